Background: an optimization exercise with open tools, aiming at small area, a short achievable clock period and few clock cycles per item. Do not read the settings as production practice. At most, simulation tests tie the RTL to the original design; equivalence was not proved. Order is by start time. A run may have started before the one above it ended, and the first run may already hold edits. Not every run is shown, and edits may drop behaviour that the tests do not exercise. Only the layout flow was run in run 2; the RTL was not checked for function there.

===== design/flow/run.sh =====
#!/bin/bash
# synth_recipe.tcl (not shown) runs the flow's synth.tcl, then flattens the netlist and writes it again
# the make line also repeats each setting of config.mk as NAME=value (left out here)
make -C /OpenROAD-flow-scripts/flow DESIGN_CONFIG=/design/flow/config.mk WORK_HOME=/design/flow/orfs CLKGATE_MAP_FILE= SYNTH_SCRIPT=/design/flow/synth_recipe.tcl finish

===== design/flow/config.mk =====
export PLATFORM = sky130hd
export DESIGN_NAME = rgb_hsv_converter
export DESIGN_NICKNAME = rgb_hsv_converter
export VERILOG_FILES = /design/flow/design.v
export SDC_FILE = /design/flow/constraint.sdc
export NUM_CORES = 4
export LEC_CHECK = 0
export CAP_MARGIN = 20
export CORE_MARGIN = 2
export CORE_UTILIZATION = 40
export SLEW_MARGIN = 20

===== design/flow/constraint.sdc =====
create_clock -name core_clock -period 10.0 [get_ports {clk_i}]
set_input_delay 2.0000 -clock core_clock [delete_from_list [all_inputs] [get_ports {clk_i}]]
set_output_delay 2.0000 -clock core_clock [all_outputs]
set_load 0.01 [all_outputs]

===== design/flow/design.v =====
package rhc_pkg;
  localparam int unsigned HUE_BITS   = 9;
  localparam int unsigned HUE_FULL   = 360;
  localparam int unsigned SECTOR_DEG = 60;
  typedef enum logic [1:0] {
    MAX_RED,
    MAX_GREEN,
    MAX_BLUE
  } max_sel_e;
  typedef struct packed {
    logic [2:0] sector;
    logic [5:0] frac;
  } hue_split_t;
  function automatic hue_split_t hue_split(input logic [HUE_BITS-1:0] h);
    logic [HUE_BITS-1:0] hh;
    logic [3:0]          cnt;
    logic [2:0]          sec;
    hh  = h;
    cnt = 4'd0;
    for (int k = 0; k < 8; k++) begin
      if (hh >= HUE_BITS'(SECTOR_DEG)) begin
        hh  = hh - HUE_BITS'(SECTOR_DEG);
        cnt = cnt + 4'd1;
      end
    end
    sec = (cnt >= 4'd6) ? 3'(cnt - 4'd6) : cnt[2:0];
    hue_split = {sec, hh[5:0]};
  endfunction
endpackage
module rhc_div #(
  parameter int unsigned NW = 26,
  parameter int unsigned DW = 15,
  parameter int unsigned QW = 9
) (
  input  logic          clk_i,
  input  logic          en_i,
  input  logic [NW-1:0] num_i,
  input  logic [DW-1:0] den_i,
  output logic [QW-1:0] quo_o
);
  localparam int unsigned W = (NW > DW + QW) ? NW : DW + QW;
  logic [W-1:0]  rem_q [QW];
  logic [DW-1:0] den_q [QW];
  logic [QW-1:0] quo_q [QW];
  for (genvar k = 0; k < QW; k++) begin : g_stage
    logic [W-1:0]  rem_in;
    logic [DW-1:0] den_in;
    logic [QW-1:0] quo_in;
    logic [W-1:0]  shifted;
    logic          take;
    if (k == 0) begin : g_first
      assign rem_in = W'(num_i);
      assign den_in = den_i;
      assign quo_in = '0;
    end else begin : g_next
      assign rem_in = rem_q[k-1];
      assign den_in = den_q[k-1];
      assign quo_in = quo_q[k-1];
    end
    assign shifted = W'(den_in) << (QW - 1 - k);
    assign take    = (rem_in >= shifted);
    always_ff @(posedge clk_i) begin
      if (en_i) begin
        rem_q[k] <= take ? (rem_in - shifted) : rem_in;
        den_q[k] <= den_in;
        quo_q[k] <= quo_in | (QW'(take) << (QW - 1 - k));
      end
    end
  end
  assign quo_o = quo_q[QW-1];
endmodule
module rgb_hsv_converter #(
  parameter int unsigned CHANNEL_BITS = 8
) (
  input  logic                         clk_i,
  input  logic                         rst_ni,
  input  logic                         cfg_we_i,
  input  logic                         cfg_wdata_i,
  input  logic                         pix_i_valid,
  output logic                         pix_i_ready,
  input  logic [CHANNEL_BITS-1:0]      pix_i_red,
  input  logic [CHANNEL_BITS-1:0]      pix_i_green,
  input  logic [CHANNEL_BITS-1:0]      pix_i_blue,
  input  logic [rhc_pkg::HUE_BITS-1:0] pix_i_hue,
  input  logic [CHANNEL_BITS-1:0]      pix_i_saturation,
  input  logic [CHANNEL_BITS-1:0]      pix_i_brightness,
  input  logic [CHANNEL_BITS-1:0]      pix_i_alpha,
  output logic                         pix_o_valid,
  input  logic                         pix_o_ready,
  output logic [CHANNEL_BITS-1:0]      pix_o_out_red,
  output logic [CHANNEL_BITS-1:0]      pix_o_out_green,
  output logic [CHANNEL_BITS-1:0]      pix_o_out_blue,
  output logic [rhc_pkg::HUE_BITS-1:0] pix_o_out_hue,
  output logic [CHANNEL_BITS-1:0]      pix_o_out_saturation,
  output logic [CHANNEL_BITS-1:0]      pix_o_out_brightness,
  output logic [CHANNEL_BITS-1:0]      pix_o_out_alpha
);
  localparam int unsigned C    = CHANNEL_BITS;
  localparam int unsigned HB   = rhc_pkg::HUE_BITS;
  localparam int unsigned NW   = 2 * C + 10;
  localparam int unsigned DW   = C + 7;
  localparam int unsigned QW   = (C > HB) ? C : HB;
  localparam int unsigned PW   = C + 6;
  localparam logic [C-1:0]  MAXV = {C{1'b1}};
  localparam logic [PW-1:0] DEN  = PW'((2 ** C - 1) * rhc_pkg::SECTOR_DEG);
  logic dir_q;
  logic en;
  logic out_vld_q;
  always_ff @(posedge clk_i or negedge rst_ni) begin
    if (!rst_ni) begin
      dir_q <= 1'b0;
    end else if (cfg_we_i) begin
      dir_q <= cfg_wdata_i;
    end
  end
  assign en          = !out_vld_q || pix_o_ready;
  assign pix_i_ready = en;
  logic [C-1:0] mx_d, mn_d;
  rhc_pkg::max_sel_e sel_d;
  rhc_pkg::hue_split_t hs_d;
  always_comb begin
    mx_d = pix_i_red;
    if (pix_i_green > mx_d) mx_d = pix_i_green;
    if (pix_i_blue > mx_d) mx_d = pix_i_blue;
    mn_d = pix_i_red;
    if (pix_i_green < mn_d) mn_d = pix_i_green;
    if (pix_i_blue < mn_d) mn_d = pix_i_blue;
    if (mx_d == pix_i_red) sel_d = rhc_pkg::MAX_RED;
    else if (mx_d == pix_i_green) sel_d = rhc_pkg::MAX_GREEN;
    else sel_d = rhc_pkg::MAX_BLUE;
    hs_d = rhc_pkg::hue_split(pix_i_hue);
  end
  logic v1_q, dir1_q;
  logic [C-1:0] r1_q, g1_q, b1_q, mx1_q, mn1_q, s1_q, val1_q, a1_q;
  rhc_pkg::max_sel_e sel1_q;
  rhc_pkg::hue_split_t hs1_q;
  logic [C-1:0]  dif_d;
  logic [NW-1:0] hnum_d;
  logic [2*C-1:0] md_d;
  logic [PW-1:0] fs_d, gs_d, ps_d;
  always_comb begin
    dif_d = mx1_q - mn1_q;
    md_d  = (2*C)'(MAXV) * (2*C)'(dif_d);
    case (sel1_q)
      rhc_pkg::MAX_RED: begin
        if (g1_q >= b1_q) begin
          hnum_d = NW'(rhc_pkg::SECTOR_DEG) * (NW'(g1_q) - NW'(b1_q));
        end else begin
          hnum_d = NW'(rhc_pkg::HUE_FULL) * NW'(dif_d)
                 - NW'(rhc_pkg::SECTOR_DEG) * (NW'(b1_q) - NW'(g1_q));
        end
      end
      rhc_pkg::MAX_GREEN: begin
        hnum_d = NW'(2 * rhc_pkg::SECTOR_DEG) * NW'(dif_d)
               + NW'(rhc_pkg::SECTOR_DEG) * NW'(b1_q)
               - NW'(rhc_pkg::SECTOR_DEG) * NW'(r1_q);
      end
      default: begin
        hnum_d = NW'(4 * rhc_pkg::SECTOR_DEG) * NW'(dif_d)
               + NW'(rhc_pkg::SECTOR_DEG) * NW'(r1_q)
               - NW'(rhc_pkg::SECTOR_DEG) * NW'(g1_q);
      end
    endcase
    fs_d = PW'(hs1_q.frac) * PW'(s1_q);
    gs_d = (PW'(rhc_pkg::SECTOR_DEG) - PW'(hs1_q.frac)) * PW'(s1_q);
    ps_d = PW'(MAXV - s1_q) * PW'(rhc_pkg::SECTOR_DEG);
  end
  logic v2_q, dir2_q, grey2_q;
  logic [C-1:0] mx2_q, dif2_q, val2_q, a2_q;
  logic [2:0] sec2_q;
  logic [NW-1:0] hnum2_q;
  logic [2*C-1:0] md2_q;
  logic [PW-1:0] fs2_q, gs2_q, ps2_q;
  logic [NW-1:0] n0_d, n1_d, n2_d;
  logic [DW-1:0] d0_d, d1_d, d2_d;
  logic [NW-1:0] vp_d, vq_d, vt_d;
  always_comb begin
    vp_d = NW'(val2_q) * NW'(ps2_q);
    vq_d = NW'(val2_q) * NW'(DEN - fs2_q);
    vt_d = NW'(val2_q) * NW'(DEN - gs2_q);
    if (!dir2_q) begin
      n0_d = (NW'(md2_q) << 1) + NW'(mx2_q);
      d0_d = DW'(mx2_q) << 1;
      n1_d = (hnum2_q << 1) + NW'(dif2_q);
      d1_d = DW'(dif2_q) << 1;
      n2_d = '0;
      d2_d = DW'(1);
    end else begin
      n0_d = (vp_d << 1) + NW'(DEN);
      n1_d = (vq_d << 1) + NW'(DEN);
      n2_d = (vt_d << 1) + NW'(DEN);
      d0_d = DW'(DEN) << 1;
      d1_d = DW'(DEN) << 1;
      d2_d = DW'(DEN) << 1;
    end
  end
  logic v3_q, dir3_q, grey3_q;
  logic [C-1:0] mx3_q, val3_q, a3_q;
  logic [2:0] sec3_q;
  logic [NW-1:0] n0_q, n1_q, n2_q;
  logic [DW-1:0] d0_q, d1_q, d2_q;
  always_ff @(posedge clk_i or negedge rst_ni) begin
    if (!rst_ni) begin
      v1_q <= 1'b0;
      v2_q <= 1'b0;
      v3_q <= 1'b0;
    end else if (en) begin
      v1_q <= pix_i_valid;
      v2_q <= v1_q;
      v3_q <= v2_q;
    end
  end
  always_ff @(posedge clk_i) begin
    if (en) begin
      dir1_q  <= dir_q;
      r1_q    <= pix_i_red;
      g1_q    <= pix_i_green;
      b1_q    <= pix_i_blue;
      mx1_q   <= mx_d;
      mn1_q   <= mn_d;
      sel1_q  <= sel_d;
      hs1_q   <= hs_d;
      s1_q    <= pix_i_saturation;
      val1_q  <= pix_i_brightness;
      a1_q    <= pix_i_alpha;
      dir2_q  <= dir1_q;
      grey2_q <= (mx1_q == mn1_q);
      mx2_q   <= mx1_q;
      dif2_q  <= dif_d;
      val2_q  <= val1_q;
      a2_q    <= a1_q;
      sec2_q  <= hs1_q.sector;
      hnum2_q <= hnum_d;
      md2_q   <= md_d;
      fs2_q   <= fs_d;
      gs2_q   <= gs_d;
      ps2_q   <= ps_d;
      dir3_q  <= dir2_q;
      grey3_q <= grey2_q;
      mx3_q   <= mx2_q;
      val3_q  <= val2_q;
      a3_q    <= a2_q;
      sec3_q  <= sec2_q;
      n0_q    <= n0_d;
      n1_q    <= n1_d;
      n2_q    <= n2_d;
      d0_q    <= d0_d;
      d1_q    <= d1_d;
      d2_q    <= d2_d;
    end
  end
  logic [QW-1:0] q0, q1, q2;
  rhc_div #(.NW(NW), .DW(DW), .QW(QW)) u_div0 (
    .clk_i(clk_i), .en_i(en), .num_i(n0_q), .den_i(d0_q), .quo_o(q0)
  );
  rhc_div #(.NW(NW), .DW(DW), .QW(QW)) u_div1 (
    .clk_i(clk_i), .en_i(en), .num_i(n1_q), .den_i(d1_q), .quo_o(q1)
  );
  rhc_div #(.NW(NW), .DW(DW), .QW(QW)) u_div2 (
    .clk_i(clk_i), .en_i(en), .num_i(n2_q), .den_i(d2_q), .quo_o(q2)
  );
  logic         sv_q   [QW];
  logic         sdir_q [QW];
  logic         sgrey_q[QW];
  logic [C-1:0] smx_q  [QW];
  logic [C-1:0] sval_q [QW];
  logic [C-1:0] sa_q   [QW];
  logic [2:0]   ssec_q [QW];
  always_ff @(posedge clk_i or negedge rst_ni) begin
    if (!rst_ni) begin
      for (int k = 0; k < QW; k++) sv_q[k] <= 1'b0;
    end else if (en) begin
      sv_q[0] <= v3_q;
      for (int k = 1; k < QW; k++) sv_q[k] <= sv_q[k-1];
    end
  end
  always_ff @(posedge clk_i) begin
    if (en) begin
      sdir_q[0]  <= dir3_q;
      sgrey_q[0] <= grey3_q;
      smx_q[0]   <= mx3_q;
      sval_q[0]  <= val3_q;
      sa_q[0]    <= a3_q;
      ssec_q[0]  <= sec3_q;
      for (int k = 1; k < QW; k++) begin
        sdir_q[k]  <= sdir_q[k-1];
        sgrey_q[k] <= sgrey_q[k-1];
        smx_q[k]   <= smx_q[k-1];
        sval_q[k]  <= sval_q[k-1];
        sa_q[k]    <= sa_q[k-1];
        ssec_q[k]  <= ssec_q[k-1];
      end
    end
  end
  logic [C-1:0]  red_d, green_d, blue_d, sat_d, bri_d;
  logic [HB-1:0] hue_d;
  logic [C-1:0]  pv, qv, tv, vv;
  always_comb begin
    pv = q0[C-1:0];
    qv = q1[C-1:0];
    tv = q2[C-1:0];
    vv = sval_q[QW-1];
    red_d   = '0;
    green_d = '0;
    blue_d  = '0;
    hue_d   = '0;
    sat_d   = '0;
    bri_d   = '0;
    if (!sdir_q[QW-1]) begin
      bri_d = smx_q[QW-1];
      if (!sgrey_q[QW-1]) begin
        hue_d = q1[HB-1:0];
        sat_d = q0[C-1:0];
      end
    end else begin
      case (ssec_q[QW-1])
        3'd0: begin red_d = vv; green_d = tv; blue_d = pv; end
        3'd1: begin red_d = qv; green_d = vv; blue_d = pv; end
        3'd2: begin red_d = pv; green_d = vv; blue_d = tv; end
        3'd3: begin red_d = pv; green_d = qv; blue_d = vv; end
        3'd4: begin red_d = tv; green_d = pv; blue_d = vv; end
        default: begin red_d = vv; green_d = pv; blue_d = qv; end
      endcase
    end
  end
  logic [C-1:0]  ored_q, ogreen_q, oblue_q, osat_q, obri_q, oa_q;
  logic [HB-1:0] ohue_q;
  always_ff @(posedge clk_i or negedge rst_ni) begin
    if (!rst_ni) begin
      out_vld_q <= 1'b0;
    end else if (en) begin
      out_vld_q <= sv_q[QW-1];
    end
  end
  always_ff @(posedge clk_i) begin
    if (en) begin
      ored_q   <= red_d;
      ogreen_q <= green_d;
      oblue_q  <= blue_d;
      ohue_q   <= hue_d;
      osat_q   <= sat_d;
      obri_q   <= bri_d;
      oa_q     <= sa_q[QW-1];
    end
  end
  assign pix_o_valid          = out_vld_q;
  assign pix_o_out_red        = ored_q;
  assign pix_o_out_green      = ogreen_q;
  assign pix_o_out_blue       = oblue_q;
  assign pix_o_out_hue        = ohue_q;
  assign pix_o_out_saturation = osat_q;
  assign pix_o_out_brightness = obri_q;
  assign pix_o_out_alpha      = oa_q;
endmodule

==> flow_metrics.env, run 1 <==
export IMPL_status="no timing/DRC/antenna violations"
export IMPL_track_usage=0.156
export IMPL_start_kind="input pin"
export IMPL_synth_adder_area_share=0.200
export IMPL_synthesis_instances=8627
export IMPL_maxCapViolations=0
export IMPL_wl_per_cell_um=15.6
export IMPL_post_route_period_util=0.970
export IMPL_ys_top_cells_by_area="edfxtp_1, ha_1, fa_1"
export IMPL_holdBufCountCts=0
export IMPL_synth_comb_area_leader="adder cells"
export IMPL_synth_edf_count=1480
export IMPL_required_ns=10.57
export IMPL_whs_ns=0.404
export IMPL_cts_sinks=1494
export IMPL_synthMuxAreaShare=0.00752
export IMPL_crit_slowest_cell="or3_1"
export IMPL_holdPathEnd="u_div2.quo_q[5][6]$_DFFE_PP_"
export IMPL_chipHeight_um=498
export IMPL_period_needed_ns=9.70
export IMPL_clk_pin_slew_ns=0.06
export IMPL_layout_commonest_cell="edfxtp_1"
export IMPL_ys_ff_latch=1494
export IMPL_htreeDepth=4
export IMPL_yosys_area_top_type="edfxtp_1"
export IMPL_avgSynthCellArea_um2=11.3
export IMPL_crit_path_max_fanout=5
export IMPL_num_io_pins=122
export IMPL_cts_tree="built"
export IMPL_antenna_found_initial=1
export IMPL_die_x_um=498
export IMPL_worstPathArrival_ns=10.27
export IMPL_timing_rr_start="fs2_q[0]$_DFFE_PP_"
export IMPL_cp_slowest_stage_delay_ns=0.43
export IMPL_dpl_instance_area_um2=104000
export IMPL_reg2reg_to="n1_q[24]$_DFFE_PP_"
export IMPL_async_reset_ff_frac=0.00937
export IMPL_cts_root_buf="clkbuf_16"
export IMPL_netlist_area_um2=97500
export IMPL_ant_nets=0
export IMPL_drive_gt1_frac=0.0673
export IMPL_vias_per_cell=4.98
export IMPL_gp_congestion=0.851
export IMPL_ys_flop_type="edfxtp_1"
export IMPL_finalSetupViolCount=0
export IMPL_yosys_area_share_simple=0.116
export IMPL_fin_util=0.451
export IMPL_rows=181
export IMPL_hp_start="u_div2.quo_q[4][6]$_DFFE_PP_"
export IMPL_hold_depth=0
export IMPL_yosysSeqAreaShare=0.459
export IMPL_setup_tns_ns=0
export IMPL_syn_num_nets=9964
export IMPL_max_freq_ghz=0.103
export IMPL_port_buffers=121
export IMPL_nets=10300
export IMPL_detailroute_via_count=61300
export IMPL_yosysTopAreaCellShare=0.456
export IMPL_yosysUniqueCellTypes=108
export IMPL_grt_max_degree=209
export IMPL_routed_wl_um=193000
export IMPL_slew_headroom=0.209
export IMPL_grt_pass1_wl_um=321000
export IMPL_rrSetupSlack_ns=2.01
export IMPL_syn_to_final_growth_pct=12.4
export IMPL_crit_type="in -> reg"
export IMPL_tightest_slew_ns=1.19
export IMPL_dp_hpwl_um=150000
export IMPL_hold_viol=0
export IMPL_clock_path_buffers=3
export IMPL_coreArea_um2=243000
export IMPL_cts_made_buffers=166
export IMPL_slew_viol_final=0
export IMPL_layout_common_cells="edfxtp_1, inv_1, ha_1"
export IMPL_grt_pass1_vias=63400
export IMPL_drtPass1Iterations=5
export IMPL_drt_iter0_markers=3130
export IMPL_crit_top_cell="nand2_2"
export IMPL_start_util=0.402
export IMPL_synth_xor_area_share=0.0674
export IMPL_clock_latency_ns=0.83
export IMPL_final_area_um2=110000
export IMPL_r2r_cells=34
export IMPL_clock_skew_ns=0.0293
export IMPL_synth_compound_area_frac=0.102
export IMPL_grt_overflow=0
export IMPL_endpoint_kind="flop"
export IMPL_hold_path_class="reg -> reg"
export IMPL_yosysWarnings=12
export IMPL_die_area_um2=248000
export IMPL_drc=0
## final cells by class
class | instances | area [um^2]
Antenna cell | 2 | 5.00
Clock buffer | 198 | 4320
Clock inverter | 101 | 1160
Fill cell | 22000 | 133000
Inverter | 1031 | 3890
Multi-Input combinational cell | 5929 | 48400
Sequential cell | 1494 | 44800
Tap cell | 3202 | 4010
Timing Repair Buffer | 349 | 2990
## registers in the layout, summed over array words and instances (netlist names), 13 cells and up
name / count
u_div1.quo_q: 45
u_div2.den_q: 13
u_div0.rem_q: 208
u_div2.rem_q: 200
u_div0.quo_q: 36
smx_q: 72
sa_q: 72
sval_q: 72
ssec_q: 27
md2_q: 15
gs2_q: 13
u_div1.den_q: 56
u_div0.den_q: 59
hnum2_q: 23
fs2_q: 14
n1_q: 25
u_div2.quo_q: 36
n0_q: 23
n2_q: 25
u_div1.rem_q: 208
## logic make-up (layout without fill, tap and decap cells)
group / count (synthesis) / after routing
simple gates: 2269 / 2269
buf+inv: 1204 / 1679
fa+ha+maj: 1274 / 1274
xor+xnor: 744 / 744
other cells: 0 / 2
mux: 69 / 69
compound gates: 1573 / 1573
flops: 1494 / 1494
## per-layer routing
| layer | GRT usage | share of wire |
|---|---|---|
| met1 | 0.196 | 0.44 |
| met2 | 0.277 | 0.50 |
| met3 | 0.0214 | 0.030 |
| met4 | 0.0523 | 0.030 |
| met5 | 0 | 0 |
## synth_stat cells, types with 44 or more instances
library cell / instances
nor3_1: 139
edfxtp_1: 1480
nand3_1: 93
o21ai_0: 264
ha_1: 794
nor4_1: 89
xnor2_1: 474
nand4_1: 68
o21a_1: 92
mux2i_1: 44
o31ai_1: 47
fa_1: 480
nand2b_1: 151
xor2_1: 265
nor2b_1: 124
a21o_1: 184
clkbuf_1: 147
o21bai_1: 132
inv_1: 1028
and2_1: 255
nor2_1: 517
a21oi_1: 590
nand2_1: 619
## per-stage QoR
step	setup slack, ns	cells
finish	0.298	12300
global route	-0.0160	12300
CTS	0.0152	12300
detailed placement	-0.884	12000
global placement	-0.833	12000
floorplan	-0.912	8627
## how the worst max path moves through the flow
stage	slack, ns	endpoint	start
2_1_floorplan	-0.91	hs1_q[3]$_DFFE_PP_	pix_i_hue[0]
3_3_place_gp	-0.83	hs1_q[3]$_DFFE_PP_	pix_i_hue[2]
3_5_place_dp	-0.88	hs1_q[8]$_DFFE_PP_	pix_i_hue[2]
4_1_cts	0.02	hs1_q[3]$_DFFE_PP_	pix_i_hue[2]
5_1_grt	-0.02	hs1_q[3]$_DFFE_PP_	pix_i_hue[1]
6_report	0.30	hs1_q[3]$_DFFE_PP_	pix_i_hue[1]
## timing repair
| action | in CTS | in global routing |
|---|---|---|
| endpoints found under the setup margin | 0 | 6 |
| gates resized for setup | 0 | 21 |
| setup buffers | 0 | 9 |
## worst max-delay path: cells and delay by family
family                     cells  cell delay (ns)
buffers and inverters          7             0.90
adders and majority gates      6             1.07
and+or+nand+nor               13             1.89
AOI/OAI and AO/OA             14             2.54
xor gates and xnor gates       1             0.18
muxes                          6             1.65
Testbench counts, summed over its fixed seeds: cycles 19,432, items 19,200.
Power of run 1 is left out: the tool's default activity adds up to more than one toggle a clock period on the data nets, which glitch-free logic cannot reach.
==> run 2: changes to the inputs <==
==> design/flow/design.v (replaced) <==
package rhc_pkg;
  localparam int unsigned HUE_BITS   = 9;
  localparam int unsigned HUE_FULL   = 360;
  localparam int unsigned SECTOR_DEG = 60;
  typedef enum logic [1:0] {
    HB_RED,
    HB_GREEN,
    HB_BLUE,
    HB_RED_NEG
  } hue_base_e;
  typedef struct packed {
    logic [2:0] sector;
    logic [5:0] frac;
  } hue_split_t;
  function automatic hue_split_t hue_split(input logic [HUE_BITS-1:0] h);
    logic [3:0] cnt;
    logic [HUE_BITS-1:0] hh;
    logic [2:0] sec;
    cnt = 4'd0;
    for (int k = 1; k <= 8; k++) begin
      if (h >= HUE_BITS'(k * SECTOR_DEG)) cnt = 4'(k);
    end
    hh  = h - HUE_BITS'(cnt * SECTOR_DEG);
    sec = (cnt >= 4'd6) ? 3'(cnt - 4'd6) : cnt[2:0];
    hue_split = {sec, hh[5:0]};
  endfunction
endpackage
module rhc_div #(
  parameter int unsigned RW  = 20,
  parameter int unsigned DW  = 12,
  parameter int unsigned TOP = 7,
  parameter int unsigned NS  = 4
) (
  input  logic [RW-1:0] rem_i,
  input  logic [DW-1:0] den_i,
  output logic [RW-1:0] rem_o,
  output logic [NS-1:0] quo_o
);
  always_comb begin
    logic [RW-1:0] r;
    logic [DW:0]   t;
    logic [DW+1:0] diff;
    r = rem_i;
    for (int k = 0; k < NS; k++) begin
      t    = r[(TOP - k) +: DW + 1];
      diff = {1'b0, t} - {2'b00, den_i};
      quo_o[NS-1-k] = !diff[DW+1];
      if (!diff[DW+1]) r[(TOP - k) +: DW + 1] = diff[DW:0];
    end
    rem_o = r;
  end
endmodule
module rgb_hsv_converter #(
  parameter int unsigned CHANNEL_BITS = 8
) (
  input  logic                         clk_i,
  input  logic                         rst_ni,
  input  logic                         cfg_we_i,
  input  logic                         cfg_wdata_i,
  input  logic                         pix_i_valid,
  output logic                         pix_i_ready,
  input  logic [CHANNEL_BITS-1:0]      pix_i_red,
  input  logic [CHANNEL_BITS-1:0]      pix_i_green,
  input  logic [CHANNEL_BITS-1:0]      pix_i_blue,
  input  logic [rhc_pkg::HUE_BITS-1:0] pix_i_hue,
  input  logic [CHANNEL_BITS-1:0]      pix_i_saturation,
  input  logic [CHANNEL_BITS-1:0]      pix_i_brightness,
  input  logic [CHANNEL_BITS-1:0]      pix_i_alpha,
  output logic                         pix_o_valid,
  input  logic                         pix_o_ready,
  output logic [CHANNEL_BITS-1:0]      pix_o_out_red,
  output logic [CHANNEL_BITS-1:0]      pix_o_out_green,
  output logic [CHANNEL_BITS-1:0]      pix_o_out_blue,
  output logic [rhc_pkg::HUE_BITS-1:0] pix_o_out_hue,
  output logic [CHANNEL_BITS-1:0]      pix_o_out_saturation,
  output logic [CHANNEL_BITS-1:0]      pix_o_out_brightness,
  output logic [CHANNEL_BITS-1:0]      pix_o_out_alpha
);
  localparam int unsigned HB = rhc_pkg::HUE_BITS;
  logic dir_q;
  logic en;
  logic out_vld_q;
  always_ff @(posedge clk_i or negedge rst_ni) begin
    if (!rst_ni) begin
      dir_q <= 1'b0;
    end else if (cfg_we_i) begin
      dir_q <= cfg_wdata_i;
    end
  end
  assign en          = !out_vld_q || pix_o_ready;
  assign pix_i_ready = en;
  logic [7:0] r0, g0, b0;
  logic [7:0] mx0, mid0, mn0, d0, y0;
  logic       neg0;
  rhc_pkg::hue_base_e base0;
  logic [7:0] fa0, fb0;
  logic [8:0] fc0;
  always_comb begin
    logic g_gt_r, b_gt_r, b_gt_g;
    r0 = pix_i_red;
    g0 = pix_i_green;
    b0 = pix_i_blue;
    g_gt_r = g0 > r0;
    b_gt_r = b0 > r0;
    b_gt_g = b0 > g0;
    if (!g_gt_r && !b_gt_r) begin
      mx0  = r0;
      mid0 = b_gt_g ? b0 : g0;
      mn0  = b_gt_g ? g0 : b0;
      neg0 = b_gt_g;
      base0 = b_gt_g ? rhc_pkg::HB_RED_NEG : rhc_pkg::HB_RED;
    end else if (!b_gt_g) begin
      mx0  = g0;
      mid0 = b_gt_r ? b0 : r0;
      mn0  = b_gt_r ? r0 : b0;
      neg0 = !b_gt_r && (b0 != r0);
      base0 = rhc_pkg::HB_GREEN;
    end else begin
      mx0  = b0;
      mid0 = g_gt_r ? g0 : r0;
      mn0  = g_gt_r ? r0 : g0;
      neg0 = g_gt_r;
      base0 = rhc_pkg::HB_BLUE;
    end
    d0 = mx0 - mn0;
    y0 = mid0 - mn0;
    if (dir_q) begin
      fa0 = pix_i_brightness;
      fb0 = pix_i_saturation;
      fc0 = pix_i_hue;
    end else begin
      fa0 = mx0;
      fb0 = d0;
      fc0 = {y0, neg0};
    end
  end
  logic       v1_q, dir1_q;
  logic [7:0] fa1_q, fb1_q, a1_q;
  logic [8:0] fc1_q;
  rhc_pkg::hue_base_e base1_q;
  logic [15:0] nsat1;
  logic [13:0] nhue1, rhue1;
  logic [1:0]  qhue1;
  logic        grey1;
  logic [15:0] prod1;
  rhc_pkg::hue_split_t hs1;
  always_comb begin
    logic [7:0] dd, yy;
    logic       ng;
    dd    = fb1_q;
    yy    = fc1_q[8:1];
    ng    = fc1_q[0];
    nsat1 = {dd, 8'd0} - 16'(dd) + 16'(fa1_q[7:1]);
    nhue1 = ({yy, 6'd0} - {4'd0, yy, 2'd0}) + 14'((dd - 8'(ng)) >> 1);
    grey1 = (dd == 8'd0);
    prod1 = fa1_q * fb1_q;
    hs1   = rhc_pkg::hue_split(fc1_q);
  end
  rhc_div #(.RW(14), .DW(8), .TOP(5), .NS(2)) u_hdiv1 (
    .rem_i(nhue1), .den_i(fb1_q), .rem_o(rhue1), .quo_o(qhue1)
  );
  logic        v2_q, dir2_q;
  logic [7:0]  a2_q;
  logic [15:0] fa2_q;    
  logic [7:0]  fb2_q;    
  logic [11:0] fc2_q;    
  logic [7:0]  fd2_q;    
  logic [3:0]  fe2_q;    
  rhc_pkg::hue_base_e base2_q;
  logic [11:0] rhue2;
  logic [3:0]  qhue2;
  logic [5:0]  qh2;
  logic [8:0]  hue2;
  logic [21:0] z2;
  logic [7:0]  a0_2, r0_2;
  logic [5:0]  f2;
  logic [2:0]  sec2;
  rhc_div #(.RW(12), .DW(8), .TOP(3), .NS(4)) u_hdiv2 (
    .rem_i(fc2_q), .den_i(fd2_q), .rem_o(rhue2), .quo_o(qhue2)
  );
  always_comb begin
    logic [16:0] t;
    f2   = fd2_q[7:2];
    sec2 = {fd2_q[1:0], fe2_q[3]};
    qh2  = {fe2_q[3:2], qhue2};
    case (base2_q)
      rhc_pkg::HB_RED:     hue2 = 9'd0;
      rhc_pkg::HB_GREEN:   hue2 = 9'd120;
      rhc_pkg::HB_BLUE:    hue2 = 9'd240;
      default:             hue2 = 9'd360;
    endcase
    hue2 = fe2_q[0] ? hue2 - 9'(qh2) : hue2 + 9'(qh2);
    if (fe2_q[1]) hue2 = '0;
    z2   = 22'(f2) * 22'(fa2_q) + 22'd7649;
    t    = 17'(fa2_q) + 17'(fa2_q[15:8]) + 17'd1;
    a0_2 = t[15:8];
    r0_2 = fa2_q[7:0] + a0_2;
  end
  logic        v3_q, dir3_q;
  logic [7:0]  a3_q;
  logic [19:0] fa3_q;    
  logic [7:0]  fb3_q;    
  logic [8:0]  fc3_q;    
  logic [7:0]  fd3_q;    
  logic [5:0]  fe3_q;    
  logic [11:0] den3;
  logic [19:0] rem3;
  logic [3:0]  quo3;
  assign den3 = dir3_q ? 12'd3825 : 12'(fb3_q);
  rhc_div #(.RW(20), .DW(12), .TOP(7), .NS(4)) u_div3 (
    .rem_i(fa3_q), .den_i(den3), .rem_o(rem3), .quo_o(quo3)
  );
  logic        v4_q, dir4_q;
  logic [7:0]  a4_q;
  logic [15:0] fa4_q;
  logic [3:0]  q4_q;
  logic [7:0]  fb4_q;
  logic [8:0]  fc4_q;
  logic [7:0]  fd4_q;
  logic [5:0]  fe4_q;
  logic [11:0] den4;
  logic [15:0] rem4;
  logic [3:0]  quo4;
  assign den4 = dir4_q ? 12'd3825 : 12'(fb4_q);
  rhc_div #(.RW(16), .DW(12), .TOP(3), .NS(4)) u_div4 (
    .rem_i(fa4_q), .den_i(den4), .rem_o(rem4), .quo_o(quo4)
  );
  logic        v5_q, dir5_q;
  logic [7:0]  a5_q;
  logic [11:0] fa5_q;    
  logic [7:0]  q5_q;
  logic [7:0]  fb5_q;
  logic [8:0]  fc5_q;
  logic [7:0]  fd5_q;
  logic [5:0]  fe5_q;
  logic [7:0] o0_5, o1_5, o2_5;
  logic       o3_5;
  always_comb begin
    logic [7:0]  v, a0, r0, qd, p, q, t, r0p;
    logic [11:0] k15;
    logic [1:0]  zl;
    logic [2:0]  sec;
    logic        c;
    v   = fb5_q;
    a0  = fc5_q[8:1];
    r0  = fd5_q;
    zl  = fe5_q[5:4];
    sec = fe5_q[3:1];
    qd  = q5_q;
    r0p = (r0 == 8'd0) ? 8'd255 : r0;
    k15 = {r0p, 4'd0} - 12'(r0p);
    c   = (zl == 2'd3) ? (k15 <= fa5_q + 12'd1) : (k15 <= fa5_q);
    p   = v - a0 - 8'(r0[7]);
    q   = v - qd;
    t   = v - a0 - 8'(r0 != 8'd0) + qd + 8'(c);
    if (dir5_q) begin
      o3_5 = 1'b0;
      case (sec)
        3'd0:    begin o0_5 = v; o1_5 = t; o2_5 = p; end
        3'd1:    begin o0_5 = q; o1_5 = v; o2_5 = p; end
        3'd2:    begin o0_5 = p; o1_5 = v; o2_5 = t; end
        3'd3:    begin o0_5 = p; o1_5 = q; o2_5 = v; end
        3'd4:    begin o0_5 = t; o1_5 = p; o2_5 = v; end
        default: begin o0_5 = v; o1_5 = p; o2_5 = q; end
      endcase
    end else begin
      o0_5 = fe5_q[5] ? 8'd0 : q5_q;
      o1_5 = v;
      {o3_5, o2_5} = fc5_q;
    end
  end
  logic [7:0] o0_q, o1_q, o2_q, oa_q;
  logic       o3_q, odir_q;
  always_ff @(posedge clk_i or negedge rst_ni) begin
    if (!rst_ni) begin
      v1_q      <= 1'b0;
      v2_q      <= 1'b0;
      v3_q      <= 1'b0;
      v4_q      <= 1'b0;
      v5_q      <= 1'b0;
      out_vld_q <= 1'b0;
    end else if (en) begin
      v1_q      <= pix_i_valid;
      v2_q      <= v1_q;
      v3_q      <= v2_q;
      v4_q      <= v3_q;
      v5_q      <= v4_q;
      out_vld_q <= v5_q;
    end
  end
  always_ff @(posedge clk_i) begin
    if (en) begin
      dir1_q  <= dir_q;
      dir2_q  <= dir1_q;
      dir3_q  <= dir2_q;
      dir4_q  <= dir3_q;
      dir5_q  <= dir4_q;
      odir_q  <= dir5_q;
      a1_q    <= pix_i_alpha;
      fa1_q   <= fa0;
      fb1_q   <= fb0;
      fc1_q   <= fc0;
      base1_q <= base0;
      a2_q    <= a1_q;
      base2_q <= base1_q;
      if (dir1_q) begin
        fa2_q <= prod1;
        fb2_q <= fa1_q;
        fc2_q <= '0;
        fd2_q <= {hs1.frac, hs1.sector[2:1]};
        fe2_q <= {hs1.sector[0], 3'b000};
      end else begin
        fa2_q <= nsat1;
        fb2_q <= fa1_q;
        fc2_q <= rhue1[11:0];
        fd2_q <= fb1_q;
        fe2_q <= {qhue1, grey1, fc1_q[0]};
      end
      a3_q  <= a2_q;
      fb3_q <= fb2_q;
      fd3_q <= r0_2;
      if (dir2_q) begin
        fa3_q <= z2[21:2];
        fc3_q <= {a0_2, 1'b0};
        fe3_q <= {z2[1:0], sec2, 1'b0};
      end else begin
        fa3_q <= {4'd0, fa2_q};
        fc3_q <= hue2;
        fe3_q <= {fe2_q[1], 5'd0};
      end
      a4_q  <= a3_q;
      fa4_q <= rem3[15:0];
      q4_q  <= quo3;
      fb4_q <= fb3_q;
      fc4_q <= fc3_q;
      fd4_q <= fd3_q;
      fe4_q <= fe3_q;
      a5_q  <= a4_q;
      fa5_q <= rem4[11:0];
      q5_q  <= {q4_q, quo4};
      fb5_q <= fb4_q;
      fc5_q <= fc4_q;
      fd5_q <= fd4_q;
      fe5_q <= fe4_q;
      o0_q  <= o0_5;
      o1_q  <= o1_5;
      o2_q  <= o2_5;
      o3_q  <= o3_5;
      oa_q  <= a5_q;
    end
  end
  assign pix_o_valid          = out_vld_q;
  assign pix_o_out_red        = odir_q ? o0_q : 8'd0;
  assign pix_o_out_green      = odir_q ? o1_q : 8'd0;
  assign pix_o_out_blue       = odir_q ? o2_q : 8'd0;
  assign pix_o_out_saturation = odir_q ? 8'd0 : o0_q;
  assign pix_o_out_brightness = odir_q ? 8'd0 : o1_q;
  assign pix_o_out_hue        = odir_q ? 9'd0 : {o3_q, o2_q};
  assign pix_o_out_alpha      = oa_q;
endmodule
==> flow_metrics.env, run 2 <==
export IMPL_dp_hpwl_um=54200
export IMPL_synth_most_common_cell="ha_1"
export IMPL_nFillCells=7192
export IMPL_rrSetupSlack_ns=0.57
export IMPL_chipHeight_um=278
export IMPL_hold_path_class="reg -> reg"
export IMPL_cp_slowest_stage_delay_ns=0.49
export IMPL_yosysTopAreaCellShare=0.306
export IMPL_yosysSeqAreaShare=0.312
export IMPL_layout_common_cells="ha_1, inv_1, edfxtp_1"
export IMPL_maxCapViolations=0
export IMPL_clock_latency_ns=0.56
export IMPL_htreeDepth=2
export IMPL_yosysWarnings=5
export IMPL_async_reset_ff_frac=0.0224
export IMPL_crit_slowest_cell="edfxtp_1"
export IMPL_clock_skew_ns=0.0266
export IMPL_ys_ff_latch=313
export IMPL_route_met3_wl_um=2710
export IMPL_drive_gt1_frac=0.0751
export IMPL_grt_overflow=0
export IMPL_start_util=0.404
export IMPL_clock_path_buffers=3
export IMPL_diodes=0
export IMPL_yosysUniqueCellTypes=83
export IMPL_met2_wirelength_um=33700
export IMPL_avgSynthCellArea_um2=9.49
export IMPL_required_ns=10.32
export IMPL_die_area_um2=77200
export IMPL_detailroute_via_count=22500
export IMPL_num_io_pins=122
export IMPL_cts_tree="built"
export IMPL_endpoint_kind="flop"
export IMPL_ys_top_cells_by_area="edfxtp_1, ha_1, fa_1"
export IMPL_grt_max_degree=171
export IMPL_tightest_slew_ns=1.08
export IMPL_ys_flop_type="edfxtp_1"
export IMPL_drc=0
export IMPL_drt_iter0_markers=1227
export IMPL_period_needed_ns=9.43
export IMPL_track_usage=0.179
export IMPL_worstPathArrival_ns=9.74
export IMPL_crit_path_max_fanout=17
export IMPL_gp_congestion=0.854
export IMPL_vias_per_cell=5.22
export IMPL_holdBufCountCts=0
export IMPL_routed_wl_um=68800
export IMPL_syn_to_final_growth_pct=13.8
export IMPL_multi_input_area_um2=19200
export IMPL_start_kind="flop"
export IMPL_cts_made_buffers=38
export IMPL_die_x_um=278
export IMPL_nets=3874
export IMPL_netlist_area_um2=30000
export IMPL_routed_top_layer="met4"
export IMPL_yosys_area_top_type="edfxtp_1"
export IMPL_syn_num_nets=3722
export IMPL_rows=100
export IMPL_cts_root_buf="clkbuf_16"
export IMPL_port_buffers=121
export IMPL_ant_nets=0
export IMPL_crit_type="reg -> reg"
export IMPL_coreArea_um2=74300
export IMPL_antenna_found_initial=1
export IMPL_fin_util=0.459
export IMPL_top_regs="fa3_q: 20 flops, fa2_q: 16 flops, fa4_q: 16 flops"
export IMPL_largest_reg_flops=20
export IMPL_max_freq_ghz=0.106
export IMPL_status="no timing/DRC/antenna violations"
export IMPL_crit_top_cell="ha_1"
export IMPL_slew_headroom=0.278
export IMPL_grt_pass1_wl_um=113000
export IMPL_post_route_period_util=0.943
export IMPL_clk_pin_slew_ns=0.07
export IMPL_wl_met1_um=30800
export IMPL_drtPass1Iterations=7
export IMPL_slew_viol_final=0
export IMPL_regMostFlops="fa3_q"
export IMPL_seq_area_um2=9360
export IMPL_hold_viol=0
export IMPL_cts_sinks=313
export IMPL_layout_commonest_cell="ha_1"
export IMPL_synthTopCellsByCount="ha_1, inv_1, edfxtp_1"
export IMPL_synthesis_instances=3161
export IMPL_grt_setup_unrepaired="yes"
export IMPL_grt_pass1_vias=22000
export IMPL_synth_edf_count=306
export IMPL_finalSetupViolCount=0
export IMPL_wl_per_cell_um=15.9
-- run 2: cell types whose count changed after synthesis, sizes merged, moves of 295 or more --
cell    previous run  this run
nor2             520       225
fa               480       118
nand2            621       297
edfxtp          1480       306
ha               794       380
inv             1029       325
xnor2            477       151
a21oi            591       168
-- run 2: timing repair --
item                       4_1_cts  5_1_grt
resized for setup                0       36
setup endpoints to repair        0       30
setup buffers                    0       17
-- run 2: layout make-up --
cell class,count,area share
Clock inverter,24,0.00777
Sequential cell,313,0.274
Timing Repair Buffer,200,0.0541
Tap cell,969,0.0355
Multi-Input combinational cell,2432,0.562
Clock buffer,46,0.0294
Inverter,328,0.0363
-- run 2: metal layers --
| metal | global-route usage | up-vias |
|---|---|---|
| met4 | 0.0481 | 0 |
| met1 | 0.231 | 10500 |
| met2 | 0.316 | 430 |
| met5 | 0 | - |
| met3 | 0.0206 | 103 |
| li1 | - | 11500 |
-- run 2: logic make-up after synthesis --
| family | after synthesis | synth area share |
|---|---|---|
| adders and majority gates | 498 | 0.237 |
| AOI/OAI and AO/OA | 728 | 0.156 |
| buffers and inverters | 416 | 0.0526 |
| xor gates and xnor gates | 214 | 0.0625 |
| and+or+nand+nor | 883 | 0.139 |
| muxes | 109 | 0.0400 |
| DFF | 313 | 0.312 |
-- run 2: metrics by stage --
step | area (um^2) | worst slack (ns) | instances | TNS, ns | hold WS, ns
after floorplan | 30000 | 0.0149 | 3161 | 0 | 0.400
after global placement | 32600 | 0.238 | 4224 | 0 | 0.400
after detailed placement | 32600 | 0.0841 | 4225 | 0 | 0.405
after CTS | 33800 | 0.0334 | 4295 | 0 | 0.401
after global routing | 34100 | -0.0311 | 4312 | -0.0634 | 0.418
final | 34100 | 0.575 | 4312 | 0 | 0.405
-- run 2: worst paths after layout --
kind                                    start                     to  cells past startpoint
setup / recovery             dir3_q$_DFFE_PP_     fa4_q[6]$_DFFE_PP_                     44
hold / removal             fd3_q[0]$_DFFE_PP_     fd4_q[0]$_DFFE_PP_                      0
setup reg to reg             dir3_q$_DFFE_PP_     fa4_q[6]$_DFFE_PP_                     44
hold reg to reg            fd3_q[0]$_DFFE_PP_     fd4_q[0]$_DFFE_PP_                      0
max in group asynchronous              rst_ni  out_vld_q$_DFFE_PN0P_                      1
min in group asynchronous              rst_ni       v2_q$_DFFE_PN0P_                      1
-- run 2: worst max-delay path: cells and delay by family (launching register included) --
kind	cells	cell delay [ns]
AND/OR/NAND/NOR	8	1.59
flip-flops	1	0.49
buffers and inverters	5	0.71
adder cells (fa/ha/maj)	5	1.28
multiplexers	3	0.83
XOR/XNOR	1	0.18
AO/OA/AOI/OAI	22	4.11
Power of run 2 is left out for the same reason.
==> run 3: changes to the inputs <==
==> design/flow/design.v (replaced) <==
package rhc_pkg;
  localparam int unsigned HUE_BITS   = 9;
  localparam int unsigned HUE_FULL   = 360;
  localparam int unsigned SECTOR_DEG = 60;
  typedef enum logic [1:0] {
    HB_RED,
    HB_GREEN,
    HB_BLUE,
    HB_RED_NEG
  } hue_base_e;
  typedef struct packed {
    logic [2:0] sector;
    logic [5:0] frac;
  } hue_split_t;
  function automatic hue_split_t hue_split(input logic [HUE_BITS-1:0] h);
    logic [3:0] cnt;
    logic [HUE_BITS-1:0] hh;
    logic [2:0] sec;
    cnt = 4'd0;
    for (int k = 1; k <= 8; k++) begin
      if (h >= HUE_BITS'(k * SECTOR_DEG)) cnt = 4'(k);
    end
    hh  = h - HUE_BITS'(cnt * SECTOR_DEG);
    sec = (cnt >= 4'd6) ? 3'(cnt - 4'd6) : cnt[2:0];
    hue_split = {sec, hh[5:0]};
  endfunction
endpackage
module rhc_div #(
  parameter int unsigned RW  = 20,
  parameter int unsigned DW  = 12,
  parameter int unsigned TOP = 7,
  parameter int unsigned NS  = 4
) (
  input  logic [RW-1:0] rem_i,
  input  logic [DW-1:0] den_i,
  output logic [RW-1:0] rem_o,
  output logic [NS-1:0] quo_o
);
  always_comb begin
    logic [RW-1:0] r;
    logic [DW:0]   t;
    logic [DW+1:0] diff;
    r = rem_i;
    for (int k = 0; k < NS; k++) begin
      t    = r[(TOP - k) +: DW + 1];
      diff = {1'b0, t} - {2'b00, den_i};
      quo_o[NS-1-k] = !diff[DW+1];
      if (!diff[DW+1]) r[(TOP - k) +: DW + 1] = diff[DW:0];
    end
    rem_o = r;
  end
endmodule
module rgb_hsv_converter #(
  parameter int unsigned CHANNEL_BITS = 8
) (
  input  logic                         clk_i,
  input  logic                         rst_ni,
  input  logic                         cfg_we_i,
  input  logic                         cfg_wdata_i,
  input  logic                         pix_i_valid,
  output logic                         pix_i_ready,
  input  logic [CHANNEL_BITS-1:0]      pix_i_red,
  input  logic [CHANNEL_BITS-1:0]      pix_i_green,
  input  logic [CHANNEL_BITS-1:0]      pix_i_blue,
  input  logic [rhc_pkg::HUE_BITS-1:0] pix_i_hue,
  input  logic [CHANNEL_BITS-1:0]      pix_i_saturation,
  input  logic [CHANNEL_BITS-1:0]      pix_i_brightness,
  input  logic [CHANNEL_BITS-1:0]      pix_i_alpha,
  output logic                         pix_o_valid,
  input  logic                         pix_o_ready,
  output logic [CHANNEL_BITS-1:0]      pix_o_out_red,
  output logic [CHANNEL_BITS-1:0]      pix_o_out_green,
  output logic [CHANNEL_BITS-1:0]      pix_o_out_blue,
  output logic [rhc_pkg::HUE_BITS-1:0] pix_o_out_hue,
  output logic [CHANNEL_BITS-1:0]      pix_o_out_saturation,
  output logic [CHANNEL_BITS-1:0]      pix_o_out_brightness,
  output logic [CHANNEL_BITS-1:0]      pix_o_out_alpha
);
  localparam int unsigned NST = 8;   
  logic dir_q;
  logic en;
  always_ff @(posedge clk_i or negedge rst_ni) begin
    if (!rst_ni) begin
      dir_q <= 1'b0;
    end else if (cfg_we_i) begin
      dir_q <= cfg_wdata_i;
    end
  end
  logic [NST:1] vld_q;
  logic [NST:1] dir_s;
  logic [7:0]   alpha_s [NST+1];
  assign en          = !vld_q[NST] || pix_o_ready;
  assign pix_i_ready = en;
  always_ff @(posedge clk_i or negedge rst_ni) begin
    if (!rst_ni) begin
      vld_q <= '0;
    end else if (en) begin
      vld_q <= {vld_q[NST-1:1], pix_i_valid};
    end
  end
  assign alpha_s[0] = pix_i_alpha;
  always_ff @(posedge clk_i) begin
    if (en) begin
      dir_s <= {dir_s[NST-1:1], dir_q};
      for (int k = 1; k <= NST; k++) alpha_s[k] <= alpha_s[k-1];
    end
  end
  logic [24:0] f1_d;
  logic [2:0]  c1_d;
  always_comb begin
    if (dir_q) begin
      f1_d = {pix_i_hue, pix_i_saturation, pix_i_brightness};
      c1_d = '0;
    end else begin
      f1_d = {1'b0, pix_i_red, pix_i_green, pix_i_blue};
      c1_d = {pix_i_green > pix_i_red, pix_i_blue > pix_i_red, pix_i_blue > pix_i_green};
    end
  end
  logic [24:0] f1_q;
  logic [2:0]  c1_q;
  logic [15:0] u2_d;   
  logic [7:0]  v2_d;   
  logic [13:0] h2_d;   
  logic [7:0]  d2_d;   
  logic [3:0]  e2_d;   
  rhc_pkg::hue_split_t hs1;
  assign hs1 = rhc_pkg::hue_split(f1_q[24:16]);
  always_comb begin
    logic [7:0] r, g, b, mx, mid, mn, d, y;
    logic       g_gt_r, b_gt_r, b_gt_g, neg;
    rhc_pkg::hue_base_e base;
    {r, g, b} = f1_q[23:0];
    {g_gt_r, b_gt_r, b_gt_g} = c1_q;
    if (!g_gt_r && !b_gt_r) begin
      mx   = r;
      mid  = b_gt_g ? b : g;
      mn   = b_gt_g ? g : b;
      neg  = b_gt_g;
      base = b_gt_g ? rhc_pkg::HB_RED_NEG : rhc_pkg::HB_RED;
    end else if (!b_gt_g) begin
      mx   = g;
      mid  = b_gt_r ? b : r;
      mn   = b_gt_r ? r : b;
      neg  = !b_gt_r && (b != r);
      base = rhc_pkg::HB_GREEN;
    end else begin
      mx   = b;
      mid  = g_gt_r ? g : r;
      mn   = g_gt_r ? r : g;
      neg  = g_gt_r;
      base = rhc_pkg::HB_BLUE;
    end
    d = mx - mn;
    y = mid - mn;
    if (dir_s[1]) begin
      u2_d = f1_q[7:0] * f1_q[15:8];
      v2_d = f1_q[7:0];
      h2_d = {hs1.frac, hs1.sector, 5'd0};
      d2_d = '0;
      e2_d = '0;
    end else begin
      u2_d = {d, 8'd0} - 16'(d) + 16'(mx[7:1]);
      v2_d = mx;
      h2_d = ({y, 6'd0} - {4'd0, y, 2'd0}) + 14'((d - 8'(neg)) >> 1);
      d2_d = d;
      e2_d = {base, neg, (d == 8'd0)};
    end
  end
  logic [15:0] u2_q;
  logic [7:0]  v2_q;
  logic [13:0] h2_q;
  logic [7:0]  d2_q;
  logic [3:0]  e2_q;
  logic [19:0] u3_d;   
  logic [25:0] x3_d;   
  logic [13:0] rh2;
  logic [1:0]  qh2;
  rhc_div #(.RW(14), .DW(8), .TOP(5), .NS(2)) u_hdiv2 (
    .rem_i(h2_q), .den_i(d2_q), .rem_o(rh2), .quo_o(qh2)
  );
  always_comb begin
    logic [21:0] z;
    logic [16:0] t;
    logic [7:0]  a0, r0;
    z  = 22'(h2_q[13:8]) * 22'(u2_q) + 22'd7649;
    t  = 17'(u2_q) + 17'(u2_q[15:8]) + 17'd1;
    a0 = t[15:8];
    r0 = u2_q[7:0] + a0;
    if (dir_s[2]) begin
      u3_d = z[21:2];
      x3_d = {5'd0, z[1:0], h2_q[7:5], a0, r0};
    end else begin
      u3_d = {4'd0, u2_q};
      x3_d = {rh2[11:0], d2_q, qh2, e2_q};
    end
  end
  logic [19:0] u3_q;
  logic [7:0]  v3_q;
  logic [25:0] x3_q;
  logic [11:0] den3;
  logic [19:0] lr3;
  logic [1:0]  lq3;
  logic [11:0] rh3;
  logic [1:0]  qh3;
  logic [25:0] x4_d;
  assign den3 = dir_s[3] ? 12'd3825 : 12'(v3_q);
  rhc_div #(.RW(20), .DW(12), .TOP(7), .NS(2)) u_ldiv3 (
    .rem_i(u3_q), .den_i(den3), .rem_o(lr3), .quo_o(lq3)
  );
  rhc_div #(.RW(12), .DW(8), .TOP(3), .NS(2)) u_hdiv3 (
    .rem_i(x3_q[25:14]), .den_i(x3_q[13:6]), .rem_o(rh3), .quo_o(qh3)
  );
  assign x4_d = dir_s[3] ? x3_q : {rh3[9:0], x3_q[13:6], x3_q[5:4], qh3, x3_q[3:0]};
  logic [17:0] lr4_q;
  logic [1:0]  lq4_q;
  logic [7:0]  v4_q;
  logic [25:0] x4_q;
  logic [11:0] den4;
  logic [17:0] lr4;
  logic [1:0]  lq4;
  logic [9:0]  rh4;
  logic [1:0]  qh4;
  logic [20:0] x5_d;
  assign den4 = dir_s[4] ? 12'd3825 : 12'(v4_q);
  rhc_div #(.RW(18), .DW(12), .TOP(5), .NS(2)) u_ldiv4 (
    .rem_i(lr4_q), .den_i(den4), .rem_o(lr4), .quo_o(lq4)
  );
  rhc_div #(.RW(10), .DW(8), .TOP(1), .NS(2)) u_hdiv4 (
    .rem_i(x4_q[25:16]), .den_i(x4_q[15:8]), .rem_o(rh4), .quo_o(qh4)
  );
  assign x5_d = dir_s[4] ? x4_q[20:0] : {11'd0, x4_q[7:4], qh4, x4_q[3:0]};
  logic [15:0] lr5_q;
  logic [3:0]  lq5_q;
  logic [7:0]  v5_q;
  logic [20:0] x5_q;
  logic [11:0] den5;
  logic [15:0] lr5;
  logic [1:0]  lq5;
  logic [20:0] x6_d;
  assign den5 = dir_s[5] ? 12'd3825 : 12'(v5_q);
  rhc_div #(.RW(16), .DW(12), .TOP(3), .NS(2)) u_ldiv5 (
    .rem_i(lr5_q), .den_i(den5), .rem_o(lr5), .quo_o(lq5)
  );
  always_comb begin
    logic [5:0] qh;
    logic [8:0] hue;
    qh = x5_q[9:4];
    case (x5_q[3:2])
      2'(rhc_pkg::HB_RED):   hue = 9'd0;
      2'(rhc_pkg::HB_GREEN): hue = 9'd120;
      2'(rhc_pkg::HB_BLUE):  hue = 9'd240;
      default:               hue = 9'd360;
    endcase
    hue = x5_q[1] ? hue - 9'(qh) : hue + 9'(qh);
    if (x5_q[0]) hue = '0;
    x6_d = dir_s[5] ? x5_q : {11'd0, hue, x5_q[0]};
  end
  logic [13:0] lr6_q;
  logic [5:0]  lq6_q;
  logic [7:0]  v6_q;
  logic [20:0] x6_q;
  logic [11:0] den6;
  logic [13:0] lr6;
  logic [1:0]  lq6;
  logic [32:0] x7_d;
  assign den6 = dir_s[6] ? 12'd3825 : 12'(v6_q);
  rhc_div #(.RW(14), .DW(12), .TOP(1), .NS(2)) u_ldiv6 (
    .rem_i(lr6_q), .den_i(den6), .rem_o(lr6), .quo_o(lq6)
  );
  always_comb begin
    logic [7:0]  v, a0, r0, r0p, p, t0;
    logic [11:0] k15;
    v   = v6_q;
    a0  = x6_q[15:8];
    r0  = x6_q[7:0];
    r0p = (r0 == 8'd0) ? 8'd255 : r0;
    k15 = {r0p, 4'd0} - 12'(r0p);
    p   = v - a0 - 8'(r0[7]);
    t0  = v - a0 - 8'(r0 != 8'd0);
    x7_d = dir_s[6] ? {x6_q[20:16], k15, p, t0} : {23'd0, x6_q[9:0]};
  end
  logic [11:0] lr7_q;
  logic [7:0]  lq7_q;
  logic [7:0]  v7_q;
  logic [32:0] x7_q;
  logic [7:0] o0_d, o1_d, o2_d;
  logic       o3_d;
  always_comb begin
    logic [7:0]  v, qd, p, q, t, t0;
    logic [11:0] k15;
    logic [1:0]  zl;
    logic [2:0]  sec;
    logic        c;
    v   = v7_q;
    qd  = lq7_q;
    {zl, sec, k15, p, t0} = x7_q;
    c   = (zl == 2'd3) ? (k15 <= lr7_q + 12'd1) : (k15 <= lr7_q);
    q   = v - qd;
    t   = t0 + qd + 8'(c);
    if (dir_s[7]) begin
      o3_d = 1'b0;
      case (sec)
        3'd0:    begin o0_d = v; o1_d = t; o2_d = p; end
        3'd1:    begin o0_d = q; o1_d = v; o2_d = p; end
        3'd2:    begin o0_d = p; o1_d = v; o2_d = t; end
        3'd3:    begin o0_d = p; o1_d = q; o2_d = v; end
        3'd4:    begin o0_d = t; o1_d = p; o2_d = v; end
        default: begin o0_d = v; o1_d = p; o2_d = q; end
      endcase
    end else begin
      o0_d = x7_q[0] ? 8'd0 : qd;
      o1_d = v;
      {o3_d, o2_d} = x7_q[9:1];
    end
  end
  logic [7:0] o0_q, o1_q, o2_q;
  logic       o3_q;
  always_ff @(posedge clk_i) begin
    if (en) begin
      f1_q  <= f1_d;
      c1_q  <= c1_d;
      u2_q  <= u2_d;
      v2_q  <= v2_d;
      h2_q  <= h2_d;
      d2_q  <= d2_d;
      e2_q  <= e2_d;
      u3_q  <= u3_d;
      v3_q  <= v2_q;
      x3_q  <= x3_d;
      lr4_q <= lr3[17:0];
      lq4_q <= lq3;
      v4_q  <= v3_q;
      x4_q  <= x4_d;
      lr5_q <= lr4[15:0];
      lq5_q <= {lq4_q, lq4};
      v5_q  <= v4_q;
      x5_q  <= x5_d;
      lr6_q <= lr5[13:0];
      lq6_q <= {lq5_q, lq5};
      v6_q  <= v5_q;
      x6_q  <= x6_d;
      lr7_q <= lr6[11:0];
      lq7_q <= {lq6_q, lq6};
      v7_q  <= v6_q;
      x7_q  <= x7_d;
      o0_q  <= o0_d;
      o1_q  <= o1_d;
      o2_q  <= o2_d;
      o3_q  <= o3_d;
    end
  end
  assign pix_o_valid          = vld_q[NST];
  assign pix_o_out_red        = dir_s[NST] ? o0_q : 8'd0;
  assign pix_o_out_green      = dir_s[NST] ? o1_q : 8'd0;
  assign pix_o_out_blue       = dir_s[NST] ? o2_q : 8'd0;
  assign pix_o_out_saturation = dir_s[NST] ? 8'd0 : o0_q;
  assign pix_o_out_brightness = dir_s[NST] ? 8'd0 : o1_q;
  assign pix_o_out_hue        = dir_s[NST] ? 9'd0 : {o3_q, o2_q};
  assign pix_o_out_alpha      = alpha_s[NST];
endmodule
==> flow_metrics.env, run 3 <==
export IMPL_status="no timing/DRC/antenna violations"
export IMPL_worstPathCellList="inv_1, nand2_1, ha_1, nor2b_1, o21a_1, a311oi_1, a211o_1, and2_1, o21ai_1, buf_4, o21ai_0, inv_1, ha_1, nor2b_1, o21a_1, o21ai_0, a21oi_1, or4_1, a21oi_1, o21ai_1, a21o_1, mux2_2"
export IMPL_setup_tns_ns=0
export IMPL_holdBufCountCts=0
export IMPL_synth_edf_count=442
export IMPL_chipHeight_um=303
export IMPL_slew_viol_final=0
export IMPL_diodes=0
export IMPL_grt_max_degree=83
export IMPL_layout_commonest_cell="edfxtp_1"
export IMPL_synthTopCellsByCount="edfxtp_1, ha_1, inv_1"
export IMPL_crit_path_max_fanout=40
export IMPL_drive_gt1_frac=0.0769
export IMPL_grt_overflow=0
export IMPL_die_area_um2=91800
export IMPL_coreArea_um2=88500
export IMPL_port_buffers=121
export IMPL_slew_headroom=0.282
export IMPL_dp_hpwl_um=61000
export IMPL_drt_iter0_markers=1362
export IMPL_grt_busiest_layer="met2"
export IMPL_layout_common_cells="edfxtp_1, ha_1, inv_1"
export IMPL_endpoint_kind="flop"
export IMPL_nFillCells=8333
export IMPL_path_delay_family="compound AO/OA/AOI/OAI gates"
export IMPL_netlist_area_um2=35700
export IMPL_die_x_um=303
export IMPL_cts_sinks=451
export IMPL_yosysWarnings=9
export IMPL_ys_top_cells_by_area="edfxtp_1, ha_1, fa_1"
export IMPL_async_reset_ff_frac=0.0200
export IMPL_place_inst=4719
export IMPL_track_usage=0.174
export IMPL_htreeDepth=2
export IMPL_grt_pass1_wl_um=129000
export IMPL_tightest_slew_ns=1.07
export IMPL_yosys_area_top_type="edfxtp_1"
export IMPL_start_kind="flop"
export IMPL_cts_made_buffers=53
export IMPL_dpl_instance_area_um2=38000
export IMPL_detailroute_via_count=25100
export IMPL_cp_slowest_stage_delay_ns=1.04
export IMPL_hold_path_class="reg -> reg"
export IMPL_drc=0
export IMPL_whs_ns=0.412
export IMPL_cts_root_buf="clkbuf_16"
export IMPL_wl_per_cell_um=16.5
export IMPL_synth_most_common_cell="edfxtp_1"
export IMPL_clock_skew_ns=0.0310
export IMPL_num_io_pins=122
export IMPL_ys_flop_type="edfxtp_1"
export IMPL_cts_tree="built"
export IMPL_routed_wl_um=79300
export IMPL_clk_pin_slew_ns=0.06
export IMPL_grt_pass1_vias=24600
export IMPL_vias_per_cell=5.21
export IMPL_max_freq_ghz=0.142
export IMPL_maxCapViolations=0
export IMPL_post_route_period_util=0.702
export IMPL_largest_reg_flops=64
export IMPL_antenna_found_initial=0
export IMPL_use_met3=0.0165
export IMPL_regMostFlops="alpha_s"
export IMPL_top_regs="alpha_s: 64 flops, x7_q: 33 flops"
export IMPL_cp_buffers_inverters=3
export IMPL_cts_setup_buffers=0
export IMPL_drtPass1Iterations=25
export IMPL_finalSetupViolCount=0
export IMPL_nets=4156
export IMPL_syn_num_nets=4089
export IMPL_finalNonFillerCells=4818
export IMPL_grtUsageMet2=0.314
export IMPL_period_needed_ns=7.02
export IMPL_gp_congestion=0.861
export IMPL_rows=109
export IMPL_crit_slowest_cell="edfxtp_1"
export IMPL_clock_path_buffers=3
export IMPL_ant_nets=0
export IMPL_required_ns=10.34
export IMPL_start_util=0.404
export IMPL_syn_to_final_growth_pct=11.3
export IMPL_clock_latency_ns=0.62
export IMPL_yosysTopAreaCellShare=0.371
export IMPL_worstPathArrival_ns=7.36
export IMPL_grt_setup_unrepaired="no"
export IMPL_synthesis_instances=3543
export IMPL_hold_viol=0
export IMPL_yosysUniqueCellTypes=89
export IMPL_ys_ff_latch=451
export IMPL_grt_use_met1=0.220
export IMPL_cts_resized=0
export IMPL_yosysSeqAreaShare=0.378
export IMPL_avgSynthCellArea_um2=10.1
export IMPL_crit_type="reg -> reg"
export IMPL_final_area_um2=39800
-- run 3: cells by family (layout without fill, tap and decap cells) --
family	after synthesis	in the layout	share of synthesized area
compound gates	745	745	0.132
xor+xnor	232	232	0.0580
fa+ha+maj	487	487	0.195
buf+inv	461	571	0.0495
flops	451	451	0.378
mux	187	187	0.0579
simple gates	980	980	0.130
-- run 3: metal layers --
layer,up-vias,routed length [um]
met5,-,0
met4,0,1860
met3,106,2260
met2,373,40200
met1,12000,34900
li1,12700,-
-- run 3: worst paths after layout --
kind	end	startpoint	depth (start not counted)	slack (ns)
max	lr4_q[13]$_DFFE_PP_	dir_s[3]$_DFFE_PP_	22	2.98
min	alpha_s[8][2]$_DFFE_PP_	alpha_s[7][2]$_DFFE_PP_	0	0.41
max reg2reg	lr4_q[13]$_DFFE_PP_	dir_s[3]$_DFFE_PP_	22	2.98
min reg2reg	alpha_s[8][2]$_DFFE_PP_	alpha_s[7][2]$_DFFE_PP_	0	0.41
max in group asynchronous	vld_q[5]$_DFFE_PN0P_	rst_ni	1	8.02
min in group asynchronous	vld_q[1]$_DFFE_PN0P_	rst_ni	1	1.70
-- run 3: cell type report --
cell class	count	area, um^2	share of cell area
multi-input cells	2631	20500	0.515
clock inverters	35	317	0.00796
inverters	329	1230	0.0311
flip-flops and latches	451	13500	0.339
well taps	1165	1460	0.0367
repair buffers	144	1390	0.0350
clock buffers	63	1380	0.0348
-- run 3: metrics by stage --
stage | util | worst slack, ns
after floorplan | - | 0.292
after global placement | 0.430 | 2.99
after detailed placement | 0.430 | 2.91
after CTS | 0.449 | 2.88
after global routing | 0.449 | 2.27
final | 0.449 | 2.98
Testbench counts for the RTL of run 3, summed over its fixed seeds: cycles 19,352, items 19,200.
Power of run 3 is left out for the same reason.
==> run 4: changes to the inputs <==
--- a/design/flow/design.v
+++ b/design/flow/design.v
@@ -78,3 +78,3 @@
 );
-  localparam int unsigned NST = 8;   
+  localparam int unsigned NST = 9;   
   logic dir_q;
@@ -107,28 +107,13 @@
   end
-  logic [24:0] f1_d;
-  logic [2:0]  c1_d;
+  logic [26:0] f1_d;   
   always_comb begin
-    if (dir_q) begin
-      f1_d = {pix_i_hue, pix_i_saturation, pix_i_brightness};
-      c1_d = '0;
-    end else begin
-      f1_d = {1'b0, pix_i_red, pix_i_green, pix_i_blue};
-      c1_d = {pix_i_green > pix_i_red, pix_i_blue > pix_i_red, pix_i_blue > pix_i_green};
-    end
-  end
-  logic [24:0] f1_q;
-  logic [2:0]  c1_q;
-  logic [15:0] u2_d;   
-  logic [7:0]  v2_d;   
-  logic [13:0] h2_d;   
-  logic [7:0]  d2_d;   
-  logic [3:0]  e2_d;   
-  rhc_pkg::hue_split_t hs1;
-  assign hs1 = rhc_pkg::hue_split(f1_q[24:16]);
-  always_comb begin
-    logic [7:0] r, g, b, mx, mid, mn, d, y;
+    logic [7:0] r, g, b, mx, mid, mn;
     logic       g_gt_r, b_gt_r, b_gt_g, neg;
     rhc_pkg::hue_base_e base;
-    {r, g, b} = f1_q[23:0];
-    {g_gt_r, b_gt_r, b_gt_g} = c1_q;
+    r = pix_i_red;
+    g = pix_i_green;
+    b = pix_i_blue;
+    g_gt_r = g > r;
+    b_gt_r = b > r;
+    b_gt_g = b > g;
     if (!g_gt_r && !b_gt_r) begin
@@ -152,2 +137,18 @@
     end
+    if (dir_q) f1_d = {2'b00, pix_i_hue, pix_i_saturation, pix_i_brightness};
+    else       f1_d = {mx, mid, mn, base, neg};
+  end
+  logic [26:0] f1_q;
+  logic [15:0] u2_d;   
+  logic [7:0]  v2_d;   
+  logic [13:0] h2_d;   
+  logic [7:0]  d2_d;   
+  logic [3:0]  e2_d;   
+  rhc_pkg::hue_split_t hs1;
+  assign hs1 = rhc_pkg::hue_split(f1_q[24:16]);
+  always_comb begin
+    logic [7:0] mx, mid, mn, d, y;
+    logic       neg;
+    {mx, mid, mn} = f1_q[26:3];
+    neg = f1_q[0];
     d = mx - mn;
@@ -165,3 +166,3 @@
       d2_d = d;
-      e2_d = {base, neg, (d == 8'd0)};
+      e2_d = {f1_q[2:0], (d == 8'd0)};
     end
@@ -173,3 +174,3 @@
   logic [3:0]  e2_q;
-  logic [19:0] u3_d;   
+  logic [21:0] z3_d;   
   logic [25:0] x3_d;   
@@ -181,14 +182,7 @@
   always_comb begin
-    logic [21:0] z;
-    logic [16:0] t;
-    logic [7:0]  a0, r0;
-    z  = 22'(h2_q[13:8]) * 22'(u2_q) + 22'd7649;
-    t  = 17'(u2_q) + 17'(u2_q[15:8]) + 17'd1;
-    a0 = t[15:8];
-    r0 = u2_q[7:0] + a0;
     if (dir_s[2]) begin
-      u3_d = z[21:2];
-      x3_d = {5'd0, z[1:0], h2_q[7:5], a0, r0};
+      z3_d = 22'(h2_q[13:8]) * 22'(u2_q) + 22'd7649;
+      x3_d = {7'd0, h2_q[7:5], u2_q};
     end else begin
-      u3_d = {4'd0, u2_q};
+      z3_d = {6'd0, u2_q};
       x3_d = {rh2[11:0], d2_q, qh2, e2_q};
@@ -196,15 +190,9 @@
   end
-  logic [19:0] u3_q;
+  logic [21:0] z3_q;
   logic [7:0]  v3_q;
   logic [25:0] x3_q;
-  logic [11:0] den3;
-  logic [19:0] lr3;
-  logic [1:0]  lq3;
+  logic [15:0] n4_d;   
+  logic [26:0] x4_d;   
   logic [11:0] rh3;
   logic [1:0]  qh3;
-  logic [25:0] x4_d;
-  assign den3 = dir_s[3] ? 12'd3825 : 12'(v3_q);
-  rhc_div #(.RW(20), .DW(12), .TOP(7), .NS(2)) u_ldiv3 (
-    .rem_i(u3_q), .den_i(den3), .rem_o(lr3), .quo_o(lq3)
-  );
   rhc_div #(.RW(12), .DW(8), .TOP(3), .NS(2)) u_hdiv3 (
@@ -212,9 +200,26 @@
   );
-  assign x4_d = dir_s[3] ? x3_q : {rh3[9:0], x3_q[13:6], x3_q[5:4], qh3, x3_q[3:0]};
-  logic [17:0] lr4_q;
-  logic [1:0]  lq4_q;
+  always_comb begin
+    logic [22:0] zs;
+    logic [13:0] xq;
+    logic [7:0]  wr, a0, r0;
+    logic [16:0] t;
+    zs = 23'(z3_q) + 23'(z3_q[21:8]) + 23'(z3_q[21:16]) + 23'd1;
+    xq = zs[21:8];
+    wr = z3_q[7:0] + xq[7:0];
+    t  = 17'(x3_q[15:0]) + 17'(x3_q[15:8]) + 17'd1;
+    a0 = t[15:8];
+    r0 = x3_q[7:0] + a0;
+    if (dir_s[3]) begin
+      n4_d = {2'b00, xq};
+      x4_d = {x3_q[18:16], wr, a0, r0};
+    end else begin
+      n4_d = z3_q[15:0];
+      x4_d = {1'b0, rh3[9:0], x3_q[13:6], x3_q[5:4], qh3, x3_q[3:0]};
+    end
+  end
+  logic [15:0] n4_q;
   logic [7:0]  v4_q;
-  logic [25:0] x4_q;
-  logic [11:0] den4;
-  logic [17:0] lr4;
+  logic [26:0] x4_q;
+  logic [7:0]  den4;
+  logic [15:0] lr4;
   logic [1:0]  lq4;
@@ -222,6 +227,6 @@
   logic [1:0]  qh4;
-  logic [20:0] x5_d;
-  assign den4 = dir_s[4] ? 12'd3825 : 12'(v4_q);
-  rhc_div #(.RW(18), .DW(12), .TOP(5), .NS(2)) u_ldiv4 (
-    .rem_i(lr4_q), .den_i(den4), .rem_o(lr4), .quo_o(lq4)
+  logic [25:0] x5_d;   
+  assign den4 = dir_s[4] ? 8'd60 : v4_q;
+  rhc_div #(.RW(16), .DW(8), .TOP(7), .NS(2)) u_ldiv4 (
+    .rem_i(n4_q), .den_i(den4), .rem_o(lr4), .quo_o(lq4)
   );
@@ -230,13 +235,28 @@
   );
-  assign x5_d = dir_s[4] ? x4_q[20:0] : {11'd0, x4_q[7:4], qh4, x4_q[3:0]};
-  logic [15:0] lr5_q;
-  logic [3:0]  lq5_q;
+  always_comb begin
+    logic [7:0]  v, wr, a0, r0, r0p, p, t0;
+    logic [14:0] n;
+    logic [15:0] nq;
+    logic [6:0]  m;
+    v   = v4_q;
+    {wr, a0, r0} = x4_q[23:0];
+    r0p = (r0 == 8'd0) ? 8'd255 : r0;
+    p   = v - a0 - 8'(r0[7]);
+    t0  = v - a0 - 8'(r0 != 8'd0);
+    n   = {1'b0, r0p, 6'd0} - {5'd0, r0p, 2'd0} - 15'd2 - 15'(wr);
+    nq  = 16'(n[13:0]) + 16'(n[13:8]) + 16'd1;
+    m   = n[14] ? 7'h7f : {1'b0, nq[13:8]};
+    if (dir_s[4]) x5_d = {x4_q[26:24], p, t0, m};
+    else          x5_d = {16'd0, x4_q[7:4], qh4, x4_q[3:0]};
+  end
+  logic [13:0] lr5_q;
+  logic [1:0]  lq5_q;
   logic [7:0]  v5_q;
-  logic [20:0] x5_q;
-  logic [11:0] den5;
-  logic [15:0] lr5;
+  logic [25:0] x5_q;
+  logic [7:0]  den5;
+  logic [13:0] lr5;
   logic [1:0]  lq5;
-  logic [20:0] x6_d;
-  assign den5 = dir_s[5] ? 12'd3825 : 12'(v5_q);
-  rhc_div #(.RW(16), .DW(12), .TOP(3), .NS(2)) u_ldiv5 (
+  logic [25:0] x6_d;   
+  assign den5 = dir_s[5] ? 8'd60 : v5_q;
+  rhc_div #(.RW(14), .DW(8), .TOP(5), .NS(2)) u_ldiv5 (
     .rem_i(lr5_q), .den_i(den5), .rem_o(lr5), .quo_o(lq5)
@@ -255,32 +275,30 @@
     if (x5_q[0]) hue = '0;
-    x6_d = dir_s[5] ? x5_q : {11'd0, hue, x5_q[0]};
+    x6_d = dir_s[5] ? x5_q : {16'd0, hue, x5_q[0]};
   end
-  logic [13:0] lr6_q;
-  logic [5:0]  lq6_q;
+  logic [11:0] lr6_q;
+  logic [3:0]  lq6_q;
   logic [7:0]  v6_q;
-  logic [20:0] x6_q;
-  logic [11:0] den6;
-  logic [13:0] lr6;
+  logic [25:0] x6_q;
+  logic [7:0]  den6;
+  logic [11:0] lr6;
   logic [1:0]  lq6;
-  logic [32:0] x7_d;
-  assign den6 = dir_s[6] ? 12'd3825 : 12'(v6_q);
-  rhc_div #(.RW(14), .DW(12), .TOP(1), .NS(2)) u_ldiv6 (
+  assign den6 = dir_s[6] ? 8'd60 : v6_q;
+  rhc_div #(.RW(12), .DW(8), .TOP(3), .NS(2)) u_ldiv6 (
     .rem_i(lr6_q), .den_i(den6), .rem_o(lr6), .quo_o(lq6)
   );
-  always_comb begin
-    logic [7:0]  v, a0, r0, r0p, p, t0;
-    logic [11:0] k15;
-    v   = v6_q;
-    a0  = x6_q[15:8];
-    r0  = x6_q[7:0];
-    r0p = (r0 == 8'd0) ? 8'd255 : r0;
-    k15 = {r0p, 4'd0} - 12'(r0p);
-    p   = v - a0 - 8'(r0[7]);
-    t0  = v - a0 - 8'(r0 != 8'd0);
-    x7_d = dir_s[6] ? {x6_q[20:16], k15, p, t0} : {23'd0, x6_q[9:0]};
-  end
-  logic [11:0] lr7_q;
-  logic [7:0]  lq7_q;
+  logic [9:0]  lr7_q;
+  logic [5:0]  lq7_q;
   logic [7:0]  v7_q;
-  logic [32:0] x7_q;
+  logic [25:0] x7_q;
+  logic [7:0]  den7;
+  logic [9:0]  lr7;
+  logic [1:0]  lq7;
+  assign den7 = dir_s[7] ? 8'd60 : v7_q;
+  rhc_div #(.RW(10), .DW(8), .TOP(1), .NS(2)) u_ldiv7 (
+    .rem_i(lr7_q), .den_i(den7), .rem_o(lr7), .quo_o(lq7)
+  );
+  logic [7:0]  lr8_q;
+  logic [7:0]  lq8_q;
+  logic [7:0]  v8_q;
+  logic [25:0] x8_q;
   logic [7:0] o0_d, o1_d, o2_d;
@@ -288,14 +306,13 @@
   always_comb begin
-    logic [7:0]  v, qd, p, q, t, t0;
-    logic [11:0] k15;
-    logic [1:0]  zl;
-    logic [2:0]  sec;
-    logic        c;
-    v   = v7_q;
-    qd  = lq7_q;
-    {zl, sec, k15, p, t0} = x7_q;
-    c   = (zl == 2'd3) ? (k15 <= lr7_q + 12'd1) : (k15 <= lr7_q);
+    logic [7:0] v, qd, p, q, t, t0;
+    logic [6:0] m;
+    logic [2:0] sec;
+    logic       c;
+    v   = v8_q;
+    qd  = lq8_q;
+    {sec, p, t0, m} = x8_q[25:0];
+    c   = (m == 7'h7f) || (lr8_q[5:0] > m[5:0]);
     q   = v - qd;
     t   = t0 + qd + 8'(c);
-    if (dir_s[7]) begin
+    if (dir_s[8]) begin
       o3_d = 1'b0;
@@ -310,5 +327,5 @@
     end else begin
-      o0_d = x7_q[0] ? 8'd0 : qd;
+      o0_d = x8_q[0] ? 8'd0 : qd;
       o1_d = v;
-      {o3_d, o2_d} = x7_q[9:1];
+      {o3_d, o2_d} = x8_q[9:1];
     end
@@ -320,3 +337,2 @@
       f1_q  <= f1_d;
-      c1_q  <= c1_d;
       u2_q  <= u2_d;
@@ -326,14 +342,13 @@
       e2_q  <= e2_d;
-      u3_q  <= u3_d;
+      z3_q  <= z3_d;
       v3_q  <= v2_q;
       x3_q  <= x3_d;
-      lr4_q <= lr3[17:0];
-      lq4_q <= lq3;
+      n4_q  <= n4_d;
       v4_q  <= v3_q;
       x4_q  <= x4_d;
-      lr5_q <= lr4[15:0];
-      lq5_q <= {lq4_q, lq4};
+      lr5_q <= lr4[13:0];
+      lq5_q <= lq4;
       v5_q  <= v4_q;
       x5_q  <= x5_d;
-      lr6_q <= lr5[13:0];
+      lr6_q <= lr5[11:0];
       lq6_q <= {lq5_q, lq5};
@@ -341,6 +356,10 @@
       x6_q  <= x6_d;
-      lr7_q <= lr6[11:0];
+      lr7_q <= lr6[9:0];
       lq7_q <= {lq6_q, lq6};
       v7_q  <= v6_q;
-      x7_q  <= x7_d;
+      x7_q  <= x6_q;
+      lr8_q <= lr7[7:0];
+      lq8_q <= {lq7_q, lq7};
+      v8_q  <= v7_q;
+      x8_q  <= x7_q;
       o0_q  <= o0_d;
--- a/design/flow/config.mk
+++ b/design/flow/config.mk
@@ -10,2 +10,3 @@
 export CORE_UTILIZATION = 40
+export SETUP_SLACK_MARGIN = 5
 export SLEW_MARGIN = 20
==> flow_metrics.env, run 4 <==
export IMPL_drt_iter0_markers=1187
export IMPL_ant_nets=0
export IMPL_die_area_um2=92400
export IMPL_tightest_slew_ns=1.12
export IMPL_netlist_area_um2=36000
export IMPL_clk_pin_slew_ns=0.06
export IMPL_coreArea_um2=89600
export IMPL_routed_wl_um=79500
export IMPL_die_x_um=304
export IMPL_track_usage=0.171
export IMPL_layout_commonest_cell="edfxtp_1"
export IMPL_endpoint_kind="flop"
export IMPL_period_needed_ns=5.03
export IMPL_yosysWarnings=6
export IMPL_grt_pass1_wl_um=127000
export IMPL_rows=110
export IMPL_synth_most_common_cell="edfxtp_1"
export IMPL_crit_path_max_fanout=3
export IMPL_cts_tree="built"
export IMPL_yosysUniqueCellTypes=86
export IMPL_yosysSeqAreaShare=0.414
export IMPL_largest_reg_flops=72
export IMPL_async_reset_ff_frac=0.0201
export IMPL_slew_headroom=0.251
export IMPL_post_route_period_util=0.503
export IMPL_cp_slowest_stage_delay_ns=0.53
export IMPL_start_util=0.402
export IMPL_worstPathCellList="and2_4, fa_1, inv_1, fa_1, fa_1, inv_1, fa_1, ha_4, o21a_1, o22a_1, a41o_1, a211oi_2, o41a_1, nor2b_1, o21a_1, or3_1, and3_1"
export IMPL_yosys_area_top_type="edfxtp_1"
export IMPL_max_freq_ghz=0.199
export IMPL_crit_top_cell="fa_1"
export IMPL_ys_ff_latch=498
export IMPL_antenna_found_initial=2
export IMPL_cts_made_buffers=54
export IMPL_dpl_instance_area_um2=38500
export IMPL_grt_overflow=0
export IMPL_regMostFlops="alpha_s"
export IMPL_htreeDepth=2
export IMPL_yosysTopAreaCellShare=0.407
export IMPL_maxCapViolations=0
export IMPL_drive_gt1_frac=0.130
export IMPL_ys_top_cells_by_area="edfxtp_1, ha_1, fa_1"
export IMPL_hold_viol=0
export IMPL_top_regs="alpha_s: 72 flops, f1_q: 27 flops, x4_q: 27 flops"
export IMPL_path_delay_family="adder cells"
export IMPL_cts_root_buf="clkbuf_16"
export IMPL_syn_num_nets=3915
export IMPL_grt_pass1_vias=23900
export IMPL_avgSynthCellArea_um2=10.8
export IMPL_clock_skew_ns=0.0250
export IMPL_diodes=0
export IMPL_slew_viol_final=0
export IMPL_crit_type="reg -> reg"
export IMPL_final_area_um2=41800
export IMPL_synth_edf_count=488
export IMPL_nets=4140
export IMPL_wl_per_cell_um=16.6
export IMPL_status="no timing/DRC/antenna violations"
export IMPL_ys_flop_type="edfxtp_1"
export IMPL_clock_path_buffers=3
export IMPL_vias_per_cell=5.11
export IMPL_cp_buffers_inverters=2
export IMPL_seq_area_um2=14900
export IMPL_gp_congestion=0.850
export IMPL_holdBufCountCts=0
export IMPL_setup_tns_ns=0
export IMPL_drtPass1Iterations=5
export IMPL_hold_path_class="reg -> reg"
export IMPL_finalSetupViolCount=0
export IMPL_layout_common_cells="edfxtp_1, ha_1, inv_1"
export IMPL_drc=0
export IMPL_critPathLaunch="u2_q[2]$_DFFE_PP_"
export IMPL_synthTopCellsByCount="edfxtp_1, ha_1, inv_1"
export IMPL_start_kind="flop"
export IMPL_required_ns=10.34
export IMPL_port_buffers=121
export IMPL_cts_sinks=498
export IMPL_syn_to_final_growth_pct=16.1
export IMPL_worstPathArrival_ns=5.37
export IMPL_timing_rr_start="u2_q[2]$_DFFE_PP_"
export IMPL_chipHeight_um=304
export IMPL_grt_max_degree=211
export IMPL_grt_setup_unrepaired="yes"
export IMPL_multi_input_area_um2=20000
export IMPL_nFillCells=8277
export IMPL_detailroute_via_count=24500
export IMPL_num_io_pins=122
export IMPL_dp_hpwl_um=58100
export IMPL_crit_slowest_cell="fa_1"
export IMPL_synthesis_instances=3348
export IMPL_hp_start="x6_q[13]$_SDFFCE_PN0P_"
export IMPL_clock_latency_ns=0.60
## run 4: changes by cell type after synthesis, sizes merged, moves of 15 or more
| cell | delta |
|---|---|
| a21oi | -31 |
| edfxtp | +46 |
| nor2 | -37 |
| nand2b | +18 |
| clkbuf | -29 |
| nand2 | -50 |
| nor2b | +19 |
| xor2 | -15 |
| o21ai | -43 |
## run 4: repair_timing
action / CTS / global route
cloned: 2 / 1
setup buffers: 77 / 42
gates resized for setup: 24 / 100
setup endpoints to repair: 61 / 76
pin swaps: 16 / 32
## run 4: kinds of logic (layout without fill, tap and decap cells)
kind of cell / after synthesis / count (layout) / share of synthesized area
xor gates and xnor gates: 206 / 206 / 0.0505
buffers and inverters: 420 / 685 / 0.0441
AOI/OAI and AO/OA: 634 / 634 / 0.113
muxes: 180 / 180 / 0.0543
and+or+nand+nor: 904 / 907 / 0.122
DFF: 498 / 498 / 0.414
adders and majority gates: 506 / 506 / 0.202
## run 4: final cells by class
class	instances	share of cell area
Inverter	328	0.0295
Timing Repair Buffer	258	0.0553
Sequential cell	498	0.357
Clock inverter	38	0.0110
Multi-Input combinational cell	2433	0.478
Tap cell	1176	0.0352
Clock buffer	61	0.0339
## run 4: final timing paths
path,slack [ns],depth (start not counted),end
max reg2reg,4.97,17,z3_q[20]$_SDFFCE_PN0P_
min,0.40,0,x7_q[13]$_DFFE_PP_
min in group asynchronous,1.75,1,dir_q$_DFFE_PN0P_
min reg2reg,0.40,0,x7_q[13]$_DFFE_PP_
max in group asynchronous,7.91,1,vld_q[1]$_DFFE_PN0P_
max,4.97,17,z3_q[20]$_SDFFCE_PN0P_
## run 4: per-stage QoR
stage | util | setup slack, ns | cells | hold slack, ns
CTS | 0.459 | 4.89 | 4749 | 0.399
floorplan | - | 4.63 | 3348 | 0.400
global route | 0.467 | 4.80 | 4792 | 0.415
detailed placement | 0.430 | 3.87 | 4571 | 0.405
global placement | 0.430 | 3.86 | 4571 | 0.401
finish | 0.467 | 4.97 | 4792 | 0.402
## run 4: metal layers
| metal | routed length (um) | track usage | up-vias |
|---|---|---|---|
| met4 | 3290 | 0.0692 | 4 |
| met3 | 2840 | 0.0212 | 162 |
| met5 | 28 | 0 | - |
| met1 | 34900 | 0.219 | 11600 |
| met2 | 38400 | 0.292 | 439 |
| li1 | - | - | 12300 |
Testbench counts for the RTL of run 4, summed over its fixed seeds: cycles 19,368, items 19,200.
Power of run 4 is left out for the same reason.
==> run 5: changes to the inputs <==
--- a/design/flow/design.v
+++ b/design/flow/design.v
@@ -174,4 +174,3 @@
   logic [3:0]  e2_q;
-  logic [21:0] z3_d;   
-  logic [25:0] x3_d;   
+  logic [41:0] y3_d;   
   logic [13:0] rh2;
@@ -183,12 +182,9 @@
     if (dir_s[2]) begin
-      z3_d = 22'(h2_q[13:8]) * 22'(u2_q) + 22'd7649;
-      x3_d = {7'd0, h2_q[7:5], u2_q};
+      y3_d = {1'b0, 22'(h2_q[13:8]) * 22'(u2_q) + 22'd7649, h2_q[7:5], u2_q};
     end else begin
-      z3_d = {6'd0, u2_q};
-      x3_d = {rh2[11:0], d2_q, qh2, e2_q};
+      y3_d = {u2_q, rh2[11:0], d2_q, qh2, e2_q};
     end
   end
-  logic [21:0] z3_q;
+  logic [41:0] y3_q;
   logic [7:0]  v3_q;
-  logic [25:0] x3_q;
   logic [15:0] n4_d;   
@@ -198,3 +194,3 @@
   rhc_div #(.RW(12), .DW(8), .TOP(3), .NS(2)) u_hdiv3 (
-    .rem_i(x3_q[25:14]), .den_i(x3_q[13:6]), .rem_o(rh3), .quo_o(qh3)
+    .rem_i(y3_q[25:14]), .den_i(y3_q[13:6]), .rem_o(rh3), .quo_o(qh3)
   );
@@ -205,14 +201,16 @@
     logic [16:0] t;
-    zs = 23'(z3_q) + 23'(z3_q[21:8]) + 23'(z3_q[21:16]) + 23'd1;
+    logic [21:0] z;
+    z  = y3_q[40:19];
+    zs = 23'(z) + 23'(z[21:8]) + 23'(z[21:16]) + 23'd1;
     xq = zs[21:8];
-    wr = z3_q[7:0] + xq[7:0];
-    t  = 17'(x3_q[15:0]) + 17'(x3_q[15:8]) + 17'd1;
+    wr = z[7:0] + xq[7:0];
+    t  = 17'(y3_q[15:0]) + 17'(y3_q[15:8]) + 17'd1;
     a0 = t[15:8];
-    r0 = x3_q[7:0] + a0;
+    r0 = y3_q[7:0] + a0;
     if (dir_s[3]) begin
       n4_d = {2'b00, xq};
-      x4_d = {x3_q[18:16], wr, a0, r0};
+      x4_d = {y3_q[18:16], wr, a0, r0};
     end else begin
-      n4_d = z3_q[15:0];
-      x4_d = {1'b0, rh3[9:0], x3_q[13:6], x3_q[5:4], qh3, x3_q[3:0]};
+      n4_d = y3_q[41:26];
+      x4_d = {1'b0, rh3[9:0], y3_q[13:6], y3_q[5:4], qh3, y3_q[3:0]};
     end
@@ -227,3 +225,3 @@
   logic [1:0]  qh4;
-  logic [25:0] x5_d;   
+  logic [18:0] x5_d;   
   assign den4 = dir_s[4] ? 8'd60 : v4_q;
@@ -236,3 +234,4 @@
   always_comb begin
-    logic [7:0]  v, wr, a0, r0, r0p, p, t0;
+    logic [7:0]  v, wr, a0, r0, r0p, p;
+    logic        dt;
     logic [14:0] n;
@@ -244,3 +243,3 @@
     p   = v - a0 - 8'(r0[7]);
-    t0  = v - a0 - 8'(r0 != 8'd0);
+    dt  = (r0 != 8'd0) && !r0[7];
     n   = {1'b0, r0p, 6'd0} - {5'd0, r0p, 2'd0} - 15'd2 - 15'(wr);
@@ -248,4 +247,4 @@
     m   = n[14] ? 7'h7f : {1'b0, nq[13:8]};
-    if (dir_s[4]) x5_d = {x4_q[26:24], p, t0, m};
-    else          x5_d = {16'd0, x4_q[7:4], qh4, x4_q[3:0]};
+    if (dir_s[4]) x5_d = {x4_q[26:24], p, dt, m};
+    else          x5_d = {9'd0, x4_q[7:4], qh4, x4_q[3:0]};
   end
@@ -254,3 +253,3 @@
   logic [7:0]  v5_q;
-  logic [25:0] x5_q;
+  logic [18:0] x5_q;
   logic [7:0]  den5;
@@ -258,3 +257,3 @@
   logic [1:0]  lq5;
-  logic [25:0] x6_d;   
+  logic [18:0] x6_d;   
   assign den5 = dir_s[5] ? 8'd60 : v5_q;
@@ -275,3 +274,3 @@
     if (x5_q[0]) hue = '0;
-    x6_d = dir_s[5] ? x5_q : {16'd0, hue, x5_q[0]};
+    x6_d = dir_s[5] ? x5_q : {9'd0, hue, x5_q[0]};
   end
@@ -280,3 +279,3 @@
   logic [7:0]  v6_q;
-  logic [25:0] x6_q;
+  logic [18:0] x6_q;
   logic [7:0]  den6;
@@ -291,3 +290,3 @@
   logic [7:0]  v7_q;
-  logic [25:0] x7_q;
+  logic [18:0] x7_q;
   logic [7:0]  den7;
@@ -299,6 +298,6 @@
   );
-  logic [7:0]  lr8_q;
+  logic [5:0]  lr8_q;
   logic [7:0]  lq8_q;
   logic [7:0]  v8_q;
-  logic [25:0] x8_q;
+  logic [18:0] x8_q;
   logic [7:0] o0_d, o1_d, o2_d;
@@ -306,3 +305,4 @@
   always_comb begin
-    logic [7:0] v, qd, p, q, t, t0;
+    logic [7:0] v, qd, p, q, t;
+    logic       dt;
     logic [6:0] m;
@@ -312,6 +312,6 @@
     qd  = lq8_q;
-    {sec, p, t0, m} = x8_q[25:0];
-    c   = (m == 7'h7f) || (lr8_q[5:0] > m[5:0]);
+    {sec, p, dt, m} = x8_q;
+    c   = (m == 7'h7f) || (lr8_q > m[5:0]);
     q   = v - qd;
-    t   = t0 + qd + 8'(c);
+    t   = p + qd + 8'(c) - 8'(dt);
     if (dir_s[8]) begin
@@ -342,5 +342,4 @@
       e2_q  <= e2_d;
-      z3_q  <= z3_d;
+      y3_q  <= y3_d;
       v3_q  <= v2_q;
-      x3_q  <= x3_d;
       n4_q  <= n4_d;
@@ -360,3 +359,3 @@
       x7_q  <= x6_q;
-      lr8_q <= lr7[7:0];
+      lr8_q <= lr7[5:0];
       lq8_q <= {lq7_q, lq7};
==> flow_metrics.env, run 5 <==
export IMPL_tightest_slew_ns=0.983
export IMPL_clk_pin_slew_ns=0.06
export IMPL_synthTopCellsByCount="edfxtp_1, ha_1, inv_1"
export IMPL_post_route_period_util=0.495
export IMPL_hp_start="alpha_s[1][6]$_DFFE_PP_"
export IMPL_worstPathArrival_ns=2.95
export IMPL_wl_per_cell_um=17.1
export IMPL_status="no timing/DRC/antenna violations"
export IMPL_nets=4185
export IMPL_yosysTopAreaCellShare=0.389
export IMPL_routed_wl_um=82400
export IMPL_max_freq_ghz=0.202
export IMPL_ys_flop_type="edfxtp_1"
export IMPL_syn_to_final_growth_pct=17.9
export IMPL_maxCapViolations=0
export IMPL_antenna_found_initial=2
export IMPL_cts_tree="built"
export IMPL_syn_num_nets=3920
export IMPL_slew_headroom=0.344
export IMPL_finalNonFillerCells=4808
export IMPL_largest_reg_flops=72
export IMPL_avgSynthCellArea_um2=10.5
export IMPL_yosysWarnings=6
export IMPL_vias_per_cell=5.15
export IMPL_drive_gt1_frac=0.149
export IMPL_cts_sinks=464
export IMPL_hold_path_class="reg -> reg"
export IMPL_detailroute_via_count=24800
export IMPL_cts_made_buffers=50
export IMPL_track_usage=0.181
export IMPL_drt_iter0_markers=1355
export IMPL_async_reset_ff_frac=0.0216
export IMPL_layout_common_cells="edfxtp_1, ha_1, inv_1"
export IMPL_cts_root_buf="clkbuf_16"
export IMPL_synth_edf_count=454
export IMPL_grt_setup_unrepaired="yes"
export IMPL_endpoint_kind="output port"
export IMPL_yosysUniqueCellTypes=76
export IMPL_chipHeight_um=300
export IMPL_grt_max_degree=86
export IMPL_required_ns=8.00
export IMPL_die_area_um2=90000
export IMPL_clock_latency_ns=0.62
export IMPL_port_buffers=121
export IMPL_ys_top_cells_by_area="edfxtp_1, ha_1, fa_1"
export IMPL_seq_area_um2=13900
export IMPL_grt_pass1_vias=23900
export IMPL_grt_overflow=0
export IMPL_holdBufCountCts=0
export IMPL_timing_rr_start="f1_q[2]$_DFFE_PP_"
export IMPL_multi_input_area_um2=20300
export IMPL_htreeDepth=2
export IMPL_place_inst=4550
export IMPL_die_x_um=300
export IMPL_hold_viol=0
export IMPL_drc=0
export IMPL_regMostFlops="alpha_s"
export IMPL_finalSetupViolCount=0
export IMPL_ant_nets=0
export IMPL_grt_pass1_wl_um=130000
export IMPL_clock_path_buffers=3
export IMPL_ys_ff_latch=464
export IMPL_clock_skew_ns=0.0386
export IMPL_layout_commonest_cell="edfxtp_1"
export IMPL_period_needed_ns=4.95
export IMPL_nFillCells=8056
export IMPL_num_io_pins=122
export IMPL_netlist_area_um2=35100
export IMPL_slew_viol_final=0
export IMPL_start_util=0.404
export IMPL_synth_most_common_cell="edfxtp_1"
export IMPL_final_area_um2=41300
export IMPL_setup_tns_ns=0
export IMPL_coreArea_um2=86800
export IMPL_yosys_area_top_type="edfxtp_1"
export IMPL_dpl_instance_area_um2=37600
export IMPL_rows=108
export IMPL_rrSetupSlack_ns=5.10
export IMPL_crit_type="in -> out"
export IMPL_critPathLaunch="pix_o_ready"
export IMPL_top_regs="alpha_s: 72 flops, y3_q: 42 flops"
export IMPL_drtPass1Iterations=5
export IMPL_crit_path_max_fanout=2
export IMPL_synthesis_instances=3346
export IMPL_dp_hpwl_um=60000
export IMPL_yosysSeqAreaShare=0.396
export IMPL_gp_congestion=0.873
export IMPL_start_kind="input pin"
run 5: cell count changes in the layout (fill, tap and decap cells not counted), moves of 11 or more:
cell and change:
a21o_1 +16, buf_4 +36, nor2b_1 -12, o21ai_0 +11, edfxtp_1 -34, or3_1 -11, inv_1 +31, xnor2_1 -25
run 5: metrics by stage:
stage | utilization | setup WS (ns) | hold WS (ns)
final | 0.477 | 5.05 | 0.387
after global placement | 0.433 | 4.00 | 0.400
after global routing | 0.477 | 4.89 | 0.377
after CTS | 0.465 | 4.93 | 0.368
after floorplan | - | 4.70 | 0.400
after detailed placement | 0.433 | 3.96 | 0.405
run 5: area by class of cell:
cell class | instances | area share
diodes | 1 | 0.0000605
clock buffers | 55 | 0.0312
clock inverters | 38 | 0.00850
inverters | 364 | 0.0332
multi-input cells | 2427 | 0.491
flip-flops and latches | 464 | 0.336
well taps | 1155 | 0.0350
repair buffers | 304 | 0.0653
run 5: critical path: stages:
cell             delay (ns)
clkdlybuf4s50_1        0.46
nand2b_4               0.22
clkdlybuf4s15_2        0.26
run 5: what timing repair did:
| action | 4_1_cts | 5_1_grt |
|---|---|---|
| cloned | 1 | 1 |
| setup buffers | 104 | 57 |
| resized for setup | 62 | 156 |
| pin swaps | 12 | 94 |
| endpoints found under the setup margin | 163 | 141 |
run 5: per-layer routing:
metal	global-route usage	part of all wire	routed length (um)
met1	0.234	0.44	36100
met5	0	0	0
met2	0.322	0.51	41800
met4	0.0456	0.021	1750
met3	0.0191	0.035	2860
run 5: logic make-up after synthesis:
group | after synthesis | share of synthesized area
DFF | 464 | 0.396
xor gates and xnor gates | 187 | 0.0473
adders and majority gates | 513 | 0.210
muxes | 191 | 0.0589
and+or+nand+nor | 872 | 0.119
buffers and inverters | 456 | 0.0490
AOI/OAI and AO/OA | 663 | 0.119
run 5: final timing paths:
check                                     endpoint  depth (start not counted)
max                                    pix_i_ready                          3
min                        alpha_s[2][6]$_DFFE_PP_                          0
max reg2reg                     u2_q[15]$_DFFE_PP_                         16
min reg2reg                alpha_s[2][6]$_DFFE_PP_                          0
max in group asynchronous     vld_q[3]$_DFFE_PN0P_                          1
min in group asynchronous        dir_q$_DFFE_PN0P_                          1
Testbench counts for the RTL of run 5, summed over its fixed seeds: cycles 19,368, items 19,200.
Power of run 5 is left out for the same reason.
==> run 6: changes to the inputs <==
--- a/design/flow/config.mk
+++ b/design/flow/config.mk
@@ -9,3 +9,5 @@
 export CORE_MARGIN = 2
-export CORE_UTILIZATION = 40
+export CORE_UTILIZATION = 65
+export CTS_BUF_LIST = sky130_fd_sc_hd__clkbuf_4 sky130_fd_sc_hd__clkbuf_8
+export PLACE_DENSITY = 0.75
 export SETUP_SLACK_MARGIN = 5
==> flow_metrics.env, run 6 <==
export IMPL_layout_common_cells="edfxtp_1, ha_1, inv_1"
export IMPL_drc=0
export IMPL_avgSynthCellArea_um2=10.5
export IMPL_grt_pass1_wl_um=134000
export IMPL_holdBufCountCts=0
export IMPL_cts_tree="built"
export IMPL_crit_path_max_fanout=5
export IMPL_yosysWarnings=6
export IMPL_synthesis_instances=3346
export IMPL_wl_per_cell_um=19.4
export IMPL_die_x_um=236
export IMPL_cts_sinks=464
export IMPL_num_io_pins=122
export IMPL_nets=4202
export IMPL_dp_hpwl_um=59900
export IMPL_holdPathEnd="alpha_s[8][6]$_DFFE_PP_"
export IMPL_async_reset_ff_frac=0.0216
export IMPL_hold_viol=0
export IMPL_reg2reg_to="y3_q[36]$_DFFE_PP_"
export IMPL_max_freq_ghz=0.197
export IMPL_tightest_slew_ns=1.02
export IMPL_worstPathCellList="buf_4, and2_1, fa_1, ha_1, inv_1, fa_1, inv_1, ha_1, ha_1, a31o_2, a21o_1, a21oi_4, a2bb2oi_4, nor3_2, or3_4, a21oi_2, xnor2_1, mux2_4"
export IMPL_htreeDepth=3
export IMPL_gp_congestion=0.921
export IMPL_chipHeight_um=236
export IMPL_top_regs="alpha_s: 72 flops, y3_q: 42 flops"
export IMPL_whs_ns=0.410
export IMPL_antenna_found_initial=1
export IMPL_track_usage=0.301
export IMPL_grt_overflow=0
export IMPL_regMostFlops="alpha_s"
export IMPL_layout_commonest_cell="edfxtp_1"
export IMPL_coreArea_um2=53600
export IMPL_syn_to_final_growth_pct=15.8
export IMPL_nFillCells=3540
export IMPL_routed_wl_um=84900
export IMPL_yosysUniqueCellTypes=76
export IMPL_clock_latency_ns=0.65
export IMPL_grt_setup_unrepaired="yes"
export IMPL_slew_viol_final=0
export IMPL_grt_pass1_vias=26200
export IMPL_hold_depth=0
export IMPL_rows=85
export IMPL_endpoint_kind="flop"
export IMPL_slew_headroom=0.317
export IMPL_cts_made_buffers=79
export IMPL_drive_gt1_frac=0.153
export IMPL_netlist_area_um2=35100
export IMPL_ant_nets=0
export IMPL_clock_path_buffers=3
export IMPL_crit_type="reg -> reg"
export IMPL_multi_input_area_um2=20200
export IMPL_rrSetupSlack_ns=4.93
export IMPL_synth_edf_count=454
export IMPL_seq_area_um2=13900
export IMPL_crit_slowest_cell="edfxtp_1"
export IMPL_worstPathArrival_ns=5.47
export IMPL_drt_iter0_markers=1825
export IMPL_yosysTopAreaCellShare=0.389
export IMPL_required_ns=10.40
export IMPL_setup_tns_ns=0
export IMPL_finalSetupViolCount=0
export IMPL_r2r_cells=18
export IMPL_vias_per_cell=5.96
export IMPL_synthTopCellsByCount="edfxtp_1, ha_1, inv_1"
export IMPL_ys_top_cells_by_area="edfxtp_1, ha_1, fa_1"
export IMPL_die_area_um2=55800
export IMPL_syn_num_nets=3920
export IMPL_dpl_instance_area_um2=37000
export IMPL_final_area_um2=40600
export IMPL_drtPass1Iterations=6
export IMPL_crit_top_cell="ha_1"
export IMPL_ys_flop_type="edfxtp_1"
export IMPL_yosysSeqAreaShare=0.396
export IMPL_maxCapViolations=0
export IMPL_hold_path_class="reg -> reg"
export IMPL_period_needed_ns=5.07
export IMPL_synth_most_common_cell="edfxtp_1"
export IMPL_cts_root_buf="clkbuf_8"
export IMPL_start_util=0.654
export IMPL_status="no timing/DRC/antenna violations"
export IMPL_port_buffers=121
export IMPL_cp_slowest_stage_delay_ns=0.52
export IMPL_clk_pin_slew_ns=0.06
export IMPL_largest_reg_flops=72
export IMPL_grt_max_degree=92
export IMPL_start_kind="flop"
export IMPL_ys_ff_latch=464
export IMPL_hp_start="alpha_s[7][6]$_DFFE_PP_"
export IMPL_yosys_area_top_type="edfxtp_1"
export IMPL_clock_skew_ns=0.0263
export IMPL_timing_rr_start="u2_q[3]$_DFFE_PP_"
export IMPL_detailroute_via_count=26100
export IMPL_post_route_period_util=0.507
## run 6: routing by layer
layer,global-route usage,wire length (um)
met4,0.120,3200
met5,0,0
met2,0.527,43000
met1,0.380,33900
met3,0.0400,4760
## run 6: timing repair
item                       4_1_cts  5_1_grt
cloned                           3        0
pin swaps                       22       68
setup endpoints to repair      255      163
gates resized for setup         59      137
setup buffers                   98       49
## run 6: worst max-delay path, delay by kind of cell, from the launching register on
family                     cells  cell delay [ns]
muxes                          1             0.27
buffers and inverters          3             0.32
xor gates and xnor gates       1             0.11
DFF                            1             0.52
AOI/OAI and AO/OA              5             1.02
adders and majority gates      5             1.92
and+or+nand+nor                3             0.66
## run 6: cell families (layout without fill, tap and decap cells)
| family | count (synthesis) | count (layout) | synth area share |
|---|---|---|---|
| and+or+nand+nor | 872 | 875 | 0.119 |
| AOI/OAI and AO/OA | 663 | 663 | 0.119 |
| adders and majority gates | 513 | 513 | 0.210 |
| DFF | 464 | 464 | 0.396 |
| buffers and inverters | 456 | 792 | 0.0490 |
| muxes | 191 | 191 | 0.0589 |
| xor gates and xnor gates | 187 | 187 | 0.0473 |
| other | 0 | 2 | 0 |
## run 6: layout make-up
class                      count  area share
timing repair buffer         290      0.0632
tap                          696      0.0214
clock buffer                 102      0.0315
clock inverter                36     0.00998
multi-input combinational   2429       0.498
sequential                   464       0.342
antenna                        2    0.000123
inverter                     364      0.0337
## run 6: worst max path at each step
stage	from	end	slack (ns)
floorplan	pix_o_ready	pix_i_ready	4.70
global placement	pix_o_ready	dir_s[3]$_DFFE_PP_	3.84
detailed placement	pix_o_ready	y3_q[39]$_DFFE_PP_	3.74
CTS	pix_o_ready	pix_i_ready	4.86
global route	u2_q[3]$_DFFE_PP_	y3_q[36]$_DFFE_PP_	4.85
finish	u2_q[3]$_DFFE_PP_	y3_q[36]$_DFFE_PP_	4.93
## run 6: metrics by stage
stage,cells,util,worst slack (ns)
6_report,4383,0.757,4.93
4_1_cts,4331,0.741,4.86
2_1_floorplan,3346,-,4.70
3_5_place_dp,4092,0.690,3.74
5_1_grt,4382,0.757,4.85
3_3_place_gp,4092,0.690,3.84
Power of run 6 is left out for the same reason.
==> run 7: changes to the inputs <==
--- a/design/flow/config.mk
+++ b/design/flow/config.mk
@@ -10,3 +10,2 @@
 export CORE_UTILIZATION = 65
-export CTS_BUF_LIST = sky130_fd_sc_hd__clkbuf_4 sky130_fd_sc_hd__clkbuf_8
 export PLACE_DENSITY = 0.75
==> flow_metrics.env, run 7 <==
export IMPL_start_util=0.654
export IMPL_wl_per_cell_um=19.7
export IMPL_syn_to_final_growth_pct=16.0
export IMPL_required_ns=10.40
export IMPL_crit_path_max_fanout=8
export IMPL_synthesis_instances=3346
export IMPL_rrSetupSlack_ns=4.95
export IMPL_clock_latency_ns=0.59
export IMPL_htreeDepth=2
export IMPL_avgSynthCellArea_um2=10.5
export IMPL_drtPass1Iterations=6
export IMPL_max_freq_ghz=0.198
export IMPL_track_usage=0.301
export IMPL_clock_skew_ns=0.0261
export IMPL_synthTopCellsByCount="edfxtp_1, ha_1, inv_1"
export IMPL_drive_gt1_frac=0.143
export IMPL_ys_ff_latch=464
export IMPL_num_io_pins=122
export IMPL_cts_tree="built"
export IMPL_coreArea_um2=53600
export IMPL_setup_tns_ns=0
export IMPL_whs_ns=0.402
export IMPL_routed_wl_um=85200
export IMPL_detailroute_via_count=25900
export IMPL_status="no timing/DRC/antenna violations"
export IMPL_cts_root_buf="clkbuf_16"
export IMPL_tightest_slew_ns=0.980
export IMPL_slew_headroom=0.346
export IMPL_holdBufCountCts=0
export IMPL_dp_hpwl_um=59900
export IMPL_top_regs="alpha_s: 72 flops, y3_q: 42 flops"
export IMPL_yosys_area_top_type="edfxtp_1"
export IMPL_yosysTopAreaCellShare=0.389
export IMPL_yosysWarnings=6
export IMPL_regMostFlops="alpha_s"
export IMPL_cts_sinks=464
export IMPL_period_needed_ns=5.05
export IMPL_slew_viol_final=0
export IMPL_netlist_area_um2=35100
export IMPL_endpoint_kind="flop"
export IMPL_die_x_um=236
export IMPL_layout_commonest_cell="edfxtp_1"
export IMPL_clock_path_buffers=3
export IMPL_maxCapViolations=0
export IMPL_yosysUniqueCellTypes=76
export IMPL_grt_setup_unrepaired="yes"
export IMPL_chipHeight_um=236
export IMPL_largest_reg_flops=72
export IMPL_multi_input_area_um2=20300
export IMPL_async_reset_ff_frac=0.0216
export IMPL_synth_edf_count=454
export IMPL_port_buffers=121
export IMPL_antenna_found_initial=1
export IMPL_gp_congestion=0.921
export IMPL_grt_max_degree=92
export IMPL_synth_most_common_cell="edfxtp_1"
export IMPL_hold_viol=0
export IMPL_rows=85
export IMPL_layout_common_cells="edfxtp_1, ha_1, inv_1"
export IMPL_syn_num_nets=3920
export IMPL_drc=0
export IMPL_grt_overflow=0
export IMPL_finalSetupViolCount=0
export IMPL_seq_area_um2=13900
export IMPL_grt_pass1_vias=26100
export IMPL_worstPathArrival_ns=5.45
export IMPL_vias_per_cell=5.98
export IMPL_drt_iter0_markers=1923
export IMPL_crit_type="reg -> reg"
export IMPL_clk_pin_slew_ns=0.06
export IMPL_nFillCells=3501
export IMPL_hold_path_class="reg -> reg"
export IMPL_cts_made_buffers=49
export IMPL_ys_flop_type="edfxtp_1"
export IMPL_ant_nets=0
export IMPL_ys_top_cells_by_area="edfxtp_1, ha_1, fa_1"
export IMPL_nets=4171
export IMPL_start_kind="flop"
export IMPL_yosysSeqAreaShare=0.396
export IMPL_post_route_period_util=0.505
export IMPL_grt_pass1_wl_um=135000
export IMPL_die_area_um2=55800
[run 7: cell counts after synthesis]
Identical to the previous run, type by type.
[run 7: area by class of cell]
class                      instances  share of cell area
timing repair buffer             288              0.0630
inverter                         364              0.0336
antenna                            2            0.000123
sequential                       464               0.342
multi-input combinational       2430               0.499
tap                              696              0.0214
clock inverter                    34             0.00905
clock buffer                      57              0.0320
[run 7: cell families after synthesis]
kind of cell             share of synthesized area
buffers and inverters                       0.0490
flip-flops                                   0.396
multiplexers                                0.0589
adder cells (fa/ha/maj)                      0.210
AND/OR/NAND/NOR                              0.119
XOR/XNOR                                    0.0473
AO/OA/AOI/OAI                                0.119
[run 7: timing repair]
action	in CTS	in global routing
pin swaps	22	83
setup buffers	101	43
endpoints found under the setup margin	264	165
cloned	3	2
resized for setup	62	146
[run 7: final timing paths]
kind / from / to / cells past startpoint
max in group asynchronous: rst_ni / vld_q[2]$_DFFE_PN0P_ / 1
setup / recovery: h2_q[10]$_DFFE_PP_ / y3_q[19]$_DFFE_PP_ / 19
hold / removal: n4_q[2]$_DFFE_PP_ / lr5_q[2]$_DFFE_PP_ / 0
min in group asynchronous: rst_ni / vld_q[1]$_DFFE_PN0P_ / 1
setup reg to reg: h2_q[10]$_DFFE_PP_ / y3_q[19]$_DFFE_PP_ / 19
hold reg to reg: n4_q[2]$_DFFE_PP_ / lr5_q[2]$_DFFE_PP_ / 0
[run 7: worst max-delay path, stage by stage, from the launching register on]
cell      delay [ns]
edfxtp_1        0.50
buf_6           0.17
buf_6           0.12
buf_4           0.15
ha_1            0.33
or3_1           0.32
o21ai_0         0.11
a21oi_1         0.10
a211o_2         0.41
buf_4           0.17
mux2_2          0.28
ha_1            0.33
o21ai_1         0.10
a21boi_1        0.30
o21a_1          0.20
nor2_2          0.06
o21ai_2         0.26
a221o_2         0.38
mux2_2          0.39
mux2i_1         0.18
[run 7: per-layer routing]
metal / GRT usage / vias to the layer above / share of wire
li1: - / 12300 / -
met1: 0.385 / 12500 / 0.41
met5: 0 / - / 0
met3: 0.0283 / 230 / 0.049
met4: 0.121 / 0 / 0.041
met2: 0.528 / 865 / 0.50
[run 7: through the flow]
step	area [um^2]	utilization	setup WS, ns	instances
after floorplan	35200	-	4.70	3346
final	40600	0.758	4.95	4335
after detailed placement	37000	0.690	3.74	4092
after global routing	40600	0.758	4.86	4333
after CTS	39700	0.741	4.97	4287
after global placement	37000	0.690	3.84	4092
Power of run 7 is left out for the same reason.
==> run 8: changes to the inputs <==
--- a/design/flow/config.mk
+++ b/design/flow/config.mk
@@ -10,2 +10,4 @@
 export CORE_UTILIZATION = 65
+export CTS_CLUSTER_DIAMETER = 100
+export CTS_CLUSTER_SIZE = 24
 export PLACE_DENSITY = 0.75
==> flow_metrics.env, run 8 <==
export IMPL_yosysWarnings=6
export IMPL_drc=0
export IMPL_wl_per_cell_um=19.6
export IMPL_coreArea_um2=53600
export IMPL_r2r_cells=17
export IMPL_yosys_area_top_type="edfxtp_1"
export IMPL_ys_top_cells_by_area="edfxtp_1, ha_1, fa_1"
export IMPL_post_route_period_util=0.503
export IMPL_diodes=0
export IMPL_die_x_um=236
export IMPL_syn_num_nets=3920
export IMPL_cts_sinks=464
export IMPL_top_regs="alpha_s: 72 flops, y3_q: 42 flops"
export IMPL_worstPathArrival_ns=5.35
export IMPL_rows=85
export IMPL_required_ns=10.32
export IMPL_layout_common_cells="edfxtp_1, ha_1, inv_1"
export IMPL_holdPathEnd="x8_q[14]$_DFFE_PP_"
export IMPL_hold_path_class="reg -> reg"
export IMPL_clock_path_buffers=3
export IMPL_avgSynthCellArea_um2=10.5
export IMPL_synthTopCellsByCount="edfxtp_1, ha_1, inv_1"
export IMPL_tightest_slew_ns=1.01
export IMPL_cts_tree="built"
export IMPL_grt_pass1_wl_um=132000
export IMPL_num_io_pins=122
export IMPL_routed_wl_um=84300
export IMPL_start_util=0.654
export IMPL_grt_max_degree=92
export IMPL_drive_gt1_frac=0.139
export IMPL_regMostFlops="alpha_s"
export IMPL_largest_reg_flops=72
export IMPL_status="no timing/DRC/antenna violations"
export IMPL_maxCapViolations=0
export IMPL_yosysUniqueCellTypes=76
export IMPL_ant_nets=0
export IMPL_period_needed_ns=5.03
export IMPL_chipHeight_um=236
export IMPL_port_buffers=121
export IMPL_drtPass1Iterations=9
export IMPL_layout_commonest_cell="edfxtp_1"
export IMPL_htreeDepth=1
export IMPL_hold_viol=0
export IMPL_grt_overflow=0
export IMPL_clock_skew_ns=0.0242
export IMPL_finalSetupViolCount=0
export IMPL_synth_most_common_cell="edfxtp_1"
export IMPL_detailroute_via_count=25800
export IMPL_grt_pass1_vias=25600
export IMPL_hold_depth=0
export IMPL_synthesis_instances=3346
export IMPL_ys_ff_latch=464
export IMPL_setup_tns_ns=0
export IMPL_cts_made_buffers=24
export IMPL_clock_latency_ns=0.58
export IMPL_endpoint_kind="flop"
export IMPL_drt_iter0_markers=2147
export IMPL_vias_per_cell=5.98
export IMPL_slew_viol_final=0
export IMPL_die_area_um2=55800
export IMPL_clk_pin_slew_ns=0.09
export IMPL_rrSetupSlack_ns=4.97
export IMPL_timing_rr_start="h2_q[9]$_DFFE_PP_"
export IMPL_crit_type="reg -> reg"
export IMPL_holdBufCountCts=0
export IMPL_antenna_found_initial=0
export IMPL_grt_setup_unrepaired="yes"
export IMPL_yosysSeqAreaShare=0.396
export IMPL_slew_headroom=0.327
export IMPL_reg2reg_to="y3_q[36]$_DFFE_PP_"
export IMPL_start_kind="flop"
export IMPL_crit_path_max_fanout=6
export IMPL_max_freq_ghz=0.199
export IMPL_cts_root_buf="clkbuf_16"
export IMPL_dp_hpwl_um=59900
export IMPL_track_usage=0.295
export IMPL_hp_start="x7_q[14]$_DFFE_PP_"
export IMPL_async_reset_ff_frac=0.0216
export IMPL_nets=4172
export IMPL_syn_to_final_growth_pct=13.8
export IMPL_ys_flop_type="edfxtp_1"
export IMPL_yosysTopAreaCellShare=0.389
export IMPL_netlist_area_um2=35100
export IMPL_gp_congestion=0.921
export IMPL_synth_edf_count=454
==> run 8: cells by family after synthesis <==
group / Yosys count / share of synthesized area
xor+xnor: 187 / 0.0473
simple gates: 872 / 0.119
mux: 191 / 0.0589
buf+inv: 456 / 0.0490
fa+ha+maj: 513 / 0.210
compound gates: 663 / 0.119
flops: 464 / 0.396
==> run 8: final cells by class <==
type                            count  area, um^2
Fill cell                        3603       13700
Inverter                          364        1370
Timing Repair Buffer              314        2750
Multi-Input combinational cell   2430       20300
Clock inverter                      5        72.6
Sequential cell                   464       13900
Tap cell                          696         871
Clock buffer                       33         656
==> run 8: how the worst max path moves through the flow <==
stage                      startpoint                  to  slack, ns
floorplan                 pix_o_ready         pix_i_ready       4.70
detailed placement        pix_o_ready  y3_q[39]$_DFFE_PP_       3.74
global placement          pix_o_ready  dir_s[3]$_DFFE_PP_       3.84
finish              h2_q[9]$_DFFE_PP_  y3_q[36]$_DFFE_PP_       4.97
global route        h2_q[9]$_DFFE_PP_  y3_q[36]$_DFFE_PP_       4.85
CTS                       pix_o_ready         pix_i_ready       4.95
==> run 8: critical path: stages, from the launching register on <==
cell       delay, ns
edfxtp_1        0.52
buf_6           0.18
and2_4          0.13
fa_1            0.52
inv_2           0.04
fa_1            0.47
fa_1            0.53
inv_1           0.06
fa_1            0.52
ha_4            0.21
a21o_1          0.21
a21oi_4         0.18
a2bb2oi_4       0.25
nor3_4          0.07
or3_4           0.38
a21oi_2         0.16
xnor2_1         0.08
mux2_4          0.26
==> run 8: what timing repair did <==
| item | 4_1_cts | 5_1_grt |
|---|---|---|
| cloned | 3 | 2 |
| endpoints found under the setup margin | 265 | 164 |
| pin swaps | 23 | 86 |
| resized for setup | 60 | 153 |
| endpoints found under the hold margin | 0 | 0 |
| setup buffers | 102 | 68 |
==> run 8: routing by layer <==
layer,part of all wire,track usage,vias up,routed length [um]
li1,-,-,12300,-
met1,0.41,0.381,12400,34500
met2,0.51,0.528,869,42600
met3,0.051,0.0219,208,4300
met4,0.035,0.0946,0,2980
met5,0,0,-,0
==> run 8: metrics by stage <==
| stage | setup WS [ns] | utilization | std cells | hold WS, ns | cell area, um^2 |
|---|---|---|---|---|---|
| after floorplan | 4.70 | - | 3346 | 0.400 | 35200 |
| after global placement | 3.84 | 0.690 | 4092 | 0.400 | 37000 |
| after detailed placement | 3.74 | 0.690 | 4092 | 0.405 | 37000 |
| after CTS | 4.95 | 0.724 | 4235 | 0.425 | 38800 |
| after global routing | 4.85 | 0.744 | 4306 | 0.429 | 39900 |
| final | 4.97 | 0.744 | 4306 | 0.420 | 39900 |
Power of run 8 is left out for the same reason.
==> run 9: changes to the inputs <==
--- a/design/flow/design.v
+++ b/design/flow/design.v
@@ -143,5 +143,3 @@
   logic [7:0]  v2_d;   
-  logic [13:0] h2_d;   
-  logic [7:0]  d2_d;   
-  logic [3:0]  e2_d;   
+  logic [8:0]  h2_d;   
   rhc_pkg::hue_split_t hs1;
@@ -150,5 +148,3 @@
     logic [7:0] mx, mid, mn, d, y;
-    logic       neg;
     {mx, mid, mn} = f1_q[26:3];
-    neg = f1_q[0];
     d = mx - mn;
@@ -158,11 +154,7 @@
       v2_d = f1_q[7:0];
-      h2_d = {hs1.frac, hs1.sector, 5'd0};
-      d2_d = '0;
-      e2_d = '0;
+      h2_d = {hs1.frac, hs1.sector};
     end else begin
-      u2_d = {d, 8'd0} - 16'(d) + 16'(mx[7:1]);
+      u2_d = {d, y};
       v2_d = mx;
-      h2_d = ({y, 6'd0} - {4'd0, y, 2'd0}) + 14'((d - 8'(neg)) >> 1);
-      d2_d = d;
-      e2_d = {f1_q[2:0], (d == 8'd0)};
+      h2_d = {f1_q[2:0], (d == 8'd0), 5'd0};
     end
@@ -171,16 +163,16 @@
   logic [7:0]  v2_q;
-  logic [13:0] h2_q;
-  logic [7:0]  d2_q;
-  logic [3:0]  e2_q;
+  logic [8:0]  h2_q;
   logic [41:0] y3_d;   
-  logic [13:0] rh2;
-  logic [1:0]  qh2;
-  rhc_div #(.RW(14), .DW(8), .TOP(5), .NS(2)) u_hdiv2 (
-    .rem_i(h2_q), .den_i(d2_q), .rem_o(rh2), .quo_o(qh2)
-  );
   always_comb begin
+    logic [7:0] mx, d, y;
+    logic       neg;
+    mx  = v2_q;
+    {d, y} = u2_q;
+    neg = h2_q[6];
     if (dir_s[2]) begin
-      y3_d = {1'b0, 22'(h2_q[13:8]) * 22'(u2_q) + 22'd7649, h2_q[7:5], u2_q};
+      y3_d = {1'b0, 22'(h2_q[8:3]) * 22'(u2_q) + 22'd7649, h2_q[2:0], u2_q};
     end else begin
-      y3_d = {u2_q, rh2[11:0], d2_q, qh2, e2_q};
+      y3_d = {{d, 8'd0} - 16'(d) + 16'(mx[7:1]),
+              ({y, 6'd0} - {4'd0, y, 2'd0}) + 14'((d - 8'(neg)) >> 1),
+              d, h2_q[8:5]};
     end
@@ -191,6 +183,6 @@
   logic [26:0] x4_d;   
-  logic [11:0] rh3;
+  logic [13:0] rh3;
   logic [1:0]  qh3;
-  rhc_div #(.RW(12), .DW(8), .TOP(3), .NS(2)) u_hdiv3 (
-    .rem_i(y3_q[25:14]), .den_i(y3_q[13:6]), .rem_o(rh3), .quo_o(qh3)
+  rhc_div #(.RW(14), .DW(8), .TOP(5), .NS(2)) u_hdiv3 (
+    .rem_i(y3_q[25:12]), .den_i(y3_q[11:4]), .rem_o(rh3), .quo_o(qh3)
   );
@@ -214,3 +206,3 @@
       n4_d = y3_q[41:26];
-      x4_d = {1'b0, rh3[9:0], y3_q[13:6], y3_q[5:4], qh3, y3_q[3:0]};
+      x4_d = {1'b0, rh3[11:0], y3_q[11:4], qh3, y3_q[3:0]};
     end
@@ -223,5 +215,5 @@
   logic [1:0]  lq4;
-  logic [9:0]  rh4;
+  logic [11:0] rh4;
   logic [1:0]  qh4;
-  logic [18:0] x5_d;   
+  logic [25:0] x5_d;   
   assign den4 = dir_s[4] ? 8'd60 : v4_q;
@@ -230,4 +222,4 @@
   );
-  rhc_div #(.RW(10), .DW(8), .TOP(1), .NS(2)) u_hdiv4 (
-    .rem_i(x4_q[25:16]), .den_i(x4_q[15:8]), .rem_o(rh4), .quo_o(qh4)
+  rhc_div #(.RW(12), .DW(8), .TOP(3), .NS(2)) u_hdiv4 (
+    .rem_i(x4_q[25:14]), .den_i(x4_q[13:6]), .rem_o(rh4), .quo_o(qh4)
   );
@@ -247,4 +239,4 @@
     m   = n[14] ? 7'h7f : {1'b0, nq[13:8]};
-    if (dir_s[4]) x5_d = {x4_q[26:24], p, dt, m};
-    else          x5_d = {9'd0, x4_q[7:4], qh4, x4_q[3:0]};
+    if (dir_s[4]) x5_d = {7'd0, x4_q[26:24], p, dt, m};
+    else          x5_d = {rh4[9:0], x4_q[13:6], x4_q[5:4], qh4, x4_q[3:0]};
   end
@@ -253,3 +245,3 @@
   logic [7:0]  v5_q;
-  logic [18:0] x5_q;
+  logic [25:0] x5_q;
   logic [7:0]  den5;
@@ -257,2 +249,4 @@
   logic [1:0]  lq5;
+  logic [9:0]  rh5;
+  logic [1:0]  qh5;
   logic [18:0] x6_d;   
@@ -262,16 +256,6 @@
   );
-  always_comb begin
-    logic [5:0] qh;
-    logic [8:0] hue;
-    qh = x5_q[9:4];
-    case (x5_q[3:2])
-      2'(rhc_pkg::HB_RED):   hue = 9'd0;
-      2'(rhc_pkg::HB_GREEN): hue = 9'd120;
-      2'(rhc_pkg::HB_BLUE):  hue = 9'd240;
-      default:               hue = 9'd360;
-    endcase
-    hue = x5_q[1] ? hue - 9'(qh) : hue + 9'(qh);
-    if (x5_q[0]) hue = '0;
-    x6_d = dir_s[5] ? x5_q : {9'd0, hue, x5_q[0]};
-  end
+  rhc_div #(.RW(10), .DW(8), .TOP(1), .NS(2)) u_hdiv5 (
+    .rem_i(x5_q[25:16]), .den_i(x5_q[15:8]), .rem_o(rh5), .quo_o(qh5)
+  );
+  assign x6_d = dir_s[5] ? x5_q[18:0] : {9'd0, x5_q[7:4], qh5, x5_q[3:0]};
   logic [11:0] lr6_q;
@@ -283,2 +267,3 @@
   logic [1:0]  lq6;
+  logic [18:0] x7_d;   
   assign den6 = dir_s[6] ? 8'd60 : v6_q;
@@ -287,2 +272,16 @@
   );
+  always_comb begin
+    logic [5:0] qh;
+    logic [8:0] hue;
+    qh = x6_q[9:4];
+    case (x6_q[3:2])
+      2'(rhc_pkg::HB_RED):   hue = 9'd0;
+      2'(rhc_pkg::HB_GREEN): hue = 9'd120;
+      2'(rhc_pkg::HB_BLUE):  hue = 9'd240;
+      default:               hue = 9'd360;
+    endcase
+    hue = x6_q[1] ? hue - 9'(qh) : hue + 9'(qh);
+    if (x6_q[0]) hue = '0;
+    x7_d = dir_s[6] ? x6_q : {9'd0, hue, x6_q[0]};
+  end
   logic [9:0]  lr7_q;
@@ -340,4 +339,2 @@
       h2_q  <= h2_d;
-      d2_q  <= d2_d;
-      e2_q  <= e2_d;
       y3_q  <= y3_d;
@@ -358,3 +355,3 @@
       v7_q  <= v6_q;
-      x7_q  <= x6_q;
+      x7_q  <= x7_d;
       lr8_q <= lr7[5:0];
--- a/design/flow/config.mk
+++ b/design/flow/config.mk
@@ -9,6 +9,3 @@
 export CORE_MARGIN = 2
-export CORE_UTILIZATION = 65
-export CTS_CLUSTER_DIAMETER = 100
-export CTS_CLUSTER_SIZE = 24
-export PLACE_DENSITY = 0.75
+export CORE_UTILIZATION = 40
 export SETUP_SLACK_MARGIN = 5
==> flow_metrics.env, run 9 <==
export IMPL_status="no timing/DRC/antenna violations"
export IMPL_slew_headroom=0.294
export IMPL_crit_path_max_fanout=7
export IMPL_period_needed_ns=4.92
export IMPL_post_route_period_util=0.492
export IMPL_cts_made_buffers=50
export IMPL_setup_tns_ns=0
export IMPL_required_ns=10.30
export IMPL_clock_path_buffers=3
export IMPL_synthesis_instances=3356
export IMPL_yosysTopAreaCellShare=0.382
export IMPL_async_reset_ff_frac=0.0220
export IMPL_tightest_slew_ns=1.06
export IMPL_clk_pin_slew_ns=0.06
export IMPL_layout_common_cells="edfxtp_1, ha_1, inv_1"
export IMPL_cp_slowest_stage_delay_ns=0.54
export IMPL_cts_sinks=454
export IMPL_rows=108
export IMPL_hold_path_class="reg -> reg"
export IMPL_htreeDepth=2
export IMPL_crit_type="reg -> reg"
export IMPL_detailroute_via_count=24400
export IMPL_routed_wl_um=79900
export IMPL_gp_congestion=0.852
export IMPL_nFillCells=8070
export IMPL_syn_num_nets=3929
export IMPL_synth_edf_count=444
export IMPL_finalSetupViolCount=0
export IMPL_die_area_um2=89600
export IMPL_grt_pass1_wl_um=126000
export IMPL_yosysUniqueCellTypes=100
export IMPL_worstPathArrival_ns=5.22
export IMPL_synthTopCellsByCount="edfxtp_1, ha_1, inv_1"
export IMPL_avgSynthCellArea_um2=10.4
export IMPL_ys_top_cells_by_area="edfxtp_1, ha_1, fa_1"
export IMPL_syn_to_final_growth_pct=15.9
export IMPL_largest_reg_flops=72
export IMPL_yosysWarnings=6
export IMPL_die_x_um=299
export IMPL_hold_viol=0
export IMPL_clock_latency_ns=0.59
export IMPL_chipHeight_um=299
export IMPL_drive_gt1_frac=0.119
export IMPL_start_util=0.403
export IMPL_yosys_area_top_type="edfxtp_1"
export IMPL_maxCapViolations=0
export IMPL_grt_setup_unrepaired="yes"
export IMPL_worstPathCellList="buf_12, buf_4, and2_1, fa_1, fa_1, fa_1, inv_1, fa_1, inv_1, ha_1, o21a_1, o211ai_1, a31oi_2, o41a_1, o31ai_1, a211oi_1"
export IMPL_ant_nets=0
export IMPL_vias_per_cell=5.12
export IMPL_ys_ff_latch=454
export IMPL_grt_max_degree=190
export IMPL_coreArea_um2=86600
export IMPL_diodes=0
export IMPL_final_area_um2=40400
export IMPL_num_io_pins=122
export IMPL_cts_tree="built"
export IMPL_grt_pass1_vias=23600
export IMPL_port_buffers=121
export IMPL_endpoint_kind="flop"
export IMPL_dpl_instance_area_um2=37300
export IMPL_top_regs="alpha_s: 72 flops, y3_q: 42 flops"
export IMPL_fin_util=0.467
export IMPL_start_kind="flop"
export IMPL_nets=4145
export IMPL_crit_slowest_cell="fa_1"
export IMPL_synth_most_common_cell="edfxtp_1"
export IMPL_wl_per_cell_um=16.8
export IMPL_max_freq_ghz=0.203
export IMPL_crit_top_cell="fa_1"
export IMPL_clock_skew_ns=0.0341
export IMPL_slew_viol_final=0
export IMPL_netlist_area_um2=34900
export IMPL_yosysSeqAreaShare=0.389
export IMPL_regMostFlops="alpha_s"
export IMPL_antenna_found_initial=2
export IMPL_drt_iter0_markers=1478
export IMPL_ys_flop_type="edfxtp_1"
export IMPL_dp_hpwl_um=59100
export IMPL_grt_overflow=0
export IMPL_cts_root_buf="clkbuf_16"
export IMPL_drtPass1Iterations=7
export IMPL_drc=0
export IMPL_layout_commonest_cell="edfxtp_1"
export IMPL_track_usage=0.175
## run 9: layout make-up
cell class,count,area [um^2],area share
tap,1155,1450,0.0358
clock inverter,29,385,0.00953
sequential,454,13600,0.336
inverter,368,1380,0.0342
multi-input combinational,2443,20000,0.494
timing repair buffer,255,2330,0.0576
clock buffer,60,1320,0.0327
## run 9: final timing paths
kind | startpoint | end | slack, ns | cells after the start
min reg2reg | alpha_s[5][3]$_DFFE_PP_ | alpha_s[6][3]$_DFFE_PP_ | 0.40 | 0
min in group asynchronous | rst_ni | vld_q[1]$_DFFE_PN0P_ | 1.76 | 1
max | h2_q[6]$_DFFE_PP_ | y3_q[40]$_DFFE_PP_ | 5.08 | 16
max reg2reg | h2_q[6]$_DFFE_PP_ | y3_q[40]$_DFFE_PP_ | 5.08 | 16
max in group asynchronous | rst_ni | dir_q$_DFFE_PN0P_ | 7.92 | 1
min | alpha_s[5][3]$_DFFE_PP_ | alpha_s[6][3]$_DFFE_PP_ | 0.40 | 0
## run 9: repair_timing
action	4_1_cts	5_1_grt
pin swaps	9	53
setup buffers	50	59
cloned	2	1
endpoints found under the setup margin	59	73
hold buffers	0	0
resized for setup	20	76
## run 9: metal layers
metal	global-route usage	share of wire	vias up
met5	0	0	-
met4	0.0475	0.025	0
met3	0.0201	0.036	100
met2	0.307	0.49	425
met1	0.229	0.44	11600
li1	-	-	12200
## run 9: metrics by stage
| stage | std cells | hold WS (ns) | setup slack (ns) |
|---|---|---|---|
| after CTS | 4703 | 0.390 | 4.95 |
| final | 4764 | 0.400 | 5.08 |
| after detailed placement | 4562 | 0.405 | 4.23 |
| after floorplan | 3356 | 0.400 | 4.73 |
| after global placement | 4562 | 0.401 | 4.26 |
| after global routing | 4764 | 0.399 | 4.86 |
## run 9: cells by family after synthesis
| family | count (synthesis) | share of synthesized area |
|---|---|---|
| adder cells (fa/ha/maj) | 511 | 0.211 |
| multiplexers | 164 | 0.0512 |
| AND/OR/NAND/NOR | 909 | 0.127 |
| AO/OA/AOI/OAI | 658 | 0.121 |
| buffers and inverters | 461 | 0.0504 |
| flip-flops | 454 | 0.389 |
| XOR/XNOR | 199 | 0.0508 |
## run 9: worst max-delay path, delay by kind of cell, from the launching register on
kind / cells / cell delay [ns]
AO/OA/AOI/OAI: 6 / 1.21
adder cells (fa/ha/maj): 5 / 2.38
buffers and inverters: 4 / 0.41
flip-flops: 1 / 0.44
AND/OR/NAND/NOR: 1 / 0.16
Testbench counts for the RTL of run 9, summed over its fixed seeds: cycles 19,368, items 19,200.
Power of run 9 is left out for the same reason.
==> run 10: changes to the inputs <==
--- a/design/flow/config.mk
+++ b/design/flow/config.mk
@@ -10,2 +10,4 @@
 export CORE_UTILIZATION = 40
+export CTS_CLUSTER_DIAMETER = 100
+export CTS_CLUSTER_SIZE = 24
 export SETUP_SLACK_MARGIN = 5
==> flow_metrics.env, run 10 <==
export IMPL_tightest_slew_ns=1.04
export IMPL_period_needed_ns=4.94
export IMPL_crit_type="reg -> reg"
export IMPL_hold_path_class="reg -> reg"
export IMPL_drc=0
export IMPL_top_regs="alpha_s: 72 flops, y3_q: 42 flops"
export IMPL_fin_util=0.459
export IMPL_required_ns=10.31
export IMPL_antenna_found_initial=1
export IMPL_endpoint_kind="flop"
export IMPL_htreeDepth=1
export IMPL_routed_wl_um=79300
export IMPL_wl_per_cell_um=16.8
export IMPL_drtPass1Iterations=7
export IMPL_track_usage=0.173
export IMPL_coreArea_um2=86600
export IMPL_start_kind="flop"
export IMPL_largest_reg_flops=72
export IMPL_avgSynthCellArea_um2=10.4
export IMPL_synthesis_instances=3356
export IMPL_cts_root_buf="clkbuf_16"
export IMPL_ys_top_cells_by_area="edfxtp_1, ha_1, fa_1"
export IMPL_cts_made_buffers=27
export IMPL_yosysSeqAreaShare=0.389
export IMPL_grt_pass1_wl_um=126000
export IMPL_num_io_pins=122
export IMPL_async_reset_ff_frac=0.0220
export IMPL_diodes=0
export IMPL_ys_flop_type="edfxtp_1"
export IMPL_netlist_area_um2=34900
export IMPL_finalSetupViolCount=0
export IMPL_rows=108
export IMPL_vias_per_cell=5.13
export IMPL_worstPathArrival_ns=5.25
export IMPL_drive_gt1_frac=0.115
export IMPL_clk_pin_slew_ns=0.10
export IMPL_layout_common_cells="edfxtp_1, ha_1, inv_1"
export IMPL_finalNonFillerCells=4721
export IMPL_synth_most_common_cell="edfxtp_1"
export IMPL_clock_path_buffers=3
export IMPL_crit_path_max_fanout=7
export IMPL_ys_ff_latch=454
export IMPL_detailroute_via_count=24200
export IMPL_post_route_period_util=0.494
export IMPL_hold_viol=0
export IMPL_maxCapViolations=0
export IMPL_place_inst=4562
export IMPL_port_buffers=121
export IMPL_status="no timing/DRC/antenna violations"
export IMPL_dp_hpwl_um=59100
export IMPL_grt_pass1_vias=23400
export IMPL_ant_nets=0
export IMPL_die_area_um2=89600
export IMPL_yosys_area_top_type="edfxtp_1"
export IMPL_regMostFlops="alpha_s"
export IMPL_layout_commonest_cell="edfxtp_1"
export IMPL_gp_congestion=0.852
export IMPL_yosysUniqueCellTypes=100
export IMPL_clock_skew_ns=0.0295
export IMPL_cts_tree="built"
export IMPL_cts_sinks=454
export IMPL_nets=4122
export IMPL_die_x_um=299
export IMPL_start_util=0.403
export IMPL_chipHeight_um=299
export IMPL_syn_num_nets=3929
export IMPL_grt_overflow=0
export IMPL_grt_setup_unrepaired="yes"
export IMPL_whs_ns=0.413
export IMPL_yosysTopAreaCellShare=0.382
export IMPL_slew_viol_final=0
export IMPL_synthTopCellsByCount="edfxtp_1, ha_1, inv_1"
export IMPL_drt_iter0_markers=1334
export IMPL_setup_tns_ns=0
export IMPL_yosysWarnings=6
export IMPL_synth_edf_count=444
export IMPL_slew_headroom=0.308
export IMPL_clock_latency_ns=0.60
export IMPL_max_freq_ghz=0.202
export IMPL_syn_to_final_growth_pct=14.0
export IMPL_grt_max_degree=190
-- run 10: cell counts after synthesis --
Identical to the previous run, type by type.
-- run 10: path summary, 6_finish.rpt --
kind / from / endpoint / slack (ns) / depth (start not counted)
worst min-delay path: lr6_q[1]$_DFFE_PP_ / lr7_q[1]$_DFFE_PP_ / 0.41 / 0
worst max-delay path: x4_q[3]$_DFFE_PP_ / x5_q[2]$_DFFE_PP_ / 5.06 / 20
worst min register to register: lr6_q[1]$_DFFE_PP_ / lr7_q[1]$_DFFE_PP_ / 0.41 / 0
worst max register to register: x4_q[3]$_DFFE_PP_ / x5_q[2]$_DFFE_PP_ / 5.06 / 20
min in group asynchronous: rst_ni / vld_q[1]$_DFFE_PN0P_ / 1.71 / 1
max in group asynchronous: rst_ni / dir_q$_DFFE_PN0P_ / 7.97 / 1
-- run 10: layout make-up --
type	count	area, um^2
clock buffers	33	719
clock inverters	13	200
fillers	8103	46900
inverters	368	1380
multi-input cells	2443	20100
flip-flops and latches	454	13600
well taps	1155	1450
repair buffers	255	2340
-- run 10: per-layer routing --
layer,wire length (um),vias up,global-route usage,share of wire
met5,0,-,0,0
met4,1900,0,0.0383,0.024
met3,2430,100,0.0175,0.031
met2,39500,393,0.307,0.50
met1,35500,11500,0.228,0.45
li1,-,12200,-,-
-- run 10: worst max-delay path: stages (launching register included) --
cell and delay [ns]:
edfxtp_1 0.45, or4_4 0.61, nor4b_4 0.36, buf_4 0.18
buf_4 0.11, nor2_1 0.07, ha_1 0.32, ha_4 0.28
o211ai_1 0.33, a21oi_1 0.14, a221oi_2 0.31, xnor2_2 0.14
ha_4 0.28, nor2_2 0.03, nor2_2 0.18, o41ai_4 0.12
o22ai_1 0.12, a41o_1 0.26, nand4_1 0.12, xor2_1 0.17
a21oi_1 0.08
-- run 10: what timing repair did --
| item | in CTS | in global routing |
|---|---|---|
| endpoints found under the setup margin | 59 | 73 |
| setup buffers | 52 | 57 |
| gates cloned | 2 | 1 |
| hold buffers | 0 | 0 |
| resized for setup | 20 | 99 |
| pin swaps | 10 | 74 |
-- run 10: cell families after synthesis --
kind of cell	after synthesis	synth area share
and+or+nand+nor	909	0.127
muxes	164	0.0512
AOI/OAI and AO/OA	658	0.121
buffers and inverters	461	0.0504
adders and majority gates	511	0.211
xor gates and xnor gates	199	0.0508
DFF	454	0.389
-- run 10: through the flow --
stage | setup WS (ns) | cell area, um^2
2_1_floorplan | 4.73 | 34900
3_3_place_gp | 4.26 | 37300
3_5_place_dp | 4.23 | 37300
4_1_cts | 4.95 | 38800
5_1_grt | 4.83 | 39800
6_report | 5.06 | 39800
Power of run 10 is left out for the same reason.
==> run 11: changes to the inputs <==
--- a/design/flow/config.mk
+++ b/design/flow/config.mk
@@ -7,2 +7,3 @@
 export LEC_CHECK = 0
+export ABC_AREA = 1
 export CAP_MARGIN = 20
@@ -10,4 +11,2 @@
 export CORE_UTILIZATION = 40
-export CTS_CLUSTER_DIAMETER = 100
-export CTS_CLUSTER_SIZE = 24
 export SETUP_SLACK_MARGIN = 5
==> flow_metrics.env, run 11 <==
export IMPL_status="no timing/DRC/antenna violations"
export IMPL_hold_viol=0
export IMPL_chipHeight_um=301
export IMPL_clk_pin_slew_ns=0.06
export IMPL_post_route_period_util=0.496
export IMPL_setup_tns_ns=0
export IMPL_holdBufCountCts=0
export IMPL_gp_congestion=0.891
export IMPL_grt_pass1_wl_um=133000
export IMPL_cts_root_buf="clkbuf_16"
export IMPL_seq_area_um2=13600
export IMPL_routed_wl_um=82900
export IMPL_htreeDepth=2
export IMPL_slew_headroom=0.287
export IMPL_drive_gt1_frac=0.0599
export IMPL_ant_nets=0
export IMPL_multi_input_area_um2=18700
export IMPL_tightest_slew_ns=1.07
export IMPL_yosysTopAreaCellShare=0.378
export IMPL_largest_reg_flops=72
export IMPL_ys_ff_latch=454
export IMPL_antenna_found_initial=0
export IMPL_synth_most_common_cell="nand2_1"
export IMPL_avgSynthCellArea_um2=8.67
export IMPL_grt_overflow=0
export IMPL_dp_hpwl_um=63400
export IMPL_top_regs="alpha_s: 72 flops, y3_q: 42 flops"
export IMPL_start_util=0.405
export IMPL_hold_path_class="reg -> reg"
export IMPL_start_kind="input pin"
export IMPL_vias_per_cell=4.97
export IMPL_clock_latency_ns=0.61
export IMPL_grt_pass1_vias=25400
export IMPL_detailroute_via_count=26900
export IMPL_endpoint_kind="output port"
export IMPL_yosysWarnings=6
export IMPL_wl_per_cell_um=15.3
export IMPL_nets=4786
export IMPL_cts_sinks=454
export IMPL_required_ns=8.00
export IMPL_ys_flop_type="edfxtp_1"
export IMPL_drc=0
export IMPL_diodes=0
export IMPL_worstPathArrival_ns=2.96
export IMPL_syn_num_nets=4640
export IMPL_slew_viol_final=0
export IMPL_layout_commonest_cell="nand2_1"
export IMPL_layout_common_cells="nand2_1, inv_1, edfxtp_1"
export IMPL_yosysSeqAreaShare=0.385
export IMPL_ys_top_cells_by_area="edfxtp_1, ha_1, nand2_1"
export IMPL_async_reset_ff_frac=0.0220
export IMPL_port_buffers=121
export IMPL_die_area_um2=90600
export IMPL_finalSetupViolCount=0
export IMPL_syn_to_final_growth_pct=13.6
export IMPL_drtPass1Iterations=6
export IMPL_cts_tree="built"
export IMPL_coreArea_um2=87000
export IMPL_clock_path_buffers=3
export IMPL_num_io_pins=122
export IMPL_drt_iter0_markers=1665
export IMPL_crit_type="in -> out"
export IMPL_period_needed_ns=4.96
export IMPL_clock_skew_ns=0.0176
export IMPL_synth_edf_count=444
export IMPL_cts_made_buffers=50
export IMPL_yosys_area_top_type="edfxtp_1"
export IMPL_max_freq_ghz=0.202
export IMPL_yosysUniqueCellTypes=63
export IMPL_netlist_area_um2=35300
export IMPL_nFillCells=8474
export IMPL_rows=108
export IMPL_grt_max_degree=170
export IMPL_crit_path_max_fanout=11
export IMPL_regMostFlops="alpha_s"
export IMPL_synthTopCellsByCount="nand2_1, inv_1, edfxtp_1"
export IMPL_die_x_um=301
export IMPL_track_usage=0.181
export IMPL_grt_setup_unrepaired="no"
export IMPL_synthesis_instances=4067
export IMPL_maxCapViolations=0
run 11: metrics by stage:
step | utilization | worst slack, ns | hold slack, ns | cell area, um^2 | std cells
6_report | 0.461 | 5.04 | 0.404 | 40100 | 5409
5_1_grt | 0.461 | 4.99 | 0.410 | 40100 | 5409
4_1_cts | 0.453 | 4.81 | 0.399 | 39500 | 5353
3_5_place_dp | 0.432 | 4.10 | 0.405 | 37600 | 5246
3_3_place_gp | 0.432 | 4.14 | 0.401 | 37600 | 5246
2_1_floorplan | - | 4.75 | 0.400 | 35300 | 4067
run 11: critical path, cell delays in order:
cell and delay, ns:
clkbuf_2 0.17, inv_12 0.06, nand2_8 0.15, clkdlybuf4s50_1 0.56
run 11: cells by family (layout without fill, tap and decap cells):
family,count (synthesis),count (layout),share of synthesized area
muxes,13,13,0.00401
and+or+nand+nor,1339,1342,0.155
xor gates and xnor gates,148,148,0.0367
AOI/OAI and AO/OA,781,781,0.122
DFF,454,454,0.385
adders and majority gates,510,510,0.208
buffers and inverters,822,1006,0.0893
run 11: worst paths after layout:
path,start,depth (start not counted),slack (ns),endpoint
max reg2reg,f1_q[3]$_DFFE_PP_,16,5.27,u2_q[14]$_DFFE_PP_
min in group asynchronous,rst_ni,1,1.80,dir_q$_DFFE_PN0P_
min reg2reg,alpha_s[2][4]$_DFFE_PP_,0,0.40,alpha_s[3][4]$_DFFE_PP_
max,pix_o_ready,4,5.04,pix_i_ready
max in group asynchronous,rst_ni,1,7.77,vld_q[4]$_DFFE_PN0P_
min,alpha_s[2][4]$_DFFE_PP_,0,0.40,alpha_s[3][4]$_DFFE_PP_
run 11: repair_timing:
action	4_1_cts	5_1_grt
pin swaps	1	0
hold endpoints to repair	0	0
gates resized for setup	4	33
endpoints found under the setup margin	96	66
setup buffers	12	55
cloned	2	1
run 11: layout make-up:
| type | instances | share of cell area |
|---|---|---|
| clock buffers | 61 | 0.0333 |
| clock inverters | 32 | 0.0102 |
| inverters | 713 | 0.0673 |
| multi-input cells | 2794 | 0.467 |
| flip-flops and latches | 454 | 0.339 |
| well taps | 1155 | 0.0361 |
| repair buffers | 200 | 0.0477 |
run 11: metal layers:
layer	vias to the layer above	wire length, um	GRT usage
met1	12500	37000	0.238
met2	525	40700	0.315
met5	-	0	0
li1	13800	-	-
met4	0	2070	0.0514
met3	134	3020	0.0186
Power of run 11 is left out for the same reason.
==> run 12: changes to the inputs <==
--- a/design/flow/config.mk
+++ b/design/flow/config.mk
@@ -11,2 +11,4 @@
 export CORE_UTILIZATION = 40
+export CTS_CLUSTER_DIAMETER = 100
+export CTS_CLUSTER_SIZE = 24
 export SETUP_SLACK_MARGIN = 5
==> flow_metrics.env, run 12 <==
export IMPL_critPathLaunch="pix_o_ready"
export IMPL_worstPathCellList="clkbuf_2, inv_12, nand2_8, clkdlybuf4s50_1"
export IMPL_chipHeight_um=301
export IMPL_path_delay_family="buffers and inverters"
export IMPL_crit_end="pix_i_ready"
export IMPL_cp_slowest_stage_delay_ns=0.56
export IMPL_die_area_um2=90600
export IMPL_crit_slowest_cell="clkdlybuf4s50_1"
export IMPL_num_io_pins=122
export IMPL_clk_pin_slew_ns=0.09
export IMPL_start_kind="input pin"
export IMPL_synthesis_instances=4067
export IMPL_reg2reg_to="u2_q[14]$_DFFE_PP_"
export IMPL_wl_met1_um=37200
export IMPL_drc=0
export IMPL_htreeDepth=1
export IMPL_hold_viol=0
export IMPL_r2r_cells=16
export IMPL_setup_tns_ns=0
export IMPL_routed_top_layer="met5"
export IMPL_grt_pass1_vias=25000
export IMPL_grt_overflow=0
export IMPL_grt_setup_unrepaired="no"
export IMPL_slew_viol_final=0
export IMPL_layout_common_cells="nand2_1, inv_1, edfxtp_1"
export IMPL_cts_made_buffers=25
export IMPL_start_util=0.405
export IMPL_holdBufCountCts=0
export IMPL_worstPathArrival_ns=2.96
export IMPL_timing_rr_start="f1_q[6]$_DFFE_PP_"
export IMPL_ys_flop_type="edfxtp_1"
export IMPL_rrSetupSlack_ns=5.25
export IMPL_max_freq_ghz=0.202
export IMPL_largest_reg_flops=72
export IMPL_detailroute_via_count=26700
export IMPL_die_x_um=301
export IMPL_crit_cells=4
export IMPL_syn_num_nets=4640
export IMPL_drive_gt1_frac=0.0521
export IMPL_avgSynthCellArea_um2=8.67
export IMPL_yosysSeqAreaShare=0.385
export IMPL_cts_root_buf="clkbuf_16"
export IMPL_yosys_area_top_type="edfxtp_1"
export IMPL_ys_ff_latch=454
export IMPL_clock_skew_ns=0.0157
export IMPL_diodes=0
export IMPL_drtPass1Iterations=6
export IMPL_synth_edf_count=444
export IMPL_synth_most_common_cell="nand2_1"
export IMPL_hold_depth=0
export IMPL_syn_to_final_growth_pct=11.0
export IMPL_yosysUniqueCellTypes=63
export IMPL_antenna_found_initial=1
export IMPL_finalSetupViolCount=0
export IMPL_slew_headroom=0.282
export IMPL_coreArea_um2=87000
export IMPL_clock_latency_ns=0.60
export IMPL_maxCapViolations=0
export IMPL_clock_path_buffers=3
export IMPL_wl_per_cell_um=15.3
export IMPL_synthTopCellsByCount="nand2_1, inv_1, edfxtp_1"
export IMPL_layout_commonest_cell="nand2_1"
export IMPL_rows=108
export IMPL_route_met3_wl_um=2550
export IMPL_vias_per_cell=4.99
export IMPL_multi_input_area_um2=18700
export IMPL_regMostFlops="alpha_s"
export IMPL_cts_tree="built"
export IMPL_cts_sinks=454
export IMPL_drt_iter0_markers=1568
export IMPL_seq_area_um2=13600
export IMPL_crit_path_max_fanout=11
export IMPL_nets=4762
export IMPL_netlist_area_um2=35300
export IMPL_port_buffers=121
export IMPL_whs_ns=0.417
export IMPL_yosysWarnings=6
export IMPL_tightest_slew_ns=1.08
export IMPL_routed_wl_um=81900
export IMPL_required_ns=8.00
export IMPL_grt_max_degree=170
export IMPL_track_usage=0.178
export IMPL_cp_buffers_inverters=3
export IMPL_gp_congestion=0.891
export IMPL_endpoint_kind="output port"
export IMPL_nFillCells=8546
export IMPL_period_needed_ns=4.96
export IMPL_top_regs="alpha_s: 72 flops, y3_q: 42 flops"
export IMPL_hold_path_class="reg -> reg"
export IMPL_crit_type="in -> out"
export IMPL_grt_pass1_wl_um=131000
export IMPL_status="no timing/DRC/antenna violations"
export IMPL_hp_start="alpha_s[2][4]$_DFFE_PP_"
export IMPL_dp_hpwl_um=63400
export IMPL_async_reset_ff_frac=0.0220
export IMPL_met2_wirelength_um=40400
export IMPL_post_route_period_util=0.496
export IMPL_ant_nets=0
export IMPL_ys_top_cells_by_area="edfxtp_1, ha_1, nand2_1"
export IMPL_yosysTopAreaCellShare=0.378
==> run 12: worst min path at each step <==
stage | to | slack (ns)
final | alpha_s[3][4]$_DFFE_PP_ | 0.42
after global routing | lr5_q[1]$_DFFE_PP_ | 0.41
after CTS | alpha_s[3][4]$_DFFE_PP_ | 0.41
after detailed placement | alpha_s[3][2]$_DFFE_PP_ | 0.40
after global placement | alpha_s[3][4]$_DFFE_PP_ | 0.40
after floorplan | alpha_s[2][0]$_DFFE_PP_ | 0.40
==> run 12: worst reg2reg max path: cells and delay by family, from the launching register on <==
kind | cells | cell delay (ns)
AOI/OAI and AO/OA | 7 | 0.91
adders and majority gates | 5 | 2.40
buffers and inverters | 1 | 0.05
and+or+nand+nor | 3 | 0.48
DFF | 1 | 0.63
==> run 12: cell families after synthesis <==
family | Yosys count | share of synthesized area
AND/OR/NAND/NOR | 1339 | 0.155
buffers and inverters | 822 | 0.0893
AO/OA/AOI/OAI | 781 | 0.122
adder cells (fa/ha/maj) | 510 | 0.208
flip-flops | 454 | 0.385
XOR/XNOR | 148 | 0.0367
multiplexers | 13 | 0.00401
==> run 12: cell type report <==
| class | instances | area share |
|---|---|---|
| multi-input cells | 2794 | 0.479 |
| flip-flops and latches | 454 | 0.347 |
| inverters | 713 | 0.0689 |
| repair buffers | 201 | 0.0493 |
| well taps | 1155 | 0.0369 |
| clock buffers | 27 | 0.0162 |
| clock inverters | 11 | 0.00304 |
==> run 12: per-layer routing <==
layer | vias to the layer above | track usage
li1 | 13700 | -
met1 | 12400 | 0.238
met2 | 502 | 0.313
met3 | 104 | 0.0140
met4 | 2 | 0.0396
met5 | - | 0
==> run 12: through the flow <==
| step | utilization | cells | cell area (um^2) | worst slack, ns |
|---|---|---|---|---|
| floorplan | - | 4067 | 35300 | 4.75 |
| global placement | 0.432 | 5246 | 37600 | 4.14 |
| detailed placement | 0.432 | 5246 | 37600 | 4.10 |
| CTS | 0.442 | 5298 | 38500 | 4.78 |
| global route | 0.450 | 5355 | 39100 | 4.98 |
| finish | 0.450 | 5355 | 39100 | 5.04 |
==> run 12: timing repair <==
action	in CTS	in global routing
gates cloned	2	1
pin swaps	1	0
setup buffers	12	56
resized for setup	4	37
setup endpoints to repair	98	66
hold endpoints to repair	0	0
Power of run 12 is left out for the same reason.
==> run 13: changes to the inputs <==
--- a/design/flow/config.mk
+++ b/design/flow/config.mk
@@ -15 +15,2 @@
 export SLEW_MARGIN = 20
+export TNS_END_PERCENT = 10
==> flow_metrics.env, run 13 <==
export IMPL_dpl_instance_area_um2=37600
export IMPL_cp_buffers_inverters=3
export IMPL_hold_path_class="reg -> reg"
export IMPL_crit_path_max_fanout=21
export IMPL_status="no timing/DRC/antenna violations"
export IMPL_post_route_period_util=0.500
export IMPL_nets=4753
export IMPL_max_freq_ghz=0.200
export IMPL_required_ns=8.00
export IMPL_setup_tns_ns=0
export IMPL_die_area_um2=90600
export IMPL_track_usage=0.177
export IMPL_yosysTopAreaCellShare=0.378
export IMPL_async_reset_ff_frac=0.0220
export IMPL_layout_common_cells="nand2_1, inv_1, edfxtp_1"
export IMPL_cts_tree="built"
export IMPL_routed_wl_um=81500
export IMPL_yosys_area_top_type="edfxtp_1"
export IMPL_regMostFlops="alpha_s"
export IMPL_start_kind="input pin"
export IMPL_avgSynthCellArea_um2=8.67
export IMPL_dpl_worst_slack_ns=4.10
export IMPL_period_needed_ns=5.00
export IMPL_grt_pass1_wl_um=131000
export IMPL_fin_util=0.448
export IMPL_slew_viol_final=0
export IMPL_nFillCells=8550
export IMPL_grt_setup_unrepaired="yes"
export IMPL_hold_viol=0
export IMPL_rows=108
export IMPL_clock_latency_ns=0.61
export IMPL_synth_edf_count=444
export IMPL_gp_congestion=0.891
export IMPL_coreArea_um2=87000
export IMPL_syn_num_nets=4640
export IMPL_wl_per_cell_um=15.2
export IMPL_num_io_pins=122
export IMPL_netlist_area_um2=35300
export IMPL_grt_pass1_vias=25000
export IMPL_worstPathArrival_ns=3.00
export IMPL_drt_iter0_markers=1600
export IMPL_start_util=0.405
export IMPL_path_delay_family="buffers and inverters"
export IMPL_dp_hpwl_um=63400
export IMPL_clock_skew_ns=0.0161
export IMPL_htreeDepth=1
export IMPL_endpoint_kind="output port"
export IMPL_crit_slowest_cell="clkdlybuf4s50_1"
export IMPL_yosysWarnings=6
export IMPL_clock_path_buffers=3
export IMPL_layout_commonest_cell="nand2_1"
export IMPL_largest_reg_flops=72
export IMPL_setup_ws_ns=5.00
export IMPL_yosysUniqueCellTypes=63
export IMPL_finalSetupViolCount=0
export IMPL_ant_nets=0
export IMPL_clk_pin_slew_ns=0.09
export IMPL_slew_headroom=0.290
export IMPL_maxCapViolations=0
export IMPL_ys_flop_type="edfxtp_1"
export IMPL_cts_sinks=454
export IMPL_chipHeight_um=301
export IMPL_diodes=0
export IMPL_vias_per_cell=4.99
export IMPL_drtPass1Iterations=5
export IMPL_synth_most_common_cell="nand2_1"
export IMPL_grt_max_degree=170
export IMPL_syn_to_final_growth_pct=10.6
export IMPL_synthesis_instances=4067
export IMPL_detailroute_via_count=26700
export IMPL_worstPathCellList="clkbuf_2, inv_12, nand2_8, clkdlybuf4s50_1"
export IMPL_cts_root_buf="clkbuf_16"
export IMPL_yosysSeqAreaShare=0.385
export IMPL_ys_top_cells_by_area="edfxtp_1, ha_1, nand2_1"
export IMPL_final_area_um2=39000
export IMPL_ys_ff_latch=454
export IMPL_drc=0
export IMPL_top_regs="alpha_s: 72 flops, y3_q: 42 flops"
export IMPL_tightest_slew_ns=1.07
export IMPL_drive_gt1_frac=0.0484
export IMPL_cp_slowest_stage_delay_ns=0.58
export IMPL_crit_type="in -> out"
export IMPL_grt_overflow=0
export IMPL_cts_made_buffers=25
export IMPL_antenna_found_initial=0
export IMPL_die_x_um=301
export IMPL_synthTopCellsByCount="nand2_1, inv_1, edfxtp_1"
export IMPL_port_buffers=121
[run 13: cell count changes in the layout (fill, tap and decap cells not counted), moves of 2 or more]
cell,delta
buf_4,-7
ha_1,+2
nand2_2,-3
nand2_1,+3
[run 13: layer usage]
layer,vias up,part of all wire,GRT usage
li1,13700,-,-
met1,12400,0.45,0.238
met2,463,0.49,0.312
met3,103,0.029,0.0134
met4,0,0.023,0.0407
met5,-,0,0
[run 13: layout make-up]
| class | instances | area [um^2] | share of cell area |
|---|---|---|---|
| Multi-Input combinational cell | 2793 | 18700 | 0.479 |
| Tap cell | 1155 | 1450 | 0.0370 |
| Clock buffer | 27 | 633 | 0.0162 |
| Sequential cell | 454 | 13600 | 0.348 |
| Clock inverter | 11 | 119 | 0.00305 |
| Timing Repair Buffer | 193 | 1870 | 0.0480 |
| Inverter | 713 | 2690 | 0.0690 |
[run 13: logic make-up after synthesis]
kind of cell | after synthesis | synth area share
AOI/OAI and AO/OA | 781 | 0.122
muxes | 13 | 0.00401
DFF | 454 | 0.385
buffers and inverters | 822 | 0.0893
xor gates and xnor gates | 148 | 0.0367
and+or+nand+nor | 1339 | 0.155
adders and majority gates | 510 | 0.208
[run 13: repair_timing]
item,in CTS,in global routing
setup buffers,1,59
hold buffers,0,0
gates cloned,2,0
pin swaps,1,0
endpoints found under the setup margin,98,71
gates resized for setup,4,26
[run 13: per-stage QoR]
| step | hold WS (ns) | instances |
|---|---|---|
| 4_1_cts | 0.407 | 5287 |
| 6_report | 0.414 | 5346 |
| 2_1_floorplan | 0.400 | 4067 |
| 3_5_place_dp | 0.405 | 5246 |
| 3_3_place_gp | 0.401 | 5246 |
| 5_1_grt | 0.415 | 5346 |
[run 13: final timing paths]
check                                        startpoint                 endpoint  depth (start not counted)  slack [ns]
min in group asynchronous                        rst_ni     vld_q[1]$_DFFE_PN0P_                          1        1.79
worst max register to register        f1_q[0]$_DFFE_PP_       u2_q[14]$_DFFE_PP_                         16        5.14
worst min register to register  alpha_s[2][4]$_DFFE_PP_  alpha_s[3][4]$_DFFE_PP_                          0        0.41
worst max-delay path                        pix_o_ready              pix_i_ready                          4        5.00
max in group asynchronous                        rst_ni     vld_q[4]$_DFFE_PN0P_                          1        7.79
worst min-delay path            alpha_s[2][4]$_DFFE_PP_  alpha_s[3][4]$_DFFE_PP_                          0        0.41
Power of run 13 is left out for the same reason.
==> run 14: changes to the inputs <==
--- a/design/flow/config.mk
+++ b/design/flow/config.mk
@@ -10,7 +10,7 @@
 export CORE_MARGIN = 2
-export CORE_UTILIZATION = 40
+export CORE_UTILIZATION = 55
 export CTS_CLUSTER_DIAMETER = 100
 export CTS_CLUSTER_SIZE = 24
+export PLACE_DENSITY = 0.65
 export SETUP_SLACK_MARGIN = 5
 export SLEW_MARGIN = 20
-export TNS_END_PERCENT = 10
==> flow_metrics.env, run 14 <==
export IMPL_status="no timing/DRC/antenna violations"
export IMPL_required_ns=10.35
export IMPL_start_kind="flop"
export IMPL_yosysTopAreaCellShare=0.378
export IMPL_slew_headroom=0.306
export IMPL_regMostFlops="alpha_s"
export IMPL_period_needed_ns=4.78
export IMPL_netlist_area_um2=35300
export IMPL_post_route_period_util=0.478
export IMPL_max_freq_ghz=0.209
export IMPL_port_buffers=121
export IMPL_cts_made_buffers=26
export IMPL_rrSetupSlack_ns=5.22
export IMPL_grt_pass1_wl_um=131000
export IMPL_coreArea_um2=63200
export IMPL_clock_latency_ns=0.59
export IMPL_yosysSeqAreaShare=0.385
export IMPL_finalSetupViolCount=0
export IMPL_crit_path_max_fanout=7
export IMPL_worstPathCellList="buf_4, nand2_1, inv_1, fa_1, inv_1, fa_1, inv_1, fa_1, fa_1, ha_1, a21oi_1, o21ai_1, a21oi_2, o21ai_1, a21oi_1, o21ai_0, xor2_1, nand2_1, nand2_1"
export IMPL_track_usage=0.245
export IMPL_clock_path_buffers=3
export IMPL_gp_congestion=0.914
export IMPL_layout_common_cells="nand2_1, inv_1, edfxtp_1"
export IMPL_htreeDepth=1
export IMPL_ys_ff_latch=454
export IMPL_vias_per_cell=5.31
export IMPL_wl_per_cell_um=16.1
export IMPL_largest_reg_flops=72
export IMPL_drt_iter0_markers=1509
export IMPL_drive_gt1_frac=0.0537
export IMPL_yosysUniqueCellTypes=63
export IMPL_hold_path_class="reg -> reg"
export IMPL_num_io_pins=122
export IMPL_nets=4769
export IMPL_cts_tree="built"
export IMPL_layout_commonest_cell="nand2_1"
export IMPL_drtPass1Iterations=5
export IMPL_clk_pin_slew_ns=0.09
export IMPL_synth_edf_count=444
export IMPL_setup_tns_ns=0
export IMPL_cts_sinks=454
export IMPL_cts_root_buf="clkbuf_16"
export IMPL_yosysWarnings=6
export IMPL_syn_to_final_growth_pct=10.0
export IMPL_cp_buffers_inverters=4
export IMPL_start_util=0.558
export IMPL_syn_num_nets=4640
export IMPL_crit_type="reg -> reg"
export IMPL_synth_most_common_cell="nand2_1"
export IMPL_synthTopCellsByCount="nand2_1, inv_1, edfxtp_1"
export IMPL_clock_skew_ns=0.0222
export IMPL_grt_setup_unrepaired="yes"
export IMPL_rows=92
export IMPL_slew_viol_final=0
export IMPL_grt_max_degree=85
export IMPL_tightest_slew_ns=1.04
export IMPL_crit_slowest_cell="edfxtp_1"
export IMPL_antenna_found_initial=0
export IMPL_ys_flop_type="edfxtp_1"
export IMPL_avgSynthCellArea_um2=8.67
export IMPL_grt_overflow=0
export IMPL_die_x_um=257
export IMPL_die_area_um2=66200
export IMPL_grt_pass1_vias=25700
export IMPL_dp_hpwl_um=63000
export IMPL_cp_slowest_stage_delay_ns=0.54
export IMPL_detailroute_via_count=26800
export IMPL_drc=0
export IMPL_async_reset_ff_frac=0.0220
export IMPL_chipHeight_um=257
export IMPL_ant_nets=0
export IMPL_diodes=0
export IMPL_routed_wl_um=81400
export IMPL_top_regs="alpha_s: 72 flops, y3_q: 42 flops"
export IMPL_worstPathArrival_ns=5.12
export IMPL_hold_viol=0
export IMPL_endpoint_kind="flop"
export IMPL_crit_top_cell="fa_1"
export IMPL_maxCapViolations=0
export IMPL_holdBufCountCts=0
export IMPL_ys_top_cells_by_area="edfxtp_1, ha_1, nand2_1"
export IMPL_path_delay_family="adder cells"
export IMPL_synthesis_instances=4067
export IMPL_yosys_area_top_type="edfxtp_1"
[run 14: cell types whose count changed in the layout (fill, tap and decap cells not counted), sizes merged]
cell	delta
buf	+15
clkbuf	+3
clkinv	-2
clkdlybuf4s15	+1
clkdlybuf4s50	-1
dlymetal6s2s	+1
[run 14: path summary, 6_finish.rpt]
| check | startpoint | end | cells after the start |
|---|---|---|---|
| worst max-delay path | h2_q[5]$_DFFE_PP_ | y3_q[36]$_DFFE_PP_ | 19 |
| worst min-delay path | alpha_s[8][3]$_DFFE_PP_ | alpha_s[9][3]$_DFFE_PP_ | 0 |
| worst max register to register | h2_q[5]$_DFFE_PP_ | y3_q[36]$_DFFE_PP_ | 19 |
| worst min register to register | alpha_s[8][3]$_DFFE_PP_ | alpha_s[9][3]$_DFFE_PP_ | 0 |
| max in group asynchronous | rst_ni | vld_q[8]$_DFFE_PN0P_ | 1 |
| min in group asynchronous | rst_ni | vld_q[2]$_DFFE_PN0P_ | 1 |
[run 14: area by class of cell]
cell class	count	area, um^2
clock buffers	31	711
clock inverters	9	124
fillers	5523	24400
inverters	713	2700
multi-input cells	2793	18700
flip-flops and latches	454	13600
well taps	846	1060
repair buffers	208	1920
[run 14: kinds of logic after synthesis]
kind of cell             Yosys count  synth area share
AO/OA/AOI/OAI                    781             0.122
XOR/XNOR                         148            0.0367
adder cells (fa/ha/maj)          510             0.208
buffers and inverters            822            0.0893
flip-flops                       454             0.385
multiplexers                      13           0.00401
AND/OR/NAND/NOR                 1339             0.155
[run 14: repair_timing]
action	in CTS	in global routing
pin swaps	1	4
gates cloned	2	0
setup buffers	13	57
resized for setup	5	35
endpoints found under the setup margin	22	63
[run 14: metal layers]
metal | global-route usage | wire length (um) | vias to the layer above
li1 | - | - | 13700
met1 | 0.314 | 34700 | 12400
met2 | 0.438 | 40900 | 554
met3 | 0.0194 | 2940 | 146
met4 | 0.0835 | 2830 | 0
met5 | 0 | 0 | -
[run 14: through the flow]
step	instance area, um^2	hold WS [ns]	util	instances	worst slack, ns
2_1_floorplan	35300	0.400	-	4067	4.75
3_3_place_gp	37200	0.401	0.589	4942	4.28
3_5_place_dp	37200	0.405	0.589	4942	4.30
4_1_cts	38200	0.416	0.604	4997	4.90
5_1_grt	38800	0.410	0.614	5054	4.88
6_report	38800	0.418	0.614	5054	5.22
Power of run 14 is left out for the same reason.
==> run 15: changes to the inputs <==
--- a/design/flow/config.mk
+++ b/design/flow/config.mk
@@ -10,6 +10,6 @@
 export CORE_MARGIN = 2
-export CORE_UTILIZATION = 55
+export CORE_UTILIZATION = 40
 export CTS_CLUSTER_DIAMETER = 100
 export CTS_CLUSTER_SIZE = 24
-export PLACE_DENSITY = 0.65
+export PLACE_DENSITY = 0.7
 export SETUP_SLACK_MARGIN = 5
==> flow_metrics.env, run 15 <==
export IMPL_status="no timing/DRC/antenna violations"
export IMPL_hold_path_class="reg -> reg"
export IMPL_dp_hpwl_um=61300
export IMPL_coreArea_um2=87000
export IMPL_cts_sinks=454
export IMPL_grt_max_degree=80
export IMPL_slew_viol_final=0
export IMPL_dpl_instance_area_um2=37600
export IMPL_synth_most_common_cell="nand2_1"
export IMPL_die_area_um2=90600
export IMPL_track_usage=0.173
export IMPL_clock_path_buffers=3
export IMPL_hp_start="alpha_s[3][5]$_DFFE_PP_"
export IMPL_num_io_pins=122
export IMPL_port_buffers=121
export IMPL_syn_to_final_growth_pct=10.7
export IMPL_htreeDepth=1
export IMPL_routed_wl_um=79600
export IMPL_start_kind="input pin"
export IMPL_final_area_um2=39000
export IMPL_ant_nets=0
export IMPL_syn_num_nets=4640
export IMPL_holdPathEnd="alpha_s[4][5]$_DFFE_PP_"
export IMPL_synth_xor_area_share=0.0367
export IMPL_reg2reg_to="u2_q[14]$_DFFE_PP_"
export IMPL_gp_congestion=0.907
export IMPL_largest_reg_flops=72
export IMPL_vias_per_cell=5.01
export IMPL_tightest_slew_ns=1.02
export IMPL_yosysTopAreaCellShare=0.378
export IMPL_crit_type="in -> out"
export IMPL_cts_made_buffers=24
export IMPL_drtPass1Iterations=7
export IMPL_start_util=0.405
export IMPL_layout_common_cells="nand2_1, inv_1, edfxtp_1"
export IMPL_max_freq_ghz=0.202
export IMPL_worstPathArrival_ns=2.95
export IMPL_rrSetupSlack_ns=5.16
export IMPL_rows=108
export IMPL_grt_pass1_vias=25700
export IMPL_ys_flop_type="edfxtp_1"
export IMPL_synthMuxAreaShare=0.00401
export IMPL_async_reset_ff_frac=0.0220
export IMPL_synth_adder_area_share=0.208
export IMPL_synthesis_instances=4067
export IMPL_grt_setup_unrepaired="yes"
export IMPL_yosys_area_share_simple=0.155
export IMPL_crit_path_max_fanout=11
export IMPL_period_needed_ns=4.95
export IMPL_drt_iter0_markers=1836
export IMPL_clock_latency_ns=0.59
export IMPL_synth_edf_count=444
export IMPL_setup_tns_ns=0
export IMPL_drive_gt1_frac=0.0477
export IMPL_detailroute_via_count=26800
export IMPL_clk_pin_slew_ns=0.10
export IMPL_r2r_cells=17
export IMPL_antenna_found_initial=0
export IMPL_hold_depth=0
export IMPL_finalSetupViolCount=0
export IMPL_ys_top_cells_by_area="edfxtp_1, ha_1, nand2_1"
export IMPL_timing_rr_start="f1_q[12]$_DFFE_PP_"
export IMPL_chipHeight_um=301
export IMPL_post_route_period_util=0.495
export IMPL_cts_root_buf="clkbuf_16"
export IMPL_ys_ff_latch=454
export IMPL_holdBufCountCts=0
export IMPL_grt_overflow=0
export IMPL_slew_headroom=0.320
export IMPL_wl_per_cell_um=14.9
export IMPL_drc=0
export IMPL_clock_skew_ns=0.0232
export IMPL_maxCapViolations=0
export IMPL_hold_viol=0
export IMPL_avgSynthCellArea_um2=8.67
export IMPL_die_x_um=301
export IMPL_nets=4753
export IMPL_top_regs="alpha_s: 72 flops, y3_q: 42 flops"
export IMPL_synthTopCellsByCount="nand2_1, inv_1, edfxtp_1"
export IMPL_synth_comb_area_leader="adder cells"
export IMPL_regMostFlops="alpha_s"
export IMPL_netlist_area_um2=35300
export IMPL_grt_pass1_wl_um=129000
export IMPL_endpoint_kind="output port"
export IMPL_yosysWarnings=6
export IMPL_yosysUniqueCellTypes=63
export IMPL_cts_tree="built"
export IMPL_layout_commonest_cell="nand2_1"
export IMPL_required_ns=8.00
export IMPL_diodes=0
export IMPL_yosys_area_top_type="edfxtp_1"
export IMPL_yosysSeqAreaShare=0.385
export IMPL_synth_compound_area_frac=0.122
==> run 15: per-stage QoR <==
step | hold WS (ns) | setup slack, ns | util | std cells
2_1_floorplan | 0.400 | 4.75 | - | 4067
3_3_place_gp | 0.401 | 4.01 | 0.432 | 5246
3_5_place_dp | 0.405 | 3.99 | 0.432 | 5246
4_1_cts | 0.410 | 5.01 | 0.442 | 5303
5_1_grt | 0.423 | 4.98 | 0.449 | 5348
6_report | 0.415 | 5.05 | 0.449 | 5348
==> run 15: layer usage <==
metal | GRT usage | up-vias | part of all wire
met3 | 0.0154 | 107 | 0.040
li1 | - | 13700 | -
met2 | 0.315 | 598 | 0.50
met5 | 0 | - | 0
met4 | 0.0410 | 0 | 0.025
met1 | 0.223 | 12400 | 0.43
==> run 15: cells by family (layout without fill, tap and decap cells) <==
family / count (synthesis) / count (layout)
buffers and inverters: 822 / 945
XOR/XNOR: 148 / 148
multiplexers: 13 / 13
adder cells (fa/ha/maj): 510 / 510
AND/OR/NAND/NOR: 1339 / 1342
flip-flops: 454 / 454
AO/OA/AOI/OAI: 781 / 781
==> run 15: worst max-delay path by stage <==
stage | cells past startpoint | from | slack (ns) | endpoint
floorplan | 3 | pix_o_ready | 4.75 | pix_i_ready
CTS | 4 | pix_o_ready | 5.01 | pix_i_ready
finish | 4 | pix_o_ready | 5.05 | pix_i_ready
global placement | 4 | pix_o_ready | 4.01 | pix_i_ready
detailed placement | 4 | pix_o_ready | 3.99 | pix_i_ready
global route | 22 | u2_q[7]$_DFFE_PP_ | 4.98 | y3_q[40]$_DFFE_PP_
==> run 15: what timing repair did <==
item	in CTS	in global routing
gates cloned	3	0
pin swaps	1	1
setup buffers	15	45
setup endpoints to repair	30	50
resized for setup	7	24
==> run 15: cell type report <==
type | instances | area (um^2)
fill | 8402 | 48000
multi-input combinational | 2794 | 18700
sequential | 454 | 13600
inverter | 713 | 2690
timing repair buffer | 193 | 1910
tap | 1155 | 1450
clock buffer | 31 | 637
clock inverter | 8 | 104
==> run 15: critical path, stage by stage <==
cell	delay (ns)
clkdlybuf4s15_1	0.28
inv_12	0.15
nand2_8	0.14
clkdlybuf4s15_2	0.34
Power of run 15 is left out for the same reason.
==> run 16: changes to the inputs <==
--- a/design/flow/design.v
+++ b/design/flow/design.v
@@ -14,2 +14,31 @@
   } hue_split_t;
+  function automatic logic [23:0] add_bk(input logic [23:0] a, input logic [23:0] b,
+                                         input logic ci);
+    logic [23:0] p, g, gg, pp;
+    p = a ^ b;
+    g = a & b;
+    g[0] = g[0] | (p[0] & ci);
+    gg = g;
+    pp = p;
+    for (int l = 1; l < 24; l = l * 2) begin
+      for (int i = 2 * l - 1; i < 24; i = i + 2 * l) begin
+        gg[i] = gg[i] | (pp[i] & gg[i - l]);
+        pp[i] = pp[i] & pp[i - l];
+      end
+    end
+    for (int l = 8; l >= 1; l = l / 2) begin
+      for (int i = 3 * l - 1; i < 24; i = i + 2 * l) begin
+        gg[i] = gg[i] | (pp[i] & gg[i - l]);
+        pp[i] = pp[i] & pp[i - l];
+      end
+    end
+    add_bk = p ^ {gg[22:0], ci};
+  endfunction
+  function automatic logic [23:0] add3_bk(input logic [23:0] a, input logic [23:0] b,
+                                          input logic [23:0] c, input logic ci);
+    logic [23:0] s, k;
+    s = a ^ b ^ c;
+    k = (a & b) | (a & c) | (b & c);
+    add3_bk = add_bk(s, {k[22:0], 1'b0}, ci);
+  endfunction
   function automatic hue_split_t hue_split(input logic [HUE_BITS-1:0] h);
@@ -166,4 +195,5 @@
   always_comb begin
-    logic [7:0] mx, d, y;
-    logic       neg;
+    logic [7:0]  mx, d, y;
+    logic        neg;
+    logic [23:0] nsat, nhue, dn;
     mx  = v2_q;
@@ -171,2 +201,5 @@
     neg = h2_q[6];
+    nsat = rhc_pkg::add3_bk({8'd0, d, 8'd0}, {8'hff, 8'hff, ~d}, 24'(mx[7:1]), 1'b1);
+    dn   = rhc_pkg::add_bk(24'(d), {16'd0, {8{neg}}}, 1'b0);
+    nhue = rhc_pkg::add3_bk({10'd0, y, 6'd0}, ~{14'd0, y, 2'd0}, 24'(dn[7:1]), 1'b1);
     if (dir_s[2]) begin
@@ -174,5 +207,3 @@
     end else begin
-      y3_d = {{d, 8'd0} - 16'(d) + 16'(mx[7:1]),
-              ({y, 6'd0} - {4'd0, y, 2'd0}) + 14'((d - 8'(neg)) >> 1),
-              d, h2_q[8:5]};
+      y3_d = {nsat[15:0], nhue[13:0], d, h2_q[8:5]};
     end
@@ -189,3 +220,3 @@
   always_comb begin
-    logic [22:0] zs;
+    logic [23:0] zs, wrs;
     logic [13:0] xq;
@@ -195,5 +226,6 @@
     z  = y3_q[40:19];
-    zs = 23'(z) + 23'(z[21:8]) + 23'(z[21:16]) + 23'd1;
-    xq = zs[21:8];
-    wr = z[7:0] + xq[7:0];
+    zs  = rhc_pkg::add3_bk(24'(z), 24'(z[21:8]), 24'(z[21:16]), 1'b1);
+    xq  = zs[21:8];
+    wrs = rhc_pkg::add_bk(24'(z[7:0]), 24'(xq[7:0]), 1'b0);
+    wr  = wrs[7:0];
     t  = 17'(y3_q[15:0]) + 17'(y3_q[15:8]) + 17'd1;
@@ -273,4 +305,5 @@
   always_comb begin
-    logic [5:0] qh;
-    logic [8:0] hue;
+    logic [5:0]  qh;
+    logic [8:0]  hue, qx;
+    logic [23:0] hs;
     qh = x6_q[9:4];
@@ -282,3 +315,6 @@
     endcase
-    hue = x6_q[1] ? hue - 9'(qh) : hue + 9'(qh);
+    qx  = {3'd0, qh};
+    if (x6_q[1]) qx = ~qx;
+    hs  = rhc_pkg::add_bk(24'(hue), 24'(qx), x6_q[1]);
+    hue = hs[8:0];
     if (x6_q[0]) hue = '0;
@@ -304,4 +340,5 @@
   always_comb begin
-    logic [7:0] v, qd, p, q, t;
-    logic       dt;
+    logic [7:0]  v, qd, p, q, t;
+    logic        dt;
+    logic [23:0] qs, ts;
     logic [6:0] m;
@@ -313,4 +350,6 @@
     c   = (m == 7'h7f) || (lr8_q > m[5:0]);
-    q   = v - qd;
-    t   = p + qd + 8'(c) - 8'(dt);
+    qs  = rhc_pkg::add_bk(24'(v), 24'(~qd), 1'b1);
+    q   = qs[7:0];
+    ts  = rhc_pkg::add3_bk(24'(p), 24'(qd), 24'({8{dt}}), c);
+    t   = ts[7:0];
     if (dir_s[8]) begin
--- a/design/flow/config.mk
+++ b/design/flow/config.mk
@@ -10,6 +10,6 @@
 export CORE_MARGIN = 2
-export CORE_UTILIZATION = 40
+export CORE_UTILIZATION = 55
 export CTS_CLUSTER_DIAMETER = 100
 export CTS_CLUSTER_SIZE = 24
-export PLACE_DENSITY = 0.7
+export PLACE_DENSITY = 0.65
 export SETUP_SLACK_MARGIN = 5
==> flow_metrics.env, run 16 <==
export IMPL_status="no timing/DRC/antenna violations"
export IMPL_post_route_period_util=0.484
export IMPL_crit_path_max_fanout=5
export IMPL_r2r_cells=24
export IMPL_drive_gt1_frac=0.0570
export IMPL_clock_path_buffers=3
export IMPL_cts_root_buf="clkbuf_16"
export IMPL_yosysWarnings=6
export IMPL_required_ns=10.34
export IMPL_finalSetupViolCount=0
export IMPL_slew_viol_final=0
export IMPL_antenna_found_initial=0
export IMPL_synth_most_common_cell="nand2_1"
export IMPL_synthTopCellsByCount="nand2_1, inv_1, edfxtp_1"
export IMPL_start_kind="flop"
export IMPL_cts_made_buffers=25
export IMPL_htreeDepth=1
export IMPL_die_area_um2=65800
export IMPL_grt_max_degree=212
export IMPL_cts_tree="built"
export IMPL_synth_edf_count=444
export IMPL_ys_top_cells_by_area="edfxtp_1, ha_1, fa_1"
export IMPL_clk_pin_slew_ns=0.10
export IMPL_maxCapViolations=0
export IMPL_ant_nets=0
export IMPL_avgSynthCellArea_um2=9.04
export IMPL_cp_slowest_stage_delay_ns=0.50
export IMPL_grt_pass1_wl_um=128000
export IMPL_yosys_area_top_type="edfxtp_1"
export IMPL_num_io_pins=122
export IMPL_detailroute_via_count=25900
export IMPL_clock_skew_ns=0.0204
export IMPL_syn_num_nets=4497
export IMPL_synthesis_instances=3880
export IMPL_worstPathArrival_ns=5.18
export IMPL_gp_congestion=0.903
export IMPL_ys_ff_latch=454
export IMPL_tightest_slew_ns=1.07
export IMPL_drc=0
export IMPL_die_x_um=257
export IMPL_start_util=0.556
export IMPL_cts_sinks=454
export IMPL_clock_latency_ns=0.60
export IMPL_hold_viol=0
export IMPL_hp_start="alpha_s[6][6]$_DFFE_PP_"
export IMPL_grt_pass1_vias=25000
export IMPL_slew_headroom=0.286
export IMPL_path_delay_family="adder cells"
export IMPL_yosysUniqueCellTypes=55
export IMPL_drtPass1Iterations=5
export IMPL_layout_commonest_cell="nand2_1"
export IMPL_endpoint_kind="flop"
export IMPL_period_needed_ns=4.84
export IMPL_routed_wl_um=79700
export IMPL_worstPathCellList="buf_4, nand2_1, inv_1, fa_1, nand3_1, nand3_1, nand2_1, nand2_1, a21oi_2, fa_2, xnor2_1, fa_1, ha_1, nand2_1, nor4_2, nor4_2, nor2_1, a211oi_2, o21a_1, fa_1, xor2_1, nand2_1, nand2_1, o21ai_0"
export IMPL_reg2reg_to="y3_q[25]$_DFFE_PP_"
export IMPL_grt_setup_unrepaired="yes"
export IMPL_diodes=0
export IMPL_setup_tns_ns=0
export IMPL_yosysTopAreaCellShare=0.380
export IMPL_cp_buffers_inverters=2
export IMPL_top_regs="alpha_s: 72 flops, y3_q: 42 flops"
export IMPL_crit_type="reg -> reg"
export IMPL_async_reset_ff_frac=0.0220
export IMPL_nets=4639
export IMPL_crit_slowest_cell="edfxtp_1"
export IMPL_chipHeight_um=257
export IMPL_coreArea_um2=63100
export IMPL_max_freq_ghz=0.207
export IMPL_track_usage=0.241
export IMPL_regMostFlops="alpha_s"
export IMPL_dp_hpwl_um=60600
export IMPL_hold_path_class="reg -> reg"
export IMPL_rows=92
export IMPL_rrSetupSlack_ns=5.16
export IMPL_holdBufCountCts=0
export IMPL_ys_flop_type="edfxtp_1"
export IMPL_yosysSeqAreaShare=0.387
export IMPL_holdPathEnd="alpha_s[7][6]$_DFFE_PP_"
export IMPL_timing_rr_start="h2_q[6]$_DFFE_PP_"
export IMPL_syn_to_final_growth_pct=10.3
export IMPL_vias_per_cell=5.30
export IMPL_wl_per_cell_um=16.3
export IMPL_crit_top_cell="nand2_1"
export IMPL_largest_reg_flops=72
export IMPL_grt_overflow=0
export IMPL_port_buffers=121
export IMPL_layout_common_cells="nand2_1, inv_1, edfxtp_1"
export IMPL_netlist_area_um2=35100
export IMPL_hold_depth=0
export IMPL_drt_iter0_markers=1475
## run 16: changes by cell type after synthesis, moves of 11 or more
cell     before  now
a21oi_1     311  241
nand2_1     816  759
nor2_1      299  245
fa_1        127  161
nand3_1     111   83
buf_2         7   18
o21ai_1      22   11
## run 16: what timing repair did
item | CTS | global route
resized for setup | 9 | 47
setup buffers | 53 | 31
endpoints found under the setup margin | 32 | 61
hold endpoints to repair | 0 | 0
gates cloned | 3 | 0
pin swaps | 1 | 11
## run 16: worst max path at each step
stage                                  from                 end  slack (ns)  cells after the start
after floorplan                 pix_o_ready         pix_i_ready        4.75                      3
after global placement          pix_o_ready         pix_i_ready        4.07                      4
after detailed placement        pix_o_ready         pix_i_ready        4.07                      4
after CTS                       pix_o_ready         pix_i_ready        4.89                      4
after global routing      h2_q[6]$_DFFE_PP_  y3_q[25]$_DFFE_PP_        4.92                     24
final                     h2_q[6]$_DFFE_PP_  y3_q[25]$_DFFE_PP_        5.16                     24
## run 16: layer usage
| layer | track usage | wire [um] | vias up |
|---|---|---|---|
| met5 | 0 | 0 | - |
| met4 | 0.0756 | 2840 | 0 |
| met3 | 0.0183 | 2990 | 151 |
| met2 | 0.437 | 40400 | 569 |
| met1 | 0.305 | 33500 | 12100 |
| li1 | - | - | 13100 |
## run 16: metrics by stage
step / util / cells / hold slack [ns] / setup WS (ns) / instance area (um^2)
finish: 0.614 / 4878 / 0.404 / 5.16 / 38700
global route: 0.614 / 4878 / 0.400 / 4.92 / 38700
CTS: 0.607 / 4846 / 0.394 / 4.89 / 38300
detailed placement: 0.587 / 4753 / 0.405 / 4.07 / 37100
global placement: 0.587 / 4753 / 0.400 / 4.07 / 37100
floorplan: - / 3880 / 0.400 / 4.75 / 35100
## run 16: final cells by class
cell class	count	area, um^2
flip-flops and latches	454	13600
multi-input cells	2610	18600
fillers	5592	24400
inverters	715	2710
clock inverters	11	144
well taps	846	1060
clock buffers	26	629
repair buffers	216	1960
## run 16: logic make-up (layout without fill, tap and decap cells)
logic type,count (synthesis),after routing,share of synthesized area
xor+xnor,163,163,0.0409
buf+inv,819,968,0.0883
simple gates,1178,1181,0.136
compound gates,696,696,0.110
fa+ha+maj,554,554,0.232
flops,454,454,0.387
mux,16,16,0.00489
Testbench counts for the RTL of run 16, summed over its fixed seeds: cycles 19,368, items 19,200.
Power of run 16 is left out for the same reason.
==> run 17: changes to the inputs <==
--- a/design/flow/config.mk
+++ b/design/flow/config.mk
@@ -10,6 +10,5 @@
 export CORE_MARGIN = 2
-export CORE_UTILIZATION = 55
+export CORE_UTILIZATION = 40
 export CTS_CLUSTER_DIAMETER = 100
 export CTS_CLUSTER_SIZE = 24
-export PLACE_DENSITY = 0.65
 export SETUP_SLACK_MARGIN = 5
==> flow_metrics.env, run 17 <==
export IMPL_gp_congestion=0.884
export IMPL_grt_pass1_vias=24700
export IMPL_cp_slowest_stage_delay_ns=0.51
export IMPL_ys_top_cells_by_area="edfxtp_1, ha_1, fa_1"
export IMPL_hold_path_class="reg -> reg"
export IMPL_clk_pin_slew_ns=0.09
export IMPL_cp_buffers_inverters=2
export IMPL_drtPass1Iterations=8
export IMPL_drt_iter0_markers=1421
export IMPL_crit_type="reg -> reg"
export IMPL_regMostFlops="alpha_s"
export IMPL_avgSynthCellArea_um2=9.04
export IMPL_yosysUniqueCellTypes=55
export IMPL_layout_common_cells="nand2_1, inv_1, edfxtp_1"
export IMPL_wl_per_cell_um=15.4
export IMPL_diodes=0
export IMPL_ant_nets=0
export IMPL_crit_path_max_fanout=11
export IMPL_drc=0
export IMPL_crit_top_cell="nand2_1"
export IMPL_ys_ff_latch=454
export IMPL_setup_tns_ns=0
export IMPL_async_reset_ff_frac=0.0220
export IMPL_synth_edf_count=444
export IMPL_synthesis_instances=3880
export IMPL_netlist_area_um2=35100
export IMPL_nets=4640
export IMPL_grt_pass1_wl_um=129000
export IMPL_die_area_um2=90100
export IMPL_required_ns=10.33
export IMPL_antenna_found_initial=0
export IMPL_chipHeight_um=300
export IMPL_coreArea_um2=86900
export IMPL_layout_commonest_cell="nand2_1"
export IMPL_post_route_period_util=0.484
export IMPL_routed_wl_um=79900
export IMPL_clock_path_buffers=3
export IMPL_synth_most_common_cell="nand2_1"
export IMPL_yosysWarnings=6
export IMPL_period_needed_ns=4.84
export IMPL_hold_viol=0
export IMPL_cts_root_buf="clkbuf_16"
export IMPL_largest_reg_flops=72
export IMPL_path_delay_family="adder cells"
export IMPL_timing_rr_start="h2_q[6]$_DFFE_PP_"
export IMPL_finalSetupViolCount=0
export IMPL_dp_hpwl_um=60900
export IMPL_slew_headroom=0.339
export IMPL_endpoint_kind="flop"
export IMPL_clock_skew_ns=0.0199
export IMPL_nFillCells=8356
export IMPL_num_io_pins=122
export IMPL_grt_setup_unrepaired="yes"
export IMPL_drive_gt1_frac=0.0590
export IMPL_die_x_um=300
export IMPL_crit_slowest_cell="fa_1"
export IMPL_yosysSeqAreaShare=0.387
export IMPL_rows=108
export IMPL_synthTopCellsByCount="nand2_1, inv_1, edfxtp_1"
export IMPL_grt_overflow=0
export IMPL_yosysTopAreaCellShare=0.380
export IMPL_track_usage=0.176
export IMPL_start_kind="flop"
export IMPL_cts_tree="built"
export IMPL_cts_made_buffers=25
export IMPL_clock_latency_ns=0.60
export IMPL_top_regs="alpha_s: 72 flops, y3_q: 42 flops"
export IMPL_slew_viol_final=0
export IMPL_worstPathCellList="buf_12, buf_12, ha_1, nand3_1, nand3_2, nand2_1, nand2_1, a21oi_2, fa_1, xnor2_2, fa_1, ha_1, nand2_1, nor4_4, nor4_4, nor2_1, a211oi_2, o21a_1, fa_1, xor2_1, nand2_1, nand2_1, o21ai_1"
export IMPL_htreeDepth=1
export IMPL_worstPathArrival_ns=5.18
export IMPL_ys_flop_type="edfxtp_1"
export IMPL_start_util=0.404
export IMPL_port_buffers=121
export IMPL_max_freq_ghz=0.206
export IMPL_hp_start="alpha_s[3][5]$_DFFE_PP_"
export IMPL_syn_to_final_growth_pct=11.7
export IMPL_grt_max_degree=179
export IMPL_detailroute_via_count=25600
export IMPL_cts_sinks=454
export IMPL_status="no timing/DRC/antenna violations"
export IMPL_tightest_slew_ns=0.992
export IMPL_critPathLaunch="h2_q[6]$_DFFE_PP_"
export IMPL_syn_num_nets=4497
export IMPL_maxCapViolations=0
export IMPL_vias_per_cell=4.93
export IMPL_holdBufCountCts=0
export IMPL_yosys_area_top_type="edfxtp_1"
-- run 17: cell counts after synthesis --
Identical to the previous run, type by type.
-- run 17: final cells by class --
type,count,area (um^2),share of cell area
Tap cell,1155,1450,0.0369
Multi-Input combinational cell,2609,18700,0.477
Clock inverter,8,104,0.00265
Timing Repair Buffer,218,2020,0.0515
Inverter,715,2700,0.0690
Clock buffer,29,641,0.0164
Sequential cell,454,13600,0.347
-- run 17: logic make-up after synthesis --
kind of cell    Yosys count  share of synthesized area
buf+inv                 819                     0.0883
fa+ha+maj               554                      0.232
mux                      16                    0.00489
xor+xnor                163                     0.0409
compound gates          696                      0.110
simple gates           1178                      0.136
flops                   454                      0.387
-- run 17: worst paths after layout --
path	end	slack, ns	depth (start not counted)
worst max-delay path	y3_q[25]$_DFFE_PP_	5.16	23
worst min-delay path	alpha_s[4][5]$_DFFE_PP_	0.41	0
worst max register to register	y3_q[25]$_DFFE_PP_	5.16	23
worst min register to register	alpha_s[4][5]$_DFFE_PP_	0.41	0
max in group asynchronous	vld_q[2]$_DFFE_PN0P_	7.99	1
min in group asynchronous	dir_q$_DFFE_PN0P_	1.71	1
-- run 17: metrics by stage --
stage	utilization	cells	hold slack (ns)	area, um^2	worst slack, ns
floorplan	-	3880	0.400	35100	4.75
global placement	0.431	5067	0.400	37500	4.23
detailed placement	0.431	5067	0.405	37500	4.23
CTS	0.444	5142	0.407	38600	5.00
global route	0.451	5188	0.424	39200	4.91
finish	0.451	5188	0.411	39200	5.16
-- run 17: metal layers --
layer	global-route usage	vias up	wire (um)
met1	0.230	11900	35600
li1	-	13100	-
met3	0.0160	100	2670
met5	0	-	0
met4	0.0336	0	1600
met2	0.317	477	40000
-- run 17: timing repair --
| item | 4_1_cts | 5_1_grt |
|---|---|---|
| endpoints found under the hold margin | 0 | 0 |
| pin swaps | 2 | 13 |
| setup buffers | 36 | 46 |
| gates resized for setup | 15 | 64 |
| endpoints found under the setup margin | 35 | 50 |
| cloned | 2 | 0 |
Power of run 17 is left out for the same reason.
==> run 18: changes to the inputs <==
==> design/flow/design.v: back to that of run 9 <==
==> design/flow/flow/run.sh (new file) <==
#!/bin/bash
# layout flow: the standard flow (standard.sh), with the port buffers
# made from sky130_fd_sc_hd__buf_2 instead of the flow's default pick.
# each tool's output stays in the ORFS logs under orfs/logs; make's own
# output goes to standard.log.
set -euo pipefail
sed -e 's#"\${@:-finish}"#BUFFER_PORTS_ARGS="-buffer_cell sky130_fd_sc_hd__buf_2" "${@:-finish}"#' \
  standard.sh > standard_own.sh
grep -q 'BUFFER_PORTS_ARGS' standard_own.sh
bash standard_own.sh > standard.log 2>&1
==> design/flow/standard.sh (new file) <==
#!/bin/bash
# synth_recipe.tcl (not shown) runs the flow's synth.tcl, then flattens the netlist and writes it again
# the make line also repeats each setting of config.mk as NAME=value (left out here)
make -C /OpenROAD-flow-scripts/flow DESIGN_CONFIG=/design/flow/config.mk WORK_HOME=/design/flow/orfs CLKGATE_MAP_FILE= SYNTH_SCRIPT=/design/flow/synth_recipe.tcl "${@:-finish}"
--- a/design/flow/config.mk
+++ b/design/flow/config.mk
@@ -10,5 +10,6 @@
 export CORE_MARGIN = 2
-export CORE_UTILIZATION = 40
+export CORE_UTILIZATION = 55
 export CTS_CLUSTER_DIAMETER = 100
 export CTS_CLUSTER_SIZE = 24
+export PLACE_DENSITY = 0.65
 export SETUP_SLACK_MARGIN = 5
removed: design/flow/run.sh
==> flow_metrics.env, run 18 <==
export IMPL_status="no timing/DRC/antenna violations"
export IMPL_grt_use_met1=0.299
export IMPL_largest_reg_flops=72
export IMPL_syn_num_nets=4640
export IMPL_holdBufCountCts=0
export IMPL_yosysSeqAreaShare=0.385
export IMPL_num_io_pins=122
export IMPL_detailroute_via_count=26800
export IMPL_drive_gt1_frac=0.0761
export IMPL_layout_commonest_cell="nand2_1"
export IMPL_synth_edf_count=444
export IMPL_worstPathArrival_ns=2.93
export IMPL_die_area_um2=66200
export IMPL_cts_made_buffers=24
export IMPL_cts_root_buf="clkbuf_16"
export IMPL_port_buffers=121
export IMPL_netlist_area_um2=35300
export IMPL_maxCapViolations=0
export IMPL_tightest_slew_ns=1.07
export IMPL_hold_path_class="reg -> reg"
export IMPL_layout_common_cells="nand2_1, inv_1, edfxtp_1"
export IMPL_clock_skew_ns=0.0277
export IMPL_gp_congestion=0.924
export IMPL_endpoint_kind="output port"
export IMPL_dpl_worst_slack_ns=4.29
export IMPL_yosysWarnings=6
export IMPL_crit_path_max_fanout=88
export IMPL_antenna_found_initial=1
export IMPL_yosys_area_top_type="edfxtp_1"
export IMPL_required_ns=8.00
export IMPL_start_kind="input pin"
export IMPL_use_met3=0.0230
export IMPL_max_freq_ghz=0.203
export IMPL_yosysTopAreaCellShare=0.378
export IMPL_drt_iter0_markers=1425
export IMPL_slew_headroom=0.279
export IMPL_grt_busiest_layer="met2"
export IMPL_grt_max_degree=169
export IMPL_drtPass1Iterations=5
export IMPL_setup_ws_ns=5.07
export IMPL_post_route_period_util=0.493
export IMPL_die_x_um=257
export IMPL_coreArea_um2=63200
export IMPL_synthesis_instances=4067
export IMPL_grt_pass1_vias=25500
export IMPL_grt_overflow=0
export IMPL_start_util=0.558
export IMPL_setup_tns_ns=0
export IMPL_grt_setup_unrepaired="no"
export IMPL_finalSetupViolCount=0
export IMPL_cts_tree="built"
export IMPL_ys_flop_type="edfxtp_1"
export IMPL_regMostFlops="alpha_s"
export IMPL_wl_per_cell_um=15.9
export IMPL_chipHeight_um=257
export IMPL_cts_sinks=454
export IMPL_top_regs="alpha_s: 72 flops, y3_q: 42 flops"
export IMPL_drc=0
export IMPL_avgSynthCellArea_um2=8.67
export IMPL_nets=4753
export IMPL_vias_per_cell=5.33
export IMPL_clock_latency_ns=0.58
export IMPL_clk_pin_slew_ns=0.09
export IMPL_clock_path_buffers=3
export IMPL_grt_pass1_wl_um=129000
export IMPL_synth_most_common_cell="nand2_1"
export IMPL_yosysUniqueCellTypes=63
export IMPL_grtUsageMet2=0.432
export IMPL_htreeDepth=1
export IMPL_period_needed_ns=4.93
export IMPL_ant_nets=0
export IMPL_dp_hpwl_um=62100
export IMPL_track_usage=0.240
export IMPL_hold_viol=0
export IMPL_crit_type="in -> out"
export IMPL_async_reset_ff_frac=0.0220
export IMPL_routed_wl_um=80300
export IMPL_rrSetupSlack_ns=5.27
export IMPL_slew_viol_final=0
export IMPL_synthTopCellsByCount="nand2_1, inv_1, edfxtp_1"
export IMPL_ys_ff_latch=454
export IMPL_syn_to_final_growth_pct=7.49
export IMPL_rows=92
export IMPL_ys_top_cells_by_area="edfxtp_1, ha_1, nand2_1"
-- run 18: cell types whose count changed in the layout (fill, tap and decap cells not counted), sizes merged, moves of 7 or more --
| cell | previous run | this run |
|---|---|---|
| clkdlybuf4s50 | 119 | 0 |
| xor2 | 100 | 91 |
| inv | 717 | 709 |
| buf | 97 | 196 |
| nand3 | 88 | 115 |
| o221ai | 15 | 8 |
| ha | 393 | 383 |
| a21oi | 244 | 316 |
| nor2 | 249 | 306 |
| o21ai | 299 | 317 |
| a21o | 9 | 16 |
| fa | 161 | 127 |
| nand2 | 772 | 828 |
-- run 18: path summary, 6_finish.rpt --
| path | startpoint | to | cells after the start |
|---|---|---|---|
| setup / recovery | pix_o_ready | pix_i_ready | 4 |
| setup reg to reg | u2_q[5]$_DFFE_PP_ | y3_q[34]$_DFFE_PP_ | 17 |
| hold / removal | alpha_s[7][3]$_DFFE_PP_ | alpha_s[8][3]$_DFFE_PP_ | 0 |
| hold reg to reg | alpha_s[7][3]$_DFFE_PP_ | alpha_s[8][3]$_DFFE_PP_ | 0 |
| max in group asynchronous | rst_ni | vld_q[5]$_DFFE_PN0P_ | 1 |
| min in group asynchronous | rst_ni | vld_q[6]$_DFFE_PN0P_ | 1 |
-- run 18: stage by stage --
step                instances  cell area (um^2)  hold slack (ns)  utilization
finish                   5037             37900            0.419        0.600
global route             5037             37900            0.431        0.600
CTS                      4988             37400            0.416        0.592
detailed placement       4942             36600            0.405        0.580
global placement         4942             36600            0.400        0.580
floorplan                4067             35300            0.400            -
-- run 18: logic make-up after synthesis --
family                     count (synthesis)  share of synthesized area
DFF                                      454                      0.385
and+or+nand+nor                         1339                      0.155
adders and majority gates                510                      0.208
AOI/OAI and AO/OA                        781                      0.122
buffers and inverters                    822                     0.0893
xor gates and xnor gates                 148                     0.0367
muxes                                     13                    0.00401
-- run 18: cell type report --
cell class | count | area (um^2)
Timing Repair Buffer | 196 | 1230
Clock inverter | 6 | 82.6
Fill cell | 5597 | 25300
Sequential cell | 454 | 13600
Tap cell | 846 | 1060
Inverter | 713 | 2690
Multi-Input combinational cell | 2791 | 18700
Antenna cell | 1 | 2.50
Clock buffer | 30 | 623
-- run 18: routing by layer --
layer  vias to the layer above  part of all wire  wire length, um
met4                         0             0.039             3110
met3                       158             0.037             2960
met2                       608              0.50            40400
met1                     12400              0.42            33900
li1                      13700                 -                -
met5                         -                 0                0
-- run 18: repair_timing --
action                                  4_1_cts  5_1_grt
pin swaps                                     0        3
hold endpoints to repair                      0        0
gates resized for setup                       2       25
setup buffers                                10       48
endpoints found under the setup margin       88      122
-- run 18: worst max-delay path, stage by stage --
cell and delay, ns:
buf_2 0.16, inv_12 0.04, nand2_8 0.44, buf_2 0.24
Testbench counts for the RTL of run 18, summed over its fixed seeds: cycles 19,368, items 19,200.
Power of run 18 is left out for the same reason.
==> run 19: changes to the inputs <==
==> design/flow/flow/run.sh (replaced) <==
#!/bin/bash
set -euo pipefail
sed -e 's#"\${@:-finish}"#BUFFER_PORTS_ARGS="-buffer_cell sky130_fd_sc_hd__buf_2" "${@:-finish}"#' \
  -e 's/SETUP_SLACK_MARGIN=5 /SETUP_SLACK_MARGIN=5.4 /' \
  standard.sh > standard_own.sh
grep -q 'BUFFER_PORTS_ARGS' standard_own.sh
grep -q 'SETUP_SLACK_MARGIN=5.4 ' standard_own.sh
bash standard_own.sh > standard.log 2>&1
==> flow_metrics.env, run 19 <==
export IMPL_status="no timing/DRC/antenna violations"
export IMPL_tightest_slew_ns=1.03
export IMPL_worstPathCellList="buf_6, nand2_1, inv_1, fa_1, fa_1, fa_1, inv_1, fa_1, inv_1, ha_4, nand2_2, nor2_4, and2_1, o21ai_2, nand3_2, nand2_2, nand2_1, nand2_1, nand2_1, nand3_1, nand2_1, nor2_1, a21oi_1"
export IMPL_slew_headroom=0.306
export IMPL_maxCapViolations=0
export IMPL_grt_max_degree=86
export IMPL_required_ns=10.34
export IMPL_cp_buffers_inverters=4
export IMPL_clock_skew_ns=0.0209
export IMPL_avgSynthCellArea_um2=8.67
export IMPL_synthesis_instances=4067
export IMPL_top_regs="alpha_s: 72 flops, y3_q: 42 flops"
export IMPL_yosysWarnings=6
export IMPL_hold_viol=0
export IMPL_track_usage=0.251
export IMPL_layout_common_cells="nand2_1, inv_1, edfxtp_1"
export IMPL_async_reset_ff_frac=0.0220
export IMPL_htreeDepth=1
export IMPL_hold_depth=0
export IMPL_coreArea_um2=63200
export IMPL_cts_root_buf="clkbuf_16"
export IMPL_max_freq_ghz=0.218
export IMPL_synth_most_common_cell="nand2_1"
export IMPL_routed_wl_um=84000
export IMPL_yosysSeqAreaShare=0.385
export IMPL_ys_ff_latch=454
export IMPL_finalSetupViolCount=0
export IMPL_cts_made_buffers=26
export IMPL_grt_overflow=0
export IMPL_clock_latency_ns=0.60
export IMPL_crit_top_cell="nand2_1"
export IMPL_setup_tns_ns=0
export IMPL_reg2reg_to="y3_q[40]$_DFFE_PP_"
export IMPL_timing_rr_start="u2_q[9]$_DFFE_PP_"
export IMPL_port_buffers=121
export IMPL_rrSetupSlack_ns=5.40
export IMPL_wl_per_cell_um=16.5
export IMPL_grt_pass1_vias=25800
export IMPL_drive_gt1_frac=0.100
export IMPL_drt_iter0_markers=1513
export IMPL_chipHeight_um=257
export IMPL_rows=92
export IMPL_antenna_found_initial=0
export IMPL_drtPass1Iterations=5
export IMPL_ys_top_cells_by_area="edfxtp_1, ha_1, nand2_1"
export IMPL_die_x_um=257
export IMPL_endpoint_kind="flop"
export IMPL_regMostFlops="alpha_s"
export IMPL_syn_to_final_growth_pct=10.0
export IMPL_grt_setup_unrepaired="yes"
export IMPL_slew_viol_final=0
export IMPL_finalNonFillerCells=5077
export IMPL_syn_num_nets=4640
export IMPL_path_delay_family="adder cells"
export IMPL_place_inst=4943
export IMPL_ant_nets=0
export IMPL_cts_tree="built"
export IMPL_post_route_period_util=0.460
export IMPL_nets=4792
export IMPL_largest_reg_flops=72
export IMPL_synth_edf_count=444
export IMPL_crit_slowest_cell="fa_1"
export IMPL_yosysTopAreaCellShare=0.378
export IMPL_clock_path_buffers=3
export IMPL_ys_flop_type="edfxtp_1"
export IMPL_cp_slowest_stage_delay_ns=0.56
export IMPL_hold_path_class="reg -> reg"
export IMPL_grt_pass1_wl_um=134000
export IMPL_crit_path_max_fanout=5
export IMPL_layout_commonest_cell="nand2_1"
export IMPL_detailroute_via_count=27100
export IMPL_r2r_cells=23
export IMPL_crit_type="reg -> reg"
export IMPL_synthTopCellsByCount="nand2_1, inv_1, edfxtp_1"
export IMPL_gp_congestion=0.919
export IMPL_cts_sinks=454
export IMPL_period_needed_ns=4.60
export IMPL_num_io_pins=122
export IMPL_nFillCells=5547
export IMPL_dp_hpwl_um=62800
export IMPL_hp_start="alpha_s[2][7]$_DFFE_PP_"
export IMPL_worstPathArrival_ns=4.94
export IMPL_netlist_area_um2=35300
export IMPL_vias_per_cell=5.34
export IMPL_start_kind="flop"
export IMPL_clk_pin_slew_ns=0.10
export IMPL_start_util=0.558
export IMPL_yosys_area_top_type="edfxtp_1"
export IMPL_die_area_um2=66200
export IMPL_diodes=0
export IMPL_holdPathEnd="alpha_s[3][7]$_DFFE_PP_"
export IMPL_drc=0
export IMPL_yosysUniqueCellTypes=63
## run 19: how the worst max path moves through the flow
stage,slack (ns),startpoint,end,cells after the start
global placement,4.80,pix_i_red[5],f1_q[15]$_DFFE_PP_,13
global route,5.17,u2_q[9]$_DFFE_PP_,y3_q[40]$_DFFE_PP_,23
CTS,5.40,h2_q[6]$_DFFE_PP_,y3_q[37]$_DFFE_PP_,18
detailed placement,4.67,dir_s[5]$_DFFE_PP_,lr6_q[4]$_DFFE_PP_,25
finish,5.40,u2_q[9]$_DFFE_PP_,y3_q[40]$_DFFE_PP_,23
floorplan,4.75,pix_o_ready,pix_i_ready,3
## run 19: what timing repair did
action,CTS,global route
setup buffers,65,24
endpoints found under the setup margin,54,86
resized for setup,29,101
pin swaps,7,52
hold buffers,0,0
gates cloned,3,2
## run 19: cell type report
type                    instances  area, um^2  share of cell area
well taps                     846        1060              0.0273
multi-input cells            2796       19200               0.494
repair buffers                228        1470              0.0378
flip-flops and latches        454       13600               0.350
clock inverters                10         128             0.00329
clock buffers                  30         687              0.0177
inverters                     713        2700              0.0695
## run 19: kinds of logic after synthesis
| kind of cell | Yosys count | share of synthesized area |
|---|---|---|
| DFF | 454 | 0.385 |
| muxes | 13 | 0.00401 |
| and+or+nand+nor | 1339 | 0.155 |
| xor gates and xnor gates | 148 | 0.0367 |
| AOI/OAI and AO/OA | 781 | 0.122 |
| adders and majority gates | 510 | 0.208 |
| buffers and inverters | 822 | 0.0893 |
## run 19: routing by layer
metal  global-route usage  up-vias  share of wire
met5                    0        -              0
met4               0.0754        0          0.034
met3               0.0198      156          0.036
met2                0.459      575           0.51
met1                0.316    12600           0.42
li1                     -    13800              -
## run 19: metrics by stage
stage	hold slack (ns)	cell area (um^2)	util	worst slack (ns)
finish	0.416	38800	0.614	5.40
CTS	0.418	38200	0.604	5.40
global route	0.417	38800	0.614	5.17
global placement	0.400	36600	0.580	4.80
floorplan	0.400	35300	-	4.75
detailed placement	0.405	36600	0.580	4.67
## run 19: worst register-to-register path: stages, from the launching register on
cell	delay, ns
edfxtp_1	0.43
buf_6	0.16
nand2_1	0.06
inv_1	0.06
fa_1	0.56
fa_1	0.45
fa_1	0.54
inv_1	0.06
fa_1	0.55
inv_1	0.07
ha_4	0.24
nand2_2	0.11
nor2_4	0.06
and2_1	0.17
o21ai_2	0.16
nand3_2	0.12
nand2_2	0.10
nand2_1	0.05
nand2_1	0.05
nand2_1	0.07
nand3_1	0.06
nand2_1	0.05
nor2_1	0.11
a21oi_1	0.04
Power of run 19 is left out for the same reason.
==> run 20: changes to the inputs <==
==> design/flow/flow/run.sh (replaced) <==
#!/bin/bash
set -euo pipefail
sed -e 's#"\${@:-finish}"#BUFFER_PORTS_ARGS="-buffer_cell sky130_fd_sc_hd__buf_2" "${@:-finish}"#' \
  -e 's/SETUP_SLACK_MARGIN=5 /SETUP_SLACK_MARGIN=5.8 /' \
  standard.sh > standard_own.sh
grep -q 'BUFFER_PORTS_ARGS' standard_own.sh
grep -q 'SETUP_SLACK_MARGIN=5.8 ' standard_own.sh
bash standard_own.sh > standard.log 2>&1
==> flow_metrics.env, run 20 <==
export IMPL_ys_ff_latch=454
export IMPL_port_buffers=121
export IMPL_coreArea_um2=63200
export IMPL_endpoint_kind="flop"
export IMPL_required_ns=10.35
export IMPL_track_usage=0.257
export IMPL_chipHeight_um=257
export IMPL_yosysWarnings=6
export IMPL_gp_congestion=0.914
export IMPL_worstPathCellList="buf_4, nand2_2, inv_2, fa_1, inv_2, fa_1, inv_2, fa_1, fa_1, ha_4, a21oi_4, o21ai_4, a21oi_2, o21ai_2, a21oi_2, o21ai_1, xor2_1, nand2_1, nand2_1"
export IMPL_whs_ns=0.422
export IMPL_crit_top_cell="fa_1"
export IMPL_detailroute_via_count=27700
export IMPL_vias_per_cell=5.34
export IMPL_fin_util=0.641
export IMPL_num_io_pins=122
export IMPL_avgSynthCellArea_um2=8.67
export IMPL_ys_flop_type="edfxtp_1"
export IMPL_worstPathArrival_ns=4.97
export IMPL_yosysSeqAreaShare=0.385
export IMPL_dp_hpwl_um=63500
export IMPL_regMostFlops="alpha_s"
export IMPL_clock_skew_ns=0.0213
export IMPL_grt_setup_unrepaired="yes"
export IMPL_period_needed_ns=4.62
export IMPL_grt_pass1_vias=26800
export IMPL_cts_made_buffers=26
export IMPL_cp_buffers_inverters=4
export IMPL_dpl_instance_area_um2=36800
export IMPL_cp_slowest_stage_delay_ns=0.61
export IMPL_yosysUniqueCellTypes=63
export IMPL_max_freq_ghz=0.216
export IMPL_clock_path_buffers=3
export IMPL_start_kind="flop"
export IMPL_post_route_period_util=0.462
export IMPL_setup_tns_ns=0
export IMPL_crit_path_max_fanout=5
export IMPL_ant_nets=0
export IMPL_synthesis_instances=4067
export IMPL_routed_wl_um=86700
export IMPL_synthTopCellsByCount="nand2_1, inv_1, edfxtp_1"
export IMPL_antenna_found_initial=0
export IMPL_holdBufCountCts=0
export IMPL_cts_sinks=454
export IMPL_htreeDepth=1
export IMPL_yosys_area_top_type="edfxtp_1"
export IMPL_drt_iter0_markers=1553
export IMPL_rows=92
export IMPL_finalSetupViolCount=0
export IMPL_cts_root_buf="clkbuf_16"
export IMPL_netlist_area_um2=35300
export IMPL_largest_reg_flops=72
export IMPL_syn_num_nets=4640
export IMPL_synth_edf_count=444
export IMPL_diodes=0
export IMPL_top_regs="alpha_s: 72 flops, y3_q: 42 flops"
export IMPL_grt_max_degree=77
export IMPL_cts_tree="built"
export IMPL_layout_commonest_cell="nand2_1"
export IMPL_hold_viol=0
export IMPL_status="no timing/DRC/antenna violations"
export IMPL_drtPass1Iterations=6
export IMPL_final_area_um2=40500
export IMPL_crit_slowest_cell="fa_1"
export IMPL_path_delay_family="adder cells"
export IMPL_clock_latency_ns=0.59
export IMPL_drc=0
export IMPL_clk_pin_slew_ns=0.10
export IMPL_hold_path_class="reg -> reg"
export IMPL_grt_pass1_wl_um=137000
export IMPL_slew_viol_final=0
export IMPL_layout_common_cells="nand2_1, inv_1, edfxtp_1"
export IMPL_die_x_um=257
export IMPL_async_reset_ff_frac=0.0220
export IMPL_ys_top_cells_by_area="edfxtp_1, ha_1, nand2_1"
export IMPL_maxCapViolations=0
export IMPL_tightest_slew_ns=1.01
export IMPL_syn_to_final_growth_pct=14.9
export IMPL_crit_type="reg -> reg"
export IMPL_die_area_um2=66200
export IMPL_start_util=0.558
export IMPL_slew_headroom=0.321
export IMPL_grt_overflow=0
export IMPL_synth_most_common_cell="nand2_1"
export IMPL_wl_per_cell_um=16.7
export IMPL_yosysTopAreaCellShare=0.378
export IMPL_nets=4890
export IMPL_drive_gt1_frac=0.153
-- run 20: cell count changes in the layout (fill, tap and decap cells not counted), sizes merged, moves of 2 or more --
cell and change:
clkinv +5, clkbuf +2, inv -3, buf +96
-- run 20: through the flow --
stage                     instances  worst slack (ns)
after floorplan                4067              4.75
after global placement         4943              4.58
after detailed placement       4943              4.53
after CTS                      5099              5.42
after global routing           5176              5.22
final                          5176              5.38
-- run 20: routing by layer --
metal  global-route usage  share of wire  wire, um  vias up
met2                0.480           0.52     45000      581
met5                    0              0         0        -
met4               0.0722          0.034      2920        0
met1                0.316           0.41     35600    12900
li1                     -              -         -    14000
met3               0.0215          0.036      3160      165
-- run 20: worst register-to-register path, cell delays in order (launching register included) --
cell and delay [ns]:
edfxtp_1 0.53, buf_4 0.20, nand2_2 0.06, inv_2 0.03
fa_1 0.54, inv_2 0.04, fa_1 0.49, inv_2 0.04
fa_1 0.46, fa_1 0.61, ha_4 0.24, a21oi_4 0.19
o21ai_4 0.09, a21oi_2 0.17, o21ai_2 0.09, a21oi_2 0.18
o21ai_1 0.11, xor2_1 0.16, nand2_1 0.06, nand2_1 0.07
-- run 20: path summary, 6_finish.rpt --
path                                        startpoint                    to  slack [ns]  cells after the start
worst max register to register       u2_q[5]$_DFFE_PP_    y3_q[36]$_DFFE_PP_        5.38                     19
max in group asynchronous                       rst_ni  vld_q[6]$_DFFE_PN0P_        8.57                      1
worst min register to register  x7_q[16]$_SDFFCE_PN0P_    x8_q[16]$_DFFE_PP_        0.42                      0
worst max-delay path                 u2_q[5]$_DFFE_PP_    y3_q[36]$_DFFE_PP_        5.38                     19
worst min-delay path            x7_q[16]$_SDFFCE_PN0P_    x8_q[16]$_DFFE_PP_        0.42                      0
min in group asynchronous                       rst_ni     dir_q$_DFFE_PN0P_        1.24                      1
-- run 20: repair_timing --
item,CTS,global route
setup buffers,112,72
pin swaps,80,112
gates resized for setup,151,182
setup endpoints to repair,286,203
gates cloned,3,4
-- run 20: area by class of cell --
class / instances / area [um^2]
repair inverters: 1 / 5.00
clock buffers: 31 / 701
multi-input cells: 2796 / 19900
fillers: 5353 / 22700
clock inverters: 10 / 136
well taps: 846 / 1060
repair buffers: 325 / 2410
inverters: 713 / 2720
flip-flops and latches: 454 / 13600
-- run 20: cell families (layout without fill, tap and decap cells) --
logic type      count (synthesis)  count (layout)  share of synthesized area
fa+ha+maj                     510             510                      0.208
buf+inv                       822            1080                     0.0893
mux                            13              13                    0.00401
compound gates                781             781                      0.122
simple gates                 1339            1344                      0.155
xor+xnor                      148             148                     0.0367
flops                         454             454                      0.385
Power of run 20 is left out for the same reason.
==> run 21: changes to the inputs <==
==> design/flow/flow/run.sh (replaced) <==
#!/bin/bash
set -euo pipefail
sed -e 's#"\${@:-finish}"#BUFFER_PORTS_ARGS="-buffer_cell sky130_fd_sc_hd__buf_2" "${@:-finish}"#' \
  -e 's/SETUP_SLACK_MARGIN=5 /SETUP_SLACK_MARGIN=5.5 /' \
  standard.sh > standard_own.sh
grep -q 'BUFFER_PORTS_ARGS' standard_own.sh
grep -q 'SETUP_SLACK_MARGIN=5.5 ' standard_own.sh
bash standard_own.sh > standard.log 2>&1
==> flow_metrics.env, run 21 <==
export IMPL_drt_iter0_markers=1611
export IMPL_synth_most_common_cell="nand2_1"
export IMPL_regMostFlops="alpha_s"
export IMPL_clock_latency_ns=0.60
export IMPL_dp_hpwl_um=62200
export IMPL_synthTopCellsByCount="nand2_1, inv_1, edfxtp_1"
export IMPL_wl_per_cell_um=16.5
export IMPL_largest_reg_flops=72
export IMPL_syn_to_final_growth_pct=12.2
export IMPL_r2r_cells=19
export IMPL_cts_made_buffers=26
export IMPL_worstPathArrival_ns=4.91
export IMPL_detailroute_via_count=27400
export IMPL_antenna_found_initial=0
export IMPL_endpoint_kind="flop"
export IMPL_chipHeight_um=257
export IMPL_clock_path_buffers=3
export IMPL_hold_depth=0
export IMPL_critPathLaunch="h2_q[5]$_DFFE_PP_"
export IMPL_port_buffers=121
export IMPL_yosysTopAreaCellShare=0.378
export IMPL_reg2reg_to="y3_q[33]$_DFFE_PP_"
export IMPL_slew_headroom=0.278
export IMPL_maxCapViolations=0
export IMPL_crit_type="reg -> reg"
export IMPL_gp_congestion=0.912
export IMPL_yosysWarnings=6
export IMPL_die_x_um=257
export IMPL_timing_rr_start="h2_q[5]$_DFFE_PP_"
export IMPL_syn_num_nets=4640
export IMPL_yosysUniqueCellTypes=63
export IMPL_grt_setup_unrepaired="yes"
export IMPL_netlist_area_um2=35300
export IMPL_drive_gt1_frac=0.125
export IMPL_hp_start="alpha_s[5][5]$_DFFE_PP_"
export IMPL_ant_nets=0
export IMPL_status="no timing/DRC/antenna violations"
export IMPL_synthesis_instances=4067
export IMPL_async_reset_ff_frac=0.0220
export IMPL_hold_viol=0
export IMPL_grt_pass1_wl_um=134000
export IMPL_num_io_pins=122
export IMPL_routed_wl_um=84900
export IMPL_crit_path_max_fanout=5
export IMPL_tightest_slew_ns=1.08
export IMPL_ys_flop_type="edfxtp_1"
export IMPL_cp_slowest_stage_delay_ns=0.59
export IMPL_rrSetupSlack_ns=5.44
export IMPL_period_needed_ns=4.56
export IMPL_rows=92
export IMPL_start_util=0.558
export IMPL_grt_max_degree=190
export IMPL_track_usage=0.251
export IMPL_layout_common_cells="nand2_1, inv_1, edfxtp_1"
export IMPL_drtPass1Iterations=5
export IMPL_hold_path_class="reg -> reg"
export IMPL_yosysSeqAreaShare=0.385
export IMPL_vias_per_cell=5.35
export IMPL_required_ns=10.35
export IMPL_ys_ff_latch=454
export IMPL_htreeDepth=1
export IMPL_ys_top_cells_by_area="edfxtp_1, ha_1, nand2_1"
export IMPL_setup_tns_ns=0
export IMPL_clock_skew_ns=0.0196
export IMPL_clk_pin_slew_ns=0.10
export IMPL_cts_root_buf="clkbuf_16"
export IMPL_cts_sinks=454
export IMPL_max_freq_ghz=0.219
export IMPL_slew_viol_final=0
export IMPL_coreArea_um2=63200
export IMPL_die_area_um2=66200
export IMPL_crit_slowest_cell="fa_2"
export IMPL_cts_tree="built"
export IMPL_nets=4842
export IMPL_yosys_area_top_type="edfxtp_1"
export IMPL_diodes=0
export IMPL_worstPathCellList="buf_6, nand2_2, inv_2, fa_1, inv_2, fa_1, fa_1, inv_2, fa_2, ha_4, a21oi_4, o21ai_2, a21oi_2, o21ai_4, nand2_2, nand2_2, o21ai_2, a21oi_2, a31o_2"
export IMPL_post_route_period_util=0.456
export IMPL_grt_pass1_vias=25900
export IMPL_layout_commonest_cell="nand2_1"
export IMPL_finalSetupViolCount=0
export IMPL_grt_overflow=0
export IMPL_holdPathEnd="alpha_s[6][5]$_DFFE_PP_"
export IMPL_avgSynthCellArea_um2=8.67
export IMPL_synth_edf_count=444
export IMPL_drc=0
export IMPL_top_regs="alpha_s: 72 flops, y3_q: 42 flops"
export IMPL_start_kind="flop"
-- run 21: changes by cell type in the layout (fill, tap and decap cells not counted), sizes merged --
cell,delta
buf,-47
clkinv,-5
inv,+3
clkbuf,+1
clkinvlp,+1
nand2,+1
nand3,-1
-- run 21: what timing repair did --
item / CTS / global route
hold buffers: 0 / 0
setup buffers: 78 / 61
setup endpoints to repair: 61 / 79
pin swaps: 36 / 81
cloned: 4 / 3
resized for setup: 80 / 146
-- run 21: kinds of logic (layout without fill, tap and decap cells) --
kind of cell / after synthesis / after routing / synth area share
buffers and inverters: 822 / 1033 / 0.0893
adders and majority gates: 510 / 510 / 0.208
AOI/OAI and AO/OA: 781 / 781 / 0.122
xor gates and xnor gates: 148 / 148 / 0.0367
muxes: 13 / 13 / 0.00401
DFF: 454 / 454 / 0.385
and+or+nand+nor: 1339 / 1344 / 0.155
-- run 21: worst max path at each step --
stage               cells after the start                 end  slack [ns]
CTS                                    19  y3_q[37]$_DFFE_PP_        5.45
global route                           23  y3_q[40]$_DFFE_PP_        5.26
finish                                 19  y3_q[33]$_DFFE_PP_        5.44
detailed placement                     26  lr6_q[7]$_DFFE_PP_        4.68
global placement                       13  f1_q[15]$_DFFE_PP_        4.70
floorplan                               3         pix_i_ready        4.75
-- run 21: stage by stage --
stage	std cells	hold WS [ns]	utilization	worst slack, ns	instance area [um^2]
floorplan	4067	0.400	-	4.75	35300
global placement	4941	0.400	0.580	4.70	36600
detailed placement	4941	0.405	0.580	4.68	36600
CTS	5065	0.416	0.610	5.45	38500
global route	5129	0.418	0.627	5.26	39600
finish	5129	0.418	0.627	5.44	39600
-- run 21: layout make-up --
class                           count  area (um^2)
Fill cell                        5484        23600
Multi-Input combinational cell   2796        19500
Sequential cell                   454        13600
Inverter                          713         2710
Timing Repair Buffer              277         1920
Tap cell                          846         1060
Clock buffer                       33          729
Clock inverter                      9          116
Timing Repair inverter              1         7.51
-- run 21: critical path: cells and delay by family, from the launching register on --
kind	cells	cell delay, ns
buffers and inverters	4	0.29
AO/OA/AOI/OAI	7	1.01
flip-flops	1	0.49
adder cells (fa/ha/maj)	5	2.31
AND/OR/NAND/NOR	3	0.20
-- run 21: routing by layer --
metal | routed length, um | vias to the layer above | track usage
li1 | - | 13900 | -
met1 | 35500 | 12800 | 0.318
met2 | 43500 | 548 | 0.451
met3 | 2900 | 151 | 0.0229
met4 | 2970 | 0 | 0.0840
met5 | 0 | - | 0
Power of run 21 is left out for the same reason.
==> run 22: changes to the inputs <==
==> design/flow/flow/run.sh (replaced) <==
#!/bin/bash
set -euo pipefail
sed -e 's#"\${@:-finish}"#BUFFER_PORTS_ARGS="-buffer_cell sky130_fd_sc_hd__buf_2" "${@:-finish}"#' \
  -e 's/SETUP_SLACK_MARGIN=5 /SETUP_SLACK_MARGIN=5.3 /' \
  standard.sh > standard_own.sh
grep -q 'BUFFER_PORTS_ARGS' standard_own.sh
grep -q 'SETUP_SLACK_MARGIN=5.3 ' standard_own.sh
bash standard_own.sh > standard.log 2>&1
==> flow_metrics.env, run 22 <==
export IMPL_syn_num_nets=4640
export IMPL_start_kind="flop"
export IMPL_grt_pass1_wl_um=131000
export IMPL_avgSynthCellArea_um2=8.67
export IMPL_required_ns=10.32
export IMPL_drive_gt1_frac=0.0994
export IMPL_antenna_found_initial=1
export IMPL_regMostFlops="alpha_s"
export IMPL_ant_nets=0
export IMPL_port_buffers=121
export IMPL_die_area_um2=66200
export IMPL_yosysWarnings=6
export IMPL_htreeDepth=1
export IMPL_ys_ff_latch=454
export IMPL_drtPass1Iterations=6
export IMPL_die_x_um=257
export IMPL_vias_per_cell=5.35
export IMPL_yosysSeqAreaShare=0.385
export IMPL_num_io_pins=122
export IMPL_endpoint_kind="flop"
export IMPL_slew_viol_final=0
export IMPL_tightest_slew_ns=1.05
export IMPL_routed_wl_um=82300
export IMPL_yosysTopAreaCellShare=0.378
export IMPL_grt_pass1_vias=25900
export IMPL_largest_reg_flops=72
export IMPL_clk_pin_slew_ns=0.10
export IMPL_rows=92
export IMPL_synthTopCellsByCount="nand2_1, inv_1, edfxtp_1"
export IMPL_post_route_period_util=0.464
export IMPL_drc=0
export IMPL_dp_hpwl_um=62100
export IMPL_slew_headroom=0.292
export IMPL_async_reset_ff_frac=0.0220
export IMPL_wl_per_cell_um=16.2
export IMPL_coreArea_um2=63200
export IMPL_hold_viol=0
export IMPL_max_freq_ghz=0.216
export IMPL_r2r_cells=23
export IMPL_cts_root_buf="clkbuf_16"
export IMPL_rrSetupSlack_ns=5.36
export IMPL_drt_iter0_markers=1528
export IMPL_netlist_area_um2=35300
export IMPL_finalNonFillerCells=5082
export IMPL_chipHeight_um=257
export IMPL_timing_rr_start="h2_q[6]$_DFFE_PP_"
export IMPL_maxCapViolations=0
export IMPL_critPathLaunch="h2_q[6]$_DFFE_PP_"
export IMPL_synthesis_instances=4067
export IMPL_clock_path_buffers=3
export IMPL_holdBufCountCts=0
export IMPL_gp_congestion=0.924
export IMPL_detailroute_via_count=27200
export IMPL_finalSetupViolCount=0
export IMPL_syn_to_final_growth_pct=9.74
export IMPL_ys_top_cells_by_area="edfxtp_1, ha_1, nand2_1"
export IMPL_synth_most_common_cell="nand2_1"
export IMPL_layout_common_cells="nand2_1, inv_1, edfxtp_1"
export IMPL_setup_tns_ns=0
export IMPL_cts_tree="built"
export IMPL_period_needed_ns=4.64
export IMPL_reg2reg_to="y3_q[40]$_DFFE_PP_"
export IMPL_cts_sinks=454
export IMPL_crit_type="reg -> reg"
export IMPL_fin_util=0.613
export IMPL_worstPathArrival_ns=4.96
export IMPL_top_regs="alpha_s: 72 flops, y3_q: 42 flops"
export IMPL_yosysUniqueCellTypes=63
export IMPL_hold_path_class="reg -> reg"
export IMPL_yosys_area_top_type="edfxtp_1"
export IMPL_status="no timing/DRC/antenna violations"
export IMPL_place_inst=4942
export IMPL_track_usage=0.245
export IMPL_clock_skew_ns=0.0276
export IMPL_synth_edf_count=444
export IMPL_layout_commonest_cell="nand2_1"
export IMPL_crit_path_max_fanout=5
export IMPL_grt_overflow=0
export IMPL_ys_flop_type="edfxtp_1"
export IMPL_grt_max_degree=169
export IMPL_crit_end="y3_q[40]$_DFFE_PP_"
export IMPL_clock_latency_ns=0.58
export IMPL_nets=4798
export IMPL_start_util=0.558
export IMPL_grt_setup_unrepaired="yes"
export IMPL_cts_made_buffers=24
run 22: cell types whose count changed in the layout (fill, tap and decap cells not counted), sizes merged:
cell / delta
buf: -38
clkbuf: -3
clkinv: +3
diode: +1
inv: -7
nand2: -1
nand3: -2
run 22: cell families after synthesis:
| group | after synthesis | share of synthesized area |
|---|---|---|
| buf+inv | 822 | 0.0893 |
| simple gates | 1339 | 0.155 |
| compound gates | 781 | 0.122 |
| fa+ha+maj | 510 | 0.208 |
| mux | 13 | 0.00401 |
| xor+xnor | 148 | 0.0367 |
| flops | 454 | 0.385 |
run 22: layout make-up:
class,instances,area [um^2]
clock inverters,6,82.6
fillers,5508,24500
diodes,1,2.50
well taps,846,1060
repair buffers,239,1560
flip-flops and latches,454,13600
multi-input cells,2793,19100
clock buffers,30,623
inverters,713,2700
run 22: metrics by stage:
| step | area [um^2] | hold slack [ns] | setup slack, ns |
|---|---|---|---|
| final | 38700 | 0.419 | 5.36 |
| after global routing | 38700 | 0.431 | 5.15 |
| after global placement | 36600 | 0.400 | 4.33 |
| after detailed placement | 36600 | 0.405 | 4.29 |
| after floorplan | 35300 | 0.400 | 4.75 |
| after CTS | 38000 | 0.416 | 5.30 |
run 22: how the worst min path moves through the flow:
stage,start,to,cells past startpoint
global route,x7_q[0]$_DFFE_PP_,x8_q[0]$_DFFE_PP_,0
floorplan,alpha_s[1][0]$_DFFE_PP_,alpha_s[2][0]$_DFFE_PP_,0
CTS,lq6_q[1]$_DFFE_PP_,lq7_q[3]$_DFFE_PP_,0
finish,x7_q[13]$_SDFFCE_PN0P_,x8_q[13]$_DFFE_PP_,0
detailed placement,alpha_s[2][1]$_DFFE_PP_,alpha_s[3][1]$_DFFE_PP_,0
global placement,alpha_s[4][1]$_DFFE_PP_,alpha_s[5][1]$_DFFE_PP_,0
run 22: critical path: stages, from the launching register on:
cell      delay [ns]
edfxtp_1        0.51
nand2_1         0.10
inv_1           0.06
fa_1            0.53
inv_1           0.06
fa_1            0.51
fa_1            0.56
inv_1           0.06
fa_2            0.58
ha_4            0.22
buf_4           0.15
nand2_2         0.06
o21ai_0         0.07
and2_1          0.15
o21ai_2         0.14
nand3_2         0.12
nand2_2         0.09
nand2_1         0.05
nand2_1         0.05
nand2_1         0.06
nand3_1         0.06
nand2_1         0.05
nor2_1          0.12
a21oi_1         0.05
run 22: timing repair:
action | in CTS | in global routing
setup endpoints to repair | 110 | 137
cloned | 2 | 0
pin swaps | 2 | 54
resized for setup | 18 | 104
setup buffers | 67 | 34
run 22: routing by layer:
layer / GRT usage / vias to the layer above / routed length (um)
met5: 0 / - / 0
met4: 0.0963 / 0 / 3560
met3: 0.0245 / 182 / 3570
met2: 0.438 / 661 / 41200
met1: 0.305 / 12600 / 34000
li1: - / 13800 / -
Power of run 22 is left out for the same reason.

## port drivers added, routing unchanged
How much do the figures lean on ideal ports? The routed layouts below were timed once more, with nothing changed but the port constraints. Step 1: set_driving_cell puts a clkbuf_16 on clk_i and a buf_2 on each other input, an assumption about the parent block. Step 2 adds t to the input delays and takes it off the output delays; t is the mean of the earliest and latest rising clock arrival at the registers after step 1. Input paths then give back, and output paths get back, about the clock's delay inside the block. Three values: ideal, step 1, step 2; two values: the first two.
run	t (ns)	slack for setup (ns)	worst setup path after step 2	worst register clock-pin slew, ns	worst slew at a driven data input, ns
run 1	0.893	0.298 / 0.336 / -0.557	input to register	0.06 / 0.06	0.09
run 2	0.615	0.575 / 0.575 / 0.575	register to register	0.07 / 0.07	0.06
run 3	0.662	2.980 / 2.980 / 2.980	register to register	0.07 / 0.07	0.06
run 4	0.655	4.970 / 4.970 / 4.650	input to register	0.07 / 0.07	0.05
run 5	0.659	5.051 / 5.027 / 4.576	input to register	0.07 / 0.07	0.07
run 6	0.702	4.926 / 4.926 / 4.522	input to register	0.07 / 0.07	0.05
run 7	0.642	4.953 / 4.953 / 4.681	input to register	0.07 / 0.07	0.05
run 8	0.623	4.965 / 4.965 / 4.608	input to register	0.10 / 0.10	0.05
run 9	0.640	5.084 / 5.084 / 4.559	input to register	0.07 / 0.07	0.05
run 10	0.647	5.061 / 5.061 / 4.577	input to register	0.10 / 0.10	0.05
run 11	0.665	5.043 / 5.017 / 4.755	input to register	0.07 / 0.07	0.05
run 12	0.659	5.042 / 5.016 / 4.848	input to register	0.10 / 0.10	0.05
run 13	0.659	5.004 / 4.978 / 4.838	input to register	0.10 / 0.10	0.05
run 14	0.641	5.224 / 5.224 / 4.851	input to register	0.10 / 0.10	0.05
run 15	0.639	5.053 / 5.032 / 4.757	input to register	0.10 / 0.10	0.05
run 16	0.649	5.160 / 5.160 / 4.801	input to register	0.10 / 0.10	0.04
run 17	0.654	5.157 / 5.138 / 4.708	input to register	0.10 / 0.10	0.04
run 18	0.637	5.073 / 5.050 / 4.802	input to register	0.10 / 0.10	0.06
run 19	0.649	5.404 / 5.404 / 5.318	input to register	0.10 / 0.10	0.05
run 20	0.648	5.376 / 5.376 / 5.376	register to register	0.10 / 0.10	0.07
run 21	0.655	5.435 / 5.435 / 5.132	input to register	0.10 / 0.10	0.07
run 22	0.633	5.363 / 5.363 / 5.121	input to register	0.10 / 0.10	0.07
Met with ideal ports but missed after step 2: setup timing in run 1. The setup slack of run 1, which loses most, moves by +0.038 ns with the drivers and by -0.855 ns with both steps.
